From an optimization exercise on the open Yosys and OpenROAD flow, aimed at small area, a short achievable clock period and few clock cycles per item; shortcuts taken in it are not production practice.
Where RTL was checked, it was by simulation tests only, not by an equivalence proof against the original.
Order is by start time. A run may have started before the one above it ended, and the first run may already hold edits.
The series may have gaps, and a smaller design here may also do less where the tests do not look.
Function not checked in runs 1 to 3, 5 and 9 to 11: the RTL went through the layout flow alone.
Power is estimated from default activity; no workload was simulated.

==> design/flow/design.v <==
module mem_responder (
  input  logic       clk,
  input  logic       rst,
  input  logic       f_req,
  input  logic [7:0] f_addr,
  output logic       f_ack,
  output logic [7:0] f_rdata,
  input  logic       d_req,
  input  logic       d_we,
  input  logic [7:0] d_addr,
  input  logic [7:0] d_wdata,
  output logic       d_ack,
  output logic [7:0] d_rdata,
  output logic       busy
);
  logic [7:0] mem [256];
  logic       f_ack_q, d_ack_q, busy_q;
  logic [7:0] f_rdata_q, d_rdata_q;
  assign f_ack   = f_ack_q;
  assign d_ack   = d_ack_q;
  assign busy    = busy_q;
  assign f_rdata = f_rdata_q;
  assign d_rdata = d_rdata_q;
  always_ff @(posedge clk) begin
    f_ack_q <= f_req && !rst;
    d_ack_q <= d_req && !rst;
    busy_q  <= (f_req || d_req) && !rst;
  end
  always_ff @(posedge clk) begin
    f_rdata_q <= mem[f_addr];
    d_rdata_q <= mem[d_addr];
  end
  always_ff @(posedge clk) begin
    if (d_req && d_we && !rst) mem[d_addr] <= d_wdata;
  end
endmodule
==> design/flow/run.sh <==
#!/bin/bash
# synth_recipe.tcl (not shown) runs the flow's synth.tcl, then flattens the netlist and writes it again
# the make line also repeats each setting of config.mk as NAME=value (left out here)
make -C /OpenROAD-flow-scripts/flow DESIGN_CONFIG=/design/flow/config.mk WORK_HOME=/design/flow/orfs CLKGATE_MAP_FILE= SYNTH_SCRIPT=/design/flow/synth_recipe.tcl finish
==> design/flow/config.mk <==
export PLATFORM = sky130hd
export DESIGN_NAME = mem_responder
export DESIGN_NICKNAME = mem_responder
export VERILOG_FILES = /design/flow/design.v
export SDC_FILE = /design/flow/constraint.sdc
export NUM_CORES = 4
export LEC_CHECK = 0
export CAP_MARGIN = 20
export CORE_MARGIN = 2
export CORE_UTILIZATION = 40
export SLEW_MARGIN = 20
==> design/flow/constraint.sdc <==
create_clock -name core_clock -period 5.0 [get_ports {clk}]
set_input_delay 1.0000 -clock core_clock [delete_from_list [all_inputs] [get_ports {clk}]]
set_output_delay 1.0000 -clock core_clock [all_outputs]
set_load 0.01 [all_outputs]
==> run notes, run 1 <==
* Status: complete, no violations
* Final Cycle Share at 0.785
* Clock skew at 0.0472 ns
* Hold-fix buffers at CTS at 0
* Worst-margin pin slew at 1.19 ns
* DRC at 0
* Die H at 494 microns
* Worst setup path endpoint: f_rdata_q[4]
* CP Capture Type: register
* Largest net degree at the start of global routing at 138
* Iter 0 DRT Violations at 8884
* M1 WL at 125 mm
* Port Buffers at 47
* Initial Util at 0.403
* Reg2Reg Depth at 6
* Final setup fails at 0
* H-tree depth at 4
* Critical Path RT at 5.72 ns
* Worst setup startpoint: f_addr[1]
* Gr ovfl total at 0
* Worst-path clk slew at 0.06 ns
* Most frequent cells in the layout: edfxtp_1 (2048), mux4_2 (1055), buf_4 (491)
* RePlAce Congestion at 0.955
* Pwr/cell area at 353 nW/um^2
* Post-synthesis cell type count at 57
* WL final at 330 mm
* Commonest non-fill, non-tap cell in the layout: edfxtp_1
* Max-cap violation count at 0
* Seq/Total Area, Yosys at 0.645
* Skew-Pair Late Insertion Delay at 0.90 ns
* RSZ-0062 raised after global routing: no
* Leak at 35.1 nW
* Cell Area, Synth at 95900 sq um
* Post-synth ARST share at 0
* Clock sinks at 2067
* Die footprint at 244000 sq um
* RR Startpoint: mem[144][0]
* Design area at 111000 sq um
* Number of synthesized register bits at 2067
* IO Count at 48
* Reg2Reg Capture Point: d_rdata_q[0]
* Critical path launch point type: primary input
* Maximum clock insertion buffer count at 3
* Top FF cell, synth: edfxtp_1
* Root Driver: clkbuf_16
* Post-Syn Instances at 4778
* Pwr Total at 39.0 mW
* Fill count at 19900
* Top routing layer in use: met5
* Hold WC Path Type: in2reg
* Count of final max-slew check failures at 0
* CTS tree: built
* Max FO, Critical Path at 53
* Fin. Hold Viols at 0
* Tot GR Track Use at 0.269
* Initial antenna violation count at 18
* Avg Vias per Cell at 6.61
* Placed wire-length estimate at 226 mm
* Final Critical Period at 3.92 ns
* Dpl ws at 0.259 ns
* Cts repair resizes at 0
* Share of cells above drive strength 1 at 0.373
* Slew headroom at 0.205
* Register-to-register setup slack at 1.75 ns
* Fin nets at 5231
* Remaining antenna violation count at 0
* EDFF count, synth at 2048
* Syn nets at 4807
* Die width at 494 microns
* Dpl cell area at 103000 sq um
* IR drop worst, VDD at 0.366 mV
* Pre-antenna DRT Iters at 6
* Vias in the first global route at 55700
* Final core utilization at 0.465
* # rows at 179
* Area Growth Syn to Fin at 15.4%
* Total CTS buffers at 216
* Crit path DAT at 4.64 ns
* Metal3 WL at 35.1 mm
* Per-cell routed wire length at 38.6 microns
* Synth warnings at 1
* Routed vias at 56600
* First-pass GRT wire length at 456 mm
* Final TNS setup at 0 ns
* Post-Syn Area per Cell at 20.1 sq um
* Core area at 238000 sq um
* Achievable frequency at 0.255 GHz
* Crit Path Class: in2reg
* Post-CTS Setup Repair Bufs at 0
* Setup WS post-layout at 1.08 ns
* Met2 routed WL at 152 mm
metal layers:
metal / track usage / vias to the layer above
met3: 0.0598 / 718
met4: 0.127 / 18
met2: 0.412 / 3679
met1: 0.369 / 30500
met5: 0 / -
li1: - / 21700
flip-flops by register name, summed over array words and instances (netlist names):
register	flops
busy_q	1
mem	2048
f_rdata_q	8
d_rdata_q	8
f_ack_q	1
d_ack_q	1
area by class of cell:
type	count	area, sq um	area share
antenna	10	25.0	0.000226
clock buffer	245	5560	0.0502
clock inverter	152	1650	0.0149
inverter	8	37.5	0.000339
multi-input combinational	2316	32300	0.292
sequential	2067	61900	0.559
tap	3167	3960	0.0358
timing repair buffer	593	5310	0.0479
stage by stage:
| step | cells | hold slack [ns] |
|---|---|---|
| after detailed placement | 8151 | 1.07 |
| after CTS | 8548 | 0.657 |
| after floorplan | 4778 | 0.765 |
| final | 8558 | 0.709 |
| after global placement | 8150 | 1.05 |
| after global routing | 8551 | 0.691 |
synthesized netlist by cell type (3+ instances only):
master	count	area, sq um
o21ai_0	13	65.1
o311ai_0	16	140
nor2b_1	25	156
a311oi_1	5	43.8
a22oi_1	54	405
nand2_1	97	364
o211ai_1	5	37.5
a22o_1	11	96.3
nor4_1	16	100
or2_2	5	31.3
nand2b_1	7	43.8
a2111oi_0	6	52.6
a31oi_1	6	37.5
edfxtp_1	2048	61500
buf_2	113	566
inv_1	3	11.3
o32ai_1	5	43.8
nand4_1	10	62.6
a221oi_1	15	131
o22ai_1	67	419
o22a_1	9	78.8
mux2i_1	268	2680
a211oi_1	14	105
dfxtp_1	19	380
o221ai_1	88	771
nand3_1	29	145
and2_1	5	31.3
buf_4	61	458
o31ai_1	13	97.6
or4_1	4	30.0
clkbuf_1	170	638
inv_2	4	15.0
buf_1	41	154
mux2_2	32	360
nand3b_1	4	30.0
and3_1	3	18.8
nor2_1	286	1070
mux4_2	1055	23800
nor3_1	59	295
a21oi_1	65	325
power by group:
group          switching (mW)  leakage (nW)  internal (mW)
logic                    2.10          13.0           1.30
registers              0.0642          18.6           19.1
clock network            7.12          3.52           9.39
total                    9.28          35.1           29.8
worst min path at each step:
stage / from / endpoint / slack, ns / cells after the start
detailed placement: mem[138][5] / d_rdata_q[5] / 1.07 / 4
CTS: f_req / f_ack_q / 0.66 / 2
finish: f_req / f_ack_q / 0.71 / 2
floorplan: mem[10][5] / d_rdata_q[5] / 0.77 / 6
global route: f_req / f_ack_q / 0.69 / 2
global placement: mem[139][5] / d_rdata_q[5] / 1.05 / 4
cell families after synthesis:
group,Yosys count,share of synthesized area
DFF,2067,0.645
muxes,1355,0.279
and+or+nand+nor,559,0.0257
AOI/OAI and AO/OA,402,0.0306
buffers and inverters,395,0.0195
critical path, cell delays in order:
cell      delay (ns)
buf_8           0.41
buf_4           0.65
mux4_2          0.46
mux2_2          0.34
a221oi_1        0.72
o31ai_1         0.20
nor3_1          0.26
buf_4           0.24
nor4_1          0.07
==> run 2: changes to the inputs <==
--- a/design/flow/design.v
+++ b/design/flow/design.v
@@ -13,9 +13,11 @@
   output logic [7:0] d_rdata,
   output logic       busy
 );
-  logic [7:0] mem [256];
+  logic [255:0][7:0] mem_q;
+  logic [255:0][7:0] mem_d;
   logic       f_ack_q, d_ack_q, busy_q;
   logic [7:0] f_rdata_q, d_rdata_q;
+  logic [7:0] f_rd, d_rd;
   assign f_ack   = f_ack_q;
   assign d_ack   = d_ack_q;
   assign busy    = busy_q;
@@ -26,11 +28,107 @@
     d_ack_q <= d_req && !rst;
     busy_q  <= (f_req || d_req) && !rst;
   end
-  always_ff @(posedge clk) begin
-    f_rdata_q <= mem[f_addr];
-    d_rdata_q <= mem[d_addr];
+  logic        wen;
+  logic [15:0] w_lo, w_hi, w_lo_n, w_hi_n;
+  logic [255:0] row_we, row_hold;
+  assign wen    = d_req && d_we && !rst;
+  assign w_lo   = 16'(1) << d_addr[3:0];
+  assign w_hi   = wen ? (16'(1) << d_addr[7:4]) : 16'h0000;
+  assign w_lo_n = ~w_lo;
+  assign w_hi_n = ~w_hi;
+  for (genvar r = 0; r < 256; r++) begin : g_row
+    mr_rowdec u_dec (.lo(w_lo[r % 16]), .hi(w_hi[r / 16]),
+                     .lo_n(w_lo_n[r % 16]), .hi_n(w_hi_n[r / 16]),
+                     .we(row_we[r]), .hold(row_hold[r]));
+    for (genvar b = 0; b < 8; b++) begin : g_bit
+      mr_bitnext u_nx (.q(mem_q[r][b]), .hold(row_hold[r]),
+                       .wd(d_wdata[b]), .we(row_we[r]), .d(mem_d[r][b]));
+    end
   end
   always_ff @(posedge clk) begin
-    if (d_req && d_we && !rst) mem[d_addr] <= d_wdata;
+    for (int r = 0; r < 256; r++) mem_q[r] <= mem_d[r];
+  end
+  mr_rdport u_frd (.addr(f_addr), .mem(mem_q), .rd(f_rd));
+  mr_rdport u_drd (.addr(d_addr), .mem(mem_q), .rd(d_rd));
+  always_ff @(posedge clk) begin
+    f_rdata_q <= f_rd;
+    d_rdata_q <= d_rd;
   end
 endmodule
+module mr_rowdec (
+  input  logic lo,
+  input  logic hi,
+  input  logic lo_n,
+  input  logic hi_n,
+  output logic we,
+  output logic hold
+);
+  assign we   = ~(lo_n | hi_n);
+  assign hold = ~(lo & hi);
+endmodule
+module mr_bitnext (
+  input  logic q,
+  input  logic hold,
+  input  logic wd,
+  input  logic we,
+  output logic d
+);
+  assign d = (q & hold) | (wd & we);
+endmodule
+module mr_rdport (
+  input  logic [7:0] addr,
+  input  logic [255:0][7:0] mem,
+  output logic [7:0] rd
+);
+  logic [15:0] lo, hi;
+  assign lo = 16'(1) << addr[3:0];
+  assign hi = 16'(1) << addr[7:4];
+  for (genvar b = 0; b < 8; b++) begin : g_bit
+    logic [15:0] g_n;
+    for (genvar h = 0; h < 16; h++) begin : g_grp
+      logic [15:0] m;
+      logic [1:0]  p;
+      for (genvar w = 0; w < 16; w++) begin : g_w
+        assign m[w] = mem[h*16 + w][b];
+      end
+      mr_sel8 u_p0 (.m(m[7:0]),  .s(lo[7:0]),  .y(p[0]));
+      mr_sel8 u_p1 (.m(m[15:8]), .s(lo[15:8]), .y(p[1]));
+      mr_oai21 u_g (.a1(p[0]), .a2(p[1]), .b1(hi[h]), .y(g_n[h]));
+    end
+    logic [3:0] s;
+    for (genvar j = 0; j < 4; j++) begin : g_sum
+      mr_nand4 u_s (.a(g_n[4*j]), .b(g_n[4*j + 1]), .c(g_n[4*j + 2]),
+                    .d(g_n[4*j + 3]), .y(s[j]));
+    end
+    mr_or4 u_o (.a(s[0]), .b(s[1]), .c(s[2]), .d(s[3]), .y(rd[b]));
+  end
+endmodule
+module mr_sel8 (
+  input  logic [7:0] m,
+  input  logic [7:0] s,
+  output logic       y
+);
+  logic [3:0] t_n;
+  for (genvar k = 0; k < 4; k++) begin : g_pair
+    assign t_n[k] = ~((m[2*k] & s[2*k]) | (m[2*k + 1] & s[2*k + 1]));
+  end
+  assign y = ~&t_n;
+endmodule
+module mr_nand4 (
+  input  logic a, b, c, d,
+  output logic y
+);
+  assign y = ~(a & b & c & d);
+endmodule
+module mr_oai21 (
+  input  logic a1, a2, b1,
+  output logic y
+);
+  assign y = ~((a1 | a2) & b1);
+endmodule
+module mr_or4 (
+  input  logic a, b, c, d,
+  output logic y
+);
+  assign y = a | b | c | d;
+endmodule
--- a/design/flow/config.mk
+++ b/design/flow/config.mk
@@ -9,3 +9,5 @@
 export CORE_MARGIN = 2
 export CORE_UTILIZATION = 40
 export SLEW_MARGIN = 20
+export SYNTH_HIERARCHICAL = 1
+export SYNTH_MINIMUM_KEEP_SIZE = 0
==> run 2 against run 1 <==
Compared with the run above:
- critical path depth did not move
- total power fell by 7.6%
- combinational power fell by 48%
- die area fell by 13%
- register-to-register slack improved by 0.43 ns
- flip-flop and latch count did not move
- wire length rose by 26%
- clock-buffer cell count rose by 51
- critical path type unchanged
- largest cell class is now multi-input gates
- largest power group is now clock
- highest routed layer unchanged
==> run notes, run 2 <==
* Die width at 460 microns (-6.9%)
* Port Buffers at 47 (unchanged)
* Fin. Hold Viols at 0 (unchanged)
* Commonest non-fill, non-tap cell in the layout: dfxtp_1
* Root Driver: clkbuf_16
* Pwr/cell area at 363 nW/um^2 (+3.0%)
* Worst hold start: mem_q[1403]
* Most frequent cells in the layout: dfxtp_1 (2067), a22o_1 (2048), a22oi_1 (2048)
* Area Growth Syn to Fin at 19.5%
* Worst-path clk slew at 0.06 ns (about the same)
* Die H at 460 microns (-6.9%)
* H-tree depth at 4 (unchanged)
* Comb power frac at 0.049 (-0.038)
* Post-Syn Instances at 7709 (+61%)
* WL final at 417 mm (+26%)
* Cell Area, Synth at 83100 sq um (-13%)
* RR Startpoint: mem_q[449]
* Iter 0 DRT Violations at 13500 (+52%)
* Initial Util at 0.402 (-0.000993)
* Skew-Pair Late Insertion Delay at 0.92 ns (+0.02 ns)
* Slew headroom at 0.224 (+0.0190)
* Top cells by count, synth: dfxtp_1 (2067), a22o_1 (2048), a22oi_1 (2048)
* Setup WS post-layout at 1.04 ns (-0.0394 ns)
* Area contributors post-synth: dfxtp_1 (50%), a22o_1 (22%), a22oi_1 (19%)
* Max-cap violation count at 0 (unchanged)
* First-pass GRT wire length at 588 mm (+29%)
* Top reg by flops: mem_q
* Largest net degree at the start of global routing at 97 (-30%)
* Total CTS buffers at 217 (+0.46%)
* Share of the synthesized area in the top cell type at 0.498 (-0.143)
* Worst-margin pin slew at 1.16 ns (-0.0243 ns)
* Yosys top cell by area: dfxtp_1
* Die footprint at 211000 sq um (-13%)
* Sequential Power Share at 0.471 (-0.019)
* Vias in the first global route at 78400 (+41%)
* Footprint of the multi-input gates at 41900 sq um (+30%)
* Final Cycle Share at 0.793 (+0.00787)
* Post-Syn Area per Cell at 10.8 sq um (-46%)
* Seq/Total Area, Yosys at 0.498 (-0.147)
* Final TNS setup at 0 ns (unchanged)
* Fill count at 19100 (-4.3%)
* RSZ-0062 raised after global routing: no
* Core area at 207000 sq um (-13%)
* Share of cells above drive strength 1 at 0.107 (-0.266)
* Leak at 34.9 nW (-0.55%)
* Hold WC Path Type: reg2reg
* Max FO, Critical Path at 37 (-30%)
* Clock sinks at 2067 (unchanged)
* Maximum clock insertion buffer count at 3 (unchanged)
* Worst setup startpoint: f_addr[2]
* Critical path launch point type: primary input
* Gr ovfl total at 0 (unchanged)
* Crit path DAT at 4.74 ns (+0.10 ns)
* CP Capture Type: register
* # rows at 167 (-6.7%)
* DRC at 0 (unchanged)
* Final core utilization at 0.480 (+0.0154)
* Number of synthesized register bits at 2067 (unchanged)
* Tot GR Track Use at 0.377 (+0.108)
* Crit Path Class: in2reg
* FF+latch area at 41400 sq um (-33%)
* Achievable frequency at 0.252 GHz (-0.99%)
* Status: complete, no violations
* EDFF count, synth at 0 (-100%)
* Int Pwr at 27.2 mW (-8.6%)
* Top FF cell, synth: dfxtp_1
* Dpl ws at 0.260 ns (+0.000458 ns)
* Hold slack at 0.510 ns (-0.200 ns)
* CTS tree: built
* Largest register FFs at 2048 (unchanged)
* Pre-antenna DRT Iters at 7 (+1)
* IO Count at 48 (unchanged)
* Per-cell routed wire length at 36.9 microns (-4.3%)
* Count of final max-slew check failures at 0 (unchanged)
* Post-synth ARST share at 0 (unchanged)
* RePlAce Congestion at 1.01 (+5.5%)
* Post-CTS Setup Repair Bufs at 0 (unchanged)
* Post-synthesis cell type count at 31 (-46%)
* P_sw at 8.85 mW (-4.6%)
* Hold-fix buffers at CTS at 0 (unchanged)
* Placed wire-length estimate at 277 mm (+23%)
* Biggest regs: mem_q (2048), d_rdata_q (8), f_rdata_q (8)
* Final setup fails at 0 (unchanged)
* Critical Path RT at 5.78 ns (+0.06 ns)
* Syn nets at 7738 (+61%)
* Switching portion of total power at 0.245 (+0.00783)
* Clock skew at 0.0459 ns (-0.00125 ns)
* Clock power frac at 0.481 (+0.058)
* Remaining antenna violation count at 0 (unchanged)
* Avg Vias per Cell at 7.49 (+13%)
* Initial antenna violation count at 27 (+9)
* Synth warnings at 7 (+6)
* Cell with the most instances after synthesis: dfxtp_1
* IR drop worst, VDD at 0.393 mV (+7.5%)
* Cts repair resizes at 0 (unchanged)
* Final Critical Period at 3.96 ns (+0.0394 ns)
* Routed vias at 84700 (+50%)
* Fin nets at 8417 (+61%)
[run 2: final timing paths]
path | endpoint | slack [ns] | cells past startpoint
min | mem_q[1403] | 0.51 | 1
max reg2reg | f_rdata_q[1] | 2.18 | 5
min reg2reg | mem_q[1403] | 0.51 | 1
max | f_rdata_q[3] | 1.04 | 9
[run 2: cell type report]
| cell class | count | share of cell area |
|---|---|---|
| Multi-Input combinational cell | 5613 | 0.422 |
| Sequential cell | 2067 | 0.417 |
| Clock buffer | 296 | 0.0623 |
| Timing Repair Buffer | 487 | 0.0498 |
| Tap cell | 2704 | 0.0341 |
| Clock inverter | 106 | 0.0144 |
| Antenna cell | 24 | 0.000605 |
| Inverter | 2 | 0.0000756 |
[run 2: kinds of logic (layout without fill, tap and decap cells)]
| logic type | after synthesis | after routing | synth area share |
|---|---|---|---|
| compound gates | 4352 | 4352 | 0.416 |
| buf+inv | 29 | 891 | 0.00220 |
| flops | 2067 | 2067 | 0.498 |
| other cells | 0 | 24 | 0 |
| simple gates | 1261 | 1261 | 0.0834 |
[run 2: critical path, stage by stage]
cell,delay [ns]
clkdlybuf4s50_1,0.46
buf_4,0.27
and4bb_4,0.45
buf_12,0.26
a22oi_1,0.22
nand4_1,0.39
o21ai_1,0.46
nand4_1,0.44
or4_1,0.67
[run 2: power by group through the flow]
stage               Clock (mW)  Combinational [mW]  Sequential [mW]
floorplan                    0               0.589             17.2
global placement             0                1.65             17.3
detailed placement           0                1.67             17.3
CTS                       17.4                1.67             17.0
global route              18.1                1.75             17.0
finish                    17.3                1.76             17.0
[run 2: through the flow]
stage / instances / instance area [sq um] / power, mW
after floorplan: 7709 / 83200 / 17.8
after global placement: 10900 / 91600 / 19.0
after detailed placement: 10900 / 91600 / 19.0
after CTS: 11300 / 99200 / 36.0
after global routing: 11300 / 99200 / 36.8
final: 11300 / 99300 / 36.1
[run 2: metal layers]
layer	GRT usage	vias up	routed length (microns)
met1	0.485	42100	160000
met4	0.248	14	31300
met2	0.552	6433	175000
met5	0	-	107
li1	-	34800	-
met3	0.105	1361	50400
[run 2: per-module statistics from Yosys (local to each module, per instance)]
| module | cells | flip-flops and latches | copies in the design | cell area, sq um |
|---|---|---|---|---|
| mr_or4 | 1 | 0 | 16 | 7.51 |
| mr_nand4 | 1 | 0 | 64 | 6.26 |
| mr_rowdec | 2 | 0 | 256 | 7.51 |
| mr_oai21 | 1 | 0 | 256 | 5.00 |
| mr_sel8 | 5 | 0 | 512 | 36.3 |
| mr_rdport | 40 | 0 | 2 | 453 |
| mem_responder | 2173 | 2067 | 1 | 41900 |
| mr_bitnext | 1 | 0 | 2048 | 8.76 |
==> run 3: changes to the inputs <==
--- a/design/flow/config.mk
+++ b/design/flow/config.mk
@@ -8,6 +8,7 @@
 export CAP_MARGIN = 20
 export CORE_MARGIN = 2
 export CORE_UTILIZATION = 40
+export SETUP_SLACK_MARGIN = 2.6
 export SLEW_MARGIN = 20
 export SYNTH_HIERARCHICAL = 1
 export SYNTH_MINIMUM_KEEP_SIZE = 0
==> run 3 against run 2 <==
Compared with the run above:
- fmax increased by 22%
- clock skew barely moved
- cell count rose by 2.5%
- combinational power grew 26%
- global-route usage grew 4.1 points
- total power increased by 2.1%
- final area up 7.1%
- area after synthesis did not move
- wire length grew 12%
- flip-flop and latch count unchanged
- first-iteration DRC count rose by 11%
- clock power is essentially flat
- largest power group unchanged
==> run notes, run 3 <==
* RSZ-0062 raised after global routing: yes
* # rows at 167 (unchanged)
* Per-cell routed wire length at 40.4 microns (+9.4%)
* Syn nets at 7738 (unchanged)
* Pwr/cell area at 346 nW/um^2 (-4.7%)
* Leak at 37.4 nW (+7.3%)
* IO Count at 48 (unchanged)
* Critical path launch point type: primary input
* Slowest cell delay on critical path at 0.62 ns (-0.05 ns)
* Gr ovfl total at 0 (unchanged)
* Worst path cell trace: buf_12 > buf_16 > and4b_4 > buf_4 > bufbuf_16 > a22oi_1 > nand4_1 > o21ai_2 > nand4_1 > or4_1 > buf_4
* Final setup fails at 0 (unchanged)
* Max-cap violation count at 0 (unchanged)
* Placed wire-length estimate at 278 mm (+0.20%)
* Die H at 460 microns (unchanged)
* CP top delay family: simple AND/OR/NAND/NOR gates
* EDFF count, synth at 0 (unchanged)
* Share of cells above drive strength 1 at 0.190 (+0.0829)
* IR drop worst, VDD at 0.447 mV (+14%)
* Tot GR Track Use at 0.418 (+0.0407)
* Avg Vias per Cell at 7.75 (+3.5%)
* Initial antenna violation count at 38 (+41%)
* Iter 0 DRT Violations at 15000 (+11%)
* Reg2Reg Depth at 6 (+1)
* Slew headroom at 0.255 (+0.0312)
* Commonest non-fill, non-tap cell in the layout: dfxtp_1
* Crit path DAT at 4.05 ns (-0.69 ns)
* Final Cycle Share at 0.651 (-0.142)
* Count of final max-slew check failures at 0 (unchanged)
* WL final at 468 mm (+12%)
* Cell Area, Synth at 83100 sq um (unchanged)
* Hold WC Path Type: reg2reg
* Crit. path cell count at 11 (+2)
* Routed vias at 89800 (+6.1%)
* Cell with the most instances after synthesis: dfxtp_1
* Die width at 460 microns (unchanged)
* Worst-path clk slew at 0.06 ns (about the same)
* CTS tree: built
* Worst-margin pin slew at 1.11 ns (-0.0466 ns)
* Number of synthesized register bits at 2067 (unchanged)
* Vias in the first global route at 82100 (+4.7%)
* Fin. Hold Viols at 0 (unchanged)
* Layout Cells excl Fill at 11600 (+2.5%)
* CP max-delay cell: or4_1
* Post-synth ARST share at 0 (unchanged)
* Synth warnings at 7 (unchanged)
* Status: complete, no violations
* Top cells by count, synth: dfxtp_1 (2067), a22o_1 (2048), a22oi_1 (2048)
* Total CTS buffers at 218 (+0.46%)
* Worst Path Buf+Inv at 5 (+2)
* Fin nets at 8682 (+3.1%)
* Yosys top cell by area: dfxtp_1
* Critical Path RT at 5.79 ns (about the same)
* Port Buffers at 47 (unchanged)
* RePlAce Congestion at 1.06 (+5.5%)
* Top reg by flops: mem_q
* CP Capture Type: register
* Clock skew at 0.0458 ns (-0.000151 ns)
* DRC at 0 (unchanged)
* Die footprint at 211000 sq um (unchanged)
* Post-Syn Area per Cell at 10.8 sq um (unchanged)
* Seq/Total Area, Yosys at 0.498 (unchanged)
* Max FO, Critical Path at 14 (-62%)
* Area Growth Syn to Fin at 28.0%
* Most frequent cells in the layout: dfxtp_1 (2051), a22o_1 (2048), a22oi_1 (1916)
* Root Driver: clkbuf_16
* Maximum clock insertion buffer count at 3 (unchanged)
* Post-Syn Instances at 7709 (unchanged)
* Skew-Pair Late Insertion Delay at 0.93 ns (about the same)
* Achievable frequency at 0.307 GHz (+22%)
* Largest register FFs at 2048 (unchanged)
* Remaining antenna violation count at 0 (unchanged)
* Largest net degree at the start of global routing at 91 (-6.2%)
* Post-synthesis cell type count at 31 (unchanged)
* Crit Path Class: in2reg
* Top FF cell, synth: dfxtp_1
* Final Critical Period at 3.25 ns (-0.709 ns)
* Pre-antenna DRT Iters at 13 (+6)
* Placed insts at 10900 (+0.26%)
* First-pass GRT wire length at 637 mm (+8.5%)
* Final core utilization at 0.514 (+0.0340)
* Initial Util at 0.402 (unchanged)
* H-tree depth at 4 (unchanged)
* Hold Path Cell Cnt at 1 (unchanged)
* Area contributors post-synth: dfxtp_1 (50%), a22o_1 (22%), a22oi_1 (19%)
* Core area at 207000 sq um (unchanged)
* Clock sinks at 2067 (unchanged)
* Share of the synthesized area in the top cell type at 0.498 (unchanged)
* Biggest regs: mem_q (2048), d_rdata_q (8), f_rdata_q (8)
[run 3: layout make-up]
class                           instances  area [sq um]
Sequential cell                      2067         41400
Clock inverter                        104          1340
Multi-Input combinational cell       5618         44100
Timing Repair Buffer                  746          9520
Antenna cell                           37          92.6
Clock buffer                          307          6390
Tap cell                             2704          3380
Fill cell                           18200        101000
Inverter                                2          21.3
[run 3: metal layers]
layer	part of all wire	track usage	vias up
met5	0.0013	0.00551	-
met4	0.098	0.321	26
met3	0.16	0.189	2290
met2	0.39	0.572	8150
met1	0.35	0.506	43900
li1	-	-	35400
[run 3: through the flow]
stage          setup slack (ns)  setup TNS, ns  cell area, sq um  total power [mW]  hold slack (ns)
2_1_floorplan           -0.0295         -0.104             83600              17.9            0.478
3_5_place_dp              0.340              0             92200              19.0            0.495
3_3_place_gp              0.327              0             92100              19.0            0.489
4_1_cts                    2.04              0            105000              36.5            0.511
6_report                   1.75              0            106000              36.8            0.510
5_1_grt                    1.90              0            106000              37.4            0.522
[run 3: cell families (layout without fill, tap and decap cells)]
group | count (synthesis) | after routing | share of synthesized area
other cells | 0 | 37 | 0
simple gates | 1261 | 1266 | 0.0834
buf+inv | 29 | 1159 | 0.00220
flops | 2067 | 2067 | 0.498
compound gates | 4352 | 4352 | 0.416
[run 3: final timing paths]
check	slack, ns	start	end
setup reg to reg	2.33	mem_q[1004]	d_rdata_q[4]
hold reg to reg	0.51	mem_q[248]	mem_q[248]
hold / removal	0.51	mem_q[248]	mem_q[248]
setup / recovery	1.75	d_addr[1]	d_rdata_q[4]
[run 3: worst reg2reg max path: cells and delay by family, from the launching register on]
kind,cells,cell delay (ns)
AO/OA/AOI/OAI,2,0.55
buffers and inverters,1,0.14
flip-flops,1,0.35
AND/OR/NAND/NOR,3,1.53
[run 3: report_power, final]
group          switching, mW  leakage [nW]  internal (mW)
Combinational           1.54          17.0          0.676
Clock                   7.43          3.78           10.2
Sequential             0.257          16.7           16.7
Total                   9.23          37.4           27.6
[run 3: timing repair]
| item | 4_1_cts | 5_1_grt |
|---|---|---|
| hold buffers | 0 | 0 |
| setup endpoints to repair | 2083 | 1004 |
| hold endpoints to repair | 0 | 0 |
| setup buffers | 139 | 24 |
| cloned | 62 | 11 |
| pin swaps | 219 | 135 |
| resized for setup | 662 | 186 |
[run 3: modules after synthesis, one instance, submodules excluded]
module         copies in the design  cell area (sq um)  cells inside  flip-flops and latches
mr_rowdec                       256               7.51             2                       0
mr_nand4                         64               6.26             1                       0
mr_oai21                        256               5.00             1                       0
mr_rdport                         2                453            40                       0
mr_bitnext                     2048               8.76             1                       0
mem_responder                     1              41900          2173                    2067
mr_sel8                         512               36.3             5                       0
mr_or4                           16               7.51             1                       0
==> run 4: changes to the inputs <==
--- a/design/flow/design.v
+++ b/design/flow/design.v
@@ -16,13 +16,14 @@
   logic [255:0][7:0] mem_q;
   logic [255:0][7:0] mem_d;
   logic       f_ack_q, d_ack_q, busy_q;
-  logic [7:0] f_rdata_q, d_rdata_q;
-  logic [7:0] f_rd, d_rd;
+  logic [7:0][3:0] f_part, d_part, f_part_q, d_part_q;
   assign f_ack   = f_ack_q;
   assign d_ack   = d_ack_q;
   assign busy    = busy_q;
-  assign f_rdata = f_rdata_q;
-  assign d_rdata = d_rdata_q;
+  for (genvar b = 0; b < 8; b++) begin : g_out
+    mr_or4 u_fo (.s(f_part_q[b]), .y(f_rdata[b]));
+    mr_or4 u_do (.s(d_part_q[b]), .y(d_rdata[b]));
+  end
   always_ff @(posedge clk) begin
     f_ack_q <= f_req && !rst;
     d_ack_q <= d_req && !rst;
@@ -48,11 +49,11 @@
   always_ff @(posedge clk) begin
     for (int r = 0; r < 256; r++) mem_q[r] <= mem_d[r];
   end
-  mr_rdport u_frd (.addr(f_addr), .mem(mem_q), .rd(f_rd));
-  mr_rdport u_drd (.addr(d_addr), .mem(mem_q), .rd(d_rd));
+  mr_rdport u_frd (.addr(f_addr), .mem(mem_q), .part(f_part));
+  mr_rdport u_drd (.addr(d_addr), .mem(mem_q), .part(d_part));
   always_ff @(posedge clk) begin
-    f_rdata_q <= f_rd;
-    d_rdata_q <= d_rd;
+    f_part_q <= f_part;
+    d_part_q <= d_part;
   end
 endmodule
 module mr_rowdec (
@@ -78,7 +79,7 @@
 module mr_rdport (
   input  logic [7:0] addr,
   input  logic [255:0][7:0] mem,
-  output logic [7:0] rd
+  output logic [7:0][3:0] part
 );
   logic [15:0] lo, hi;
   assign lo = 16'(1) << addr[3:0];
@@ -95,12 +96,10 @@
       mr_sel8 u_p1 (.m(m[15:8]), .s(lo[15:8]), .y(p[1]));
       mr_oai21 u_g (.a1(p[0]), .a2(p[1]), .b1(hi[h]), .y(g_n[h]));
     end
-    logic [3:0] s;
     for (genvar j = 0; j < 4; j++) begin : g_sum
       mr_nand4 u_s (.a(g_n[4*j]), .b(g_n[4*j + 1]), .c(g_n[4*j + 2]),
-                    .d(g_n[4*j + 3]), .y(s[j]));
+                    .d(g_n[4*j + 3]), .y(part[b][j]));
     end
-    mr_or4 u_o (.a(s[0]), .b(s[1]), .c(s[2]), .d(s[3]), .y(rd[b]));
   end
 endmodule
 module mr_sel8 (
@@ -127,8 +126,23 @@
   assign y = ~((a1 | a2) & b1);
 endmodule
 module mr_or4 (
-  input  logic a, b, c, d,
+  input  logic [3:0] s,
+  output logic       y
+);
+  logic [1:0] n;
+  mr_nor2  u_n0 (.a(s[0]), .b(s[1]), .y(n[0]));
+  mr_nor2  u_n1 (.a(s[2]), .b(s[3]), .y(n[1]));
+  mr_nand2 u_o  (.a(n[0]), .b(n[1]), .y(y));
+endmodule
+module mr_nor2 (
+  input  logic a, b,
   output logic y
 );
-  assign y = a | b | c | d;
+  assign y = ~(a | b);
 endmodule
+module mr_nand2 (
+  input  logic a, b,
+  output logic y
+);
+  assign y = ~(a & b);
+endmodule
--- a/design/flow/config.mk
+++ b/design/flow/config.mk
@@ -8,7 +8,9 @@
 export CAP_MARGIN = 20
 export CORE_MARGIN = 2
 export CORE_UTILIZATION = 40
-export SETUP_SLACK_MARGIN = 2.6
+export CTS_CLUSTER_DIAMETER = 80
+export CTS_CLUSTER_SIZE = 25
+export SETUP_SLACK_MARGIN = 2.4
 export SLEW_MARGIN = 20
 export SYNTH_HIERARCHICAL = 1
 export SYNTH_MINIMUM_KEEP_SIZE = 0
==> run 4 against run 3 <==
Compared with the run above:
- sequential power about the same
- clock power decreased by 34%
- area after synthesis is 1.2% higher
- flip-flop and latch count rose by 48
- first-iteration DRC count decreased by 14%
- global-route usage shrank 5.9 points
- worst setup slack improved by 0.38 ns
- cell count is 3.9% lower
- wire length shrank 12%
- critical path type is now reg2out
- critical endpoint is now f_rdata[2]
- largest cell class unchanged
==> run notes, run 4 <==
* Status: complete, no violations
* IO Count at 48 (unchanged)
* Clock power frac at 0.380 (-0.099)
* Switching portion of total power at 0.260 (+0.00949)
* Biggest regs: mem_q (2048), d_part_q (32), f_part_q (32)
* CTS tree: built
* Number of synthesized register bits at 2115 (+2.3%)
* Per-cell routed wire length at 36.8 microns (-8.8%)
* Die H at 463 microns (+0.61%)
* Synth warnings at 7 (unchanged)
* Critical path launch point type: register
* Crit path DAT at 1.88 ns (-2.17 ns)
* Placed wire-length estimate at 262 mm (-5.6%)
* Adder-cell area share of the yosys netlist at 0 (unchanged)
* First-pass GRT wire length at 576 mm (-9.6%)
* Pwr/cell area at 318 nW/um^2 (-8.3%)
* Skew-Pair Late Insertion Delay at 0.84 ns (-0.09 ns)
* Avg Vias per Cell at 7.51 (-3.1%)
* Hold-fix buffers at CTS at 0 (unchanged)
* EDFF count, synth at 0 (unchanged)
* Iter 0 DRT Violations at 12900 (-14%)
* Die width at 463 microns (+0.61%)
* Post-synthesis compound-gate area fraction at 0.411 (-0.00505)
* Initial Util at 0.402 (about the same)
* Achievable frequency at 0.348 GHz (+13%)
* Post-synthesis cell type count at 30 (-3.2%)
* Area Growth Syn to Fin at 15.2%
* Top FF cell, synth: dfxtp_1
* Remaining antenna violation count at 0 (unchanged)
* Root Driver: clkbuf_16
* Dpl cell area at 91200 sq um (-1.1%)
* Final Cycle Share at 0.575 (-0.0756)
* Syn nets at 7818 (+1.0%)
* Worst-path clk slew at 0.10 ns (+0.04 ns)
* Final setup fails at 0 (unchanged)
* Comb power frac at 0.057 (-0.003)
* Worst-margin pin slew at 1.24 ns (+0.124 ns)
* Cell Area, Synth at 84100 sq um (+1.2%)
* Largest net degree at the start of global routing at 133 (+46%)
* Max-cap violation count at 0 (unchanged)
* Leak at 33.0 nW (-12%)
* Die footprint at 214000 sq um (+1.2%)
* CP Capture Type: primary output
* Initial antenna violation count at 10 (-74%)
* Largest register FFs at 2048 (unchanged)
* Post-synthesis xor/xnor area fraction at 0 (unchanged)
* Mux cell area share after synthesis at 0 (unchanged)
* P_sw at 8.01 mW (-13%)
* Top reg by flops: mem_q
* IR drop worst, VDD at 0.274 mV (-39%)
* Sequential Power Share at 0.562 (+0.101)
* Gr ovfl total at 0 (unchanged)
* Post-Syn Instances at 7789 (+1.0%)
* Crit Path Class: reg2out
* Fin. Hold Viols at 0 (unchanged)
* DRC at 0 (unchanged)
* Tot GR Track Use at 0.359 (-0.0590)
* Critical Path RT at 4.00 ns (-1.79 ns)
* Share of cells above drive strength 1 at 0.115 (-0.0745)
* H-tree depth at 3 (-1)
* Yosys top cell by area: dfxtp_1
* Clock sinks at 2115 (+2.3%)
* Largest family of logic cells by synthesized area: compound AO/OA/AOI/OAI gates
* Design area at 96900 sq um (-8.8%)
* Final TNS setup at 0 ns (unchanged)
* Routed vias at 83600 (-6.9%)
* Fill count at 19500 (+7.3%)
* Share of the synthesized area in the top cell type at 0.503 (+0.00538)
* Core area at 209000 sq um (+1.2%)
* Slowest cell delay on critical path at 0.39 ns (-0.23 ns)
* Top cells by count, synth: dfxtp_1 (2115), a22o_1 (2048), a22oi_1 (2048)
* Hold WC Path Type: in2reg
* RSZ-0062 raised after global routing: yes
* Register-to-register setup slack at 3.19 ns (+0.86 ns)
* Slew headroom at 0.174 (-0.0810)
* Vias in the first global route at 77200 (-6.0%)
* # rows at 168 (+0.60%)
* Pwr Total at 30.8 mW (-16%)
* Port Buffers at 47 (unchanged)
* Final Critical Period at 2.88 ns (-0.378 ns)
* WL final at 410 mm (-12%)
* Area contributors post-synth: dfxtp_1 (50%), a22o_1 (21%), a22oi_1 (18%)
* Simple-gate share of the synthesized area at 0.0831 (-0.000298)
* Maximum clock insertion buffer count at 3 (unchanged)
* Int Pwr at 22.8 mW (-17%)
* Post-synth ARST share at 0 (unchanged)
* Most frequent cells in the layout: dfxtp_1 (2081), a22o_1 (2048), a22oi_1 (2047)
* CP max-delay cell: dfxtp_4
* Count of final max-slew check failures at 0 (unchanged)
* Clock skew at 0.0318 ns (-0.0140 ns)
* Commonest non-fill, non-tap cell in the layout: dfxtp_1
* Post-Syn Area per Cell at 10.8 sq um (+0.19%)
* Cell with the most instances after synthesis: dfxtp_1
* Fin nets at 8256 (-4.9%)
* Pre-antenna DRT Iters at 7 (-6)
* Total CTS buffers at 119 (-45%)
* RePlAce Congestion at 1.02 (-4.1%)
* Max FO, Critical Path at 1 (-13)
* Worst path cell trace: nor2_4 > nand2_4 > buf_6
* Seq/Total Area, Yosys at 0.503 (+0.00538)
-- run 4: cell type report --
type | instances | area [sq um] | share of cell area
multi-input combinational | 5659 | 43200 | 0.445
inverter | 2 | 10.0 | 0.000103
clock buffer | 131 | 3130 | 0.0323
antenna | 8 | 20.0 | 0.000207
clock inverter | 80 | 960 | 0.00990
sequential | 2115 | 42400 | 0.438
tap | 2805 | 3510 | 0.0362
timing repair buffer | 330 | 3680 | 0.0380
-- run 4: Yosys stat by module, one instance, submodules excluded, a selection --
module,flops+latches,times used,area (sq um)
mr_nand2,0,16,3.75
mem_responder,2115,1,42900
mr_rdport,0,2,453
mr_nor2,0,32,3.75
mr_rowdec,0,256,7.51
mr_bitnext,0,2048,8.76
mr_nand4,0,64,6.26
mr_sel8,0,512,36.3
mr_oai21,0,256,5.00
-- run 4: timing repair --
action / in CTS / in global routing
cloned: 11 / 4
endpoints found under the setup margin: 2131 / 754
pin swaps: 40 / 21
gates resized for setup: 456 / 115
setup buffers: 14 / 5
-- run 4: stage by stage --
step           hold WS, ns  worst slack, ns  cells   util
2_1_floorplan        0.478           0.0714   7789      -
3_3_place_gp         0.489            0.676  10900  0.435
3_5_place_dp         0.495            0.631  10900  0.435
4_1_cts              0.440             2.21  11100  0.461
5_1_grt              0.451             2.12  11100  0.463
6_report             0.465             2.12  11100  0.463
-- run 4: final timing paths --
path	startpoint	end	depth (start not counted)
max reg2reg	mem_q[345]	f_part_q[4]	4
max	f_part_q[9]	f_rdata[2]	3
min	d_wdata[6]	mem_q[1590]	2
min reg2reg	mem_q[398]	mem_q[398]	1
-- run 4: power by group through the flow --
stage,sequential [mW],clock [mW],combinational (mW)
4_1_cts,17.3,11.7,1.65
2_1_floorplan,17.6,0,0.594
5_1_grt,17.3,12.4,1.75
3_3_place_gp,17.7,0,1.57
3_5_place_dp,17.7,0,1.59
6_report,17.3,11.7,1.76
-- run 4: kinds of logic (layout without fill, tap and decap cells) --
family,after synthesis,after routing
other,0,8
and+or+nand+nor,1293,1307
AOI/OAI and AO/OA,4352,4352
buffers and inverters,29,543
DFF,2115,2115
-- run 4: metal layers --
layer / vias to the layer above / share of wire / global-route usage
li1: 34400 / - / -
met2: 6370 / 0.42 / 0.523
met5: - / 0.00039 / 0
met4: 8 / 0.071 / 0.211
met3: 1294 / 0.13 / 0.107
met1: 41500 / 0.38 / 0.469
-- run 4: critical path, delay by kind of cell (launching register included) --
kind | cells | cell delay [ns]
AND/OR/NAND/NOR | 2 | 0.47
buffers and inverters | 1 | 0.16
flip-flops | 1 | 0.39
Testbench counts for the RTL of run 4, summed over its fixed seeds: cycles 3,200, items 6,400.
==> run 5: changes to the inputs <==
==> design/flow/design.v (replaced) <==
module mem_responder (
  input  logic       clk,
  input  logic       rst,
  input  logic       f_req,
  input  logic [7:0] f_addr,
  output logic       f_ack,
  output logic [7:0] f_rdata,
  input  logic       d_req,
  input  logic       d_we,
  input  logic [7:0] d_addr,
  input  logic [7:0] d_wdata,
  output logic       d_ack,
  output logic [7:0] d_rdata,
  output logic       busy
);
  logic [255:0][7:0] mem_q;
  logic [255:0][7:0] mem_d;
  logic             f_ack_q, d_ack_q, busy_q;
  logic [7:0][1:0]  f_part, d_part, f_part_q, d_part_q;
  assign f_ack = f_ack_q;
  assign d_ack = d_ack_q;
  assign busy  = busy_q;
  always_ff @(posedge clk) begin
    f_ack_q <= f_req && !rst;
    d_ack_q <= d_req && !rst;
    busy_q  <= (f_req || d_req) && !rst;
  end
  logic        wen;
  logic [15:0] w_lo, w_hi, w_lo_n, w_hi_n;
  logic [255:0] row_we, row_hold;
  assign wen    = d_req && d_we && !rst;
  assign w_lo   = 16'(1) << d_addr[3:0];
  assign w_hi   = wen ? (16'(1) << d_addr[7:4]) : 16'h0000;
  assign w_lo_n = ~w_lo;
  assign w_hi_n = ~w_hi;
  for (genvar r = 0; r < 256; r++) begin : g_row
    mr_rowdec u_dec (.lo(w_lo[r % 16]), .hi(w_hi[r / 16]),
                     .lo_n(w_lo_n[r % 16]), .hi_n(w_hi_n[r / 16]),
                     .we(row_we[r]), .hold(row_hold[r]));
    for (genvar b = 0; b < 8; b++) begin : g_bit
      mr_bitnext u_nx (.q(mem_q[r][b]), .hold(row_hold[r]),
                       .wd(d_wdata[b]), .we(row_we[r]), .d(mem_d[r][b]));
    end
  end
  always_ff @(posedge clk) begin
    for (int r = 0; r < 256; r++) mem_q[r] <= mem_d[r];
  end
  mr_rdport u_frd (.addr(f_addr), .mem(mem_q), .part(f_part));
  mr_rdport u_drd (.addr(d_addr), .mem(mem_q), .part(d_part));
  always_ff @(posedge clk) begin
    f_part_q <= f_part;
    d_part_q <= d_part;
  end
  for (genvar b = 0; b < 8; b++) begin : g_out
    mr_or2 u_fo (.a(f_part_q[b][0]), .b(f_part_q[b][1]), .y(f_rdata[b]));
    mr_or2 u_do (.a(d_part_q[b][0]), .b(d_part_q[b][1]), .y(d_rdata[b]));
  end
endmodule
module mr_rowdec (
  input  logic lo,
  input  logic hi,
  input  logic lo_n,
  input  logic hi_n,
  output logic we,
  output logic hold
);
  assign we   = ~(lo_n | hi_n);
  assign hold = ~(lo & hi);
endmodule
module mr_bitnext (
  input  logic q,
  input  logic hold,
  input  logic wd,
  input  logic we,
  output logic d
);
  assign d = (q & hold) | (wd & we);
endmodule
module mr_rdport (
  input  logic [7:0]        addr,
  input  logic [255:0][7:0] mem,
  output logic [7:0][1:0]   part
);
  logic [31:0] lo;
  logic [7:0]  hi;
  assign lo = 32'(1) << addr[4:0];
  assign hi = 8'(1) << addr[7:5];
  for (genvar b = 0; b < 8; b++) begin : g_bit
    logic [7:0][2:0] p;
    for (genvar h = 0; h < 8; h++) begin : g_grp
      logic [31:0] m;
      logic [9:0]  t_n;
      for (genvar w = 0; w < 32; w++) begin : g_w
        assign m[w] = mem[h*32 + w][b];
      end
      for (genvar k = 0; k < 10; k++) begin : g_tri
        mr_aoi222 u_t (.m(m[3*k+2:3*k]), .s(lo[3*k+2:3*k]), .y(t_n[k]));
      end
      mr_nand4 u_p0 (.a(t_n[0]), .b(t_n[1]), .c(t_n[2]), .d(t_n[3]), .y(p[h][0]));
      mr_nand4 u_p1 (.a(t_n[4]), .b(t_n[5]), .c(t_n[6]), .d(t_n[7]), .y(p[h][1]));
      mr_last3 u_p2 (.t_n(t_n[9:8]), .m(m[31:30]), .s(lo[31:30]), .y(p[h][2]));
    end
    mr_part4 u_s0 (.p(p[3:0]), .hi(hi[3:0]), .y(part[b][0]));
    mr_part4 u_s1 (.p(p[7:4]), .hi(hi[7:4]), .y(part[b][1]));
  end
endmodule
module mr_aoi222 (
  input  logic [2:0] m,
  input  logic [2:0] s,
  output logic       y
);
  assign y = ~((m[0] & s[0]) | (m[1] & s[1]) | (m[2] & s[2]));
endmodule
module mr_last3 (
  input  logic [1:0] t_n,
  input  logic [1:0] m,
  input  logic [1:0] s,
  output logic       y
);
  assign y = ~(t_n[0] & t_n[1] & ~((m[0] & s[0]) | (m[1] & s[1])));
endmodule
module mr_nand4 (
  input  logic a, b, c, d,
  output logic y
);
  assign y = ~(a & b & c & d);
endmodule
module mr_part4 (
  input  logic [3:0][2:0] p,
  input  logic [3:0]      hi,
  output logic            y
);
  logic [3:0] g_n;
  for (genvar h = 0; h < 4; h++) begin : g_grp
    assign g_n[h] = ~((p[h][0] | p[h][1] | p[h][2]) & hi[h]);
  end
  assign y = ~&g_n;
endmodule
module mr_or2 (
  input  logic a, b,
  output logic y
);
  assign y = a | b;
endmodule
==> run 5 against run 4 <==
Compared with the run above:
- worst hold slack improved by 0.049 ns
- combinational power rose by 9%
- area after synthesis shrank 4.9%
- flip-flop and latch count shrank 32
- critical path type is now in2reg
- wire length up 13%
- highest routed layer unchanged
- still clean
- global-route usage increased by 6.3 points
- via count is 2.8% higher
- synthesized cell count decreased by 12%
- die area shrank 4.9%
==> run notes, run 5 <==
* Crit Path Class: in2reg
* Post-Syn Instances at 6829 (-12%)
* Largest net degree at the start of global routing at 106 (-20%)
* Crit path DAT at 3.85 ns (+1.97 ns)
* Share of cells above drive strength 1 at 0.192 (+0.0766)
* Final core utilization at 0.498 (+0.0347)
* WL final at 462 mm (+13%)
* Synth warnings at 7 (unchanged)
* IR drop worst, VDD at 0.318 mV (+16%)
* Mux cell area share after synthesis at 0 (unchanged)
* Hold WC Path Type: reg2reg
* Post-Syn Area per Cell at 11.7 sq um (+8.4%)
* Placed wire-length estimate at 281 mm (+7.2%)
* Final TNS setup at 0 ns (unchanged)
* Cell Area, Synth at 80000 sq um (-4.9%)
* Count of final max-slew check failures at 0 (unchanged)
* Max FO, Critical Path at 22 (+21)
* Adder-cell area share of the yosys netlist at 0 (unchanged)
* Critical path launch point type: primary input
* Post-synthesis cell type count at 30 (unchanged)
* Most frequent cells in the layout: dfxtp_1 (2054), a22o_1 (2048), a222oi_1 (1280)
* EDFF count, synth at 0 (unchanged)
* RR Startpoint: mem_q[1403]
* Die width at 451 microns (-2.5%)
* Final Cycle Share at 0.627 (+0.0522)
* H-tree depth at 3 (unchanged)
* Syn nets at 6858 (-12%)
* Largest register FFs at 2048 (unchanged)
* Worst hold start: mem_q[1009]
* Gr ovfl total at 0 (unchanged)
* Initial antenna violation count at 26 (+16)
* Post-synth ARST share at 0 (unchanged)
* Total CTS buffers at 118 (-0.84%)
* Slew headroom at 0.113 (-0.0615)
* Top reg by flops: mem_q
* Worst-path clk slew at 0.10 ns (about the same)
* Commonest non-fill, non-tap cell in the layout: dfxtp_1
* Critical Path RT at 5.71 ns (+1.71 ns)
* Iter 0 DRT Violations at 23500 (+83%)
* Hold-fix buffers at CTS at 0 (unchanged)
* RePlAce Congestion at 1.06 (+3.7%)
* Worst setup startpoint: d_addr[4]
* Design area at 99100 sq um (+2.3%)
* Setup WS post-layout at 1.86 ns (-0.261 ns)
* Top FF cell, synth: dfxtp_1
* IO Count at 48 (unchanged)
* CTS tree: built
* Die H at 451 microns (-2.5%)
* Routed vias at 86000 (+2.8%)
* # rows at 164 (-2.4%)
* Pre-antenna DRT Iters at 22 (+15)
* Placed insts at 9879 (-9.2%)
* Dpl cell area at 88100 sq um (-3.4%)
* Avg Vias per Cell at 8.22 (+9.4%)
* Fin nets at 7714 (-6.6%)
* Tot GR Track Use at 0.422 (+0.0629)
* Per-cell routed wire length at 44.1 microns (+20%)
* Yosys top cell by area: dfxtp_1
* Number of synthesized register bits at 2083 (-1.5%)
* Final setup fails at 0 (unchanged)
* Worst-margin pin slew at 1.33 ns (+0.0908 ns)
* Vias in the first global route at 76700 (-0.72%)
* Max-cap violation count at 0 (unchanged)
* First-pass GRT wire length at 618 mm (+7.3%)
* RSZ-0062 raised after global routing: yes
* Final Critical Period at 3.14 ns (+0.261 ns)
* Cell with the most instances after synthesis: dfxtp_1
* CP Capture Type: register
* Initial Util at 0.401 (-0.000430)
* Pwr Total at 30.7 mW (-0.23%)
* Share of the synthesized area in the top cell type at 0.522 (+0.0181)
* Status: complete, no violations
* FF+latch area at 41800 sq um (-1.6%)
* Remaining antenna violation count at 0 (unchanged)
* Largest family of logic cells by synthesized area: compound AO/OA/AOI/OAI gates
* Clock skew at 0.0540 ns (+0.0221 ns)
* Layout Cells excl Fill at 10500 (-6.0%)
* Footprint of the multi-input gates at 41100 sq um (-4.8%)
* Root Driver: clkbuf_16
* Fin. Hold Viols at 0 (unchanged)
* Pwr/cell area at 310 nW/um^2 (-2.5%)
* Post-synthesis compound-gate area fraction at 0.409 (-0.00269)
* DRC at 0 (unchanged)
* Seq/Total Area, Yosys at 0.522 (+0.0181)
* Clock sinks at 2083 (-1.5%)
* Biggest regs: mem_q (2048), d_part_q (16), f_part_q (16)
* Port Buffers at 47 (unchanged)
* Leak at 34.6 nW (+4.9%)
* Die footprint at 203000 sq um (-4.9%)
* Dpl ws at 0.0798 ns (-0.551 ns)
* Hold slack at 0.514 ns (+0.0492 ns)
* Core area at 199000 sq um (-4.8%)
* Maximum clock insertion buffer count at 3 (unchanged)
* Area Growth Syn to Fin at 24.0%
* Area contributors post-synth: dfxtp_1 (52%), a22o_1 (22%), a222oi_1 (16%)
* Post-synthesis xor/xnor area fraction at 0 (unchanged)
* Achievable frequency at 0.319 GHz (-8.3%)
* Fill count at 17600 (-10%)
* Skew-Pair Late Insertion Delay at 0.84 ns (about the same)
* Simple-gate share of the synthesized area at 0.0688 (-0.0143)
* Top cells by count, synth: dfxtp_1 (2083), a22o_1 (2048), a222oi_1 (1280)
## run 5: cell count changes in the layout (fill, tap and decap cells not counted), moves of 55 or more
| cell | previous run | this run |
|---|---|---|
| buf_12 | 75 | 143 |
| o21ai_1 | 238 | 0 |
| a222oi_1 | 0 | 1280 |
| nor2_4 | 40 | 128 |
| buf_4 | 192 | 434 |
| a22oi_1 | 2047 | 128 |
| nand4_1 | 577 | 289 |
| nand3_1 | 7 | 135 |
| o31ai_2 | 0 | 55 |
## run 5: per-layer routing
layer	share of wire	up-vias	global-route usage
met5	0.00065	-	0.00237
met4	0.10	18	0.333
met3	0.16	2066	0.185
met2	0.38	8463	0.575
met1	0.35	42300	0.514
li1	-	33200	-
## run 5: modules after synthesis (local to each module, per instance), a selection
module	flops+latches	cells inside	times used
mr_last3	0	2	128
mr_aoi222	0	1	1280
mr_or2	0	1	16
mr_part4	0	5	32
mr_bitnext	0	1	2048
mem_responder	2083	2189	1
## run 5: worst paths after layout
path	to	slack [ns]	cells after the start
min	mem_q[1009]	0.51	1
max reg2reg	d_part_q[7]	2.42	4
min reg2reg	mem_q[1009]	0.51	1
max	d_part_q[7]	1.86	10
## run 5: what timing repair did
action / CTS / global route
setup endpoints to repair: 2075 / 1057
setup buffers: 178 / 89
resized for setup: 624 / 218
pin swaps: 228 / 171
gates cloned: 64 / 11
## run 5: area by class of cell
cell class | instances | share of cell area
Multi-Input combinational cell | 4753 | 0.415
Timing Repair Buffer | 727 | 0.0880
Clock buffer | 126 | 0.0312
Antenna cell | 27 | 0.000682
Sequential cell | 2083 | 0.421
Inverter | 2 | 0.0000757
Tap cell | 2656 | 0.0335
Clock inverter | 85 | 0.0104
## run 5: report_power, final
part	internal (mW)	leakage [nW]	switching, mW
sequential	16.8	16.8	0.239
clock	5.16	2.02	6.57
combinational	0.583	15.8	1.32
## run 5: cell families (layout without fill, tap and decap cells)
logic type / after synthesis / in the layout
AOI/OAI and AO/OA: 3584 / 3584
buffers and inverters: 19 / 940
DFF: 2083 / 2083
and+or+nand+nor: 1143 / 1169
other: 0 / 27
## run 5: worst max-delay path, cell delays in order
cell and delay, ns:
buf_12 0.11, nand3b_1 0.19, buf_4 0.16, nor2_4 0.05, buf_6 0.18, buf_4 0.18
a222oi_1 0.80, nand4_1 0.53, o31ai_2 0.46, nand4_1 0.13
==> run 6: changes to the inputs <==
==> design/flow/design.v: back to that of run 4 <==
--- a/design/flow/config.mk
+++ b/design/flow/config.mk
@@ -8,9 +8,9 @@
 export CAP_MARGIN = 20
 export CORE_MARGIN = 2
 export CORE_UTILIZATION = 40
-export CTS_CLUSTER_DIAMETER = 80
-export CTS_CLUSTER_SIZE = 25
-export SETUP_SLACK_MARGIN = 2.4
+export CTS_CLUSTER_DIAMETER = 70
+export CTS_CLUSTER_SIZE = 28
+export SETUP_SLACK_MARGIN = 2.1
 export SLEW_MARGIN = 20
 export SYNTH_HIERARCHICAL = 1
 export SYNTH_MINIMUM_KEEP_SIZE = 0
==> run 6 against run 5 <==
Compared with the run above:
- core utilization is 3.4 points lower
- clock-buffer cell count is 30 higher
- sequential share of layout area is 1.6 points higher
- fmax is 3.2% higher
- clock skew is 0.0096 ns higher
- final area is 2.2% lower
- first-iteration DRC count is 44% lower
- via count is 2.6% lower
==> run notes, run 6 <==
* P_sw at 8.42 mW (+3.5%)
* Number of synthesized register bits at 2115 (+1.5%)
* CP Capture Type: register
* Worst-margin pin slew at 1.14 ns (-0.192 ns)
* Iter 0 DRT Violations at 13200 (-44%)
* Final Cycle Share at 0.608 (-0.0192)
* Syn nets at 7818 (+14%)
* Core area at 209000 sq um (+5.1%)
* Slowest cell delay on critical path at 0.54 ns (-0.26 ns)
* Top FF cell, synth: dfxtp_1
* First-pass GRT wire length at 576 mm (-6.8%)
* Post-synth ARST share at 0 (unchanged)
* Cell Area, Synth at 84100 sq um (+5.2%)
* Worst path cell trace: buf_2 > and4bb_4 > buf_4 > a22oi_1 > nand4_1 > o21ai_1 > nand4_1
* Area contributors post-synth: dfxtp_1 (50%), a22o_1 (21%), a22oi_1 (18%)
* Final setup fails at 0 (unchanged)
* CTS tree: built
* Largest register FFs at 2048 (unchanged)
* Seq/Total Area, Yosys at 0.503 (-0.0181)
* Vias in the first global route at 77400 (+0.95%)
* Status: complete, no violations
* Pwr Total at 32.2 mW (+4.7%)
* Final TNS setup at 0 ns (unchanged)
* Switching portion of total power at 0.262 (-0.00318)
* # rows at 168 (+2.4%)
* Pre-antenna DRT Iters at 9 (-59%)
* Leak at 33.2 nW (-4.0%)
* Routed vias at 83700 (-2.6%)
* Hold-fix buffers at CTS at 0 (unchanged)
* Post-Syn Area per Cell at 10.8 sq um (-7.8%)
* CP max-delay cell: buf_2
* Initial Util at 0.402 (+0.000430)
* Fin. Hold Viols at 0 (unchanged)
* Die width at 463 microns (+2.5%)
* RePlAce Congestion at 1.02 (-3.6%)
* H-tree depth at 4 (+1)
* Dpl ws at 0.631 ns (+0.551 ns)
* Most used cell, CP: nand4_1
* Layout Cells excl Fill at 11200 (+6.8%)
* Reg2Reg Depth at 4 (unchanged)
* Top reg by flops: mem_q
* Post-synthesis cell type count at 30 (unchanged)
* Skew-Pair Late Insertion Delay at 0.86 ns (+0.02 ns)
* Post-Syn Instances at 7789 (+14%)
* Initial antenna violation count at 21 (-19%)
* Fill count at 19500 (+11%)
* Avg Vias per Cell at 7.49 (-8.8%)
* Comb power frac at 0.054 (-0.008)
* Top cells by count, synth: dfxtp_1 (2115), a22o_1 (2048), a22oi_1 (2048)
* Setup WS post-layout at 1.96 ns (+0.0960 ns)
* Die H at 463 microns (+2.5%)
* Die footprint at 214000 sq um (+5.1%)
* Placed insts at 10900 (+10%)
* Clock power frac at 0.408 (+0.026)
* Worst-path clk slew at 0.10 ns (about the same)
* Share of the synthesized area in the top cell type at 0.503 (-0.0181)
* Largest net degree at the start of global routing at 133 (+25%)
* EDFF count, synth at 0 (unchanged)
* Maximum clock insertion buffer count at 3 (unchanged)
* Final core utilization at 0.463 (-0.0342)
* Fin nets at 8259 (+7.1%)
* Placed wire-length estimate at 262 mm (-6.7%)
* Tot GR Track Use at 0.360 (-0.0620)
* Remaining antenna violation count at 0 (unchanged)
* Clock skew at 0.0636 ns (+0.00964 ns)
* Crit path DAT at 3.66 ns (-0.19 ns)
* WL final at 408 mm (-12%)
* Max-cap violation count at 0 (unchanged)
* Total CTS buffers at 136 (+15%)
* Most frequent cells in the layout: dfxtp_1 (2084), a22o_1 (2048), a22oi_1 (2048)
* Share of cells above drive strength 1 at 0.0995 (-0.0924)
* Clock sinks at 2115 (+1.5%)
* Commonest non-fill, non-tap cell in the layout: dfxtp_1
* Sequential Power Share at 0.538 (-0.018)
* CP top delay family: simple AND/OR/NAND/NOR gates
* Int Pwr at 23.7 mW (+5.2%)
* Cell with the most instances after synthesis: dfxtp_1
* Worst Path Buf+Inv at 2 (-2)
* Hold WC Path Type: in2reg
* Per-cell routed wire length at 36.5 microns (-17%)
* Critical Path RT at 5.62 ns (-0.09 ns)
* Reg2Reg Capture Point: f_part_q[5]
* Crit Path Class: in2reg
* Gr ovfl total at 0 (unchanged)
* Crit. path cell count at 7 (-3)
* Slew headroom at 0.240 (+0.127)
* IR drop worst, VDD at 0.325 mV (+2.2%)
* RR Startpoint: mem_q[617]
* Root Driver: clkbuf_16
* Biggest regs: mem_q (2048), d_part_q (32), f_part_q (32)
* Port Buffers at 47 (unchanged)
* Final Critical Period at 3.04 ns (-0.0960 ns)
* Worst setup startpoint: f_addr[1]
* IO Count at 48 (unchanged)
* RSZ-0062 raised after global routing: no
* Register-to-register setup slack at 3.11 ns (+0.69 ns)
* Hold Path Cell Cnt at 2 (+1)
* Critical path launch point type: primary input
* Synth warnings at 7 (unchanged)
* Yosys top cell by area: dfxtp_1
* Worst hold endpoint: mem_q[1598]
* Count of final max-slew check failures at 0 (unchanged)
* DRC at 0 (unchanged)
* Max FO, Critical Path at 20 (-9.1%)
* Area Growth Syn to Fin at 15.3%
* Worst hold start: d_wdata[6]
* Pwr/cell area at 332 nW/um^2 (+7.0%)
* Achievable frequency at 0.329 GHz (+3.2%)
==> run 6: worst max path at each step <==
stage | slack (ns) | endpoint
3_3_place_gp | 0.68 | f_part_q[22]
3_5_place_dp | 0.63 | d_part_q[11]
4_1_cts | 1.83 | f_rdata[2]
6_report | 1.96 | f_part_q[22]
5_1_grt | 2.10 | d_rdata[4]
2_1_floorplan | 0.07 | f_part_q[10]
==> run 6: repair_timing <==
action,CTS,global route
pin swaps,27,7
endpoints found under the setup margin,1672,531
resized for setup,261,47
setup buffers,8,2
gates cloned,10,0
==> run 6: modules after synthesis (local to each module, per instance), excerpt <==
| module | cells inside | area [sq um] |
|---|---|---|
| mem_responder | 2221 | 42900 |
| mr_rdport | 40 | 453 |
| mr_sel8 | 5 | 36.3 |
| mr_bitnext | 1 | 8.76 |
| mr_rowdec | 2 | 7.51 |
| mr_nand4 | 1 | 6.26 |
| mr_oai21 | 1 | 5.00 |
| mr_nand2 | 1 | 3.75 |
| mr_nor2 | 1 | 3.75 |
==> run 6: worst reg2reg max path: cells and delay by family, from the launching register on <==
family | cells | cell delay, ns
DFF | 1 | 0.34
and+or+nand+nor | 2 | 0.50
AOI/OAI and AO/OA | 2 | 0.83
==> run 6: layout make-up <==
class / instances / area [sq um] / share of cell area
clock buffers: 156 / 3710 / 0.0382
flip-flops and latches: 2115 / 42400 / 0.437
inverters: 2 / 10.0 / 0.000103
well taps: 2805 / 3510 / 0.0362
repair buffers: 320 / 3460 / 0.0357
multi-input cells: 5655 / 42600 / 0.439
diodes: 21 / 52.6 / 0.000542
clock inverters: 96 / 1230 / 0.0127
==> run 6: kinds of logic (layout without fill, tap and decap cells) <==
logic type / Yosys count / after routing / synth area share
AO/OA/AOI/OAI: 4352 / 4352 / 0.411
buffers and inverters: 29 / 574 / 0.00217
flip-flops: 2115 / 2115 / 0.503
other: 0 / 21 / 0
AND/OR/NAND/NOR: 1293 / 1303 / 0.0831
==> run 6: power by group through the flow <==
stage	registers [mW]	logic, mW	clock network [mW]
finish	17.3	1.73	13.1
global route	17.3	1.72	13.8
CTS	17.3	1.64	13.2
detailed placement	17.7	1.59	0
global placement	17.7	1.57	0
floorplan	17.6	0.594	0
==> run 6: layer usage <==
| layer | global-route usage | wire length (microns) | vias up |
|---|---|---|---|
| li1 | - | - | 34500 |
| met1 | 0.468 | 156000 | 41500 |
| met2 | 0.523 | 170000 | 6388 |
| met3 | 0.109 | 52500 | 1316 |
| met4 | 0.217 | 29600 | 16 |
| met5 | 0 | 161 | - |
==> run 6: per-stage QoR <==
step / hold slack, ns / area, sq um
2_1_floorplan: 0.478 / 84300
5_1_grt: 0.436 / 97000
3_5_place_dp: 0.495 / 91200
6_report: 0.447 / 97000
3_3_place_gp: 0.489 / 91200
4_1_cts: 0.419 / 96900
Testbench counts for the RTL of run 6, summed over its fixed seeds: cycles 3,200, items 6,400.
==> run 7: changes to the inputs <==
--- a/design/flow/config.mk
+++ b/design/flow/config.mk
@@ -8,9 +8,10 @@
 export CAP_MARGIN = 20
 export CORE_MARGIN = 2
 export CORE_UTILIZATION = 40
-export CTS_CLUSTER_DIAMETER = 70
-export CTS_CLUSTER_SIZE = 28
-export SETUP_SLACK_MARGIN = 2.1
+export CTS_CLUSTER_DIAMETER = 80
+export CTS_CLUSTER_SIZE = 25
+export PLACE_DENSITY = 0.75
+export SETUP_SLACK_MARGIN = 2.4
 export SLEW_MARGIN = 20
 export SYNTH_HIERARCHICAL = 1
 export SYNTH_MINIMUM_KEEP_SIZE = 0
==> run 7 against run 6 <==
Compared with the run above:
- still clean
- sequential power is essentially flat
- clock power shrank 14%
- total power shrank 5.2%
- worst setup slack lost 0.067 ns
- die area is the same
- register-to-register slack gained 0.07 ns
- core utilization grew 0.56 points
- critical endpoint is now f_rdata[3]
- highest routed layer unchanged
==> run notes, run 7 <==
* Int Pwr at 22.6 mW (-4.9%)
* Total CTS buffers at 112 (-18%)
* # rows at 168 (unchanged)
* Tot GR Track Use at 0.364 (+0.00447)
* Slew headroom at 0.139 (-0.101)
* Final Critical Period at 3.11 ns (+0.0668 ns)
* CTS tree: built
* Area contributors post-synth: dfxtp_1 (50%), a22o_1 (21%), a22oi_1 (18%)
* Hold-fix buffers at CTS at 0 (unchanged)
* Switching portion of total power at 0.259 (-0.00235)
* Top reg by flops: mem_q
* Worst hold endpoint: mem_q[126]
* Cell Area, Synth at 84100 sq um (unchanged)
* Root Driver: clkbuf_16
* Avg Vias per Cell at 7.85 (+4.8%)
* Hold Path Cell Cnt at 1 (-1)
* Gr ovfl total at 0 (unchanged)
* Largest net degree at the start of global routing at 129 (-3.0%)
* Share of cells above drive strength 1 at 0.125 (+0.0254)
* Max FO, Critical Path at 1 (-95%)
* Hold WC Path Type: reg2reg
* Crit Path Class: reg2out
* Number of synthesized register bits at 2115 (unchanged)
* Initial antenna violation count at 33 (+57%)
* Clock power frac at 0.370 (-0.038)
* DRC at 0 (unchanged)
* Fin. Hold Viols at 0 (unchanged)
* Count of final max-slew check failures at 0 (unchanged)
* First-pass GRT wire length at 585 mm (+1.5%)
* Critical path launch point type: register
* Initial Util at 0.402 (unchanged)
* Top routing layer in use: met5
* Placed wire-length estimate at 256 mm (-2.3%)
* Yosys top cell by area: dfxtp_1
* Fin nets at 8346 (+1.1%)
* Core area at 209000 sq um (unchanged)
* Seq/Total Area, Yosys at 0.503 (unchanged)
* Register-to-register setup slack at 3.18 ns (+0.07 ns)
* Remaining antenna violation count at 0 (unchanged)
* Layout Cells excl Fill at 11200 (+0.55%)
* Post-synthesis cell type count at 30 (unchanged)
* Largest register FFs at 2048 (unchanged)
* Final TNS setup at 0 ns (unchanged)
* Per-cell routed wire length at 37.1 microns (+1.5%)
* Port Buffers at 47 (unchanged)
* Area Growth Syn to Fin at 16.7%
* Worst hold start: mem_q[126]
* H-tree depth at 3 (-1)
* Cell with the most instances after synthesis: dfxtp_1
* Most frequent cells in the layout: dfxtp_1 (2086), a22o_1 (2048), a22oi_1 (2041)
* Status: complete, no violations
* Pre-antenna DRT Iters at 14 (+5)
* Vias in the first global route at 81000 (+4.7%)
* Biggest regs: mem_q (2048), d_part_q (32), f_part_q (32)
* Clock sinks at 2115 (unchanged)
* Pwr/cell area at 311 nW/um^2 (-6.3%)
* IO Count at 48 (unchanged)
* Achievable frequency at 0.322 GHz (-2.1%)
* Comb power frac at 0.063 (+0.009)
* Skew-Pair Late Insertion Delay at 0.85 ns (about the same)
* Commonest non-fill, non-tap cell in the layout: dfxtp_1
* Metal3 WL at 70.1 mm (+33%)
* Post-synth ARST share at 0 (unchanged)
* Met2 routed WL at 161 mm (-5.5%)
* Worst-margin pin slew at 1.29 ns (+0.152 ns)
* EDFF count, synth at 0 (unchanged)
* Iter 0 DRT Violations at 17200 (+30%)
* Maximum clock insertion buffer count at 3 (unchanged)
* Die width at 463 microns (unchanged)
* CP Capture Type: primary output
* Share of the synthesized area in the top cell type at 0.503 (unchanged)
* Die footprint at 214000 sq um (unchanged)
* Post-Syn Instances at 7789 (unchanged)
* Sequential Power Share at 0.568 (+0.030)
* Synth warnings at 7 (unchanged)
* Final setup fails at 0 (unchanged)
* M1 WL at 144 mm (-7.7%)
* Syn nets at 7818 (unchanged)
* Top FF cell, synth: dfxtp_1
* Critical Path RT at 4.00 ns (-1.62 ns)
* Max-cap violation count at 0 (unchanged)
* Clock skew at 0.0530 ns (-0.0106 ns)
* P_sw at 7.91 mW (-6.0%)
* Crit path DAT at 2.11 ns (-1.55 ns)
* Final Cycle Share at 0.621 (+0.0134)
* Placed insts at 10900 (+0.38%)
* RSZ-0062 raised after global routing: yes
* IR drop worst, VDD at 0.297 mV (-8.7%)
* WL final at 417 mm (+2.1%)
* RR Startpoint: mem_q[744]
* Reg2Reg Capture Point: f_part_q[1]
* Top cells by count, synth: dfxtp_1 (2115), a22o_1 (2048), a22oi_1 (2048)
* Reg2Reg Depth at 4 (unchanged)
* Routed vias at 88200 (+5.3%)
* Post-Syn Area per Cell at 10.8 sq um (unchanged)
* Worst-path clk slew at 0.10 ns (about the same)
* Leak at 33.5 nW (+0.92%)
* Die H at 463 microns (unchanged)
* RePlAce Congestion at 1.04 (+2.2%)
## run 7: cell types whose count changed in the layout (fill, tap and decap cells not counted), sizes merged
| cell | before | now |
|---|---|---|
| and4b | 21 | 22 |
| clkinv | 31 | 24 |
| bufbuf | 0 | 6 |
| clkdlybuf4s15 | 4 | 0 |
| diode | 21 | 33 |
| dlymetal6s2s | 0 | 1 |
| inv | 47 | 25 |
| clkinvlp | 10 | 6 |
| and4bb | 30 | 37 |
| buf | 290 | 399 |
| clkdlybuf4s50 | 12 | 3 |
| dlygate4sd2 | 7 | 5 |
| clkbuf | 163 | 136 |
## run 7: modules after synthesis (local to each module, per instance), a selection
module / area (sq um) / copies in the design / flip-flops and latches / cells
mem_responder: 42900 / 1 / 2115 / 2221
mr_nand2: 3.75 / 16 / 0 / 1
mr_rowdec: 7.51 / 256 / 0 / 2
mr_sel8: 36.3 / 512 / 0 / 5
mr_nor2: 3.75 / 32 / 0 / 1
mr_bitnext: 8.76 / 2048 / 0 / 1
## run 7: cells by family (layout without fill, tap and decap cells)
logic type	count (synthesis)	count (layout)	share of synthesized area
flip-flops	2115	2115	0.503
AND/OR/NAND/NOR	1293	1311	0.0831
buffers and inverters	29	615	0.00217
other	0	33	0
AO/OA/AOI/OAI	4352	4352	0.411
## run 7: critical path, cell delays in order (launching register included)
cell and delay, ns:
dfxtp_2 0.35, nor2_4 0.56, nand2_4 0.16, buf_6 0.17
## run 7: power by group through the flow
| stage | sequential (mW) | clock [mW] | combinational, mW |
|---|---|---|---|
| 4_1_cts | 17.3 | 11.2 | 1.72 |
| 5_1_grt | 17.3 | 11.8 | 1.85 |
| 3_5_place_dp | 17.7 | 0 | 1.60 |
| 2_1_floorplan | 17.6 | 0 | 0.594 |
| 6_report | 17.3 | 11.3 | 1.91 |
| 3_3_place_gp | 17.7 | 0 | 1.57 |
## run 7: worst max-delay path by stage
stage	start	end	slack, ns	cells after the start
floorplan	f_addr[3]	f_part_q[10]	0.07	6
global placement	f_addr[3]	f_part_q[8]	0.72	7
detailed placement	d_addr[1]	d_part_q[11]	0.69	8
CTS	f_part_q[12]	f_rdata[3]	2.18	3
global route	f_part_q[13]	f_rdata[3]	1.95	3
finish	f_part_q[13]	f_rdata[3]	1.89	3
## run 7: final cells by class
class                      instances  area (sq um)
antenna                           33          82.6
clock buffer                     127          2990
clock inverter                    63           860
fill                           19000        111000
inverter                           2          7.51
multi-input combinational       5663         43500
sequential                      2115         42400
tap                             2805          3510
timing repair buffer             423          4770
## run 7: repair_timing
item | in CTS | in global routing
endpoints found under the setup margin | 2119 | 1206
cloned | 24 | 4
gates resized for setup | 575 | 58
pin swaps | 59 | 38
setup buffers | 40 | 22
## run 7: routing by layer
metal | track usage | vias up
met5 | 0.00379 | -
met4 | 0.271 | 48
met3 | 0.171 | 2430
met2 | 0.494 | 8573
met1 | 0.444 | 42500
li1 | - | 34700
## run 7: through the flow
| stage | area (sq um) | util | hold WS, ns | total power [mW] | setup WS, ns |
|---|---|---|---|---|---|
| after floorplan | 84300 | - | 0.478 | 18.2 | 0.0714 |
| after global placement | 91600 | 0.438 | 0.489 | 19.3 | 0.722 |
| after detailed placement | 91600 | 0.438 | 0.495 | 19.3 | 0.688 |
| after CTS | 97700 | 0.466 | 0.518 | 30.2 | 2.18 |
| after global routing | 98100 | 0.469 | 0.533 | 31.0 | 1.95 |
| final | 98200 | 0.469 | 0.515 | 30.5 | 1.89 |
==> run 8: changes to the inputs <==
--- a/design/flow/config.mk
+++ b/design/flow/config.mk
@@ -10,8 +10,7 @@
 export CORE_UTILIZATION = 40
 export CTS_CLUSTER_DIAMETER = 80
 export CTS_CLUSTER_SIZE = 25
-export PLACE_DENSITY = 0.75
-export SETUP_SLACK_MARGIN = 2.4
+export SETUP_SLACK_MARGIN = 2.8
 export SLEW_MARGIN = 20
 export SYNTH_HIERARCHICAL = 1
 export SYNTH_MINIMUM_KEEP_SIZE = 0
==> run 8 against run 7 <==
Compared with the run above:
- cell count rose by 0.12%
- final area rose by 3.1%
- core utilization rose by 1.5 points
- critical path depth did not move
- critical path type unchanged
- largest power group unchanged
==> run notes, run 8 <==
* Switching portion of total power at 0.263 (+0.00398)
* H-tree depth at 3 (unchanged)
* Top reg by flops: mem_q
* Hold slack at 0.465 ns (-0.0508 ns)
* Final TNS setup at 0 ns (unchanged)
* Gr ovfl total at 0 (unchanged)
* Metal3 WL at 58.6 mm (-16%)
* # rows at 168 (unchanged)
* Achievable frequency at 0.345 GHz (+7.2%)
* Biggest regs: mem_q (2048), d_part_q (32), f_part_q (32)
* WL final at 428 mm (+2.7%)
* Critical path launch point type: register
* IO Count at 48 (unchanged)
* Slowest cell delay on critical path at 0.38 ns (-0.18 ns)
* Final Critical Period at 2.90 ns (-0.208 ns)
* RSZ-0062 raised after global routing: yes
* M1 WL at 160 mm (+11%)
* Die width at 463 microns (unchanged)
* Seq/Total Area, Yosys at 0.503 (unchanged)
* Initial antenna violation count at 9 (-73%)
* Count of final max-slew check failures at 0 (unchanged)
* Most frequent cells in the layout: dfxtp_1 (2079), a22o_1 (2048), a22oi_1 (1983)
* Footprint of the multi-input gates at 45400 sq um (+4.4%)
* Fill count at 19100 (+0.55%)
* Dpl cell area at 91200 sq um (-0.50%)
* Cell Area, Synth at 84100 sq um (unchanged)
* Clock power frac at 0.379 (+0.009)
* Final setup fails at 0 (unchanged)
* Worst-path clk slew at 0.10 ns (about the same)
* Share of cells above drive strength 1 at 0.171 (+0.0465)
* First-pass GRT wire length at 588 mm (+0.51%)
* Worst-margin pin slew at 1.11 ns (-0.178 ns)
* Cell with the most instances after synthesis: dfxtp_1
* Final Cycle Share at 0.580 (-0.0415)
* Die H at 463 microns (unchanged)
* Syn nets at 7818 (unchanged)
* Max-cap violation count at 0 (unchanged)
* Area contributors post-synth: dfxtp_1 (50%), a22o_1 (21%), a22oi_1 (18%)
* CP top delay family: simple AND/OR/NAND/NOR gates
* Pre-antenna DRT Iters at 10 (-4)
* Design area at 101000 sq um (+3.1%)
* Crit Path Class: reg2out
* Maximum clock insertion buffer count at 3 (unchanged)
* Tot GR Track Use at 0.368 (+0.00362)
* Clock sinks at 2115 (unchanged)
* Per-cell routed wire length at 38.0 microns (+2.6%)
* Sequential Power Share at 0.558 (-0.010)
* Placed wire-length estimate at 262 mm (+2.3%)
* Leak at 34.4 nW (+2.4%)
* Top FF cell, synth: dfxtp_1
* Initial Util at 0.402 (unchanged)
* Post-synth ARST share at 0 (unchanged)
* Synth warnings at 7 (unchanged)
* Top routing layer in use: met5
* Post-synthesis cell type count at 30 (unchanged)
* Met2 routed WL at 176 mm (+9.9%)
* Pwr/cell area at 307 nW/um^2 (-1.3%)
* Yosys top cell by area: dfxtp_1
* Post-Syn Instances at 7789 (unchanged)
* Pwr Total at 31.1 mW (+1.8%)
* Worst Path Buf+Inv at 1 (unchanged)
* Worst path cell trace: nor2_4 > nand2_4 > buf_6
* EDFF count, synth at 0 (unchanged)
* FF+latch area at 42400 sq um (about the same)
* Die footprint at 214000 sq um (unchanged)
* Total CTS buffers at 119 (+6.3%)
* Commonest non-fill, non-tap cell in the layout: dfxtp_1
* Comb power frac at 0.064 (about the same)
* Status: complete, no violations
* Hold WC Path Type: in2reg
* Vias in the first global route at 78300 (-3.4%)
* Critical Path RT at 4.00 ns (about the same)
* Area Growth Syn to Fin at 20.4%
* Post-Syn Area per Cell at 10.8 sq um (unchanged)
* Core area at 209000 sq um (unchanged)
* Largest register FFs at 2048 (unchanged)
* Port Buffers at 47 (unchanged)
* Iter 0 DRT Violations at 13800 (-19%)
* CP Capture Type: primary output
* Avg Vias per Cell at 7.58 (-3.4%)
* Share of the synthesized area in the top cell type at 0.503 (unchanged)
* Max FO, Critical Path at 1 (unchanged)
* Top cells by count, synth: dfxtp_1 (2115), a22o_1 (2048), a22oi_1 (2048)
* CP max-delay cell: dfxtp_4
* Largest net degree at the start of global routing at 133 (+3.1%)
* DRC at 0 (unchanged)
* CTS tree: built
* Crit path DAT at 1.90 ns (-0.21 ns)
* Int Pwr at 22.9 mW (+1.2%)
* RePlAce Congestion at 1.02 (-2.1%)
* Number of synthesized register bits at 2115 (unchanged)
* Root Driver: clkbuf_16
* Clock skew at 0.0388 ns (-0.0142 ns)
* Slew headroom at 0.260 (+0.121)
* Fin. Hold Viols at 0 (unchanged)
* Routed vias at 85300 (-3.3%)
* Skew-Pair Late Insertion Delay at 0.86 ns (about the same)
* IR drop worst, VDD at 0.271 mV (-8.7%)
* P_sw at 8.18 mW (+3.3%)
* Remaining antenna violation count at 0 (unchanged)
* Hold-fix buffers at CTS at 0 (unchanged)
* Fin nets at 8370 (+0.29%)
[run 8: timing repair]
action                      CTS  global route
cloned                       25            19
gates resized for setup     905           369
setup endpoints to repair  2131          1759
setup buffers                52            52
pin swaps                    92           104
[run 8: cell type report]
type,instances,share of cell area
Clock buffer,131,0.0309
Timing Repair Buffer,440,0.0566
Tap cell,2805,0.0347
Sequential cell,2115,0.419
Antenna cell,9,0.000222
Multi-Input combinational cell,5663,0.449
Inverter,2,0.0000989
Clock inverter,80,0.00948
[run 8: cell families (layout without fill, tap and decap cells)]
family,Yosys count,in the layout,share of synthesized area
AOI/OAI and AO/OA,4352,4352,0.411
buffers and inverters,29,653,0.00217
DFF,2115,2115,0.503
and+or+nand+nor,1293,1311,0.0831
other,0,9,0
[run 8: path summary, 6_finish.rpt]
kind	to	start	depth (start not counted)	slack, ns
worst min-delay path	mem_q[1590]	d_wdata[6]	2	0.46
worst max register to register	f_part_q[22]	mem_q[1389]	4	3.36
worst min register to register	mem_q[398]	mem_q[398]	1	0.51
worst max-delay path	f_rdata[2]	f_part_q[9]	3	2.10
[run 8: routing by layer]
metal  vias up  track usage
met2      6792        0.533
met1     42200        0.474
met5         -            0
met3      1472        0.120
li1      34800            -
met4        14        0.225
[run 8: Yosys stat by module (local to each module, per instance), a selection]
module | cells inside | area, sq um | flops+latches
mr_nand2 | 1 | 3.75 | 0
mr_nor2 | 1 | 3.75 | 0
mr_nand4 | 1 | 6.26 | 0
mr_rowdec | 2 | 7.51 | 0
mr_sel8 | 5 | 36.3 | 0
mr_bitnext | 1 | 8.76 | 0
mr_oai21 | 1 | 5.00 | 0
mem_responder | 2221 | 42900 | 2115
mr_rdport | 40 | 453 | 0
[run 8: power by group through the flow]
stage	clock network, mW	registers, mW	logic [mW]
floorplan	0	17.6	0.594
global route	12.4	17.3	1.96
finish	11.8	17.3	1.98
global placement	0	17.7	1.57
CTS	11.7	17.3	1.76
detailed placement	0	17.7	1.59
[run 8: stage by stage]
stage                     std cells  setup WS (ns)  utilization
after floorplan                7789         0.0714            -
after global placement        10900          0.676        0.435
after detailed placement      10900          0.631        0.435
after CTS                     11200           2.22        0.472
after global routing          11200           2.14        0.483
final                         11200           2.10        0.484
==> run 9: changes to the inputs <==
--- a/design/flow/design.v
+++ b/design/flow/design.v
@@ -16,13 +16,13 @@
   logic [255:0][7:0] mem_q;
   logic [255:0][7:0] mem_d;
   logic       f_ack_q, d_ack_q, busy_q;
-  logic [7:0][3:0] f_part, d_part, f_part_q, d_part_q;
+  logic [7:0][1:0] f_part_n, d_part_n, f_part_n_q, d_part_n_q;
   assign f_ack   = f_ack_q;
   assign d_ack   = d_ack_q;
   assign busy    = busy_q;
   for (genvar b = 0; b < 8; b++) begin : g_out
-    mr_or4 u_fo (.s(f_part_q[b]), .y(f_rdata[b]));
-    mr_or4 u_do (.s(d_part_q[b]), .y(d_rdata[b]));
+    mr_nand2 u_fo (.a(f_part_n_q[b][0]), .b(f_part_n_q[b][1]), .y(f_rdata[b]));
+    mr_nand2 u_do (.a(d_part_n_q[b][0]), .b(d_part_n_q[b][1]), .y(d_rdata[b]));
   end
   always_ff @(posedge clk) begin
     f_ack_q <= f_req && !rst;
@@ -49,11 +49,11 @@
   always_ff @(posedge clk) begin
     for (int r = 0; r < 256; r++) mem_q[r] <= mem_d[r];
   end
-  mr_rdport u_frd (.addr(f_addr), .mem(mem_q), .part(f_part));
-  mr_rdport u_drd (.addr(d_addr), .mem(mem_q), .part(d_part));
+  mr_rdport u_frd (.addr(f_addr), .mem(mem_q), .part_n(f_part_n));
+  mr_rdport u_drd (.addr(d_addr), .mem(mem_q), .part_n(d_part_n));
   always_ff @(posedge clk) begin
-    f_part_q <= f_part;
-    d_part_q <= d_part;
+    f_part_n_q <= f_part_n;
+    d_part_n_q <= d_part_n;
   end
 endmodule
 module mr_rowdec (
@@ -79,7 +79,7 @@
 module mr_rdport (
   input  logic [7:0] addr,
   input  logic [255:0][7:0] mem,
-  output logic [7:0][3:0] part
+  output logic [7:0][1:0] part_n
 );
   logic [15:0] lo, hi;
   assign lo = 16'(1) << addr[3:0];
@@ -96,10 +96,13 @@
       mr_sel8 u_p1 (.m(m[15:8]), .s(lo[15:8]), .y(p[1]));
       mr_oai21 u_g (.a1(p[0]), .a2(p[1]), .b1(hi[h]), .y(g_n[h]));
     end
+    logic [3:0] s;
     for (genvar j = 0; j < 4; j++) begin : g_sum
       mr_nand4 u_s (.a(g_n[4*j]), .b(g_n[4*j + 1]), .c(g_n[4*j + 2]),
-                    .d(g_n[4*j + 3]), .y(part[b][j]));
+                    .d(g_n[4*j + 3]), .y(s[j]));
     end
+    mr_nor2 u_n0 (.a(s[0]), .b(s[1]), .y(part_n[b][0]));
+    mr_nor2 u_n1 (.a(s[2]), .b(s[3]), .y(part_n[b][1]));
   end
 endmodule
 module mr_sel8 (
@@ -125,15 +128,6 @@
 );
   assign y = ~((a1 | a2) & b1);
 endmodule
-module mr_or4 (
-  input  logic [3:0] s,
-  output logic       y
-);
-  logic [1:0] n;
-  mr_nor2  u_n0 (.a(s[0]), .b(s[1]), .y(n[0]));
-  mr_nor2  u_n1 (.a(s[2]), .b(s[3]), .y(n[1]));
-  mr_nand2 u_o  (.a(n[0]), .b(n[1]), .y(y));
-endmodule
 module mr_nor2 (
   input  logic a, b,
   output logic y
--- a/design/flow/config.mk
+++ b/design/flow/config.mk
@@ -10,7 +10,7 @@
 export CORE_UTILIZATION = 40
 export CTS_CLUSTER_DIAMETER = 80
 export CTS_CLUSTER_SIZE = 25
-export SETUP_SLACK_MARGIN = 2.8
+export SETUP_SLACK_MARGIN = 2.4
 export SLEW_MARGIN = 20
 export SYNTH_HIERARCHICAL = 1
 export SYNTH_MINIMUM_KEEP_SIZE = 0
==> run 9 against run 8 <==
Compared with the run above:
- total power rose by 1.8%
- die area fell by 0.76%
- critical path depth rose by 8
- still clean
- worst hold slack improved by 0.051 ns
- first-iteration DRC count rose by 6.8%
- global-route usage rose by 3.9 points
==> run notes, run 9 <==
* Status: complete, no violations
* Per-cell routed wire length at 40.5 microns (+6.6%)
* Worst hold start: mem_q[884]
* H-tree depth at 4 (+1)
* Worst-path clk slew at 0.10 ns (about the same)
* Synth warnings at 7 (unchanged)
* Mux cell area share after synthesis at 0 (unchanged)
* Post-Syn Area per Cell at 10.8 sq um (-0.35%)
* Sequential Power Share at 0.540 (-0.018)
* Seq/Total Area, Yosys at 0.500 (-0.00381)
* Syn nets at 7786 (-0.41%)
* Count of final max-slew check failures at 0 (unchanged)
* Final setup fails at 0 (unchanged)
* Critical path launch point type: primary input
* Fin. Hold Viols at 0 (unchanged)
* Number of synthesized register bits at 2083 (-1.5%)
* Cell Area, Synth at 83500 sq um (-0.76%)
* Crit path DAT at 3.66 ns (+1.76 ns)
* Share of cells above drive strength 1 at 0.149 (-0.0224)
* Port Buffers at 47 (unchanged)
* EDFF count, synth at 0 (unchanged)
* Dpl ws at 0.304 ns (-0.327 ns)
* Int Pwr at 23.2 mW (+1.5%)
* Crit Path Class: in2reg
* Critical Path RT at 5.78 ns (+1.78 ns)
* Biggest regs: mem_q (2048), d_part_n_q (16), f_part_n_q (16)
* Largest family of logic cells by synthesized area: compound AO/OA/AOI/OAI gates
* Clock sinks at 2083 (-1.5%)
* Final Critical Period at 2.88 ns (-0.0167 ns)
* Fin nets at 8525 (+1.9%)
* Commonest non-fill, non-tap cell in the layout: dfxtp_1
* Avg Vias per Cell at 7.65 (+0.90%)
* Adder-cell area share of the yosys netlist at 0 (unchanged)
* Largest net degree at the start of global routing at 93 (-30%)
* CP Capture Type: register
* Design area at 101000 sq um (-0.46%)
* Maximum clock insertion buffer count at 3 (unchanged)
* Worst hold endpoint: mem_q[884]
* Most frequent cells in the layout: dfxtp_1 (2062), a22o_1 (2048), a22oi_1 (1963)
* Layout Cells excl Fill at 11400 (+1.4%)
* Yosys top cell by area: dfxtp_1
* Post-synthesis cell type count at 30 (unchanged)
* # rows at 167 (-0.60%)
* RePlAce Congestion at 1.00 (-1.4%)
* Post-Syn Instances at 7757 (-0.41%)
* RSZ-0062 raised after global routing: yes
* Vias in the first global route at 79300 (+1.4%)
* Cell with the most instances after synthesis: dfxtp_1
* Hold-fix buffers at CTS at 0 (unchanged)
* RR Startpoint: mem_q[283]
* Clock power frac at 0.394 (+0.015)
* Tot GR Track Use at 0.407 (+0.0391)
* Initial Util at 0.403 (+0.000945)
* Area Growth Syn to Fin at 20.7%
* Comb power frac at 0.066 (+0.002)
* Placed insts at 10900 (+0.46%)
* Dpl cell area at 91300 sq um (+0.13%)
* Share of the synthesized area in the top cell type at 0.500 (-0.00381)
* Post-synthesis compound-gate area fraction at 0.414 (+0.00316)
* WL final at 462 mm (+8.0%)
* Pwr/cell area at 314 nW/um^2 (+2.2%)
* Final Cycle Share at 0.577 (-0.00334)
* Pre-antenna DRT Iters at 8 (-2)
* Pwr Total at 31.6 mW (+1.8%)
* Clock skew at 0.0540 ns (+0.0152 ns)
* Top cells by count, synth: dfxtp_1 (2083), a22o_1 (2048), a22oi_1 (2048)
* Switching portion of total power at 0.265 (+0.00206)
* Remaining antenna violation count at 0 (unchanged)
* CTS tree: built
* Skew-Pair Late Insertion Delay at 0.86 ns (about the same)
* Fill count at 19200 (+0.51%)
* Hold Path Cell Cnt at 1 (-1)
* Max FO, Critical Path at 24 (+23)
* Reg2Reg Capture Point: d_part_n_q[6]
* Gr ovfl total at 0 (unchanged)
* Achievable frequency at 0.347 GHz (+0.58%)
* Register-to-register setup slack at 2.77 ns (-0.59 ns)
* Die footprint at 212000 sq um (-0.76%)
* Top FF cell, synth: dfxtp_1
* Reg2Reg Depth at 5 (+1)
* Die width at 461 microns (-0.38%)
* Max-cap violation count at 0 (unchanged)
* Total CTS buffers at 131 (+10%)
* Final core utilization at 0.486 (+0.00260)
* Root Driver: clkbuf_16
* Post-synth ARST share at 0 (unchanged)
* Worst-margin pin slew at 1.09 ns (-0.0172 ns)
* Top reg by flops: mem_q
* P_sw at 8.38 mW (+2.6%)
* Leak at 34.9 nW (+1.5%)
* Slew headroom at 0.271 (+0.0115)
* Hold WC Path Type: reg2reg
* DRC at 0 (unchanged)
* Iter 0 DRT Violations at 14800 (+6.8%)
* Area contributors post-synth: dfxtp_1 (50%), a22o_1 (21%), a22oi_1 (18%)
* Placed wire-length estimate at 280 mm (+6.9%)
* Final TNS setup at 0 ns (unchanged)
* Simple-gate share of the synthesized area at 0.0838 (+0.000638)
* Hold slack at 0.515 ns (+0.0505 ns)
* Setup WS post-layout at 2.12 ns (+0.0167 ns)
* Largest register FFs at 2048 (unchanged)
* IR drop worst, VDD at 0.401 mV (+48%)
* Die H at 461 microns (-0.38%)
* Post-synthesis xor/xnor area fraction at 0 (unchanged)
* First-pass GRT wire length at 624 mm (+6.3%)
* Initial antenna violation count at 35 (+26)
* Core area at 207000 sq um (-0.99%)
* Routed vias at 87200 (+2.3%)
* IO Count at 48 (unchanged)
[run 9: cell types whose count changed in the layout (fill, tap and decap cells not counted), sizes merged, moves of 5 or more]
cell           before   now
clkbuf            150   166
clkdlybuf4s15       7    12
diode               9    17
buf               407   560
inv                33    38
bufbuf              5    17
dfxtp            2115  2083
dlygate4sd2         1     7
[run 9: power by group through the flow]
stage / combinational [mW] / sequential, mW / clock (mW)
floorplan: 0.598 / 17.4 / 0
finish: 2.09 / 17.1 / 12.4
CTS: 1.85 / 17.1 / 12.5
global placement: 1.63 / 17.4 / 0
detailed placement: 1.64 / 17.4 / 0
global route: 2.05 / 17.1 / 13.1
[run 9: cells by family (layout without fill, tap and decap cells)]
group           Yosys count  after routing
compound gates         4352           4352
buf+inv                  29            848
flops                  2083           2083
other cells               0             17
simple gates           1293           1309
[run 9: critical path, cell delays in order]
cell	delay (ns)
buf_16	0.19
clkbuf_16	0.19
nor4_4	0.04
buf_4	0.14
buf_4	0.18
buf_6	0.20
a22oi_2	0.19
nand4_1	0.29
o21ai_4	0.33
nand4_1	0.60
nor2_1	0.28
[run 9: worst max-delay path by stage]
stage                    from             end  slack, ns  cells after the start
floorplan           d_addr[0]   d_part_n_q[0]      -0.01                      7
global placement    d_addr[3]  d_part_n_q[12]       0.29                      9
detailed placement  d_addr[3]   d_part_n_q[6]       0.30                      9
CTS                 d_addr[2]     mem_q[1335]       2.26                      7
global route        d_addr[2]  d_part_n_q[12]       2.18                     11
finish              d_addr[2]  d_part_n_q[12]       2.12                     11
[run 9: what timing repair did]
| action | CTS | global route |
|---|---|---|
| resized for setup | 439 | 216 |
| endpoints found under the setup margin | 2091 | 459 |
| pin swaps | 78 | 142 |
| gates cloned | 41 | 22 |
| setup buffers | 92 | 69 |
[run 9: area by class of cell]
type | count | area, sq um | share of cell area
Antenna cell | 17 | 42.5 | 0.000422
Clock buffer | 146 | 3490 | 0.0346
Clock inverter | 83 | 1020 | 0.0102
Inverter | 2 | 7.51 | 0.0000745
Multi-Input combinational cell | 5661 | 43500 | 0.432
Sequential cell | 2083 | 41800 | 0.414
Tap cell | 2788 | 3490 | 0.0346
Timing Repair Buffer | 617 | 7400 | 0.0735
[run 9: layer usage]
metal | track usage | up-vias | routed length (microns)
met1 | 0.509 | 43100 | 168000
met3 | 0.127 | 1863 | 62900
met4 | 0.300 | 38 | 43000
met2 | 0.586 | 7197 | 188000
li1 | - | 35000 | -
met5 | 0.000459 | - | 290
[run 9: modules after synthesis, one instance, submodules excluded, excerpt]
module	area, sq um	flops+latches
mem_responder	42300	2083
mr_bitnext	8.76	0
mr_nor2	3.75	0
mr_oai21	5.00	0
mr_rdport	453	0
mr_rowdec	7.51	0
==> run 10: changes to the inputs <==
--- a/design/flow/config.mk
+++ b/design/flow/config.mk
@@ -7,10 +7,10 @@
 export LEC_CHECK = 0
 export CAP_MARGIN = 20
 export CORE_MARGIN = 2
-export CORE_UTILIZATION = 40
+export CORE_UTILIZATION = 50
 export CTS_CLUSTER_DIAMETER = 80
 export CTS_CLUSTER_SIZE = 25
-export SETUP_SLACK_MARGIN = 2.4
+export SETUP_SLACK_MARGIN = 2.5
 export SLEW_MARGIN = 20
 export SYNTH_HIERARCHICAL = 1
 export SYNTH_MINIMUM_KEEP_SIZE = 0
==> run 10 against run 9 <==
Compared with the run above:
- critical path depth up 1
- still clean on timing, DRC and antenna
- global-route usage up 8.0 points
- sequential share of layout area down 0.12 points
- critical path type unchanged
==> run notes, run 10 <==
* Clock skew at 0.0394 ns (-0.0146 ns)
* Hold slack at 0.517 ns (+0.00177 ns)
* Achievable frequency at 0.343 GHz (-0.99%)
* Port Buffers at 47 (unchanged)
* RR Startpoint: mem_q[722]
* Initial Util at 0.505 (+0.102)
* Pre-antenna DRT Iters at 14 (+6)
* P_sw at 8.10 mW (-3.5%)
* Switching portion of total power at 0.266 (+0.00110)
* IO Count at 48 (unchanged)
* RePlAce Congestion at 1.09 (+8.7%)
* Top FF cell, synth: dfxtp_1
* Final TNS setup at 0 ns (unchanged)
* Per-cell routed wire length at 41.1 microns (+1.3%)
* Top reg by flops: mem_q
* Biggest regs: mem_q (2048), d_part_n_q (16), f_part_n_q (16)
* Clock sinks at 2083 (unchanged)
* Critical Path RT at 5.73 ns (-0.05 ns)
* Tot GR Track Use at 0.487 (+0.0803)
* Gr ovfl total at 0 (unchanged)
* Seq/Total Area, Yosys at 0.500 (unchanged)
* Worst setup startpoint: f_addr[3]
* Root Driver: clkbuf_16
* H-tree depth at 3 (-1)
* CP Capture Type: register
* Post-synthesis cell type count at 30 (unchanged)
* Remaining antenna violation count at 0 (unchanged)
* Area Growth Syn to Fin at 21.1%
* Placed insts at 10300 (-5.6%)
* Core area at 165000 sq um (-20%)
* Crit path DAT at 3.64 ns (-0.02 ns)
* Cell Area, Synth at 83500 sq um (unchanged)
* Clock power frac at 0.367 (-0.027)
* Die footprint at 170000 sq um (-20%)
* Hold WC Path Type: reg2reg
* Final setup fails at 0 (unchanged)
* Sequential Power Share at 0.562 (+0.022)
* Leak at 34.9 nW (+0.19%)
* Slew headroom at 0.331 (+0.0597)
* Status: complete, no violations
* Most frequent cells in the layout: dfxtp_1 (2055), a22o_1 (2048), a22oi_1 (1861)
* First-pass GRT wire length at 600 mm (-3.9%)
* # rows at 149 (-11%)
* CTS tree: built
* IR drop worst, VDD at 0.377 mV (-6.1%)
* Worst-path clk slew at 0.10 ns (about the same)
* Max FO, Critical Path at 7 (-71%)
* Share of the synthesized area in the top cell type at 0.500 (unchanged)
* Layout Cells excl Fill at 10800 (-5.4%)
* Share of cells above drive strength 1 at 0.172 (+0.0230)
* Skew-Pair Late Insertion Delay at 0.85 ns (about the same)
* WL final at 443 mm (-4.1%)
* Comb power frac at 0.071 (+0.005)
* Final Cycle Share at 0.582 (+0.00578)
* Final Critical Period at 2.91 ns (+0.0289 ns)
* Die width at 413 microns (-10%)
* Die H at 413 microns (-10%)
* Area contributors post-synth: dfxtp_1 (50%), a22o_1 (21%), a22oi_1 (18%)
* Cell with the most instances after synthesis: dfxtp_1
* Synth warnings at 7 (unchanged)
* Post-Syn Area per Cell at 10.8 sq um (unchanged)
* Commonest non-fill, non-tap cell in the layout: dfxtp_1
* Fin nets at 8522 (-0.035%)
* Vias in the first global route at 79000 (-0.40%)
* Total CTS buffers at 114 (-13%)
* Int Pwr at 22.3 mW (-4.0%)
* Post-Syn Instances at 7757 (unchanged)
* Pwr/cell area at 300 nW/um^2 (-4.2%)
* Worst-margin pin slew at 1.00 ns (-0.0895 ns)
* Yosys top cell by area: dfxtp_1
* Number of synthesized register bits at 2083 (unchanged)
* Placed wire-length estimate at 272 mm (-3.2%)
* EDFF count, synth at 0 (unchanged)
* Initial antenna violation count at 28 (-20%)
* Largest net degree at the start of global routing at 83 (-11%)
* Critical path launch point type: primary input
* Routed vias at 87700 (+0.51%)
* Fin. Hold Viols at 0 (unchanged)
* Worst hold start: mem_q[1160]
* Maximum clock insertion buffer count at 3 (unchanged)
* DRC at 0 (unchanged)
* Top cells by count, synth: dfxtp_1 (2083), a22o_1 (2048), a22oi_1 (2048)
* Max-cap violation count at 0 (unchanged)
* Avg Vias per Cell at 8.13 (+6.2%)
* Count of final max-slew check failures at 0 (unchanged)
* Post-synth ARST share at 0 (unchanged)
* RSZ-0062 raised after global routing: yes
* Iter 0 DRT Violations at 15300 (+3.7%)
* Syn nets at 7786 (unchanged)
* Largest register FFs at 2048 (unchanged)
* Crit Path Class: in2reg
-- run 10: cell types whose count changed in the layout (fill, tap and decap cells not counted), moves of 11 or more --
cell and change:
inv_6 -11, buf_4 -37, a22oi_2 +102, a22oi_1 -102, nor2_4 +49, nor2_1 -82
nand2_2 +17, clkbuf_16 -28, o21ai_2 +17, nand2_1 -18, nor2_2 +33, buf_12 +42
o21ai_4 -14
-- run 10: worst max-delay path, cell delays in order --
cell and delay [ns]:
buf_16 0.11, buf_12 0.13, nor4b_4 0.13, buf_4 0.17
buf_12 0.15, buf_16 0.17, buf_8 0.15, a22oi_2 0.14
nand4_1 0.13, o21ai_2 0.29, nand4_1 0.68, nor2_1 0.36
-- run 10: final cells by class --
| type | count | area (sq um) |
|---|---|---|
| diodes | 21 | 52.6 |
| clock buffers | 131 | 3050 |
| clock inverters | 67 | 753 |
| fillers | 13700 | 64200 |
| inverters | 2 | 21.3 |
| multi-input cells | 5655 | 44500 |
| flip-flops and latches | 2083 | 41800 |
| well taps | 2189 | 2740 |
| repair buffers | 637 | 8240 |
-- run 10: power groups by stage --
stage                     combinational, mW  clock [mW]  sequential [mW]
final                                  2.16        11.1             17.1
after global routing                   2.11        11.7             17.1
after global placement                 1.63           0             17.4
after CTS                              1.93        11.1             17.1
after floorplan                       0.602           0             17.4
after detailed placement               1.64           0             17.4
-- run 10: path summary, 6_finish.rpt --
check,endpoint,slack (ns),cells after the start
max,f_part_n_q[4],2.09,12
min,mem_q[1160],0.52,1
max reg2reg,f_part_n_q[4],2.71,5
min reg2reg,mem_q[1160],0.52,1
-- run 10: cells by family (layout without fill, tap and decap cells) --
kind of cell,count (synthesis),in the layout,share of synthesized area
other,0,21,0
and+or+nand+nor,1293,1303,0.0838
DFF,2083,2083,0.500
AOI/OAI and AO/OA,4352,4352,0.414
buffers and inverters,29,837,0.00219
-- run 10: timing repair --
action | CTS | global route
hold endpoints to repair | 0 | 0
gates resized for setup | 671 | 292
pin swaps | 193 | 203
hold buffers | 0 | 0
setup buffers | 135 | 51
endpoints found under the setup margin | 2099 | 1617
gates cloned | 45 | 15
-- run 10: Yosys stat by module, one instance, submodules excluded --
module         copies in the design  cells inside
mr_nand2                         16             1
mr_nor2                          32             1
mem_responder                     1          2189
mr_rowdec                       256             2
mr_sel8                         512             5
mr_oai21                        256             1
mr_nand4                         64             1
mr_rdport                         2            40
mr_bitnext                     2048             1
-- run 10: layer usage --
metal  wire length, microns  track usage  up-vias
met3                  66800        0.178     1972
met2                 175000        0.676     7632
met5                    595      0.00876        -
met4                  42200        0.352       26
li1                       -            -    35000
met1                 159000        0.620    43000
-- run 10: per-stage QoR --
step / util / setup WS (ns) / power (mW) / area [sq um]
2_1_floorplan: - / -0.0105 / 18.0 / 83800
3_3_place_gp: 0.549 / 0.520 / 19.1 / 90700
3_5_place_dp: 0.549 / 0.466 / 19.1 / 90700
4_1_cts: 0.599 / 2.23 / 30.1 / 99100
5_1_grt: 0.611 / 2.20 / 30.9 / 101000
6_report: 0.611 / 2.09 / 30.4 / 101000
==> run 11: changes to the inputs <==
--- a/design/flow/config.mk
+++ b/design/flow/config.mk
@@ -7,10 +7,10 @@
 export LEC_CHECK = 0
 export CAP_MARGIN = 20
 export CORE_MARGIN = 2
-export CORE_UTILIZATION = 50
+export CORE_UTILIZATION = 40
 export CTS_CLUSTER_DIAMETER = 80
 export CTS_CLUSTER_SIZE = 25
-export SETUP_SLACK_MARGIN = 2.5
+export SETUP_SLACK_MARGIN = 2.7
 export SLEW_MARGIN = 20
 export SYNTH_HIERARCHICAL = 1
 export SYNTH_MINIMUM_KEEP_SIZE = 0
==> run 11 against run 10 <==
Compared with the run above:
- worst hold slack gained 0.00089 ns
- fmax is 2.8% higher
- cell count grew 7.5%
- critical path type unchanged
- still clean
- die area increased by 25%
==> run notes, run 11 <==
* Post-synth ARST share at 0 (unchanged)
* Initial Util at 0.403 (-0.102)
* Syn nets at 7786 (unchanged)
* Fill count at 18600 (+36%)
* Worst-path clk slew at 0.09 ns (about the same)
* EDFF count, synth at 0 (unchanged)
* Biggest regs: mem_q (2048), d_part_n_q (16), f_part_n_q (16)
* Maximum clock insertion buffer count at 3 (unchanged)
* CP max-delay cell: nand4_1
* Leak at 36.9 nW (+5.6%)
* Crit path DAT at 3.61 ns (-0.03 ns)
* Hold WC Path Type: reg2reg
* RSZ-0062 raised after global routing: yes
* # rows at 167 (+12%)
* Root Driver: clkbuf_16
* Clock sinks at 2083 (unchanged)
* Synth warnings at 7 (unchanged)
* Pre-antenna DRT Iters at 9 (-5)
* Top FF cell, synth: dfxtp_1
* Seq/Total Area, Yosys at 0.500 (unchanged)
* Skew-Pair Late Insertion Delay at 0.87 ns (+0.02 ns)
* Max FO, Critical Path at 8 (+1)
* Placed wire-length estimate at 280 mm (+3.1%)
* Critical Path RT at 5.78 ns (+0.05 ns)
* Die H at 461 microns (+12%)
* Critical path launch point type: primary input
* Post-synthesis cell type count at 30 (unchanged)
* Top reg by flops: mem_q
* Comb power frac at 0.077 (+0.006)
* CP Capture Type: register
* DRC at 0 (unchanged)
* Total CTS buffers at 121 (+6.1%)
* Sequential Power Share at 0.540 (-0.022)
* Fin. Hold Viols at 0 (unchanged)
* Largest register FFs at 2048 (unchanged)
* H-tree depth at 3 (unchanged)
* Worst path cell trace: buf_16 > buf_8 > buf_6 > and4bb_4 > buf_12 > buf_12 > a22oi_2 > nand4_1 > o21ai_2 > nand4_1 > nor2_1
* First-pass GRT wire length at 642 mm (+7.1%)
* Count of final max-slew check failures at 0 (unchanged)
* Number of synthesized register bits at 2083 (unchanged)
* P_sw at 8.68 mW (+7.3%)
* Final Cycle Share at 0.566 (-0.0160)
* Worst-margin pin slew at 1.13 ns (+0.130 ns)
* WL final at 481 mm (+8.6%)
* Port Buffers at 47 (unchanged)
* Final Critical Period at 2.83 ns (-0.0798 ns)
* Post-Syn Instances at 7757 (unchanged)
* Vias in the first global route at 81000 (+2.6%)
* Die width at 461 microns (+12%)
* IO Count at 48 (unchanged)
* Design area at 107000 sq um (+5.5%)
* Gr ovfl total at 0 (unchanged)
* Area Growth Syn to Fin at 27.8%
* Max-cap violation count at 0 (unchanged)
* Share of cells above drive strength 1 at 0.219 (+0.0465)
* Core area at 207000 sq um (+25%)
* Switching portion of total power at 0.274 (+0.00785)
* Dpl cell area at 92000 sq um (+1.4%)
* Tot GR Track Use at 0.422 (-0.0659)
* IR drop worst, VDD at 0.317 mV (-16%)
* Most frequent cells in the layout: dfxtp_1 (2066), a22o_1 (2048), a22oi_1 (1809)
* Final setup fails at 0 (unchanged)
* RePlAce Congestion at 1.00 (-8.2%)
* Post-Syn Area per Cell at 10.8 sq um (unchanged)
* Routed vias at 89900 (+2.6%)
* Achievable frequency at 0.353 GHz (+2.8%)
* Area contributors post-synth: dfxtp_1 (50%), a22o_1 (21%), a22oi_1 (18%)
* Clock skew at 0.0625 ns (+0.0231 ns)
* Initial antenna violation count at 29 (+3.6%)
* CTS tree: built
* Hold-fix buffers at CTS at 0 (unchanged)
* Largest net degree at the start of global routing at 95 (+14%)
* Per-cell routed wire length at 41.5 microns (+1.1%)
* Iter 0 DRT Violations at 16000 (+4.0%)
* Slowest cell delay on critical path at 0.60 ns (-0.08 ns)
* Die footprint at 212000 sq um (+25%)
* Pwr/cell area at 297 nW/um^2 (-1.2%)
* Cell Area, Synth at 83500 sq um (unchanged)
* Cell with the most instances after synthesis: dfxtp_1
* Yosys top cell by area: dfxtp_1
* Int Pwr at 23.0 mW (+3.1%)
* Slew headroom at 0.244 (-0.0867)
* Clock power frac at 0.383 (+0.016)
* Commonest non-fill, non-tap cell in the layout: dfxtp_1
* Top cells by count, synth: dfxtp_1 (2083), a22o_1 (2048), a22oi_1 (2048)
* Share of the synthesized area in the top cell type at 0.500 (unchanged)
* Crit Path Class: in2reg
* Pwr Total at 31.7 mW (+4.2%)
* Status: complete, no violations
* Avg Vias per Cell at 7.76 (-4.6%)
* Fin nets at 8716 (+2.3%)
* Remaining antenna violation count at 0 (unchanged)
run 11: metal layers:
layer | up-vias | track usage | part of all wire
met5 | - | 0.00459 | 0.00048
met4 | 20 | 0.306 | 0.094
met3 | 2179 | 0.156 | 0.15
li1 | 35400 | - | -
met1 | 44200 | 0.534 | 0.36
met2 | 8131 | 0.583 | 0.39
run 11: cell type report:
class | instances | area [sq um] | area share
Antenna cell | 16 | 40.0 | 0.000375
Clock buffer | 131 | 3110 | 0.0291
Clock inverter | 92 | 1220 | 0.0114
Inverter | 2 | 21.3 | 0.000199
Multi-Input combinational cell | 5658 | 45500 | 0.427
Sequential cell | 2083 | 41800 | 0.392
Tap cell | 2788 | 3490 | 0.0327
Timing Repair Buffer | 821 | 11500 | 0.108
run 11: per-module statistics from Yosys (local to each module, per instance), a selection:
module      cells inside  flops+latches
mr_rdport             40              0
mr_sel8                5              0
mr_bitnext             1              0
mr_rowdec              2              0
mr_nand4               1              0
mr_nand2               1              0
mr_nor2                1              0
run 11: cell families (layout without fill, tap and decap cells):
logic type	Yosys count	in the layout	synth area share
buf+inv	29	1046	0.00219
compound gates	4352	4352	0.414
simple gates	1293	1306	0.0838
other cells	0	16	0
flops	2083	2083	0.500
run 11: critical path: cells and delay by family:
family	cells	cell delay, ns
buf+inv	5	0.73
compound gates	2	0.53
simple gates	4	1.32
run 11: metrics by stage:
stage | worst slack, ns | TNS [ns] | hold WS [ns] | std cells | utilization
after floorplan | -0.0105 | -0.123 | 0.478 | 7757 | -
after global placement | 0.512 | 0 | 0.489 | 11000 | 0.444
after detailed placement | 0.450 | 0 | 0.495 | 11000 | 0.444
after CTS | 2.40 | 0 | 0.517 | 11500 | 0.499
after global routing | 2.33 | 0 | 0.532 | 11600 | 0.514
final | 2.17 | 0 | 0.518 | 11600 | 0.515
run 11: power groups by stage:
stage          clock, mW  sequential, mW  combinational, mW
5_1_grt             12.7            17.1               2.37
3_3_place_gp           0            17.4               1.68
6_report            12.1            17.1               2.43
3_5_place_dp           0            17.4               1.69
4_1_cts             12.1            17.1               2.14
2_1_floorplan          0            17.4              0.601
run 11: final timing paths:
check,slack (ns),cells past startpoint,endpoint,from
hold / removal,0.52,1,mem_q[1160],mem_q[1160]
setup reg to reg,2.89,5,d_part_n_q[1],mem_q[1624]
setup / recovery,2.17,11,d_part_n_q[1],d_addr[0]
hold reg to reg,0.52,1,mem_q[1160],mem_q[1160]
run 11: timing repair:
action | in CTS | in global routing
setup buffers | 217 | 75
resized for setup | 875 | 493
endpoints found under the hold margin | 0 | 0
setup endpoints to repair | 2099 | 1935
cloned | 82 | 26
pin swaps | 228 | 249
==> run 12: changes to the inputs <==
--- a/design/flow/design.v
+++ b/design/flow/design.v
@@ -16,13 +16,13 @@
   logic [255:0][7:0] mem_q;
   logic [255:0][7:0] mem_d;
   logic       f_ack_q, d_ack_q, busy_q;
-  logic [7:0][1:0] f_part_n, d_part_n, f_part_n_q, d_part_n_q;
+  logic [7:0][3:0] f_part, d_part, f_part_q, d_part_q;
   assign f_ack   = f_ack_q;
   assign d_ack   = d_ack_q;
   assign busy    = busy_q;
   for (genvar b = 0; b < 8; b++) begin : g_out
-    mr_nand2 u_fo (.a(f_part_n_q[b][0]), .b(f_part_n_q[b][1]), .y(f_rdata[b]));
-    mr_nand2 u_do (.a(d_part_n_q[b][0]), .b(d_part_n_q[b][1]), .y(d_rdata[b]));
+    mr_or4 u_fo (.s(f_part_q[b]), .y(f_rdata[b]));
+    mr_or4 u_do (.s(d_part_q[b]), .y(d_rdata[b]));
   end
   always_ff @(posedge clk) begin
     f_ack_q <= f_req && !rst;
@@ -49,11 +49,11 @@
   always_ff @(posedge clk) begin
     for (int r = 0; r < 256; r++) mem_q[r] <= mem_d[r];
   end
-  mr_rdport u_frd (.addr(f_addr), .mem(mem_q), .part_n(f_part_n));
-  mr_rdport u_drd (.addr(d_addr), .mem(mem_q), .part_n(d_part_n));
+  mr_rdport u_frd (.addr(f_addr), .mem(mem_q), .part(f_part));
+  mr_rdport u_drd (.addr(d_addr), .mem(mem_q), .part(d_part));
   always_ff @(posedge clk) begin
-    f_part_n_q <= f_part_n;
-    d_part_n_q <= d_part_n;
+    f_part_q <= f_part;
+    d_part_q <= d_part;
   end
 endmodule
 module mr_rowdec (
@@ -79,7 +79,7 @@
 module mr_rdport (
   input  logic [7:0] addr,
   input  logic [255:0][7:0] mem,
-  output logic [7:0][1:0] part_n
+  output logic [7:0][3:0] part
 );
   logic [15:0] lo, hi;
   assign lo = 16'(1) << addr[3:0];
@@ -96,13 +96,10 @@
       mr_sel8 u_p1 (.m(m[15:8]), .s(lo[15:8]), .y(p[1]));
       mr_oai21 u_g (.a1(p[0]), .a2(p[1]), .b1(hi[h]), .y(g_n[h]));
     end
-    logic [3:0] s;
     for (genvar j = 0; j < 4; j++) begin : g_sum
       mr_nand4 u_s (.a(g_n[4*j]), .b(g_n[4*j + 1]), .c(g_n[4*j + 2]),
-                    .d(g_n[4*j + 3]), .y(s[j]));
+                    .d(g_n[4*j + 3]), .y(part[b][j]));
     end
-    mr_nor2 u_n0 (.a(s[0]), .b(s[1]), .y(part_n[b][0]));
-    mr_nor2 u_n1 (.a(s[2]), .b(s[3]), .y(part_n[b][1]));
   end
 endmodule
 module mr_sel8 (
@@ -128,6 +125,15 @@
 );
   assign y = ~((a1 | a2) & b1);
 endmodule
+module mr_or4 (
+  input  logic [3:0] s,
+  output logic       y
+);
+  logic [1:0] n;
+  mr_nor2  u_n0 (.a(s[0]), .b(s[1]), .y(n[0]));
+  mr_nor2  u_n1 (.a(s[2]), .b(s[3]), .y(n[1]));
+  mr_nand2 u_o  (.a(n[0]), .b(n[1]), .y(y));
+endmodule
 module mr_nor2 (
   input  logic a, b,
   output logic y
--- a/design/flow/config.mk
+++ b/design/flow/config.mk
@@ -10,7 +10,8 @@
 export CORE_UTILIZATION = 40
 export CTS_CLUSTER_DIAMETER = 80
 export CTS_CLUSTER_SIZE = 25
-export SETUP_SLACK_MARGIN = 2.7
+export SETUP_SLACK_MARGIN = 2.4
 export SLEW_MARGIN = 20
 export SYNTH_HIERARCHICAL = 1
 export SYNTH_MINIMUM_KEEP_SIZE = 0
+export TNS_END_PERCENT = 5
==> run 12 against run 11 <==
Compared with the run above:
- sequential power is essentially flat
- synthesized cell count grew 0.41%
- global-route usage shrank 6.3 points
- sequential share of layout area grew 4.8 points
- still clean
- wire length shrank 15%
- via count shrank 7.2%
- highest routed layer unchanged
- clock-buffer cell count is the same
- clock skew shrank 0.033 ns
==> run notes, run 12 <==
* Status: complete, no violations
* Die H at 463 microns (+0.38%)
* Count of final max-slew check failures at 0 (unchanged)
* Final Critical Period at 2.90 ns (+0.0638 ns)
* Achievable frequency at 0.345 GHz (-2.2%)
* Hold slack at 0.466 ns (-0.0516 ns)
* Final setup fails at 0 (unchanged)
* Fin. Hold Viols at 0 (unchanged)
* CTS tree: built
* Area contributors post-synth: dfxtp_1 (50%), a22o_1 (21%), a22oi_1 (18%)
* Critical path launch point type: register
* Tot GR Track Use at 0.359 (-0.0627)
* Share of the synthesized area in the top cell type at 0.503 (+0.00381)
* Die width at 463 microns (+0.38%)
* Hold WC Path Type: in2reg
* Core area at 209000 sq um (+1.0%)
* Dpl cell area at 91200 sq um (-0.87%)
* Worst-path clk slew at 0.10 ns (about the same)
* Reg2Reg Depth at 4 (-1)
* Worst hold endpoint: mem_q[1590]
* Reg2Reg Capture Point: f_part_q[5]
* Syn nets at 7818 (+0.41%)
* Hold Path Cell Cnt at 2 (+1)
* Maximum clock insertion buffer count at 3 (unchanged)
* Per-cell routed wire length at 36.6 microns (-12%)
* Largest register FFs at 2048 (unchanged)
* Cell Area, Synth at 84100 sq um (+0.77%)
* IR drop worst, VDD at 0.272 mV (-14%)
* WL final at 407 mm (-15%)
* CP Capture Type: primary output
* RR Startpoint: mem_q[617]
* Slew headroom at 0.266 (+0.0219)
* RePlAce Congestion at 1.02 (+1.6%)
* Worst path cell trace: nor2_4 > nand2_4 > buf_2
* Final Cycle Share at 0.579 (+0.0128)
* Clock skew at 0.0290 ns (-0.0334 ns)
* H-tree depth at 3 (unchanged)
* Cell with the most instances after synthesis: dfxtp_1
* Area Growth Syn to Fin at 14.7%
* Leak at 32.9 nW (-11%)
* Final TNS setup at 0 ns (unchanged)
* Gr ovfl total at 0 (unchanged)
* Remaining antenna violation count at 0 (unchanged)
* Crit Path Class: reg2out
* Die footprint at 214000 sq um (+0.76%)
* Slowest cell delay on critical path at 0.39 ns (-0.21 ns)
* Vias in the first global route at 77200 (-4.7%)
* Top cells by count, synth: dfxtp_1 (2115), a22o_1 (2048), a22oi_1 (2048)
* # rows at 168 (+0.60%)
* Commonest non-fill, non-tap cell in the layout: dfxtp_1
* Number of synthesized register bits at 2115 (+1.5%)
* Root Driver: clkbuf_16
* Share of cells above drive strength 1 at 0.102 (-0.116)
* Initial antenna violation count at 11 (-62%)
* EDFF count, synth at 0 (unchanged)
* Skew-Pair Late Insertion Delay at 0.83 ns (-0.04 ns)
* Post-synthesis cell type count at 30 (unchanged)
* Largest net degree at the start of global routing at 133 (+40%)
* Placed wire-length estimate at 262 mm (-6.3%)
* Hold-fix buffers at CTS at 0 (unchanged)
* Iter 0 DRT Violations at 12800 (-20%)
* DRC at 0 (unchanged)
* First-pass GRT wire length at 576 mm (-10%)
* Biggest regs: mem_q (2048), d_part_q (32), f_part_q (32)
* Final core utilization at 0.461 (-0.0539)
* Pwr/cell area at 319 nW/um^2 (+7.5%)
* RSZ-0062 raised after global routing: yes
* Avg Vias per Cell at 7.50 (-3.3%)
* Crit path DAT at 1.90 ns (-1.71 ns)
* Worst hold start: d_wdata[6]
* Top FF cell, synth: dfxtp_1
* CP max-delay cell: dfxtp_4
* Clock sinks at 2115 (+1.5%)
* Worst-margin pin slew at 1.10 ns (-0.0329 ns)
* Total CTS buffers at 119 (-1.7%)
* Yosys top cell by area: dfxtp_1
* Pre-antenna DRT Iters at 8 (-1)
* Top reg by flops: mem_q
* Most frequent cells in the layout: dfxtp_1 (2084), a22o_1 (2048), a22oi_1 (2048)
* Register-to-register setup slack at 3.18 ns (+0.29 ns)
* Max FO, Critical Path at 1 (-7)
* Synth warnings at 7 (unchanged)
* Initial Util at 0.402 (-0.000945)
* Post-Syn Instances at 7789 (+0.41%)
* Max-cap violation count at 0 (unchanged)
* Routed vias at 83500 (-7.2%)
* IO Count at 48 (unchanged)
* Design area at 96400 sq um (-9.6%)
* Post-synth ARST share at 0 (unchanged)
* Critical Path RT at 4.00 ns (-1.78 ns)
* Fin nets at 8247 (-5.4%)
* Post-Syn Area per Cell at 10.8 sq um (+0.35%)
* Seq/Total Area, Yosys at 0.503 (+0.00381)
* Port Buffers at 47 (unchanged)
==> run 12: changes by cell type after synthesis, sizes merged <==
cell,before,now
dfxtp,2083,2115
==> run 12: how the worst max path moves through the flow <==
stage                      startpoint      endpoint  slack, ns  cells past startpoint
after floorplan             f_addr[3]  f_part_q[10]       0.07                      6
after global placement      f_addr[0]  f_part_q[22]       0.68                      7
after detailed placement    d_addr[3]  d_part_q[11]       0.63                      9
after CTS                 f_part_q[9]    f_rdata[2]       2.21                      3
after global routing      f_part_q[9]    f_rdata[2]       2.11                      3
final                     f_part_q[9]    f_rdata[2]       2.10                      3
==> run 12: timing repair <==
action                                  4_1_cts  5_1_grt
gates cloned                                 11        0
setup buffers                                14        0
resized for setup                           428        8
pin swaps                                    40        0
endpoints found under the setup margin     2131      914
==> run 12: per-module statistics from Yosys (local to each module, per instance), a selection <==
module | cells inside | times used | cell area [sq um] | flops+latches
mem_responder | 2221 | 1 | 42900 | 2115
mr_bitnext | 1 | 2048 | 8.76 | 0
mr_nand2 | 1 | 16 | 3.75 | 0
mr_nand4 | 1 | 64 | 6.26 | 0
mr_nor2 | 1 | 32 | 3.75 | 0
mr_oai21 | 1 | 256 | 5.00 | 0
mr_rdport | 40 | 2 | 453 | 0
mr_rowdec | 2 | 256 | 7.51 | 0
mr_sel8 | 5 | 512 | 36.3 | 0
==> run 12: final cells by class <==
cell class	instances	area, sq um
flip-flops and latches	2115	42400
clock buffers	131	3130
multi-input cells	5656	42800
well taps	2805	3510
repair buffers	324	3570
diodes	12	30.0
clock inverters	80	960
fillers	19600	113000
inverters	2	10.0
==> run 12: layer usage <==
layer  vias to the layer above  wire length [microns]  part of all wire  GRT usage
met5                         -                     51           0.00013          0
met4                         8                  28600             0.070      0.211
met3                      1281                  51500              0.13      0.109
met2                      6274                 170000              0.42      0.523
met1                     41500                 157000              0.38      0.467
li1                      34400                      -                 -          -
==> run 12: cells by family (layout without fill, tap and decap cells) <==
logic type | count (synthesis) | after routing | share of synthesized area
compound gates | 4352 | 4352 | 0.411
buf+inv | 29 | 537 | 0.00217
flops | 2115 | 2115 | 0.503
other cells | 0 | 12 | 0
simple gates | 1293 | 1304 | 0.0831
==> run 12: worst max-delay path: cells and delay by family, from the launching register on <==
family	cells	cell delay (ns)
AND/OR/NAND/NOR	2	0.49
flip-flops	1	0.39
buffers and inverters	1	0.18
==> run 12: stage by stage <==
| stage | worst slack [ns] | total power [mW] | instances |
|---|---|---|---|
| global placement | 0.676 | 19.3 | 10900 |
| CTS | 2.21 | 30.7 | 11100 |
| detailed placement | 0.631 | 19.3 | 10900 |
| global route | 2.11 | 31.4 | 11100 |
| finish | 2.10 | 30.8 | 11100 |
| floorplan | 0.0714 | 18.2 | 7789 |
==> run 12: where the power goes <==
group	leakage [nW]	internal [mW]	switching, mW	total (mW)
Sequential	17.1	17.1	0.224	17.3
Clock	1.98	5.23	6.48	11.7
Combinational	13.8	0.460	1.28	1.74
Testbench counts for the RTL of run 12, summed over its fixed seeds: cycles 3,200, items 6,400.
==> run 13: changes to the inputs <==
--- a/design/flow/config.mk
+++ b/design/flow/config.mk
@@ -8,8 +8,8 @@
 export CAP_MARGIN = 20
 export CORE_MARGIN = 2
 export CORE_UTILIZATION = 40
-export CTS_CLUSTER_DIAMETER = 80
-export CTS_CLUSTER_SIZE = 25
+export CTS_CLUSTER_DIAMETER = 50
+export CTS_CLUSTER_SIZE = 30
 export SETUP_SLACK_MARGIN = 2.4
 export SLEW_MARGIN = 20
 export SYNTH_HIERARCHICAL = 1
==> run 13 against run 12 <==
Compared with the run above:
- still clean
- global-route usage rose by 0.33 points
- flip-flop and latch count did not move
- total power rose by 15%
- non-clock buffer count rose by 1
- clock power rose by about 40%
- worst setup slack improved by 0.028 ns
- sequential power barely moved
- wire length rose by 0.91%
- worst hold slack got worse by 0.052 ns
- largest power group unchanged
- highest routed layer unchanged
==> run notes, run 13 <==
* Status: complete, no violations
* IR drop worst, VDD at 0.318 mV (+17%)
* Commonest non-fill, non-tap cell in the layout: dfxtp_1
* First-pass GRT wire length at 580 mm (+0.77%)
* Final Cycle Share at 0.574 (-0.00551)
* Avg Vias per Cell at 7.50 (about the same)
* # rows at 168 (unchanged)
* Critical Path RT at 4.00 ns (about the same)
* Per-cell routed wire length at 36.4 microns (-0.51%)
* Critical path launch point type: register
* Slowest cell delay on critical path at 0.38 ns (about the same)
* Reg2Reg Depth at 4 (unchanged)
* Port Buffers at 47 (unchanged)
* EDFF count, synth at 0 (unchanged)
* Clock skew at 0.0326 ns (+0.00352 ns)
* CP max-delay cell: dfxtp_2
* Gr ovfl total at 0 (unchanged)
* Worst-path clk slew at 0.08 ns (-0.02 ns)
* Largest net degree at the start of global routing at 133 (unchanged)
* Max-cap violation count at 0 (unchanged)
* Maximum clock insertion buffer count at 3 (unchanged)
* CTS tree: built
* Biggest regs: mem_q (2048), d_part_q (32), f_part_q (32)
* Worst-margin pin slew at 1.11 ns (+0.00887 ns)
* RePlAce Congestion at 1.02 (unchanged)
* Initial antenna violation count at 16 (+5)
* Die width at 463 microns (unchanged)
* Crit path DAT at 1.87 ns (-0.03 ns)
* Pwr/cell area at 357 nW/um^2 (+12%)
* Hold-fix buffers at CTS at 0 (unchanged)
* Post-Syn Instances at 7789 (unchanged)
* Top cells by count, synth: dfxtp_1 (2115), a22o_1 (2048), a22oi_1 (2048)
* Share of the synthesized area in the top cell type at 0.503 (unchanged)
* Placed wire-length estimate at 262 mm (unchanged)
* CP Capture Type: primary output
* CP top delay family: simple AND/OR/NAND/NOR gates
* Worst Path Buf+Inv at 1 (unchanged)
* Initial Util at 0.402 (unchanged)
* Number of synthesized register bits at 2115 (unchanged)
* Share of cells above drive strength 1 at 0.118 (+0.0153)
* Seq/Total Area, Yosys at 0.503 (unchanged)
* RSZ-0062 raised after global routing: yes
* Fin nets at 8327 (+0.97%)
* WL final at 411 mm (+0.91%)
* Hold Path Cell Cnt at 2 (unchanged)
* Remaining antenna violation count at 0 (unchanged)
* Routed vias at 84600 (+1.3%)
* Fin. Hold Viols at 0 (unchanged)
* Crit Path Class: reg2out
* Dpl ws at 0.631 ns (unchanged)
* Slew headroom at 0.258 (-0.00823)
* Clock sinks at 2115 (unchanged)
* Setup WS post-layout at 2.13 ns (+0.0275 ns)
* Final Critical Period at 2.87 ns (-0.0275 ns)
* Cell with the most instances after synthesis: dfxtp_1
* Yosys top cell by area: dfxtp_1
* Die H at 463 microns (unchanged)
* Area Growth Syn to Fin at 18.1%
* Top reg by flops: mem_q
* Count of final max-slew check failures at 0 (unchanged)
* Syn nets at 7818 (unchanged)
* Skew-Pair Late Insertion Delay at 0.91 ns (+0.08 ns)
* Vias in the first global route at 78100 (+1.1%)
* Final TNS setup at 0 ns (unchanged)
* IO Count at 48 (unchanged)
* Pre-antenna DRT Iters at 7 (-1)
* Area contributors post-synth: dfxtp_1 (50%), a22o_1 (21%), a22oi_1 (18%)
* Achievable frequency at 0.349 GHz (+0.96%)
* Post-synthesis cell type count at 30 (unchanged)
* Hold WC Path Type: in2reg
* Max FO, Critical Path at 1 (unchanged)
* Leak at 34.3 nW (+4.4%)
* Core area at 209000 sq um (unchanged)
* Root Driver: clkbuf_16
* H-tree depth at 4 (+1)
* Die footprint at 214000 sq um (unchanged)
* Post-Syn Area per Cell at 10.8 sq um (unchanged)
* Post-synth ARST share at 0 (unchanged)
* Cell Area, Synth at 84100 sq um (unchanged)
* Crit. path cell count at 3 (unchanged)
* Largest register FFs at 2048 (unchanged)
* DRC at 0 (unchanged)
* Top FF cell, synth: dfxtp_1
* Iter 0 DRT Violations at 12900 (+0.74%)
* Worst path cell trace: nor2_4 > nand2_4 > buf_6
* Total CTS buffers at 197 (+66%)
* Tot GR Track Use at 0.362 (+0.00335)
* Most frequent cells in the layout: dfxtp_1 (2085), a22o_1 (2048), a22oi_1 (2048)
* Final setup fails at 0 (unchanged)
* Synth warnings at 7 (unchanged)
-- run 13: cell counts after synthesis --
Identical to the previous run, type by type.
-- run 13: modules after synthesis, one instance, submodules excluded, excerpt --
module,cell area (sq um),flip-flops and latches,copies in the design,cells
mem_responder,42900,2115,1,2221
mr_bitnext,8.76,0,2048,1
mr_nand2,3.75,0,16,1
mr_nand4,6.26,0,64,1
mr_nor2,3.75,0,32,1
mr_oai21,5.00,0,256,1
mr_rdport,453,0,2,40
mr_rowdec,7.51,0,256,2
mr_sel8,36.3,0,512,5
-- run 13: per-stage QoR --
| stage | power [mW] | instance area (sq um) | utilization | std cells | hold WS (ns) |
|---|---|---|---|---|---|
| 4_1_cts | 35.4 | 99300 | 0.474 | 11300 | 0.383 |
| 3_3_place_gp | 19.3 | 91200 | 0.435 | 10900 | 0.489 |
| 3_5_place_dp | 19.3 | 91200 | 0.435 | 10900 | 0.495 |
| 6_report | 35.5 | 99300 | 0.474 | 11300 | 0.414 |
| 2_1_floorplan | 18.2 | 84300 | - | 7789 | 0.478 |
| 5_1_grt | 36.2 | 99300 | 0.474 | 11300 | 0.406 |
-- run 13: layout make-up --
class                           count  area, sq um
Fill cell                       19300       110000
Clock inverter                    155         1920
Antenna cell                       12         30.0
Timing Repair Buffer              325         3550
Multi-Input combinational cell   5657        42800
Sequential cell                  2115        42400
Inverter                            2         10.0
Tap cell                         2805         3510
Clock buffer                      213         5100
-- run 13: final timing paths --
check / end / slack, ns / startpoint
max reg2reg: f_part_q[22] / 3.17 / mem_q[1389]
min: mem_q[1590] / 0.41 / d_wdata[6]
max: f_rdata[2] / 2.13 / f_part_q[9]
min reg2reg: mem_q[816] / 0.51 / mem_q[816]
-- run 13: timing repair --
item | 4_1_cts | 5_1_grt
endpoints found under the setup margin | 2124 | 1764
setup buffers | 15 | 0
resized for setup | 408 | 12
hold endpoints to repair | 0 | 0
pin swaps | 40 | 2
gates cloned | 12 | 0
-- run 13: worst register-to-register path: stages (launching register included) --
cell and delay [ns]:
dfxtp_1 0.34, a22oi_1 0.20, nand4_1 0.19, o21ai_1 0.48
nand4_1 0.38
-- run 13: cells by family after synthesis --
| family | after synthesis | share of synthesized area |
|---|---|---|
| flip-flops | 2115 | 0.503 |
| AO/OA/AOI/OAI | 4352 | 0.411 |
| AND/OR/NAND/NOR | 1293 | 0.0831 |
| buffers and inverters | 29 | 0.00217 |
-- run 13: power by group --
group	switching (mW)	internal (mW)
Combinational	1.29	0.460
Clock	8.04	8.39
Sequential	0.225	17.1
-- run 13: routing by layer --
layer	GRT usage	part of all wire
met4	0.220	0.071
met3	0.110	0.13
met5	0	0.00025
met1	0.471	0.38
met2	0.524	0.42
==> run 14: changes to the inputs <==
--- a/design/flow/config.mk
+++ b/design/flow/config.mk
@@ -8,10 +8,9 @@
 export CAP_MARGIN = 20
 export CORE_MARGIN = 2
 export CORE_UTILIZATION = 40
-export CTS_CLUSTER_DIAMETER = 50
+export CTS_CLUSTER_DIAMETER = 90
 export CTS_CLUSTER_SIZE = 30
 export SETUP_SLACK_MARGIN = 2.4
 export SLEW_MARGIN = 20
 export SYNTH_HIERARCHICAL = 1
 export SYNTH_MINIMUM_KEEP_SIZE = 0
-export TNS_END_PERCENT = 5
==> run 14 against run 13 <==
Compared with the run above:
- register-to-register slack about the same
- area after synthesis unchanged
- combinational power about the same
- still clean
- die area unchanged
- fmax up 0.87%
- core utilization down 1.4 points
- highest routed layer unchanged
- sequential power about the same
- clock-buffer cell count down 100
==> run notes, run 14 <==
* Status: complete, no violations
* Hold-fix buffers at CTS at 0 (unchanged)
* CP Capture Type: primary output
* Critical Path RT at 4.00 ns (about the same)
* Layout Cells excl Fill at 11100 (-1.7%)
* Port Buffers at 47 (unchanged)
* Number of synthesized register bits at 2115 (unchanged)
* Simple-gate share of the synthesized area at 0.0831 (unchanged)
* Syn nets at 7818 (unchanged)
* Die H at 463 microns (unchanged)
* Count of final max-slew check failures at 0 (unchanged)
* Die footprint at 214000 sq um (unchanged)
* H-tree depth at 3 (-1)
* Seq/Total Area, Yosys at 0.503 (unchanged)
* Root Driver: clkbuf_16
* Max FO, Critical Path at 1 (unchanged)
* Largest net degree at the start of global routing at 133 (unchanged)
* Largest family of logic cells by synthesized area: compound AO/OA/AOI/OAI gates
* Routed vias at 83500 (-1.3%)
* Avg Vias per Cell at 7.52 (+0.36%)
* Post-synthesis cell type count at 30 (unchanged)
* Largest register FFs at 2048 (unchanged)
* Final TNS setup at 0 ns (unchanged)
* CTS tree: built
* Worst-margin pin slew at 1.12 ns (+0.00924 ns)
* Final setup fails at 0 (unchanged)
* Worst-path clk slew at 0.12 ns (+0.04 ns)
* Top cells by count, synth: dfxtp_1 (2115), a22o_1 (2048), a22oi_1 (2048)
* Total CTS buffers at 102 (-48%)
* Fill count at 19600 (+1.2%)
* Critical path launch point type: register
* Gr ovfl total at 0 (unchanged)
* # rows at 168 (unchanged)
* Die width at 463 microns (unchanged)
* Final Critical Period at 2.84 ns (-0.0246 ns)
* IR drop worst, VDD at 0.306 mV (-3.7%)
* Post-synth ARST share at 0 (unchanged)
* Area contributors post-synth: dfxtp_1 (50%), a22o_1 (21%), a22oi_1 (18%)
* Initial Util at 0.402 (unchanged)
* Hold WC Path Type: in2reg
* Adder-cell area share of the yosys netlist at 0 (unchanged)
* Crit Path Class: reg2out
* Most frequent cells in the layout: dfxtp_1 (2082), a22o_1 (2048), a22oi_1 (2047)
* Share of the synthesized area in the top cell type at 0.503 (unchanged)
* Leak at 32.8 nW (-4.6%)
* Maximum clock insertion buffer count at 3 (unchanged)
* Placed wire-length estimate at 262 mm (unchanged)
* Tot GR Track Use at 0.360 (-0.00226)
* Biggest regs: mem_q (2048), d_part_q (32), f_part_q (32)
* WL final at 408 mm (-0.59%)
* RePlAce Congestion at 1.02 (unchanged)
* Yosys top cell by area: dfxtp_1
* Final Cycle Share at 0.569 (-0.00493)
* Post-Syn Area per Cell at 10.8 sq um (unchanged)
* Max-cap violation count at 0 (unchanged)
* Pwr/cell area at 310 nW/um^2 (-13%)
* Core area at 209000 sq um (unchanged)
* Post-Syn Instances at 7789 (unchanged)
* Dpl ws at 0.631 ns (unchanged)
* Top reg by flops: mem_q
* Slew headroom at 0.254 (-0.00384)
* Pre-antenna DRT Iters at 7 (unchanged)
* Setup WS post-layout at 2.16 ns (+0.0246 ns)
* First-pass GRT wire length at 577 mm (-0.60%)
* Cell with the most instances after synthesis: dfxtp_1
* Achievable frequency at 0.352 GHz (+0.87%)
* Area Growth Syn to Fin at 14.5%
* Share of cells above drive strength 1 at 0.111 (-0.00669)
* IO Count at 48 (unchanged)
* Initial antenna violation count at 17 (+1)
* EDFF count, synth at 0 (unchanged)
* Mux cell area share after synthesis at 0 (unchanged)
* Design area at 96300 sq um (-3.0%)
* Commonest non-fill, non-tap cell in the layout: dfxtp_1
* Post-synthesis compound-gate area fraction at 0.411 (unchanged)
* Crit path DAT at 1.84 ns (-0.03 ns)
* DRC at 0 (unchanged)
* Clock sinks at 2115 (unchanged)
* Per-cell routed wire length at 36.8 microns (+1.1%)
* Clock skew at 0.0421 ns (+0.00952 ns)
* Fin. Hold Viols at 0 (unchanged)
* Placed insts at 10900 (unchanged)
* Vias in the first global route at 77100 (-1.4%)
* Iter 0 DRT Violations at 13000 (+0.61%)
* Remaining antenna violation count at 0 (unchanged)
* Dpl cell area at 91200 sq um (unchanged)
* Fin nets at 8235 (-1.1%)
* Post-synthesis xor/xnor area fraction at 0 (unchanged)
* Synth warnings at 7 (unchanged)
* Skew-Pair Late Insertion Delay at 0.83 ns (-0.08 ns)
* Cell Area, Synth at 84100 sq um (unchanged)
* RSZ-0062 raised after global routing: yes
* Top FF cell, synth: dfxtp_1
==> run 14: cell type report <==
class	count	area [sq um]	area share
diodes	8	20.0	0.000208
clock buffers	113	2670	0.0277
clock inverters	69	928	0.00964
inverters	2	10.0	0.000104
multi-input cells	5657	43100	0.448
flip-flops and latches	2115	42400	0.441
well taps	2805	3510	0.0364
repair buffers	328	3630	0.0377
==> run 14: critical path: stages (launching register included) <==
cell     delay (ns)
dfxtp_4        0.39
nor2_4         0.30
nand2_4        0.14
buf_2          0.17
==> run 14: per-module statistics from Yosys (local to each module, per instance), excerpt <==
module         times used  flip-flops and latches  cells  cell area (sq um)
mem_responder           1                    2115   2221              42900
mr_nand2               16                       0      1               3.75
mr_oai21              256                       0      1               5.00
mr_nor2                32                       0      1               3.75
mr_rdport               2                       0     40                453
mr_rowdec             256                       0      2               7.51
mr_nand4               64                       0      1               6.26
mr_sel8               512                       0      5               36.3
mr_bitnext           2048                       0      1               8.76
==> run 14: worst paths after layout <==
kind	from	end	slack [ns]	depth (start not counted)
worst min register to register	mem_q[395]	mem_q[395]	0.52	1
worst max-delay path	f_part_q[9]	f_rdata[2]	2.16	3
worst max register to register	mem_q[348]	d_part_q[16]	3.18	4
worst min-delay path	d_wdata[6]	mem_q[1590]	0.48	2
==> run 14: repair_timing <==
item                                    4_1_cts  5_1_grt
setup buffers                                16        1
pin swaps                                    43       14
gates resized for setup                     470       92
endpoints found under the setup margin     2131      715
cloned                                       13        0
==> run 14: kinds of logic (layout without fill, tap and decap cells) <==
| family | after synthesis | in the layout |
|---|---|---|
| AO/OA/AOI/OAI | 4352 | 4352 |
| flip-flops | 2115 | 2115 |
| AND/OR/NAND/NOR | 1293 | 1305 |
| buffers and inverters | 29 | 512 |
| other | 0 | 8 |
==> run 14: report_power, final <==
group          internal, mW  switching (mW)
Combinational         0.462            1.29
Clock                  4.35            6.48
Sequential             17.1           0.224
Total                  21.9            8.00
==> run 14: per-layer routing <==
| metal | share of wire | wire (microns) | track usage |
|---|---|---|---|
| met1 | 0.39 | 158000 | 0.471 |
| met2 | 0.42 | 170000 | 0.524 |
| met3 | 0.12 | 50800 | 0.104 |
| met4 | 0.074 | 30100 | 0.213 |
| met5 | 0.00028 | 114 | 0 |
==> run 14: per-stage QoR <==
stage | hold slack (ns) | power, mW | utilization
2_1_floorplan | 0.478 | 18.2 | -
3_3_place_gp | 0.489 | 19.3 | 0.435
3_5_place_dp | 0.495 | 19.3 | 0.435
4_1_cts | 0.449 | 29.8 | 0.459
5_1_grt | 0.460 | 30.6 | 0.460
6_report | 0.477 | 29.9 | 0.460
==> run 15: changes to the inputs <==
--- a/design/flow/config.mk
+++ b/design/flow/config.mk
@@ -7,9 +7,9 @@
 export LEC_CHECK = 0
 export CAP_MARGIN = 20
 export CORE_MARGIN = 2
-export CORE_UTILIZATION = 40
-export CTS_CLUSTER_DIAMETER = 90
-export CTS_CLUSTER_SIZE = 30
+export CORE_UTILIZATION = 35
+export CTS_CLUSTER_DIAMETER = 80
+export CTS_CLUSTER_SIZE = 25
 export SETUP_SLACK_MARGIN = 2.4
 export SLEW_MARGIN = 20
 export SYNTH_HIERARCHICAL = 1
==> run 15 against run 14 <==
Compared with the run above:
- critical endpoint is now d_rdata[3]
- first-iteration DRC count grew 12%
- largest cell class unchanged
- synthesized cell count is the same
- register-to-register slack gained 0.04 ns
- die area grew 14%
- core utilization shrank 4.7 points
- critical path type unchanged
- critical path depth is the same
- sequential power is essentially flat
- cell count grew 4.2%
- highest routed layer unchanged
==> run notes, run 15 <==
* Met3 GRT Util at 0.114 (+0.0106)
* Root Driver: clkbuf_16
* Most frequent cells in the layout: dfxtp_1 (2074), a22o_1 (2048), a22oi_1 (2047)
* Post-Syn Area per Cell at 10.8 sq um (unchanged)
* Syn nets at 7818 (unchanged)
* Initial Util at 0.353 (-0.0491)
* Clock sinks at 2115 (unchanged)
* Die width at 494 microns (+6.8%)
* Area Growth Syn to Fin at 17.2%
* Port Buffers at 47 (unchanged)
* CP Capture Type: primary output
* Iter 0 DRT Violations at 14500 (+12%)
* Worst setup startpoint: d_part_q[15]
* Final setup fails at 0 (unchanged)
* RSZ-0062 raised after global routing: yes
* Post-Syn Instances at 7789 (unchanged)
* Most Crowded Layer GR: met2
* # rows at 179 (+6.5%)
* Remaining antenna violation count at 0 (unchanged)
* Crit path DAT at 1.82 ns (-0.02 ns)
* Post-synth ARST share at 0 (unchanged)
* Worst-path clk slew at 0.10 ns (-0.02 ns)
* Count of final max-slew check failures at 0 (unchanged)
* RR Startpoint: mem_q[2013]
* Biggest regs: mem_q (2048), d_part_q (32), f_part_q (32)
* Initial antenna violation count at 24 (+7)
* Worst-margin pin slew at 1.07 ns (-0.0477 ns)
* Achievable frequency at 0.355 GHz (+0.88%)
* P_sw at 7.97 mW (-0.28%)
* Fin. Hold Viols at 0 (unchanged)
* CTS tree: built
* Top FF cell, synth: dfxtp_1
* Design area at 98600 sq um (+2.3%)
* DRC at 0 (unchanged)
* Maximum clock insertion buffer count at 3 (unchanged)
* Placed wire-length estimate at 272 mm (+3.7%)
* Status: complete, no violations
* Commonest non-fill, non-tap cell in the layout: dfxtp_1
* Fin nets at 8323 (+1.1%)
* Sequential Power Share at 0.564 (-0.015)
* Fill count at 22800 (+17%)
* Per-cell routed wire length at 36.8 microns (-0.11%)
* Largest register FFs at 2048 (unchanged)
* Final TNS setup at 0 ns (unchanged)
* Top cells by count, synth: dfxtp_1 (2115), a22o_1 (2048), a22oi_1 (2048)
* Die H at 494 microns (+6.8%)
* Top reg by flops: mem_q
* Number of synthesized register bits at 2115 (unchanged)
* Int Pwr at 22.7 mW (+3.8%)
* Core area at 239000 sq um (+14%)
* Max FO, Critical Path at 1 (unchanged)
* Final Cycle Share at 0.564 (-0.00497)
* Synth warnings at 7 (unchanged)
* Clock skew at 0.0393 ns (-0.00276 ns)
* Tot GR Track Use at 0.330 (-0.0300)
* Hold-fix buffers at CTS at 0 (unchanged)
* Crit Path Class: reg2out
* Largest net degree at the start of global routing at 113 (-15%)
* WL final at 425 mm (+4.1%)
* Slew headroom at 0.286 (+0.0318)
* Max-cap violation count at 0 (unchanged)
* Vias in the first global route at 78300 (+1.6%)
* Clock power frac at 0.376 (+0.014)
* Leak at 33.5 nW (+2.2%)
* EDFF count, synth at 0 (unchanged)
* Share of cells above drive strength 1 at 0.126 (+0.0149)
* M2 GR Usage at 0.473 (-0.0508)
* Switching portion of total power at 0.260 (-0.00784)
* First-pass GRT wire length at 592 mm (+2.7%)
* Final Critical Period at 2.82 ns (-0.0249 ns)
* Critical Path RT at 4.00 ns (about the same)
* Dpl cell area at 92200 sq um (+1.2%)
* Register-to-register setup slack at 3.22 ns (+0.04 ns)
* Total CTS buffers at 113 (+11%)
* Cell with the most instances after synthesis: dfxtp_1
* Pwr/cell area at 312 nW/um^2 (+0.37%)
* IR drop worst, VDD at 0.349 mV (+14%)
* Worst hold start: mem_q[167]
* Yosys top cell by area: dfxtp_1
* Skew-Pair Late Insertion Delay at 0.85 ns (+0.02 ns)
* Cell Area, Synth at 84100 sq um (unchanged)
* Area contributors post-synth: dfxtp_1 (50%), a22o_1 (21%), a22oi_1 (18%)
* Comb power frac at 0.060 (about the same)
* IO Count at 48 (unchanged)
* RePlAce Congestion at 1.00 (-1.5%)
* Seq/Total Area, Yosys at 0.503 (unchanged)
* Pre-antenna DRT Iters at 8 (+1)
* Post-synthesis cell type count at 30 (unchanged)
* Hold WC Path Type: reg2reg
* Gr ovfl total at 0 (unchanged)
* H-tree depth at 3 (unchanged)
* Die footprint at 244000 sq um (+14%)
* GR Util met1 at 0.425 (-0.0463)
* Critical path launch point type: register
* Share of the synthesized area in the top cell type at 0.503 (unchanged)
* Routed vias at 85400 (+2.3%)
* Avg Vias per Cell at 7.39 (-1.8%)
-- run 15: area by class of cell --
class | instances | area, sq um | share of cell area
clock buffer | 130 | 2990 | 0.0304
timing repair buffer | 407 | 4560 | 0.0463
clock inverter | 68 | 953 | 0.00967
tap | 3167 | 3960 | 0.0402
multi-input combinational | 5655 | 43600 | 0.442
sequential | 2115 | 42400 | 0.431
inverter | 2 | 12.5 | 0.000127
antenna | 16 | 40.0 | 0.000406
-- run 15: logic make-up (layout without fill, tap and decap cells) --
kind of cell,count (synthesis),in the layout,synth area share
compound gates,4352,4352,0.411
buf+inv,29,607,0.00217
flops,2115,2115,0.503
other cells,0,16,0
simple gates,1293,1303,0.0831
-- run 15: repair_timing --
item	CTS	global route
cloned	13	0
endpoints found under the hold margin	0	0
setup buffers	32	4
resized for setup	546	129
setup endpoints to repair	2131	1060
pin swaps	45	21
-- run 15: layer usage --
layer | share of wire | wire [microns]
met1 | 0.37 | 159000
met2 | 0.41 | 174000
met3 | 0.14 | 60200
met4 | 0.074 | 31500
met5 | 0.00029 | 125
-- run 15: per-stage QoR --
stage	setup WS, ns	util	hold slack [ns]	instances	power, mW
5_1_grt	2.21	0.413	0.533	11500	31.3
6_report	2.18	0.413	0.517	11600	30.7
3_3_place_gp	0.584	0.387	0.488	11300	19.3
3_5_place_dp	0.484	0.387	0.495	11300	19.3
4_1_cts	2.20	0.411	0.517	11500	30.6
2_1_floorplan	0.0714	-	0.478	7789	18.2
-- run 15: worst paths after layout --
path,end,cells past startpoint
worst min register to register,mem_q[167],1
worst max register to register,f_part_q[23],4
worst max-delay path,d_rdata[3],3
worst min-delay path,mem_q[167],1
-- run 15: critical path, cell delays in order (launching register included) --
cell	delay, ns
dfxtp_2	0.40
nor2_4	0.28
nand2_4	0.15
buf_6	0.15
-- run 15: power by group through the flow --
stage	clock, mW	combinational, mW	sequential, mW
5_1_grt	12.1	1.83	17.3
2_1_floorplan	0	0.594	17.6
3_5_place_dp	0	1.65	17.7
4_1_cts	11.6	1.74	17.3
3_3_place_gp	0	1.63	17.7
6_report	11.5	1.86	17.3
-- run 15: per-module statistics from Yosys, one instance, submodules excluded, a selection --
module	copies in the design	cells	area, sq um	flops+latches
mem_responder	1	2221	42900	2115
mr_bitnext	2048	1	8.76	0
mr_nand2	16	1	3.75	0
mr_nand4	64	1	6.26	0
mr_nor2	32	1	3.75	0
mr_oai21	256	1	5.00	0
mr_rdport	2	40	453	0
mr_rowdec	256	2	7.51	0
mr_sel8	512	5	36.3	0
==> run 16: changes to the inputs <==
--- a/design/flow/config.mk
+++ b/design/flow/config.mk
@@ -7,10 +7,10 @@
 export LEC_CHECK = 0
 export CAP_MARGIN = 20
 export CORE_MARGIN = 2
-export CORE_UTILIZATION = 35
-export CTS_CLUSTER_DIAMETER = 80
-export CTS_CLUSTER_SIZE = 25
-export SETUP_SLACK_MARGIN = 2.4
+export CORE_UTILIZATION = 55
+export CTS_CLUSTER_DIAMETER = 60
+export CTS_CLUSTER_SIZE = 20
+export SETUP_SLACK_MARGIN = 2.6
 export SLEW_MARGIN = 20
 export SYNTH_HIERARCHICAL = 1
 export SYNTH_MINIMUM_KEEP_SIZE = 0
==> run 16 against run 15 <==
Compared with the run above:
- combinational power rose by 2%
- wire length fell by 3.7%
- global-route usage rose by 17 points
- clock power rose by 15%
- via count rose by 1.3%
- still clean on timing, DRC and antenna
- cell count fell by 9.3%
- sequential power barely moved
- largest power group unchanged
- critical path depth did not move
==> run notes, run 16 <==
* Status: complete, no violations
* Die width at 395 microns (-20%)
* Clock skew at 0.0353 ns (-0.00398 ns)
* Slowest cell delay on critical path at 0.40 ns (about the same)
* Worst path cell trace: nor2_4 > nand2_4 > buf_6
* Root Driver: clkbuf_16
* Cell with the most instances after synthesis: dfxtp_1
* Die H at 395 microns (-20%)
* Post-synth ARST share at 0 (unchanged)
* FF+latch area at 42400 sq um (about the same)
* # rows at 143 (-20%)
* Slew headroom at 0.236 (-0.0501)
* Fin nets at 8345 (+0.26%)
* CP Capture Type: primary output
* Pwr Total at 32.4 mW (+5.5%)
* Yosys top cell by area: dfxtp_1
* Die footprint at 156000 sq um (-36%)
* Switching portion of total power at 0.256 (-0.00347)
* Vias in the first global route at 78300 (+0.028%)
* Footprint of the multi-input gates at 44400 sq um (+1.8%)
* Design area at 99300 sq um (+0.73%)
* IO Count at 48 (unchanged)
* DRC at 0 (unchanged)
* IR drop worst, VDD at 0.364 mV (+4.5%)
* Largest net degree at the start of global routing at 94 (-17%)
* First-pass GRT wire length at 574 mm (-3.1%)
* Pwr/cell area at 327 nW/um^2 (+4.8%)
* Synth warnings at 7 (unchanged)
* Final TNS setup at 0 ns (unchanged)
* Setup WS post-layout at 2.25 ns (+0.0718 ns)
* Critical Path RT at 4.00 ns (about the same)
* Count of final max-slew check failures at 0 (unchanged)
* Syn nets at 7818 (unchanged)
* Clock power frac at 0.407 (+0.031)
* Initial Util at 0.554 (+0.201)
* Area contributors post-synth: dfxtp_1 (50%), a22o_1 (21%), a22oi_1 (18%)
* Skew-Pair Late Insertion Delay at 0.83 ns (-0.02 ns)
* EDFF count, synth at 0 (unchanged)
* Post-Syn Area per Cell at 10.8 sq um (unchanged)
* Initial antenna violation count at 18 (-25%)
* RePlAce Congestion at 1.04 (+4.1%)
* Crit Path Class: reg2out
* Final setup fails at 0 (unchanged)
* Maximum clock insertion buffer count at 3 (unchanged)
* Clock sinks at 2115 (unchanged)
* CP max-delay cell: dfxtp_4
* Top cells by count, synth: dfxtp_1 (2115), a22o_1 (2048), a22oi_1 (2048)
* Dpl ws at 0.527 ns (+0.0438 ns)
* Post-synthesis cell type count at 30 (unchanged)
* Dpl cell area at 90400 sq um (-2.0%)
* Avg Vias per Cell at 8.25 (+12%)
* Sequential Power Share at 0.534 (-0.030)
* Port Buffers at 47 (unchanged)
* Area Growth Syn to Fin at 18.1%
* Final Cycle Share at 0.549 (-0.0144)
* Seq/Total Area, Yosys at 0.503 (unchanged)
* Per-cell routed wire length at 39.0 microns (+6.3%)
* P_sw at 8.30 mW (+4.1%)
* Final Critical Period at 2.75 ns (-0.0718 ns)
* Fill count at 12200 (-47%)
* Share of the synthesized area in the top cell type at 0.503 (unchanged)
* H-tree depth at 4 (+1)
* Worst-path clk slew at 0.08 ns (-0.02 ns)
* Max FO, Critical Path at 1 (unchanged)
* Top reg by flops: mem_q
* Number of synthesized register bits at 2115 (unchanged)
* Largest register FFs at 2048 (unchanged)
* Top FF cell, synth: dfxtp_1
* Routed vias at 86500 (+1.3%)
* Most frequent cells in the layout: dfxtp_1 (2082), a22o_1 (2048), a22oi_1 (2035)
* WL final at 409 mm (-3.7%)
* Comb power frac at 0.059 (about the same)
* Remaining antenna violation count at 0 (unchanged)
* Worst-margin pin slew at 1.15 ns (+0.0751 ns)
* Int Pwr at 24.1 mW (+6.0%)
* Biggest regs: mem_q (2048), d_part_q (32), f_part_q (32)
* Gr ovfl total at 0 (unchanged)
* Share of cells above drive strength 1 at 0.151 (+0.0247)
* Max-cap violation count at 0 (unchanged)
* Placed wire-length estimate at 253 mm (-7.1%)
* Leak at 34.3 nW (+2.4%)
* Critical path launch point type: register
* Core area at 152000 sq um (-36%)
* Hold WC Path Type: reg2reg
* Achievable frequency at 0.364 GHz (+2.6%)
* Fin. Hold Viols at 0 (unchanged)
* Cell Area, Synth at 84100 sq um (unchanged)
* CTS tree: built
* Final core utilization at 0.654 (+0.240)
* Crit path DAT at 1.75 ns (-0.07 ns)
* Pre-antenna DRT Iters at 10 (+2)
* Total CTS buffers at 148 (+31%)
* Tot GR Track Use at 0.495 (+0.165)
* Post-Syn Instances at 7789 (unchanged)
* RSZ-0062 raised after global routing: yes
* Commonest non-fill, non-tap cell in the layout: dfxtp_1
* Iter 0 DRT Violations at 15000 (+3.3%)
run 16: cell counts after synthesis:
No cell type changed its count.
run 16: cell families after synthesis:
family,Yosys count,synth area share
and+or+nand+nor,1293,0.0831
AOI/OAI and AO/OA,4352,0.411
buffers and inverters,29,0.00217
DFF,2115,0.503
run 16: final cells by class:
class	count	area share
Antenna cell	20	0.000504
Clock buffer	181	0.0410
Clock inverter	83	0.00978
Inverter	2	0.000126
Multi-Input combinational cell	5663	0.447
Sequential cell	2115	0.427
Tap cell	2030	0.0256
Timing Repair Buffer	386	0.0486
run 16: worst max-delay path, delay by kind of cell (launching register included):
family	cells	cell delay, ns
flops	1	0.40
simple gates	2	0.38
buf+inv	1	0.14
run 16: worst paths after layout:
path         slack (ns)   startpoint  depth (start not counted)           end
max                2.25  d_part_q[9]                          3    d_rdata[2]
min                0.51   mem_q[136]                          1    mem_q[136]
max reg2reg        3.24  mem_q[1181]                          4  f_part_q[22]
min reg2reg        0.51   mem_q[136]                          1    mem_q[136]
run 16: modules after synthesis, one instance, submodules excluded, a selection:
module | flops+latches | cells
mr_rowdec | 0 | 2
mr_bitnext | 0 | 1
mr_sel8 | 0 | 5
mr_nand2 | 0 | 1
mr_rdport | 0 | 40
mr_oai21 | 0 | 1
mr_nand4 | 0 | 1
mem_responder | 2115 | 2221
mr_nor2 | 0 | 1
run 16: timing repair:
item | CTS | global route
hold buffers | 0 | 0
cloned | 22 | 7
setup buffers | 56 | 13
gates resized for setup | 801 | 132
pin swaps | 64 | 49
setup endpoints to repair | 2131 | 1922
run 16: power groups by stage:
| stage | clock (mW) | sequential (mW) | combinational, mW |
|---|---|---|---|
| floorplan | 0 | 17.6 | 0.594 |
| global placement | 0 | 17.7 | 1.57 |
| detailed placement | 0 | 17.7 | 1.59 |
| CTS | 13.1 | 17.3 | 1.73 |
| global route | 13.8 | 17.3 | 1.86 |
| finish | 13.2 | 17.3 | 1.90 |
run 16: per-stage QoR:
stage                     hold WS (ns)  std cells
after floorplan                  0.478       7789
after global placement           0.489      10100
after detailed placement         0.495      10100
after CTS                        0.513      10400
after global routing             0.527      10500
final                            0.513      10500
run 16: routing by layer:
metal  track usage  up-vias  part of all wire
met2         0.672     7743              0.39
li1              -    34700                 -
met5       0.00462        -           0.00073
met1         0.644    42200              0.36
met4         0.294       20             0.077
met3         0.218     1828              0.17
==> run 17: changes to the inputs <==
--- a/design/flow/config.mk
+++ b/design/flow/config.mk
@@ -8,9 +8,9 @@
 export CAP_MARGIN = 20
 export CORE_MARGIN = 2
 export CORE_UTILIZATION = 55
-export CTS_CLUSTER_DIAMETER = 60
-export CTS_CLUSTER_SIZE = 20
-export SETUP_SLACK_MARGIN = 2.6
+export CTS_CLUSTER_DIAMETER = 80
+export CTS_CLUSTER_SIZE = 25
+export SETUP_SLACK_MARGIN = 2.4
 export SLEW_MARGIN = 20
 export SYNTH_HIERARCHICAL = 1
 export SYNTH_MINIMUM_KEEP_SIZE = 0
==> run 17 against run 16 <==
Compared with the run above:
- still clean
- total power down 7.5%
- synthesized cell count unchanged
- area after synthesis unchanged
- critical path depth grew 7
- fmax shrank 2.1%
- sequential share of layout area rose by 1.2 points
- cell count fell by 1.3%
- final area is 2.7% lower
- global-route usage shrank 0.99 points
- sequential power is essentially flat
- worst setup slack got worse by 0.059 ns
- core utilization is 1.7 points lower
- largest cell class unchanged
- largest power group unchanged
==> run notes, run 17 <==
* Total CTS buffers at 111 (-25%)
* Yosys top cell by area: dfxtp_1
* Pwr/cell area at 310 nW/um^2 (-5.0%)
* Final TNS setup at 0 ns (unchanged)
* Iter 0 DRT Violations at 14200 (-5.3%)
* RSZ-0062 raised after global routing: yes
* Worst hold endpoint: mem_q[1034]
* Hold Path Cell Cnt at 1 (unchanged)
* Hold WC Path Type: reg2reg
* Fin nets at 8273 (-0.86%)
* Commonest non-fill, non-tap cell in the layout: dfxtp_1
* Share of cells above drive strength 1 at 0.125 (-0.0252)
* Routed vias at 85600 (-0.99%)
* Worst hold start: mem_q[1034]
* Die footprint at 156000 sq um (unchanged)
* Worst-margin pin slew at 1.27 ns (+0.122 ns)
* Core area at 152000 sq um (unchanged)
* Area contributors post-synth: dfxtp_1 (50%), a22o_1 (21%), a22oi_1 (18%)
* Port Buffers at 47 (unchanged)
* DRC at 0 (unchanged)
* Die width at 395 microns (unchanged)
* Cell with the most instances after synthesis: dfxtp_1
* CTS tree: built
* Die H at 395 microns (unchanged)
* Final setup fails at 0 (unchanged)
* Clock sinks at 2115 (unchanged)
* Achievable frequency at 0.356 GHz (-2.1%)
* Share of the synthesized area in the top cell type at 0.503 (unchanged)
* Placed wire-length estimate at 253 mm (unchanged)
* Synth warnings at 7 (unchanged)
* Per-cell routed wire length at 38.9 microns (-0.35%)
* Reg2Reg Capture Point: f_part_q[6]
* Maximum clock insertion buffer count at 3 (unchanged)
* # rows at 143 (unchanged)
* Fin. Hold Viols at 0 (unchanged)
* Gr ovfl total at 0 (unchanged)
* Crit path DAT at 3.47 ns (+1.72 ns)
* Worst-path clk slew at 0.09 ns (about the same)
* Reg2Reg Depth at 4 (unchanged)
* Number of synthesized register bits at 2115 (unchanged)
* Root Driver: clkbuf_16
* WL final at 403 mm (-1.6%)
* IR drop worst, VDD at 0.365 mV (about the same)
* IO Count at 48 (unchanged)
* Clock skew at 0.0358 ns (+0.000471 ns)
* Cell Area, Synth at 84100 sq um (unchanged)
* Remaining antenna violation count at 0 (unchanged)
* Largest net degree at the start of global routing at 94 (unchanged)
* Crit Path Class: in2reg
* H-tree depth at 3 (-1)
* Largest register FFs at 2048 (unchanged)
* Max FO, Critical Path at 44 (+43)
* Initial Util at 0.554 (unchanged)
* Status: complete, no violations
* Most frequent cells in the layout: dfxtp_1 (2082), a22o_1 (2048), a22oi_1 (2046)
* Post-synth ARST share at 0 (unchanged)
* CP Capture Type: register
* Count of final max-slew check failures at 0 (unchanged)
* Post-Syn Instances at 7789 (unchanged)
* Initial antenna violation count at 18 (unchanged)
* Biggest regs: mem_q (2048), d_part_q (32), f_part_q (32)
* First-pass GRT wire length at 565 mm (-1.7%)
* Avg Vias per Cell at 8.27 (+0.27%)
* Final Critical Period at 2.81 ns (+0.0590 ns)
* Hold slack at 0.515 ns (+0.00207 ns)
* Final Cycle Share at 0.561 (+0.0118)
* Leak at 33.2 nW (-3.3%)
* RR Startpoint: mem_q[1065]
* Top cells by count, synth: dfxtp_1 (2115), a22o_1 (2048), a22oi_1 (2048)
* Syn nets at 7818 (unchanged)
* Register-to-register setup slack at 3.15 ns (-0.09 ns)
* Hold-fix buffers at CTS at 0 (unchanged)
* Post-Syn Area per Cell at 10.8 sq um (unchanged)
* Max-cap violation count at 0 (unchanged)
* Top reg by flops: mem_q
* Pre-antenna DRT Iters at 10 (unchanged)
* Seq/Total Area, Yosys at 0.503 (unchanged)
* Top FF cell, synth: dfxtp_1
* Critical Path RT at 5.66 ns (+1.66 ns)
* Post-synthesis cell type count at 30 (unchanged)
* Slew headroom at 0.155 (-0.0812)
* Area Growth Syn to Fin at 14.9%
* Critical path launch point type: primary input
* EDFF count, synth at 0 (unchanged)
* Tot GR Track Use at 0.486 (-0.00988)
* RePlAce Congestion at 1.04 (unchanged)
* Vias in the first global route at 77100 (-1.6%)
* Skew-Pair Late Insertion Delay at 0.81 ns (-0.02 ns)
==> run 17: final cells by class <==
cell class,count,area (sq um)
Timing Repair Buffer,355,4240
Clock inverter,57,748
Inverter,2,11.3
Clock buffer,120,2860
Multi-Input combinational cell,5659,43800
Sequential cell,2115,42400
Fill cell,12400,55300
Tap cell,2030,2540
Antenna cell,10,25.0
==> run 17: metal layers <==
layer	wire [microns]	vias up	global-route usage
met5	449	-	0.00647
li1	-	34500	-
met3	68100	1634	0.204
met2	157000	7741	0.653
met4	30600	22	0.286
met1	147000	41700	0.643
==> run 17: kinds of logic after synthesis <==
kind of cell / count (synthesis) / synth area share
AOI/OAI and AO/OA: 4352 / 0.411
DFF: 2115 / 0.503
and+or+nand+nor: 1293 / 0.0831
buffers and inverters: 29 / 0.00217
==> run 17: per-stage QoR <==
stage               setup slack [ns]  area [sq um]  std cells   util  power (mW)
global route                    2.26         96600      10300  0.636        30.5
CTS                             2.14         95500      10300  0.629        29.8
finish                          2.19         96600      10300  0.636        30.0
global placement               0.606         90300      10100  0.595        19.3
floorplan                     0.0714         84300       7789      -        18.2
detailed placement             0.527         90400      10100  0.595        19.3
==> run 17: what timing repair did <==
action	4_1_cts	5_1_grt
gates resized for setup	489	255
setup endpoints to repair	2131	2026
setup buffers	29	16
cloned	13	6
pin swaps	41	33
==> run 17: how the worst max path moves through the flow <==
stage                             from  depth (start not counted)      endpoint  slack (ns)
final                        d_addr[0]                         10  d_part_q[11]        2.19
after global routing      d_part_q[13]                          3    d_rdata[3]        2.26
after CTS                          rst                          6   mem_q[1993]        2.14
after detailed placement     d_addr[1]                          6   mem_q[1593]        0.53
after global placement       d_addr[1]                          6   mem_q[1594]        0.61
after floorplan              f_addr[3]                          6  f_part_q[10]        0.07
==> run 17: worst max-delay path: stages <==
cell and delay, ns:
buf_6 0.21, buf_12 0.22, buf_8 0.24, nor4b_4 0.08, buf_4 0.16, buf_12 0.23, a22oi_1 0.33, nand4_1 0.34
o21ai_1 0.49, nand4_1 0.14
==> run 17: power by group <==
| group | switching [mW] | leakage, nW | total [mW] | internal, mW |
|---|---|---|---|---|
| combinational | 1.34 | 14.3 | 1.83 | 0.492 |
| clock | 6.22 | 1.75 | 10.8 | 4.62 |
| sequential | 0.228 | 17.1 | 17.3 | 17.1 |
==> run 17: per-module statistics from Yosys, one instance, submodules excluded, a selection <==
module	cells inside	area (sq um)
mr_sel8	5	36.3
mr_oai21	1	5.00
mr_nand2	1	3.75
mr_rowdec	2	7.51
mr_nand4	1	6.26
mr_rdport	40	453
mem_responder	2221	42900
mr_nor2	1	3.75
mr_bitnext	1	8.76

==> afterwards: timing with drivers on the ports <==
No port has a modelled driver above. Below, the same layouts with a new extraction and two added sets of constraints. Step 1, drivers: a clkbuf_16 drives clk and a buf_2 each remaining input, both assumed. Step 2 times the ports against the registers' clock, not the clock port: input delays grow and output delays shrink by t, the midpoint of the rising clock arrivals with the driver on. Three values: no drivers, after step 1, after step 2; two values: the first two.
run | shift t [ns] | setup WS [ns] | hold WS [ns]
run 1 | 0.960 | 1.077 / 1.118 / 0.158 | 0.709 / 0.640 / 1.087
run 2 | 0.984 | 1.037 / 1.085 / 0.101 | 0.510 / 0.510 / 0.510
run 3 | 0.998 | 1.746 / 1.762 / 0.763 | 0.510 / 0.510 / 0.510
run 4 | 0.925 | 2.124 / 2.020 / 1.306 | 0.465 / 0.411 / 0.513
run 5 | 0.917 | 1.863 / 1.883 / 0.966 | 0.514 / 0.514 / 0.514
run 6 | 0.932 | 1.959 / 1.914 / 0.982 | 0.447 / 0.395 / 0.513
run 7 | 0.927 | 1.893 / 1.788 / 1.160 | 0.515 / 0.515 / 0.515
run 8 | 0.929 | 2.100 / 1.998 / 1.631 | 0.465 / 0.413 / 0.512
run 9 | 0.940 | 2.117 / 2.021 / 1.081 | 0.515 / 0.515 / 0.515
run 10 | 0.920 | 2.088 / 1.954 / 1.034 | 0.517 / 0.517 / 0.517
run 11 | 0.941 | 2.168 / 2.152 / 1.212 | 0.518 / 0.518 / 0.518
run 12 | 0.905 | 2.104 / 2.016 / 1.159 | 0.466 / 0.428 / 0.512
run 13 | 0.988 | 2.132 / 2.027 / 1.104 | 0.414 / 0.361 / 0.509
run 14 | 0.899 | 2.156 / 2.071 / 1.263 | 0.477 / 0.443 / 0.519
run 15 | 0.921 | 2.181 / 2.087 / 1.352 | 0.517 / 0.517 / 0.517
run 16 | 0.901 | 2.253 / 2.160 / 1.403 | 0.513 / 0.513 / 0.513
run 17 | 0.873 | 2.194 / 2.067 / 1.194 | 0.515 / 0.515 / 0.515
After both steps setup and hold are still met in every run listed. The setup slack of run 10, which loses most, moves by -0.134 ns with the drivers and by -1.054 ns with both steps.
